Source: an optimization exercise on an open RTL-to-GDS flow (aim: a short achievable clock period and few clock cycles per item). Production flows keep margins and buffers that such runs may drop. RTL that was checked went through simulation tests only; none was proved equivalent to the original. Runs are listed by start time; runs that overlapped did not see each other's results, and the first one shown may already differ from the original design. Not every run is shown, and edits may drop behaviour that the tests do not exercise. For runs 16 to 24, only the layout was checked, not whether the RTL still works. Power figures rest on the tool's default switching activity, not on a simulated workload.

`flow/run.sh`:
```
#!/bin/bash
# synth_recipe.tcl (not shown) runs the flow's synth.tcl, then flattens the netlist and writes it again
# the make line also repeats each setting of config.mk as NAME=value (left out here)
make -C /OpenROAD-flow-scripts/flow DESIGN_CONFIG=/design/flow/config.mk WORK_HOME=/design/flow/orfs CLKGATE_MAP_FILE= SYNTH_SCRIPT=/design/flow/synth_recipe.tcl finish
```
`flow/config.mk`:
```
export PLATFORM = sky130hd
export DESIGN_NAME = lc3Core
export DESIGN_NICKNAME = lc3Core
export VERILOG_FILES = /design/flow/design.v
export SDC_FILE = /design/flow/constraint.sdc
export NUM_CORES = 4
export LEC_CHECK = 0
export CAP_MARGIN = 20
export CORE_MARGIN = 2
export CORE_UTILIZATION = 40
export SLEW_MARGIN = 20
```
`flow/constraint.sdc`:
```
create_clock -name core_clock -period 8.0 [get_ports {clk}]
set_input_delay 1.6000 -clock core_clock [delete_from_list [all_inputs] [get_ports {clk}]]
set_output_delay 1.6000 -clock core_clock [all_outputs]
set_load 0.01 [all_outputs]
```
`flow/design.v`:
```
package lc3IsaPkg;
    typedef logic [15:0] word_t;     
    typedef logic [2:0]  regIdx_t;   
    typedef logic [2:0]  nzp_t;      
    typedef enum logic [3:0] {
        opBr   = 4'b0000,
        opAdd  = 4'b0001,
        opLd   = 4'b0010,
        opSt   = 4'b0011,
        opJsr  = 4'b0100,  
        opAnd  = 4'b0101,
        opLdr  = 4'b0110,
        opStr  = 4'b0111,
        opRti  = 4'b1000,  
        opNot  = 4'b1001,
        opLdi  = 4'b1010,  
        opSti  = 4'b1011,  
        opJmp  = 4'b1100,  
        opRes  = 4'b1101,  
        opLea  = 4'b1110,
        opTrap = 4'b1111   
    } opcode_t;
    function automatic word_t sext(input word_t field, input int unsigned width);
        word_t shifted;
        shifted = field << (16 - width);  
        sext = $signed(shifted) >>> (16 - width);
    endfunction
    function automatic nzp_t flagsOf(input word_t value);
        if (value[15])
            flagsOf = 3'b100;
        else if (value == '0)
            flagsOf = 3'b010;
        else
            flagsOf = 3'b001;
    endfunction
endpackage
package lc3CtrlPkg;
    typedef enum logic [4:0] {
        start,
        fetch0, fetch1, fetch2,
        decode,
        alu0, br0, jmp0, lea0,
        ld0, ld1, ld2,
        ldr0, ldr1, ldr2,
        st0, st1, st2,
        str0, str1, str2
    } ctrlState_t;
    typedef enum logic [2:0] {busNone, busPc, busEa, busMdr, busAlu} busSrc_t;
    typedef enum logic [1:0] {aluPass, aluAdd, aluAnd, aluNot} aluOp_t;
    typedef enum logic [1:0] {offZero, off6, off9, off11} addr2Sel_t;
    typedef struct packed {
        busSrc_t   busSrc;
        aluOp_t    aluOp;
        logic [2:0] sr1;          
        logic [2:0] sr2;          
        logic [2:0] dr; 
        logic      pcFromEa;      
        logic      addr1FromReg;  
        addr2Sel_t addr2Sel;
        logic      regWe;
        logic      flagWe;
        logic      ldPc;
        logic      ldIr;
        logic      ldMar;
        logic      ldMdr;
        logic      mdrFromMem;    
        logic      memWe;
    } ctrlWord_t;
    localparam ctrlWord_t ctrlIdle = '0;  
endpackage
`timescale 1ns/100ps
module lc3Control
(
    input  logic      clk,
    input  logic      reset,
    input  lc3IsaPkg::word_t     ir,
    input  lc3IsaPkg::nzp_t      nzp,
    output lc3CtrlPkg::ctrlWord_t ctrl,
    output logic      memWe,
    output logic      retire
);
    lc3CtrlPkg::ctrlState_t state;
    lc3CtrlPkg::ctrlState_t nextState;
    lc3CtrlPkg::ctrlState_t decodeTarget;
    lc3IsaPkg::opcode_t    opcode;
    logic       brTaken;
    assign opcode  = lc3IsaPkg::opcode_t'(ir[15:12]);
    assign brTaken = |(ir[11:9] & nzp);  
    assign memWe   = ctrl.memWe;
    always_ff @(posedge clk or posedge reset)
    begin
        if (reset)
            state <= lc3CtrlPkg::start;
        else
            state <= nextState;
    end
    always_ff @(posedge clk or posedge reset)
    begin
        if (reset)
            retire <= 1'b0;
        else
            retire <= (state != lc3CtrlPkg::start) && (nextState == lc3CtrlPkg::fetch0);
    end
    always_comb
    begin
        decodeTarget = lc3CtrlPkg::fetch0;
        case (opcode)
            lc3IsaPkg::opAdd, lc3IsaPkg::opAnd, lc3IsaPkg::opNot: decodeTarget = lc3CtrlPkg::alu0;
            lc3IsaPkg::opBr:  decodeTarget = lc3CtrlPkg::br0;
            lc3IsaPkg::opJmp: decodeTarget = lc3CtrlPkg::jmp0;
            lc3IsaPkg::opLea: decodeTarget = lc3CtrlPkg::lea0;
            lc3IsaPkg::opLd:  decodeTarget = lc3CtrlPkg::ld0;
            lc3IsaPkg::opLdr: decodeTarget = lc3CtrlPkg::ldr0;
            lc3IsaPkg::opSt:  decodeTarget = lc3CtrlPkg::st0;
            lc3IsaPkg::opStr: decodeTarget = lc3CtrlPkg::str0;
            lc3IsaPkg::opJsr, lc3IsaPkg::opRti, lc3IsaPkg::opLdi, lc3IsaPkg::opSti, lc3IsaPkg::opRes, lc3IsaPkg::opTrap: decodeTarget = lc3CtrlPkg::fetch0;  
        endcase
    end
    always_comb
    begin
        case (state)
            lc3CtrlPkg::fetch0: nextState = lc3CtrlPkg::fetch1;
            lc3CtrlPkg::fetch1: nextState = lc3CtrlPkg::fetch2;
            lc3CtrlPkg::fetch2: nextState = lc3CtrlPkg::decode;
            lc3CtrlPkg::decode: nextState = decodeTarget;
            lc3CtrlPkg::ld0:    nextState = lc3CtrlPkg::ld1;
            lc3CtrlPkg::ld1:    nextState = lc3CtrlPkg::ld2;
            lc3CtrlPkg::ldr0:   nextState = lc3CtrlPkg::ldr1;
            lc3CtrlPkg::ldr1:   nextState = lc3CtrlPkg::ldr2;
            lc3CtrlPkg::st0:    nextState = lc3CtrlPkg::st1;
            lc3CtrlPkg::st1:    nextState = lc3CtrlPkg::st2;
            lc3CtrlPkg::str0:   nextState = lc3CtrlPkg::str1;
            lc3CtrlPkg::str1:   nextState = lc3CtrlPkg::str2;
            default: nextState = lc3CtrlPkg::fetch0;  
        endcase
    end
    always_comb
    begin
        ctrl = lc3CtrlPkg::ctrlIdle;
        case (state)
            lc3CtrlPkg::fetch0:
            begin
                ctrl.busSrc = lc3CtrlPkg::busPc;  
                ctrl.ldMar  = 1'b1;
                ctrl.ldPc   = 1'b1;   
            end
            lc3CtrlPkg::fetch1, lc3CtrlPkg::ld1, lc3CtrlPkg::ldr1:
            begin
                ctrl.ldMdr      = 1'b1;
                ctrl.mdrFromMem = 1'b1;
            end
            lc3CtrlPkg::fetch2:
            begin
                ctrl.busSrc = lc3CtrlPkg::busMdr;
                ctrl.ldIr   = 1'b1;
            end
            lc3CtrlPkg::alu0:
            begin
                ctrl.busSrc = lc3CtrlPkg::busAlu;
                ctrl.sr1    = ir[8:6];
                ctrl.sr2    = ir[2:0];
                ctrl.dr     = ir[11:9];
                ctrl.regWe  = 1'b1;
                ctrl.flagWe = 1'b1;
                case (opcode)
                    lc3IsaPkg::opAdd:   ctrl.aluOp = lc3CtrlPkg::aluAdd;
                    lc3IsaPkg::opAnd:   ctrl.aluOp = lc3CtrlPkg::aluAnd;
                    lc3IsaPkg::opNot:   ctrl.aluOp = lc3CtrlPkg::aluNot;
                    default: ctrl.aluOp = lc3CtrlPkg::aluPass;
                endcase
            end
            lc3CtrlPkg::br0:
            begin
                ctrl.addr2Sel = lc3CtrlPkg::off9;      
                ctrl.pcFromEa = 1'b1;
                ctrl.ldPc     = brTaken;
            end
            lc3CtrlPkg::jmp0:
            begin
                ctrl.sr1          = ir[8:6];
                ctrl.addr1FromReg = 1'b1;  
                ctrl.pcFromEa     = 1'b1;
                ctrl.ldPc         = 1'b1;
            end
            lc3CtrlPkg::lea0:
            begin
                ctrl.busSrc   = lc3CtrlPkg::busEa;
                ctrl.addr2Sel = lc3CtrlPkg::off9;
                ctrl.dr       = ir[11:9];
                ctrl.regWe    = 1'b1;
                ctrl.flagWe   = 1'b1;
            end
            lc3CtrlPkg::ld0, lc3CtrlPkg::st0:
            begin
                ctrl.busSrc   = lc3CtrlPkg::busEa;
                ctrl.addr2Sel = lc3CtrlPkg::off9;
                ctrl.ldMar    = 1'b1;
            end
            lc3CtrlPkg::ldr0, lc3CtrlPkg::str0:
            begin
                ctrl.busSrc       = lc3CtrlPkg::busEa;
                ctrl.sr1          = ir[8:6];
                ctrl.addr1FromReg = 1'b1;
                ctrl.addr2Sel     = lc3CtrlPkg::off6;
                ctrl.ldMar        = 1'b1;
            end
            lc3CtrlPkg::ld2, lc3CtrlPkg::ldr2:
            begin
                ctrl.busSrc = lc3CtrlPkg::busMdr;
                ctrl.dr     = ir[11:9];
                ctrl.regWe  = 1'b1;
                ctrl.flagWe = 1'b1;
            end
            lc3CtrlPkg::st1, lc3CtrlPkg::str1:
            begin
                ctrl.busSrc = lc3CtrlPkg::busAlu;  
                ctrl.sr1    = ir[11:9];
                ctrl.ldMdr  = 1'b1;
            end
            lc3CtrlPkg::st2, lc3CtrlPkg::str2: ctrl.memWe = 1'b1;
            default: ;
        endcase
    end
endmodule
`timescale 1ns/100ps
module lc3RegFile
(
    input  logic            clk,
    input  logic            reset,
    input  lc3IsaPkg::regIdx_t         sr1,
    input  lc3IsaPkg::regIdx_t         sr2,
    input  lc3IsaPkg::regIdx_t         dr,
    input  logic            we,
    input  lc3IsaPkg::word_t           wData,
    output lc3IsaPkg::word_t           rData1,
    output lc3IsaPkg::word_t           rData2,
    output lc3IsaPkg::word_t [7:0]     regView
);
    lc3IsaPkg::word_t [7:0] regs;  
    always_ff @(posedge clk or posedge reset)
    begin
        if (reset)
            regs <= '0;
        else if (we)
            regs[dr] <= wData;
    end
    assign rData1 = regs[sr1];
    assign rData2 = regs[sr2];
    assign regView = regs;  
endmodule
`timescale 1ns/100ps
module lc3Datapath
#(
    parameter lc3IsaPkg::word_t resetPc = 16'h3000
)(
    input  logic        clk,
    input  logic        reset,
    input  lc3CtrlPkg::ctrlWord_t   ctrl,
    input  lc3IsaPkg::word_t       mdr,
    output lc3IsaPkg::word_t       bus,
    output lc3IsaPkg::word_t       ir,
    output lc3IsaPkg::nzp_t        nzp,
    output lc3IsaPkg::word_t       pc,
    output lc3IsaPkg::word_t [7:0] regView
);
    lc3IsaPkg::word_t rData1;
    lc3IsaPkg::word_t rData2;
    lc3IsaPkg::word_t aluB;
    lc3IsaPkg::word_t aluOut;
    lc3IsaPkg::word_t addr1;
    lc3IsaPkg::word_t addr2;
    lc3IsaPkg::word_t ea;
    lc3IsaPkg::word_t pcNext;
    lc3RegFile regFile0 (
        .clk     (clk),
        .reset   (reset),
        .sr1     (ctrl.sr1),
        .sr2     (ctrl.sr2),
        .dr      (ctrl.dr),
        .we      (ctrl.regWe),
        .wData   (bus),
        .rData1  (rData1),
        .rData2  (rData2),
        .regView (regView)
    );
    assign aluB = ir[5] ? lc3IsaPkg::sext(ir, 5) : rData2;
    always_comb
    begin
        case (ctrl.aluOp)
            lc3CtrlPkg::aluAdd:  aluOut = rData1 + aluB;
            lc3CtrlPkg::aluAnd:  aluOut = rData1 & aluB;
            lc3CtrlPkg::aluNot:  aluOut = ~rData1;
            default: aluOut = rData1;  
        endcase
    end
    assign addr1 = ctrl.addr1FromReg ? rData1 : pc;
    always_comb
    begin
        case (ctrl.addr2Sel)
            lc3CtrlPkg::off6:    addr2 = lc3IsaPkg::sext(ir, 6);
            lc3CtrlPkg::off9:    addr2 = lc3IsaPkg::sext(ir, 9);
            lc3CtrlPkg::off11:   addr2 = lc3IsaPkg::sext(ir, 11);
            default: addr2 = '0;
        endcase
    end
    assign ea = addr1 + addr2;
    always_comb
    begin
        case (ctrl.busSrc)
            lc3CtrlPkg::busPc:   bus = pc;
            lc3CtrlPkg::busEa:   bus = ea;
            lc3CtrlPkg::busMdr:  bus = mdr;
            lc3CtrlPkg::busAlu:  bus = aluOut;
            default: bus = '0;  
        endcase
    end
    assign pcNext = ctrl.pcFromEa ? ea : pc + 16'd1;
    always_ff @(posedge clk or posedge reset)
    begin
        if (reset)
        begin
            pc  <= resetPc;
            ir  <= '0;
            nzp <= '0;  
        end
        else
        begin
            if (ctrl.ldPc)
                pc <= pcNext;
            if (ctrl.ldIr)
                ir <= bus;
            if (ctrl.flagWe)
                nzp <= lc3IsaPkg::flagsOf(bus);
        end
    end
endmodule
`timescale 1ns/100ps
module lc3MemPort
(
    input  logic      clk,
    input  logic      reset,
    input  lc3CtrlPkg::ctrlWord_t ctrl,
    input  lc3IsaPkg::word_t     bus,
    input  lc3IsaPkg::word_t     memRData,
    output lc3IsaPkg::word_t     memAddr,    
    output lc3IsaPkg::word_t     memWData    
);
    always_ff @(posedge clk or posedge reset)
    begin
        if (reset)
        begin
            memAddr  <= '0;
            memWData <= '0;
        end
        else
        begin
            if (ctrl.ldMar)
                memAddr <= bus;
            if (ctrl.ldMdr)
                memWData <= ctrl.mdrFromMem ? memRData : bus;  
        end
    end
endmodule
`timescale 1ns/100ps
module lc3Core
#(
    parameter lc3IsaPkg::word_t resetPc = 16'h3000
)(
    input  logic        clk,
    input  logic        reset,
    input  lc3IsaPkg::word_t       memRData,
    output lc3IsaPkg::word_t       memAddr,
    output lc3IsaPkg::word_t       memWData,
    output logic        memWe,
    output lc3IsaPkg::word_t       pc,
    output logic        retire,   
    output logic [127:0] regView,  
    output lc3IsaPkg::nzp_t        nzp
);
    lc3CtrlPkg::ctrlWord_t ctrl;
    lc3IsaPkg::word_t     ir;
    lc3IsaPkg::word_t     bus;
    lc3Control control0 (
        .clk   (clk),
        .reset (reset),
        .ir    (ir),
        .nzp   (nzp),
        .ctrl  (ctrl),
        .memWe  (memWe),
        .retire (retire)
    );
    lc3Datapath #(
        .resetPc (resetPc)
    ) datapath0 (
        .clk     (clk),
        .reset   (reset),
        .ctrl    (ctrl),
        .mdr     (memWData),  
        .bus     (bus),
        .ir      (ir),
        .nzp     (nzp),
        .pc      (pc),
        .regView (regView)
    );
    lc3MemPort memPort0 (
        .clk      (clk),
        .reset    (reset),
        .ctrl     (ctrl),
        .bus      (bus),
        .memRData (memRData),
        .memAddr  (memAddr),
        .memWData (memWData)
    );
endmodule
```
==> key figures, run 1 <==
Pwr
  • Combinational power share: around 58%
  • Cell Pwr Density: roughly 380 nW/um^2
  • Max VDD drop: 225 uV
  • Leak Pwr: 6.87 nW
  • Switch share: about half
  • Register share of total power: 24.5%
  • Clk pwr share: 17.7%
  • NetSw: 3.18 mW
  • Final Power: 6.43 mW
  • Int Pwr: 3.25 mW

Synthesis
  • Synthesis warning total: 4
  • Xor and xnor area share after synthesis: 1.61%
  • Simple-Gate Fraction of Synth Area: 21.0%
  • Mapped Cells: 1690
  • Largest family of logic cells by synthesized area: compound AO/OA/AOI/OAI gates
  • Syn avg cell area: 8.06 um^2
  • Synth Net Count: 1749
  • Adder-Cell Fraction of Synth Area: 3.88%
  • Synth Flop Type: dfrtp_1
  • FF+latch count, synth: approximately 200
  • Ys async rst share: 100%
  • Register area share after synthesis: ~37%
  • EDFF count, synth: 0
  • Unique cell type count in the Yosys netlist: 85
  • Mapped cell area: 13600 um^2
  • Mux contribution to synthesized area: 3.76%
  • Area fraction in compound gates after synthesis: 27.2%

Setup path
  • Worst R2R Start: control0.state[1]$_DFF_PP0_
  • CP Capture Type: register
  • Critical Path AT: 7.15 ns
  • R2R Path End: datapath0.regFile0.regs[95]$_DFFE_PP0N_
  • R2r worst-path depth: 19
  • Startpoint types: register
  • CP required: 8.39 ns
  • Crit path max fanout: 14
  • Critical path type: register to register
  • Setup slack, reg-to-reg: 1.24 ns

Min path
  • Hold Path Class: register to register
  • Worst hold stages: 2
  • Hold Path End: datapath0.ir[4]$_DFFE_PP0P_
  • Min-delay src: datapath0.ir[4]$_DFFE_PP0P_

Die
  • Initial Util: 40.6%
  • # rows: 67
  • CORE AREA: 33500 um^2
  • Die ar.: roughly 36000 um^2
  • Die H: around 190 um
  • Die Wd: 189 um
  • # IOs: a little under 200

Place
  • Dpl hpwl: 44500 um
  • RePlAce Congestion: 0.964
  • Post-Place Setup Slack: 1.42 ns
  • Port Buffers: approximately 200

Route
  • # DRC: 0
  • Vias per cell: 6.25
  • Total wire length: ~60000 um
  • Vias: about 14000
  • Routed WL per cell: 26.2 um
  • Post-DRT Antenna Nets: 0
  • Number of DRC markers in iteration 0: 1816
  • Total iterations of the first detailed-routing run: 9

CTS
  • CTS Root Cell: clkbuf_16
  • H-Tree Depth: 1
  • Post-CTS Resized: 0
  • Setup bufs post-CTS: 0
  • Clock tree sinks: 201
  • Clock Pin Slew Worst Setup and Hold Paths: 0.07 ns
  • CTS tree: done
  • Clock latency (worst-skew pair): 0.55 ns
  • Num CTS Buffers: 23
  • Cts hold-fix bufs: 0
  • Clock Path Buffers: 3

Global route
  • Largest net degree at the start of global routing: between 100 and 150
  • First-pass GRT wire length: 89000 um
  • GR Overflow Total: 0
  • All-Layer GR Usage: 33.4%
  • Vias in the first global route: 13400
  • Initial antenna violation count: 1

Timing
  • Minimum clock period: 6.76 ns
  • Clock Skews: roughly 0.0095 ns
  • Relative slew slack: between 20% and 30%
  • Slew Limit Fails: 0
  • Setup Viol. Count Final: 0
  • Final worst slack: 1.24 ns
  • Period utilization: between 80% and 90%
  • RSZ-0062 raised after global routing: false
  • Post-route setup TNS: 0 ns
  • Final Hold Fails: 0
  • Fmax: 148 MHz
  • Slew @ Worst Pin: 1.09 ns

Final layout
  • Ratio of cells with drive above 1 in the final layout: 7.74%
  • Inserted Diodes: 0
  • Area delta synth->final: 23.4%
  • Fill cells: 3254
  • Nets: 1890

Status
  • Status: complete, no violations

Job
  • MaxCap Viol Count: 0
==> layout make-up <==
class	count	area [um^2]	share of cell area (%)
multi-input combinational	1304	7870	46.8
timing repair buffer	247	2350	14.0
sequential	201	5030	29.9
clock buffer	30	632	3.76
tap	448	561	3.33
inverter	54	210	1.25
clock inverter	12	164	0.975
==> layout by cell type (no fill, tap or decap), types with 22 or more instances in the layout <==
| master | count |
|---|---|
| buf_4 | 49 |
| nand3_1 | 29 |
| clkdlybuf4s50_1 | 198 |
| a22oi_1 | 24 |
| o2111ai_1 | 22 |
| clkbuf_16 | 23 |
| nand2_1 | 293 |
| nor3_1 | 23 |
| o211ai_1 | 27 |
| nand4_1 | 25 |
| dfrtp_1 | 199 |
| a21oi_1 | 107 |
| nor2_1 | 108 |
| a21o_1 | 30 |
| inv_1 | 51 |
| ha_1 | 39 |
| o21ai_0 | 185 |
| a211oi_1 | 22 |
| and3_1 | 36 |
| mux2i_1 | 23 |
==> worst max-delay path: stages, from the launching register on <==
cell       delay (ns)
dfrtp_1          0.55
buf_4            0.25
nor3b_2          0.09
o211ai_1         0.90
and3_1           0.61
buf_4            0.30
nand2_1          0.13
o2111ai_1        0.74
o21ai_0          0.24
ha_1             0.39
o21ai_0          0.14
nor3_1           0.12
a2111oi_0        0.44
nor3_1           0.15
a21o_1           0.20
a21oi_1          0.22
nand4_1          0.14
or3b_1           0.23
and2_1           0.57
o21ai_0          0.19
==> sequential cells by signal (all words and copies together), names as in the netlist <==
signal                   count
datapath0.ir                16
datapath0.nzp                3
control0.state               5
datapath0.pc                16
memPort0.memWData           16
datapath0.regFile0.regs    128
memPort0.memAddr            16
control0.retire              1
==> synthesized netlist by cell type (all sizes together), types with 5 or more instances <==
| cell | number | area (um^2) |
|---|---|---|
| inv | 54 | 203 |
| mux2i | 23 | 230 |
| o21a | 6 | 45.0 |
| nor2 | 110 | 415 |
| o211ai | 28 | 215 |
| nor3 | 29 | 160 |
| nor4 | 11 | 75.1 |
| xor2 | 10 | 87.6 |
| nand2b | 7 | 43.8 |
| a32o | 15 | 150 |
| or3 | 12 | 75.1 |
| a311oi | 17 | 149 |
| a222oi | 11 | 110 |
| nand3 | 35 | 205 |
| a21oi | 107 | 536 |
| nand2 | 293 | 1100 |
| a211oi | 22 | 165 |
| and2 | 12 | 75.1 |
| a21o | 30 | 225 |
| clkbuf | 105 | 394 |
| a31oi | 19 | 119 |
| nor3b | 7 | 73.8 |
| and3 | 36 | 225 |
| nand4 | 25 | 156 |
| a21boi | 5 | 37.5 |
| mux2 | 21 | 236 |
| xnor2 | 15 | 131 |
| o2111ai | 22 | 193 |
| dfrtp | 199 | 4980 |
| o22a | 5 | 43.8 |
| ha | 39 | 488 |
| buf | 26 | 161 |
| o21ai | 203 | 1020 |
| nor2b | 21 | 131 |
| o31ai | 5 | 37.5 |
| a2111oi | 5 | 43.8 |
| o22ai | 20 | 125 |
| a22oi | 24 | 180 |
==> stage by stage <==
stage	cell area [um^2]	hold slack, ns	util (%)	cells
finish	16800	0.504	50.1	2296
CTS	16800	0.506	50.1	2296
detailed placement	16000	0.490	47.8	2254
global route	16800	0.528	50.1	2296
floorplan	13600	0.464	-	1690
global placement	16000	0.484	47.8	2254
==> how the worst max path moves through the flow <==
stage                                      startpoint                                 endpoint  slack, ns
after detailed placement  control0.state[2]$_DFF_PP0_  datapath0.regFile0.regs[95]$_DFFE_PP0N_       1.42
after floorplan                                 reset                control0.retire$_DFF_PP0_       0.92
after global routing      control0.state[2]$_DFF_PP0_  datapath0.regFile0.regs[31]$_DFFE_PP0N_       0.82
after global placement    control0.state[1]$_DFF_PP0_             datapath0.nzp[1]$_DFFE_PP0N_       1.56
after CTS                 control0.state[1]$_DFF_PP0_             datapath0.ir[15]$_DFFE_PP0P_       1.37
final                     control0.state[1]$_DFF_PP0_  datapath0.regFile0.regs[95]$_DFFE_PP0N_       1.24
==> power by group through the flow <==
stage,Sequential (mW),Clock [mW],Combinational [mW]
4_1_cts,1.56,1.14,3.64
5_1_grt,1.59,1.19,3.99
3_3_place_gp,1.57,0,3.64
6_report,1.58,1.14,3.72
3_5_place_dp,1.57,0,3.62
2_1_floorplan,1.48,0,2.11
==> metal layers <==
layer	vias up	global-route usage (%)	routed length, um
li1	6462	-	-
met1	7007	47.9	26400
met2	776	50.4	26400
met3	105	6.84	5470
met4	2	10.4	1900
met5	-	0	13
==> cell families (layout without fill, tap and decap cells) <==
family	Yosys count	in the layout
and+or+nand+nor	614	614
DFF	201	201
xor gates and xnor gates	25	25
buffers and inverters	185	343
AOI/OAI and AO/OA	578	578
muxes	46	46
adders and majority gates	41	41
Testbench counts, summed over its fixed seeds: cycles 180,739, instructions 32,000.
==> run 2: changes to the inputs <==
==> flow/design.v (replaced) <==
`timescale 1ns/100ps
module lc3Core
#(
    parameter logic [15:0] resetPc = 16'h3000
)(
    input  logic         clk,
    input  logic         reset,
    input  logic [15:0]  memRData,
    output logic [15:0]  memAddr,
    output logic [15:0]  memWData,
    output logic         memWe,
    output logic [15:0]  pc,
    output logic         retire,
    output logic [127:0] regView,
    output logic [2:0]   nzp
);
    logic [15:0] addrR;      
    logic        weR;        
    logic [15:0] wdR;        
    logic        memCyc;     
    logic        ldCyc;      
    logic [2:0]  ldDr;
    logic [15:0] memNextPc;  
    logic [15:0] ir;
    logic        irValid;
    logic [15:0] irAddr;
    logic [15:0] irPc1;      
    logic [7:0][15:0] regs;
    logic [15:0] flagVal;
    logic        flagValid;
    logic        cValid;
    logic        cWe;
    logic        cFlag;
    logic [2:0]  cDr;
    logic [15:0] cVal;
    logic [15:0] cPc;
    logic [7:0][15:0] aRegs;
    logic [2:0]  aNzp;
    logic [15:0] aPc;
    logic        retireR;
    assign memAddr  = addrR;
    assign memWData = wdR;
    assign memWe    = weR;
    assign pc       = aPc;
    assign retire   = retireR;
    assign regView  = aRegs;
    assign nzp      = aNzp;
    logic [3:0]  op;
    logic [2:0]  dr, sr1, sr2;
    logic [15:0] rA, rB, rS, bOp;
    logic [15:0] sext5, sext6, sext9;
    logic [15:0] sum, pcRel, baseRel, result, target, ea;
    logic [2:0]  nzpE;
    logic        isAdd, isAnd, isNot, isLea, isBr, isJmp;
    logic        isLd, isLdr, isSt, isStr, isMem, isStore, isLoad, wb;
    logic        taken, exec, redirect, stHit;
    assign op  = ir[15:12];
    assign dr  = ir[11:9];
    assign sr1 = ir[8:6];
    assign sr2 = ir[2:0];
    assign sext5 = {{11{ir[4]}}, ir[4:0]};
    assign sext6 = {{10{ir[5]}}, ir[5:0]};
    assign sext9 = {{7{ir[8]}}, ir[8:0]};
    assign isBr  = op == 4'b0000;
    assign isAdd = op == 4'b0001;
    assign isLd  = op == 4'b0010;
    assign isSt  = op == 4'b0011;
    assign isAnd = op == 4'b0101;
    assign isLdr = op == 4'b0110;
    assign isStr = op == 4'b0111;
    assign isNot = op == 4'b1001;
    assign isJmp = op == 4'b1100;
    assign isLea = op == 4'b1110;
    assign isStore = isSt | isStr;
    assign isLoad  = isLd | isLdr;
    assign isMem   = isStore | isLoad;
    assign wb      = isAdd | isAnd | isNot | isLea;
    assign rA  = regs[sr1];
    assign rB  = regs[sr2];
    assign rS  = regs[dr];
    assign bOp = ir[5] ? sext5 : rB;
    assign sum     = rA + bOp;
    assign pcRel   = irPc1 + sext9;
    assign baseRel = rA + sext6;
    always_comb
    begin
        result = pcRel;  
        if (isAdd)
            result = sum;
        else if (isAnd)
            result = rA & bOp;
        else if (isNot)
            result = ~rA;
    end
    assign nzpE = flagValid ? {flagVal[15], flagVal == 16'h0000, !flagVal[15] && flagVal != 16'h0000} : 3'b000;
    assign taken = |(dr & nzpE);
    assign exec     = irValid && !memCyc;
    assign redirect = exec && ((isBr && taken) || isJmp);
    assign target   = isJmp ? rA : pcRel;
    assign ea       = (isLd | isSt) ? pcRel : baseRel;
    assign stHit = weR && irValid && (addrR == irAddr);
    always_ff @(posedge clk or posedge reset)
    begin
        if (reset)
        begin
            addrR     <= resetPc;
            weR       <= 1'b0;
            wdR       <= '0;
            memCyc    <= 1'b0;
            ldCyc     <= 1'b0;
            ldDr      <= '0;
            memNextPc <= '0;
            ir        <= '0;
            irValid   <= 1'b0;
            irAddr    <= '0;
            irPc1     <= '0;
            regs      <= '0;
            flagVal   <= '0;
            flagValid <= 1'b0;
            cValid    <= 1'b0;
            cWe       <= 1'b0;
            cFlag     <= 1'b0;
            cDr       <= '0;
            cVal      <= '0;
            cPc       <= '0;
        end
        else if (memCyc)
        begin
            memCyc <= 1'b0;
            weR    <= 1'b0;
            if (stHit)
            begin
                addrR   <= irAddr;
                irValid <= 1'b0;
            end
            else
                addrR <= irPc1;
            if (ldCyc)
            begin
                regs[ldDr] <= memRData;
                flagVal    <= memRData;
                flagValid  <= 1'b1;
            end
            cValid <= 1'b1;
            cWe    <= ldCyc;
            cFlag  <= ldCyc;
            cDr    <= ldDr;
            cVal   <= memRData;
            cPc    <= memNextPc;
        end
        else
        begin
            ir      <= memRData;
            irAddr  <= addrR;
            irPc1   <= addrR + 16'd1;
            irValid <= !redirect;
            if (exec && isMem)
            begin
                addrR     <= ea;
                memCyc    <= 1'b1;
                weR       <= isStore;
                wdR       <= rS;
                ldCyc     <= isLoad;
                ldDr      <= dr;
                memNextPc <= irPc1;
            end
            else if (redirect)
                addrR <= target;
            else
                addrR <= addrR + 16'd1;
            if (exec && wb)
            begin
                regs[dr]  <= result;
                flagVal   <= result;
                flagValid <= 1'b1;
            end
            cValid <= exec && !isMem;
            cWe    <= wb;
            cFlag  <= wb;
            cDr    <= dr;
            cVal   <= result;
            cPc    <= redirect ? target : irPc1;
        end
    end
    always_ff @(posedge clk or posedge reset)
    begin
        if (reset)
        begin
            aRegs   <= '0;
            aNzp    <= 3'b000;
            aPc     <= resetPc;
            retireR <= 1'b0;
        end
        else
        begin
            retireR <= cValid;
            if (cValid)
            begin
                aPc <= cPc;
                if (cWe)
                    aRegs[cDr] <= cVal;
                if (cFlag)
                    aNzp <= cVal[15] ? 3'b100 : (cVal == 16'h0000) ? 3'b010 : 3'b001;
            end
        end
    end
endmodule
==> run 2 against run 1 <==
Still clean. Global-route usage fell by 3.0 points. Clock skew is 0.055 ns higher. Via count increased by 71%. Hold slack lost 0.037 ns. Final cell count up 60%. Utilization fell by 3.1 points. Clock-buffer cell count grew 42. First-iteration DRC count increased by 80%. Non-clock buffer count is 1 lower. Critical path depth is 6 lower. Maximum frequency is 26% higher. Synthesized area rose by 94%. Critical path type unchanged. Critical endpoint is now regs[11]$_DFFE_PP0P_.
==> key figures, run 2 <==
Status
  • Status: complete, no violations (unchanged)

Timing
  • Period utilization: 67.0% (was 84.5%)
  • Slew @ Worst Pin: 1.24 ns (was 1.09 ns)
  • Slew Limit Fails: 0 (unchanged)
  • Relative slew slack: 16.9% (was 27.1%)
  • Setup Viol. Count Final: 0 (unchanged)
  • Minimum clock period: 5.36 ns (was 6.76 ns)
  • Post-route setup TNS: 0 ns (unchanged)
  • Hold_ws: 0.467 ns (was 0.504 ns)
  • Fmax: 187 MHz (was 148 MHz)
  • RSZ-0062 raised after global routing: false (unchanged)
  • Clock Skews: 0.0644 ns (was 0.00946 ns)
  • Final Hold Fails: 0 (unchanged)

Final layout
  • Nets: 2862 (was 1890)
  • Final Non-Filler Cells: 3679 (was 2296)
  • Inserted Diodes: 0 (unchanged)
  • Area delta synth->final: 16.9% (was 23.4%)
  • Ratio of cells with drive above 1 in the final layout: 12.7% (was 7.74%)
  • Commonest non-fill, non-tap cell in the layout: dfrtp_1 (was nand2_1)
  • Fill cells: 6043 (was 3254)
  • Largest regs: aRegs x128, regs x128
  • Leading cell types in the layout, fill and taps excluded: 425 x dfrtp_1, 278 x nand2_1, 243 x o21ai_0 (was 293 x nand2_1, 199 x dfrtp_1, 198 x clkdlybuf4s50_1)
  • Design Area, Final: 30900 um^2 (was 16800 um^2)

CTS
  • Clock Pin Slew Worst Setup and Hold Paths: 0.06 ns (was 0.07 ns)
  • H-Tree Depth: 2 (was 1)
  • Num CTS Buffers: 50 (was 23)
  • Post-CTS Resized: 0 (unchanged)
  • Clock tree sinks: 433 (was 201)
  • CTS Root Cell: clkbuf_16 (unchanged)
  • Cts hold-fix bufs: 0 (unchanged)
  • Setup bufs post-CTS: 0 (unchanged)
  • Clock latency (worst-skew pair): 0.64 ns (was 0.55 ns)
  • Clock Path Buffers: 3 (unchanged)
  • CTS tree: done (unchanged)

Place
  • RePlAce Congestion: 0.949 (was 0.964)
  • Cell Area, Placed: 29100 um^2 (was 16000 um^2)
  • Dpl hpwl: 69800 um (was 44500 um)
  • Port Buffers: 198 (unchanged)
  • Cells after DPL: 3588 (was 2254)

Global route
  • Initial antenna violation count: 1 (unchanged)
  • Grt peak-use layer: met2 (unchanged)
  • Vias in the first global route: 23600 (was 13400)
  • GR Layer Usage met2: 46.3% (was 50.4%)
  • GR Util met3: 7.46% (was 6.84%)
  • All-Layer GR Usage: 30.3% (was 33.4%)
  • Largest net degree at the start of global routing: 203 (was 134)
  • GR Overflow Total: 0 (unchanged)
  • First-pass GRT wire length: 155000 um (was 89000 um)
  • Met1 usage in global routing: 40.6% (was 47.9%)

Die
  • Die Wd: 261 um (was 189 um)
  • CORE AREA: 65600 um^2 (was 33500 um^2)
  • # rows: 94 (was 67)
  • Initial Util: 40.3% (was 40.6%)
  • # IOs: 199 (unchanged)
  • Die ar.: 68100 um^2 (was 35600 um^2)
  • Die H: 261 um (was 189 um)

Synthesis
  • Unique cell type count in the Yosys netlist: 75 (was 85)
  • Leading area contributor after synthesis: dfrtp_1 (unchanged)
  • Synth Flop Type: dfrtp_1 (unchanged)
  • Largest cells by area after synthesis: dfrtp_1 41%, mux4_2 8.2%, o21ai_0 4.6% (was dfrtp_1 37%, nand2_1 8.1%, o21ai_0 6.8%)
  • Synth Net Count: 2786 (was 1749)
  • Register area share after synthesis: 41.0% (was 36.9%)
  • Post-synth top area share: 40.6% (was 36.6%)
  • Synthesis warning total: 1 (was 4)
  • Mapped Cells: 2702 (was 1690)
  • EDFF count, synth: 0 (unchanged)
  • Syn avg cell area: 9.78 um^2 (was 8.06 um^2)
  • FF+latch count, synth: 433 (was 201)
  • Post-synth top cells: 429 x dfrtp_1, 280 x nand2_1, 243 x o21ai_0 (was 293 x nand2_1, 199 x dfrtp_1, 186 x o21ai_0)
  • Ys async rst share: 100% (unchanged)
  • Top-count cell post-synth: dfrtp_1 (was nand2_1)
  • Mapped cell area: 26400 um^2 (was 13600 um^2)

Route
  • Routed WL per cell: 28.6 um (was 26.2 um)
  • # DRC: 0 (unchanged)
  • Post-DRT Antenna Nets: 0 (unchanged)
  • Number of DRC markers in iteration 0: 3264 (was 1816)
  • Vias: 24600 (was 14400)
  • Total wire length: 105000 um (was 60200 um)
  • Total iterations of the first detailed-routing run: 6 (was 9)
  • Vias per cell: 6.69 (was 6.25)

Min path
  • Min-delay src: memNextPc[8]$_DFFE_PP0P_ (was datapath0.ir[4]$_DFFE_PP0P_)
  • Hold Path Class: register to register (unchanged)

Setup path
  • Worst R2R Start: ir[6]$_DFFE_PP0N_ (was control0.state[1]$_DFF_PP0_)
  • CP Capture Type: register (unchanged)
  • Critical Path AT: 5.90 ns (was 7.15 ns)
  • Startpoint types: register (unchanged)
  • Crit path max fanout: 16 (was 14)
  • Worst stage delay on the critical path: 0.88 ns (was 0.90 ns)
  • Critical path type: register to register (unchanged)
  • Worst path most repeated cell: a21oi_1 (was o21ai_0)
  • Slowest stage cell, crit path: a21oi_1 (was o211ai_1)
  • CP Cell Sequence: buf_4 -> mux4_2 -> mux2i_1 -> inv_1 -> ha_1 -> a211oi_1 -> o211ai_1 -> a221oi_1 -> xnor2_1 -> nand2_1 -> a21oi_1 -> o31ai_1 -> a21oi_1 (was buf_4 -> nor3b_2 -> o211ai_1 -> and3_1 -> buf_4 -> nand2_1 -> o2111ai_1 -> o21ai_0 -> ha_1 -> o21ai_0 -> nor3_1 -> a2111oi_0 -> nor3_1 -> a21o_1 -> a21oi_1 -> nand4_1 -> or3b_1 -> and2_1 -> o21ai_0)
  • Worst Setup SP: ir[6]$_DFFE_PP0N_ (was control0.state[1]$_DFF_PP0_)
  • CP required: 8.54 ns (was 8.39 ns)

Job
  • MaxCap Viol Count: 0 (unchanged)
-- run 2: changes by cell type after synthesis, sizes merged, moves of 45 or more --
| cell | delta |
|---|---|
| a22oi | +75 |
| dfrtp | +230 |
| mux2 | +65 |
| nor2 | +88 |
| a21oi | +45 |
| a221oi | +80 |
| mux4 | +94 |
| a22o | +116 |
| clkbuf | +60 |
| o21ai | +46 |
-- run 2: kinds of logic after synthesis --
| family | Yosys count | synth area share [%] |
|---|---|---|
| multiplexers | 217 | 13.2 |
| AO/OA/AOI/OAI | 935 | 24.4 |
| AND/OR/NAND/NOR | 704 | 11.9 |
| XOR/XNOR | 65 | 2.15 |
| buffers and inverters | 282 | 4.16 |
| flip-flops | 433 | 41.0 |
| adder cells (fa/ha/maj) | 66 | 3.21 |
-- run 2: per-stage QoR --
stage / worst slack [ns] / util (%)
floorplan: 0.556 / -
global placement: 2.86 / 44.3
detailed placement: 2.72 / 44.4
CTS: 2.73 / 47.0
global route: 2.29 / 47.1
finish: 2.64 / 47.1
-- run 2: critical path, delay by kind of cell, from the launching register on --
family,cells,cell delay (ns)
AOI/OAI and AO/OA,6,2.24
xor gates and xnor gates,1,0.18
adders and majority gates,1,0.30
buffers and inverters,2,0.63
DFF,1,0.72
muxes,2,1.16
and+or+nand+nor,1,0.07
-- run 2: routing by layer --
metal | routed length [um] | vias up
met5 | 13 | -
met4 | 5950 | 2
met3 | 11200 | 368
met2 | 46900 | 1572
met1 | 41300 | 12300
li1 | - | 10400
-- run 2: path summary, 6_finish.rpt --
kind / to / slack (ns) / depth (start not counted)
max in group asynchronous: memCyc$_DFF_PP0_ / 4.99 / 3
worst max-delay path: regs[11]$_DFFE_PP0P_ / 2.64 / 13
worst min-delay path: memNextPc[8]$_DFFE_PP0P_ / 0.47 / 2
worst max register to register: regs[11]$_DFFE_PP0P_ / 2.64 / 13
worst min register to register: memNextPc[8]$_DFFE_PP0P_ / 0.47 / 2
min in group asynchronous: aRegs[94]$_DFFE_PP0P_ / 1.46 / 2
-- run 2: cell type report --
class,instances,area [um^2],share of cell area (%)
Sequential cell,433,10800,35.1
Timing Repair Buffer,246,2430,7.87
Multi-Input combinational cell,1987,14600,47.3
Inverter,60,229,0.741
Tap cell,864,1080,3.50
Clock buffer,72,1450,4.71
Clock inverter,17,229,0.741
Testbench counts for the RTL of run 2, summed over its fixed seeds: cycles 46,689, instructions 32,000.
Power of run 2 is not shown: the default activity estimate is doubtful for this run.
==> run 3: changes to the inputs <==
--- a/flow/config.mk
+++ b/flow/config.mk
@@ -6,6 +6,8 @@
 export NUM_CORES = 4
 export LEC_CHECK = 0
+export ABC_CLOCK_PERIOD_IN_PS = 3000
 export CAP_MARGIN = 20
 export CORE_MARGIN = 2
 export CORE_UTILIZATION = 40
+export SETUP_SLACK_MARGIN = 4.5
 export SLEW_MARGIN = 20
==> run 3 against run 2 <==
Synthesized area stayed put. Sequential cell count stayed put. Die area stayed put. First-iteration DRC count is 3.2% higher. Sequential share of layout area is 2.6 points lower. Final cell count is 3.1% higher. Non-clock buffer count is 103 higher.
==> key figures, run 3 <==
Global route
  • GR Overflow Total: 0 (unchanged)
  • Initial antenna violation count: 2 (was 1)
  • Largest net degree at the start of global routing: 198 (was 203)
  • Vias in the first global route: 24000 (was 23600)
  • First-pass GRT wire length: 161000 um (was 155000 um)
  • All-Layer GR Usage: 31.8% (was 30.3%)

Timing
  • Minimum clock period: 4.05 ns (was 5.36 ns)
  • RSZ-0062 raised after global routing: true (was false)
  • Slew Limit Fails: 0 (unchanged)
  • Period utilization: 50.6% (was 67.0%)
  • Final Hold Fails: 0 (unchanged)
  • Post-route setup TNS: 0 ns (unchanged)
  • Slew @ Worst Pin: 1.10 ns (was 1.24 ns)
  • Clock Skews: 0.0513 ns (was 0.0644 ns)
  • Relative slew slack: 26.3% (was 16.9%)
  • Setup Viol. Count Final: 0 (unchanged)
  • Fmax: 247 MHz (was 187 MHz)

Min path
  • Hold Path Class: register to register (unchanged)

Synthesis
  • Post-synth top cells: 429 x dfrtp_1, 280 x nand2_1, 243 x o21ai_0 (unchanged)
  • FF+latch count, synth: 433 (unchanged)
  • Register area share after synthesis: 41.0% (unchanged)
  • Synthesis warning total: 1 (unchanged)
  • Synth Flop Type: dfrtp_1 (unchanged)
  • Mapped cell area: 26400 um^2 (unchanged)
  • EDFF count, synth: 0 (unchanged)
  • Top-count cell post-synth: dfrtp_1 (unchanged)
  • Adder-Cell Fraction of Synth Area: 3.21% (unchanged)
  • Largest cells by area after synthesis: dfrtp_1 41%, mux4_2 8.2%, o21ai_0 4.6% (unchanged)
  • Xor and xnor area share after synthesis: 2.15% (unchanged)
  • Syn avg cell area: 9.78 um^2 (unchanged)
  • Leading area contributor after synthesis: dfrtp_1 (unchanged)
  • Ys async rst share: 100% (unchanged)
  • Largest family of logic cells by synthesized area: compound AO/OA/AOI/OAI gates (unchanged)
  • Mux contribution to synthesized area: 13.2% (unchanged)
  • Simple-Gate Fraction of Synth Area: 11.9% (unchanged)
  • Post-synth top area share: 40.6% (unchanged)
  • Mapped Cells: 2702 (unchanged)
  • Synth Net Count: 2786 (unchanged)
  • Area fraction in compound gates after synthesis: 24.4% (unchanged)
  • Unique cell type count in the Yosys netlist: 75 (unchanged)

Route
  • Routed WL per cell: 29.4 um (was 28.6 um)
  • Post-DRT Antenna Nets: 0 (unchanged)
  • Vias: 25300 (was 24600)
  • Total wire length: 112000 um (was 105000 um)
  • # DRC: 0 (unchanged)
  • Vias per cell: 6.66 (was 6.69)
  • Number of DRC markers in iteration 0: 3370 (was 3264)
  • Total iterations of the first detailed-routing run: 6 (unchanged)

Job
  • MaxCap Viol Count: 0 (unchanged)

Setup path
  • CP required: 8.53 ns (was 8.54 ns)
  • Critical path type: register to register (unchanged)
  • Startpoint types: register (unchanged)
  • Crit path max fanout: 6 (was 16)
  • CP Capture Type: register (unchanged)
  • Critical Path AT: 4.57 ns (was 5.90 ns)

CTS
  • Clock Pin Slew Worst Setup and Hold Paths: 0.06 ns (about the same)
  • Clock latency (worst-skew pair): 0.64 ns (about the same)
  • Clock Path Buffers: 3 (unchanged)
  • CTS Root Cell: clkbuf_16 (unchanged)
  • Num CTS Buffers: 50 (unchanged)
  • H-Tree Depth: 2 (unchanged)
  • Cts hold-fix bufs: 0 (unchanged)
  • CTS tree: done (unchanged)
  • Clock tree sinks: 433 (unchanged)

Status
  • Status: complete, no violations (unchanged)

Final layout
  • Commonest non-fill, non-tap cell in the layout: dfrtp_1 (unchanged)
  • Ratio of cells with drive above 1 in the final layout: 21.9% (was 12.7%)
  • Largest regs: aRegs x128, regs x128 (unchanged)
  • Nets: 2967 (was 2862)
  • Area delta synth->final: 26.4% (was 16.9%)
  • Leading cell types in the layout, fill and taps excluded: 418 x dfrtp_1, 261 x nand2_1, 203 x o21ai_0 (was 425 x dfrtp_1, 278 x nand2_1, 243 x o21ai_0)

Die
  • Initial Util: 40.3% (unchanged)
  • Die ar.: 68100 um^2 (unchanged)
  • Die H: 261 um (unchanged)
  • # rows: 94 (unchanged)
  • # IOs: 199 (unchanged)
  • Die Wd: 261 um (unchanged)
  • CORE AREA: 65600 um^2 (unchanged)

Place
  • RePlAce Congestion: 0.953 (was 0.949)
  • Port Buffers: 198 (unchanged)
  • Dpl hpwl: 72300 um (was 69800 um)
-- run 3: per-stage QoR --
stage	worst slack, ns	hold slack, ns	instance area, um^2	utilization (%)	cells
after floorplan	0.556	0.352	26700	-	2702
after global placement	3.04	0.448	29300	44.6	3586
after detailed placement	2.96	0.454	29300	44.7	3587
after CTS	4.07	0.470	32400	49.3	3754
after global routing	3.90	0.486	33400	50.9	3789
final	3.95	0.470	33400	50.9	3792
-- run 3: kinds of logic (layout without fill, tap and decap cells) --
kind of cell | after synthesis | after routing
XOR/XNOR | 65 | 65
buffers and inverters | 282 | 503
other | 0 | 3
flip-flops | 433 | 433
AND/OR/NAND/NOR | 704 | 705
AO/OA/AOI/OAI | 935 | 936
adder cells (fa/ha/maj) | 66 | 66
multiplexers | 217 | 217
-- run 3: worst paths after layout --
path	slack, ns	cells after the start	startpoint	to
max in group asynchronous	5.19	4	reset	regs[16]$_DFFE_PP0P_
worst min register to register	0.47	2	memNextPc[13]$_DFFE_PP0P_	memNextPc[13]$_DFFE_PP0P_
worst max-delay path	3.95	16	ir[0]$_DFFE_PP0N_	cVal[11]$_DFF_PP0_
worst max register to register	3.95	16	ir[0]$_DFFE_PP0N_	cVal[11]$_DFF_PP0_
worst min-delay path	0.47	2	memNextPc[13]$_DFFE_PP0P_	memNextPc[13]$_DFFE_PP0P_
min in group asynchronous	1.46	3	reset	aRegs[26]$_DFFE_PP0P_
-- run 3: critical path, cell delays in order (launching register included) --
cell and delay (ns):
dfrtp_2 0.45, buf_12 0.16, buf_4 0.12, buf_12 0.11
mux4_2 0.48, nor2b_1 0.15, a211oi_2 0.31, nor2_1 0.10
ha_1 0.36, buf_6 0.14, a21o_1 0.20, a221oi_4 0.34
xnor2_1 0.14, nand2_2 0.12, a21oi_4 0.11, or3_4 0.41
mux2_4 0.27
-- run 3: metal layers --
layer  global-route usage, %  routed length, um  vias to the layer above
met5                       0                 11                        -
met4                    16.0               6320                        2
met3                    6.54              11600                      378
met2                    48.6              50000                     1653
met1                    42.9              43600                    12600
li1                        -                  -                    10600
-- run 3: layout make-up --
class,count,area (um^2)
antenna,3,7.51
clock buffer,71,1430
clock inverter,23,302
fill,5926,32200
inverter,60,236
multi-input combinational,1989,15900
sequential,433,10900
tap,864,1080
timing repair buffer,349,3610
-- run 3: timing repair --
item,in CTS,in global routing
pin swaps,51,73
cloned,5,1
setup buffers,68,34
setup endpoints to repair,209,189
gates resized for setup,132,155
Power of run 3 is not shown: the default activity estimate is doubtful for this run.
==> run 4: changes to the inputs <==
--- a/flow/config.mk
+++ b/flow/config.mk
@@ -6,8 +6,8 @@
 export NUM_CORES = 4
 export LEC_CHECK = 0
-export ABC_CLOCK_PERIOD_IN_PS = 3000
+export ABC_CLOCK_PERIOD_IN_PS = 2000
 export CAP_MARGIN = 20
 export CORE_MARGIN = 2
 export CORE_UTILIZATION = 40
-export SETUP_SLACK_MARGIN = 4.5
+export SETUP_SLACK_MARGIN = 5
 export SLEW_MARGIN = 20
==> run 4 against run 3 <==
Maximum frequency grew 1.6%. Via count grew 2.9%. Synthesized area is the same. Worst setup slack gained 0.063 ns. Clock-buffer cell count is the same.
==> key figures, run 4 <==
Die
  • CORE AREA: 65600 um^2 (unchanged)
  • Die Wd: 261 um (unchanged)
  • Die H: 261 um (unchanged)
  • # IOs: 199 (unchanged)
  • Die ar.: 68100 um^2 (unchanged)
  • Initial Util: 40.3% (unchanged)
  • # rows: 94 (unchanged)

Final layout
  • Largest regs: aRegs x128, regs x128 (unchanged)
  • Ratio of cells with drive above 1 in the final layout: 29.2% (was 21.9%)
  • Commonest non-fill, non-tap cell in the layout: dfrtp_1 (unchanged)
  • Area delta synth->final: 32.1% (was 26.4%)
  • Leading cell types in the layout, fill and taps excluded: 402 x dfrtp_1, 252 x nand2_1, 187 x o21ai_0 (was 418 x dfrtp_1, 261 x nand2_1, 203 x o21ai_0)
  • Nets: 3050 (was 2967)

Synthesis
  • Mux contribution to synthesized area: 13.2% (unchanged)
  • Xor and xnor area share after synthesis: 2.15% (unchanged)
  • Leading area contributor after synthesis: dfrtp_1 (unchanged)
  • Largest cells by area after synthesis: dfrtp_1 41%, mux4_2 8.2%, o21ai_0 4.6% (unchanged)
  • Ys async rst share: 100% (unchanged)
  • FF+latch count, synth: 433 (unchanged)
  • Synth Net Count: 2786 (unchanged)
  • Unique cell type count in the Yosys netlist: 75 (unchanged)
  • Post-synth top cells: 429 x dfrtp_1, 280 x nand2_1, 243 x o21ai_0 (unchanged)
  • Synthesis warning total: 1 (unchanged)
  • EDFF count, synth: 0 (unchanged)
  • Mapped cell area: 26400 um^2 (unchanged)
  • Adder-Cell Fraction of Synth Area: 3.21% (unchanged)
  • Mapped Cells: 2702 (unchanged)
  • Post-synth top area share: 40.6% (unchanged)
  • Register area share after synthesis: 41.0% (unchanged)
  • Synth Flop Type: dfrtp_1 (unchanged)
  • Largest family of logic cells by synthesized area: compound AO/OA/AOI/OAI gates (unchanged)
  • Simple-Gate Fraction of Synth Area: 11.9% (unchanged)
  • Area fraction in compound gates after synthesis: 24.4% (unchanged)
  • Syn avg cell area: 9.78 um^2 (unchanged)
  • Top-count cell post-synth: dfrtp_1 (unchanged)

Timing
  • Period utilization: 49.8% (was 50.6%)
  • Relative slew slack: 15.3% (was 26.3%)
  • Setup Viol. Count Final: 0 (unchanged)
  • Post-route setup TNS: 0 ns (unchanged)
  • Final worst slack: 4.02 ns (was 3.95 ns)
  • Fmax: 251 MHz (was 247 MHz)
  • Slew @ Worst Pin: 1.27 ns (was 1.10 ns)
  • Clock Skews: 0.0228 ns (was 0.0513 ns)
  • Minimum clock period: 3.98 ns (was 4.05 ns)
  • Hold_ws: 0.470 ns (about the same)
  • Final Hold Fails: 0 (unchanged)
  • Slew Limit Fails: 0 (unchanged)
  • RSZ-0062 raised after global routing: true (unchanged)

CTS
  • Num CTS Buffers: 50 (unchanged)
  • H-Tree Depth: 2 (unchanged)
  • Cts hold-fix bufs: 0 (unchanged)
  • Clock Pin Slew Worst Setup and Hold Paths: 0.07 ns (was 0.06 ns)
  • Clock latency (worst-skew pair): 0.63 ns (was 0.64 ns)
  • Clock tree sinks: 433 (unchanged)
  • Clock Path Buffers: 3 (unchanged)
  • CTS Root Cell: clkbuf_16 (unchanged)
  • CTS tree: done (unchanged)

Route
  • Total iterations of the first detailed-routing run: 6 (unchanged)
  • Total wire length: 115000 um (was 112000 um)
  • Number of DRC markers in iteration 0: 3734 (was 3370)
  • Vias: 26000 (was 25300)
  • Post-DRT Antenna Nets: 0 (unchanged)
  • Vias per cell: 6.72 (was 6.66)
  • # DRC: 0 (unchanged)
  • Routed WL per cell: 29.7 um (was 29.4 um)

Global route
  • First-pass GRT wire length: 168000 um (was 161000 um)
  • Initial antenna violation count: 2 (unchanged)
  • All-Layer GR Usage: 33.0% (was 31.8%)
  • Vias in the first global route: 25100 (was 24000)
  • GR Overflow Total: 0 (unchanged)
  • Largest net degree at the start of global routing: 213 (was 198)

Min path
  • Hold Path Class: register to register (unchanged)

Status
  • Status: complete, no violations (unchanged)

Setup path
  • Critical Path AT: 4.50 ns (was 4.57 ns)
  • Startpoint types: register (unchanged)
  • Critical path type: register to register (unchanged)
  • CP Capture Type: register (unchanged)
  • CP required: 8.52 ns (was 8.53 ns)
  • Crit path max fanout: 5 (was 6)

Place
  • Dpl hpwl: 71700 um (was 72300 um)
  • Post-Place Setup Slack: 3.04 ns (was 2.96 ns)
  • Port Buffers: 198 (unchanged)
  • RePlAce Congestion: 0.973 (was 0.953)

Job
  • MaxCap Viol Count: 0 (unchanged)
run 4: cell count changes in the layout (fill, tap and decap cells not counted), moves of 10 or more:
cell,delta
nor2_4,+10
clkdlybuf4s50_1,-181
a221oi_1,-21
buf_4,+45
dlygate4sd2_1,+171
buf_6,+28
dfrtp_1,-16
o21ai_0,-16
a21oi_1,-10
o21ai_2,+15
a221oi_2,+22
a211oi_1,-11
dfrtp_2,+17
run 4: worst paths after layout:
check / slack, ns / cells after the start / endpoint / from
max: 4.02 / 14 / flagVal[14]$_DFFE_PP0P_ / ir[6]$_DFFE_PP0N_
min: 0.47 / 2 / memNextPc[13]$_DFFE_PP0P_ / memNextPc[13]$_DFFE_PP0P_
max reg2reg: 4.02 / 14 / flagVal[14]$_DFFE_PP0P_ / ir[6]$_DFFE_PP0N_
min reg2reg: 0.47 / 2 / memNextPc[13]$_DFFE_PP0P_ / memNextPc[13]$_DFFE_PP0P_
max in group asynchronous: 5.21 / 4 / addrR[0]$_DFF_PP0_ / reset
min in group asynchronous: 1.29 / 2 / aRegs[18]$_DFFE_PP0P_ / reset
run 4: worst max-delay path: stages (launching register included):
cell and delay [ns]:
dfrtp_4 0.50, buf_8 0.15, buf_12 0.13, mux4_2 0.44
mux2i_4 0.27, inv_2 0.11, fa_2 0.40, a211oi_4 0.27
o21a_1 0.20, o211ai_1 0.16, a41oi_2 0.17, xor2_1 0.25
o221ai_4 0.21, mux2_4 0.32, mux2_2 0.26
run 4: area by class of cell:
class                      count  area [um^2]
clock buffer                  71         1440
timing repair buffer         428         4150
inverter                      60          244
multi-input combinational   1993        16900
tap                          864         1080
sequential                   433        10900
clock inverter                21          199
fill                        5788        30700
antenna                        1         2.50
run 4: kinds of logic (layout without fill, tap and decap cells):
kind of cell,count (synthesis),after routing
compound gates,935,936
simple gates,704,709
flops,433,433
buf+inv,282,580
mux,217,217
fa+ha+maj,66,66
xor+xnor,65,65
other cells,0,1
run 4: timing repair:
action                                  in CTS  in global routing
setup buffers                              114                 58
pin swaps                                  102                117
endpoints found under the setup margin     464                233
cloned                                       9                  2
gates resized for setup                    482                186
run 4: metrics by stage:
stage,area [um^2],std cells,utilization (%)
after CTS,33500,3809,51.1
after detailed placement,29700,3594,45.2
after global routing,34900,3870,53.2
after global placement,29700,3594,45.2
after floorplan,27100,2702,-
final,34900,3871,53.2
run 4: metal layers:
| layer | share of wire [%] | track usage (%) | vias up |
|---|---|---|---|
| li1 | - | - | 10700 |
| met1 | 38 | 43.6 | 13000 |
| met2 | 43 | 48.9 | 1783 |
| met3 | 11 | 8.87 | 439 |
| met4 | 6.8 | 18.8 | 2 |
| met5 | 0.011 | 0 | - |
Power of run 4 is not shown: the default activity estimate is doubtful for this run.
==> run 5: changes to the inputs <==
==> flow/design.v (replaced) <==
`timescale 1ns/100ps
module lc3Core
#(
    parameter logic [15:0] resetPc = 16'h3000
)(
    input  logic         clk,
    input  logic         reset,
    input  logic [15:0]  memRData,
    output logic [15:0]  memAddr,
    output logic [15:0]  memWData,
    output logic         memWe,
    output logic [15:0]  pc,
    output logic         retire,
    output logic [127:0] regView,
    output logic [2:0]   nzp
);
    logic [15:0] addrR;      
    logic        weR;        
    logic [15:0] wdR;        
    logic        memCyc;     
    logic        ldCyc;      
    logic [2:0]  ldDr;       
    logic [15:0] memNextPc;  
    logic [15:0] ir;
    logic        irValid;
    logic [15:0] irAddr;
    logic [15:0] irPc1;      
    logic [15:0] pcRel;      
    logic [15:0] opA;        
    logic [15:0] opB;        
    logic [15:0] opS;        
    logic        useB;       
    logic        oOff6;      
    logic        oAdd, oAnd, oNot, oLea, oBr, oJmp, oPcMem, oStore, oLoad, oWb;
    logic [7:0][15:0] regs;
    logic [2:0]  nzpR;
    logic [15:0] pcR;
    logic        retireR;
    assign memAddr  = addrR;
    assign memWData = wdR;
    assign memWe    = weR;
    assign pc       = pcR;
    assign retire   = retireR;
    assign regView  = regs;
    assign nzp      = nzpR;
    logic [15:0] sum, other, result, target, ea;
    logic        sumZero, otherZero, resZero;
    logic        taken, exec, redirect, execMem, stHit, weE;
    assign sum   = opA + opB;
    assign sumZero = &(~(opA ^ opB ^ {opA[14:0] | opB[14:0], 1'b0}));
    always_comb
    begin
        other = pcRel;  
        if (oAnd)
            other = opA & opB;
        else if (oNot)
            other = ~opA;
    end
    assign otherZero = other == 16'h0000;
    assign result  = oAdd ? sum : other;
    assign resZero = oAdd ? sumZero : otherZero;
    assign taken    = |(ir[11:9] & nzpR);
    assign exec     = irValid && !memCyc;
    assign redirect = exec && ((oBr && taken) || oJmp);
    assign target   = oJmp ? opA : pcRel;
    assign execMem  = exec && (oLoad || oStore);
    assign ea       = oPcMem ? pcRel : sum;
    assign weE      = exec && oWb;
    assign stHit = weR && irValid && (addrR == irAddr);
    logic [2:0]  fS1, fS2, fSd;
    logic [15:0] rdA, rdB, rdS, fPc1;
    logic [15:0] wA, wB, wS;
    logic [16:0] fPcRel;
    logic [3:0]  fOp;
    logic        fImm, fOff6, hitA, hitB, hitS;
    assign fOp  = memRData[15:12];
    assign fS1  = memRData[8:6];
    assign fS2  = memRData[2:0];
    assign fSd  = memRData[11:9];
    assign fOff6 = fOp == 4'b0110 || fOp == 4'b0111;
    assign fImm  = memRData[5];
    assign fPc1 = addrR + 16'd1;
    assign fPcRel = {addrR, 1'b1} + {{7{memRData[8]}}, memRData[8:0], 1'b1};
    assign rdA = regs[fS1];
    assign rdB = regs[fS2];
    assign rdS = regs[fSd];
    assign wA = regs[ir[8:6]];
    assign wB = regs[ir[2:0]];
    assign wS = regs[ir[11:9]];
    assign hitA = weE && (ir[11:9] == fS1);
    assign hitB = weE && (ir[11:9] == fS2);
    assign hitS = weE && (ir[11:9] == fSd);
    always_ff @(posedge clk or posedge reset)
    begin
        if (reset)
        begin
            addrR   <= resetPc;
            weR     <= 1'b0;
            memCyc  <= 1'b0;
            ldCyc   <= 1'b0;
            irValid <= 1'b0;
            retireR <= 1'b0;
            regs    <= '0;
            nzpR    <= 3'b000;
            pcR     <= resetPc;
        end
        else if (memCyc)
        begin
            memCyc  <= 1'b0;
            weR     <= 1'b0;
            retireR <= 1'b1;
            pcR     <= memNextPc;
            if (stHit)
            begin
                addrR   <= irAddr;
                irValid <= 1'b0;
            end
            else
                addrR <= irPc1;
            if (ldCyc)
            begin
                regs[ldDr] <= memRData;
                nzpR <= memRData[15] ? 3'b100 : (memRData == 16'h0000) ? 3'b010 : 3'b001;
            end
        end
        else
        begin
            irValid <= !redirect;
            retireR <= exec && !(oLoad || oStore);
            if (exec && !(oLoad || oStore))
                pcR <= redirect ? target : irPc1;
            if (execMem)
            begin
                addrR  <= ea;
                memCyc <= 1'b1;
                weR    <= oStore;
                ldCyc  <= oLoad;
            end
            else if (redirect)
                addrR <= target;
            else
                addrR <= addrR + 16'd1;
            if (weE)
            begin
                regs[ir[11:9]] <= result;
                nzpR <= result[15] ? 3'b100 : resZero ? 3'b010 : 3'b001;
            end
        end
    end
    always_ff @(posedge clk)
    begin
        if (memCyc)
        begin
            opA <= (ldCyc && ldDr == ir[8:6]) ? memRData : wA;
            if (useB)
                opB <= (ldCyc && ldDr == ir[2:0]) ? memRData : wB;
            else
                opB <= oOff6 ? {{10{ir[5]}}, ir[5:0]} : {{11{ir[4]}}, ir[4:0]};
            opS <= (ldCyc && ldDr == ir[11:9]) ? memRData : wS;
        end
        else
        begin
            ir     <= memRData;
            irAddr <= addrR;
            irPc1  <= fPc1;
            pcRel  <= fPcRel[16:1];
            oAdd   <= fOp == 4'b0001;
            oAnd   <= fOp == 4'b0101;
            oNot   <= fOp == 4'b1001;
            oLea   <= fOp == 4'b1110;
            oWb    <= fOp == 4'b0001 || fOp == 4'b0101 || fOp == 4'b1001 || fOp == 4'b1110;
            oBr    <= fOp == 4'b0000;
            oJmp   <= fOp == 4'b1100;
            oPcMem <= fOp == 4'b0010 || fOp == 4'b0011;
            oStore <= fOp == 4'b0011 || fOp == 4'b0111;
            oLoad  <= fOp == 4'b0010 || fOp == 4'b0110;
            useB   <= !fOff6 && !fImm;
            oOff6  <= fOff6;
            opA    <= hitA ? result : rdA;
            if (fOff6)
                opB <= {{10{memRData[5]}}, memRData[5:0]};
            else if (fImm)
                opB <= {{11{memRData[4]}}, memRData[4:0]};
            else
                opB <= hitB ? result : rdB;
            opS    <= hitS ? result : rdS;
            if (execMem)
            begin
                wdR       <= opS;
                ldDr      <= ir[11:9];
                memNextPc <= irPc1;
            end
        end
    end
endmodule
==> run 5 against run 4 <==
Register-to-register slack improved by 0.98 ns. Wire length increased by 14%. Clock skew increased by 0.0079 ns. Global-route usage increased by 4.7 points. Sequential share of layout area decreased by 5.1 points. Clock-buffer cell count decreased by 10. Critical endpoint is now pcRel[14]$_DFFE_PN_. Largest cell class unchanged.
==> key figures, run 5 <==
Status
  • Status: complete, no violations (unchanged)

Setup path
  • CP required: 8.33 ns (was 8.52 ns)
  • R2R Path End: regs[2]$_DFFE_PP0P_ (was flagVal[14]$_DFFE_PP0P_)
  • Setup slack, reg-to-reg: 5.00 ns (was 4.02 ns)
  • Startpoint types: input port (was register)
  • Worst stage delay on the critical path: 0.44 ns (was 0.50 ns)
  • Crit path max fanout: 3 (was 5)
  • Slowest stage cell, crit path: o41ai_4 (was dfrtp_4)
  • Worst path bufs/invs: 4 (was 3)
  • Worst R2R Start: ir[11]$_DFFE_PN_ (was ir[6]$_DFFE_PP0N_)
  • Critical path type: input port to register (was register to register)
  • R2r worst-path depth: 12 (was 14)
  • Worst path most repeated cell: o21ai_2
  • CP Cell Sequence: buf_8 -> clkinv_8 -> ha_4 -> inv_2 -> fa_2 -> a21oi_2 -> o21ai_2 -> o41ai_4 -> buf_4 -> o21ai_2 -> nand3_1 -> o211ai_1 (was buf_8 -> buf_12 -> mux4_2 -> mux2i_4 -> inv_2 -> fa_2 -> a211oi_4 -> o21a_1 -> o211ai_1 -> a41oi_2 -> xor2_1 -> o221ai_4 -> mux2_4 -> mux2_2)
  • CP Capture Type: register (unchanged)
  • Crit-path leading delay family: compound AO/OA/AOI/OAI gates (was multiplexers)
  • Critical Path AT: 3.40 ns (was 4.50 ns)

Final layout
  • Top reg by flops: regs
  • Nets: 3088 (was 3050)
  • Area delta synth->final: 26.5% (was 32.1%)
  • Max reg flops: ~130
  • Ratio of cells with drive above 1 in the final layout: 29.0% (was 29.2%)
  • Commonest non-fill, non-tap cell in the layout: nand2_1 (was dfrtp_1)
  • Leading cell types in the layout, fill and taps excluded: 272 x nand2_1, 261 x a21oi_1, 240 x buf_4 (was 402 x dfrtp_1, 252 x nand2_1, 187 x o21ai_0)

Timing
  • Relative slew slack: 17.3% (was 15.3%)
  • Clock Skews: 0.0308 ns (was 0.0228 ns)
  • Period utilization: 38.4% (was 49.8%)
  • Slew @ Worst Pin: 1.23 ns (was 1.27 ns)
  • Slew Limit Fails: 0 (unchanged)
  • Setup Viol. Count Final: 0 (unchanged)
  • Minimum clock period: 3.07 ns (was 3.98 ns)
  • RSZ-0062 raised after global routing: true (unchanged)
  • Final Hold Fails: 0 (unchanged)
  • Fmax: 325 MHz (was 251 MHz)
  • Post-route setup TNS: 0 ns (unchanged)

Route
  • Vias per cell: 7.10 (was 6.72)
  • Routed WL per cell: 33.7 um (was 29.7 um)
  • Total iterations of the first detailed-routing run: 10 (was 6)
  • Number of DRC markers in iteration 0: 4117 (was 3734)
  • Total wire length: 132000 um (was 115000 um)
  • # DRC: 0 (unchanged)
  • Post-DRT Antenna Nets: 0 (unchanged)
  • Vias: 27700 (was 26000)

Die
  • Die H: 258 um (was 261 um)
  • Die ar.: 66800 um^2 (was 68100 um^2)
  • # IOs: 199 (unchanged)
  • Initial Util: 40.3% (about the same)
  • # rows: 93 (was 94)
  • CORE AREA: 64200 um^2 (was 65600 um^2)
  • Die Wd: 258 um (was 261 um)

Min path
  • Worst hold stages: 0 (was 2)
  • Min-delay src: opS[11]$_DFF_P_ (was memNextPc[13]$_DFFE_PP0P_)
  • Hold Path Class: register to register (unchanged)
  • Hold Path End: wdR[11]$_DFFE_PP_ (was memNextPc[13]$_DFFE_PP0P_)

Global route
  • First-pass GRT wire length: 184000 um (was 168000 um)
  • Met1 usage in global routing: 48.2% (was 43.6%)
  • GR Overflow Total: 0 (unchanged)
  • Grt peak-use layer: met2 (unchanged)
  • GR Layer Usage met2: 53.7% (was 48.9%)
  • Largest net degree at the start of global routing: 168 (was 213)
  • Initial antenna violation count: 16 (was 2)
  • GR Util met3: 13.8% (was 8.87%)
  • All-Layer GR Usage: 37.7% (was 33.0%)
  • Vias in the first global route: 26000 (was 25100)

Synthesis
  • Largest cells by area after synthesis: mux4_2 17%, dfrtp_1 16%, edfxtp_1 12% (was dfrtp_1 41%, mux4_2 8.2%, o21ai_0 4.6%)
  • Post-synth top cells: 284 x nand2_1, 268 x a21oi_1, 210 x nor2_1 (was 429 x dfrtp_1, 280 x nand2_1, 243 x o21ai_0)
  • Register area share after synthesis: 32.3% (was 41.0%)
  • Mapped cell area: 25900 um^2 (was 26400 um^2)
  • Syn avg cell area: 9.47 um^2 (was 9.78 um^2)
  • Synthesis warning total: 1 (unchanged)
  • Top-count cell post-synth: nand2_1 (was dfrtp_1)
  • Ys async rst share: 52.2% (was 100%)
  • Unique cell type count in the Yosys netlist: 93 (was 75)
  • EDFF count, synth: 106 (was 0)
  • Mapped Cells: 2734 (was 2702)
  • Synth Net Count: 2809 (was 2786)
  • Leading area contributor after synthesis: mux4_2 (was dfrtp_1)
  • Synth Flop Type: dfrtp_1 (unchanged)
  • Post-synth top area share: 16.7% (was 40.6%)
  • FF+latch count, synth: 322 (was 433)

CTS
  • Clock latency (worst-skew pair): 0.60 ns (was 0.63 ns)
  • Clock Pin Slew Worst Setup and Hold Paths: 0.06 ns (was 0.07 ns)
  • H-Tree Depth: 2 (unchanged)
  • Num CTS Buffers: 41 (was 50)
  • Clock Path Buffers: 3 (unchanged)
  • Clock tree sinks: 322 (was 433)
  • Cts hold-fix bufs: 0 (unchanged)
  • CTS tree: done (unchanged)
  • CTS Root Cell: clkbuf_16 (unchanged)

Place
  • Port Buffers: 198 (unchanged)
  • Dpl hpwl: 77900 um (was 71700 um)
  • RePlAce Congestion: 0.960 (was 0.973)

Job
  • MaxCap Viol Count: 0 (unchanged)
[run 5: changes by cell type in the layout (fill, tap and decap cells not counted), sizes merged, moves of 29 or more]
| cell | before | now |
|---|---|---|
| a21oi | 153 | 268 |
| a22o | 119 | 8 |
| a22oi | 99 | 38 |
| a32o | 30 | 1 |
| buf | 228 | 294 |
| dfrtp | 429 | 164 |
| dfxtp | 0 | 48 |
| edfxtp | 0 | 106 |
| mux2 | 86 | 11 |
| mux2i | 35 | 106 |
| mux4 | 96 | 192 |
| nand3 | 43 | 82 |
| o21ai | 249 | 206 |
[run 5: how the worst max path moves through the flow]
stage               slack, ns  depth (start not counted)         from                  end
CTS                      4.99                         11  memRData[0]  pcRel[10]$_DFFE_PN_
global route             4.86                         11  memRData[0]  pcRel[10]$_DFFE_PN_
detailed placement       3.49                          7  memRData[5]  pcRel[13]$_DFFE_PN_
finish                   4.93                         12  memRData[0]  pcRel[14]$_DFFE_PN_
floorplan                4.26                          1        reset   addrR[0]$_DFF_PP0_
global placement         3.51                          7  memRData[5]  pcRel[13]$_DFFE_PN_
[run 5: what timing repair did]
action | 4_1_cts | 5_1_grt
endpoints found under the setup margin | 381 | 248
gates resized for setup | 485 | 83
pin swaps | 22 | 21
setup buffers | 182 | 33
cloned | 9 | 6
[run 5: cells by family (layout without fill, tap and decap cells)]
logic type | Yosys count | after routing | synth area share (%)
AO/OA/AOI/OAI | 863 | 863 | 21.8
AND/OR/NAND/NOR | 766 | 766 | 13.5
buffers and inverters | 333 | 645 | 5.54
flip-flops | 322 | 322 | 32.3
multiplexers | 309 | 309 | 21.3
XOR/XNOR | 84 | 84 | 2.84
adder cells (fa/ha/maj) | 57 | 57 | 2.81
other | 0 | 8 | 0
[run 5: stage by stage]
| step | setup slack, ns | utilization [%] | cell area, um^2 | std cells | hold WS (ns) |
|---|---|---|---|---|---|
| floorplan | 4.26 | - | 26100 | 2734 | 0.386 |
| global placement | 3.51 | 44.2 | 28400 | 3592 | 0.391 |
| detailed placement | 3.49 | 44.2 | 28400 | 3595 | 0.389 |
| CTS | 4.99 | 49.8 | 32000 | 3862 | 0.402 |
| global route | 4.86 | 51.0 | 32700 | 3902 | 0.406 |
| finish | 4.93 | 51.0 | 32800 | 3909 | 0.402 |
[run 5: worst reg2reg max path, cell delays in order, from the launching register on]
cell	delay (ns)
edfxtp_1	0.44
buf_12	0.16
clkinv_1	0.07
buf_12	0.22
ha_2	0.41
nor2_1	0.29
nor4b_4	0.26
buf_4	0.29
inv_1	0.15
nor2_4	0.26
buf_12	0.16
a32oi_1	0.05
o21ai_0	0.18
[run 5: area by class of cell]
class / instances / area, um^2
Sequential cell: 322 / 8540
Fill cell: 5930 / 31500
Clock inverter: 15 / 138
Inverter: 72 / 299
Tap cell: 855 / 1070
Multi-Input combinational cell: 2079 / 16700
Antenna cell: 8 / 20.0
Clock buffer: 61 / 1200
Timing Repair Buffer: 497 / 4760
[run 5: layer usage]
layer,wire length [um],vias to the layer above
met5,205,-
met4,10800,18
met3,19300,711
met2,54100,2510
met1,47200,13500
li1,-,11000
Testbench counts for the RTL of run 5, summed over its fixed seeds: cycles 46,681, instructions 32,000.
Power of run 5 is not shown: the default activity estimate is doubtful for this run.
==> run 6: changes to the inputs <==
==> flow/design.v (replaced) <==
`timescale 1ns/100ps
module lc3Mux16
(
    input  logic        sel,
    input  logic [15:0] a,
    input  logic [15:0] b,
    output logic [15:0] y
);
    assign y = sel ? b : a;
endmodule
module lc3MuxN
#(
    parameter int W = 7
)(
    input  logic         sel,
    input  logic [W-1:0] a,
    input  logic [W-1:0] b,
    output logic [W-1:0] y
);
    assign y = sel ? b : a;
endmodule
module lc3AddKs
#(
    parameter int W   = 16,
    parameter bit CIN = 1'b0
)(
    input  logic [W-1:0] a,
    input  logic [W-1:0] b,
    output logic [W-1:0] s,
    output logic         cout
);
    localparam int L = (W > 8) ? 4 : (W > 4) ? 3 : (W > 2) ? 2 : 1;
    logic [W-1:0] p0, g [0:L], p [0:L];
    assign p0 = a ^ b;
    always_comb
    begin
        g[0] = a & b;
        p[0] = p0;
        g[0][0] = (a[0] & b[0]) | (p0[0] & CIN);  
        for (int l = 0; l < L; l++)
        begin
            for (int i = 0; i < W; i++)
            begin
                if (i >= (1 << l))
                begin
                    g[l+1][i] = g[l][i] | (p[l][i] & g[l][i - (1 << l)]);
                    p[l+1][i] = p[l][i] & p[l][i - (1 << l)];
                end
                else
                begin
                    g[l+1][i] = g[l][i];
                    p[l+1][i] = p[l][i];
                end
            end
        end
        s    = p0 ^ {g[L][W-2:0], CIN};
        cout = g[L][W-1];
    end
endmodule
module lc3SumZero
(
    input  logic [15:0] a,
    input  logic [15:0] b,
    output logic        z
);
    assign z = &(~(a ^ b ^ {a[14:0] | b[14:0], 1'b0}));
endmodule
module lc3Mux1
(
    input  logic sel,
    input  logic a,
    input  logic b,
    output logic y
);
    assign y = sel ? b : a;
endmodule
module lc3BrCond
(
    input  logic        oAdd,      
    input  logic        sumN,
    input  logic        sumZ,
    input  logic        otherN,
    input  logic        otherZ,
    input  logic        weE,       
    input  logic [2:0]  nzpR,      
    input  logic [3:0]  fOp,       
    input  logic [2:0]  fMask,
    input  logic        block,     
    input  logic        memCyc,
    input  logic        ldCyc,
    input  logic [15:0] ldData,
    input  logic        oBr,       
    input  logic [2:0]  irMask,
    input  logic        stHit,     
    output logic [2:0]  nzpNext,   
    output logic        mTaken,    
    output logic        takeM,     
    output logic        take       
);
    logic       n, z, pre, tR, tOther, tZ, tM, t1, t0;
    logic [2:0] nzpE, nzpLd, nzpMem;
    assign n = oAdd ? sumN : otherN;
    assign z = oAdd ? sumZ : otherZ;
    assign nzpE   = weE ? {n, z, !n && !z} : nzpR;
    assign nzpLd  = ldData[15] ? 3'b100 : (ldData == 16'h0000) ? 3'b010 : 3'b001;
    assign nzpMem = ldCyc ? nzpLd : nzpR;
    assign nzpNext = memCyc ? nzpMem : nzpE;
    assign mTaken = oBr && |(irMask & nzpMem);
    assign pre    = !block && fOp == 4'b0000;
    assign tR     = |(fMask & nzpR);
    assign tOther = otherN ? fMask[2] : otherZ ? fMask[1] : fMask[0];
    assign tZ     = sumZ ? fMask[1] : fMask[0];
    assign takeM  = memCyc && mTaken && !stHit;
    assign t1 = !memCyc && pre && (weE ? (oAdd ? fMask[2] : tOther) : tR);
    assign t0 = !memCyc && pre && (weE ? (oAdd ? tZ : tOther) : tR);
    lc3Mux1 takeMux (.sel(sumN), .a(t0), .b(t1), .y(take));
endmodule
`timescale 1ns/100ps
module lc3Core
#(
    parameter logic [15:0] resetPc = 16'h3000
)(
    input  logic         clk,
    input  logic         reset,
    input  logic [15:0]  memRData,
    output logic [15:0]  memAddr,
    output logic [15:0]  memWData,
    output logic         memWe,
    output logic [15:0]  pc,
    output logic         retire,
    output logic [127:0] regView,
    output logic [2:0]   nzp
);
    logic        started;    
    logic [15:0] addrR;      
    logic [15:0] addrOut;    
    logic        weR;        
    logic [15:0] wdR;        
    logic        memCyc;     
    logic        ldCyc;      
    logic [2:0]  ldDr;       
    logic [15:0] memNextPc;  
    logic [15:0] ir;         
    logic        irValid;
    logic [15:0] irAddr;
    logic [15:0] irPc1;      
    logic [15:0] pcRel;      
    logic        irTaken;    
    logic [15:0] opA;        
    logic [15:0] opB;        
    logic [15:0] opS;        
    logic        useB;       
    logic        oOff6;      
    logic        oAdd, oAnd, oNot, oBr, oJmp, oPcMem, oStore, oLoad, oWb;
    logic [7:0][15:0] regs;
    logic [7:0][15:0] regOut;
    logic [2:0]  nzpR;
    logic [2:0]  nzpOut;
    logic [15:0] pcR;
    logic        retireR;
    assign memAddr  = addrOut;
    assign memWData = wdR;
    assign memWe    = weR;
    assign pc       = pcR;
    assign retire   = retireR;
    assign regView  = regOut;
    assign nzp      = nzpOut;
    logic        exec, execMem, redirect, weE, stHit;
    logic [15:0] sum, other, result, ea;
    logic        sumZero, otherZero, sumCout;
    assign exec     = irValid && !memCyc;
    assign execMem  = exec && (oLoad || oStore);
    assign redirect = exec && oJmp;
    assign weE      = exec && oWb;
    lc3AddKs #(.W(16), .CIN(1'b0)) addSum (.a(opA), .b(opB), .s(sum), .cout(sumCout));
    lc3SumZero sumZero0 (.a(opA), .b(opB), .z(sumZero));
    always_comb
    begin
        other = pcRel;  
        if (oAnd)
            other = opA & opB;
        else if (oNot)
            other = ~opA;
    end
    assign otherZero = other == 16'h0000;
    lc3Mux16 resMux (.sel(oAdd), .a(other), .b(sum), .y(result));
    assign stHit = weR && irValid && (addrR == irAddr);
    logic [3:0]  fOp;
    logic [2:0]  fS1, fS2, fSd;
    logic        fImm, fOff6;
    logic [15:0] fPc1, fPcRel;
    logic [2:0]  nzpNext;
    logic        take, takeM, mTaken;
    assign fOp   = memRData[15:12];
    assign fS1   = memRData[8:6];
    assign fS2   = memRData[2:0];
    assign fSd   = memRData[11:9];
    assign fOff6 = fOp == 4'b0110 || fOp == 4'b0111;
    assign fImm  = memRData[5];
    assign fPc1 = addrR + 16'd1;
    logic [6:0] hiM, hiP;
    logic       c9;
    assign hiM = addrR[15:9] - 7'd1;
    assign hiP = addrR[15:9] + 7'd1;
    lc3AddKs #(.W(9), .CIN(1'b1)) addPcRel (.a(addrR[8:0]), .b(memRData[8:0]), .s(fPcRel[8:0]), .cout(c9));
    logic [6:0] hiC0, hiC1;
    assign hiC0 = memRData[8] ? hiM : addrR[15:9];
    assign hiC1 = memRData[8] ? addrR[15:9] : hiP;
    lc3MuxN #(.W(7)) hiMux (.sel(c9), .a(hiC0), .b(hiC1), .y(fPcRel[15:9]));
    lc3BrCond brCond (
        .oAdd    (oAdd),
        .sumN    (sum[15]),
        .sumZ    (sumZero),
        .otherN  (other[15]),
        .otherZ  (otherZero),
        .weE     (weE),
        .nzpR    (nzpR),
        .fOp     (fOp),
        .fMask   (fSd),
        .block   (execMem || redirect || !started),
        .memCyc  (memCyc),
        .ldCyc   (ldCyc),
        .ldData  (memRData),
        .oBr     (oBr),
        .irMask  (ir[11:9]),
        .stHit   (stHit),
        .nzpNext (nzpNext),
        .mTaken  (mTaken),
        .takeM   (takeM),
        .take    (take)
    );
    logic [15:0] addrA0, addrA1, addrA2, addrNext;
    always_comb
    begin
        if (!started)
            addrA0 = addrR;
        else if (memCyc)
            addrA0 = stHit ? irAddr : irPc1;
        else
            addrA0 = redirect ? opA : fPc1;
    end
    lc3Mux16 eaMux   (.sel(oPcMem),  .a(sum),    .b(pcRel),  .y(ea));
    lc3Mux16 addrMx1 (.sel(execMem), .a(addrA0), .b(ea),     .y(addrA1));
    lc3Mux16 addrMx2 (.sel(takeM),   .a(addrA1), .b(pcRel),  .y(addrA2));
    lc3Mux16 addrMx3 (.sel(take),    .a(addrA2), .b(fPcRel), .y(addrNext));
    logic [7:0][15:0] regsHold, regsNext;
    always_comb
    begin
        for (int i = 0; i < 8; i++)
            regsHold[i] = (memCyc && ldCyc && ldDr == 3'(i)) ? memRData : regs[i];
    end
    for (genvar i = 0; i < 8; i++)
    begin : gWr
        lc3Mux16 wrMux (.sel(weE && ir[11:9] == 3'(i)), .a(regsHold[i]), .b(result), .y(regsNext[i]));
    end
    logic [2:0] nzpRNext;
    assign nzpRNext = nzpNext;
    logic [15:0] preA, preB, preS, opANext, opBNext, opSNext;
    logic        bypA, bypB, bypS;
    always_comb
    begin
        if (memCyc)
        begin
            preA = (ldCyc && ldDr == ir[8:6]) ? memRData : regs[ir[8:6]];
            if (!useB)
                preB = oOff6 ? {{10{ir[5]}}, ir[5:0]} : {{11{ir[4]}}, ir[4:0]};
            else
                preB = (ldCyc && ldDr == ir[2:0]) ? memRData : regs[ir[2:0]];
            preS = (ldCyc && ldDr == ir[11:9]) ? memRData : regs[ir[11:9]];
        end
        else
        begin
            preA = regs[fS1];
            if (fOff6)
                preB = {{10{memRData[5]}}, memRData[5:0]};
            else if (fImm)
                preB = {{11{memRData[4]}}, memRData[4:0]};
            else
                preB = regs[fS2];
            preS = regs[fSd];
        end
    end
    assign bypA = !memCyc && weE && ir[11:9] == fS1;
    assign bypB = !memCyc && weE && !fOff6 && !fImm && ir[11:9] == fS2;
    assign bypS = !memCyc && weE && ir[11:9] == fSd;
    lc3Mux16 bypMxA (.sel(bypA), .a(preA), .b(result), .y(opANext));
    lc3Mux16 bypMxB (.sel(bypB), .a(preB), .b(result), .y(opBNext));
    lc3Mux16 bypMxS (.sel(bypS), .a(preS), .b(result), .y(opSNext));
    always_ff @(posedge clk or posedge reset)
    begin
        if (reset)
        begin
            started <= 1'b0;
            addrR   <= resetPc;
            weR     <= 1'b0;
            memCyc  <= 1'b0;
            ldCyc   <= 1'b0;
            irValid <= 1'b0;
            retireR <= 1'b0;
            regs    <= '0;
            nzpR    <= 3'b000;
        end
        else
        begin
            started <= 1'b1;
            addrR   <= addrNext;
            regs    <= regsNext;
            nzpR    <= nzpRNext;
            memCyc  <= execMem;
            weR     <= execMem && oStore;
            ldCyc   <= execMem && oLoad;
            retireR <= memCyc || (exec && !(oLoad || oStore));
            if (!started)
                irValid <= 1'b0;
            else if (memCyc)
            begin
                if (stHit)
                    irValid <= 1'b0;
            end
            else
                irValid <= !redirect;
        end
    end
    always_ff @(posedge clk)
    begin
        addrOut <= addrNext;
        regOut  <= regsNext;
        nzpOut  <= nzpRNext;
        opA     <= opANext;
        opB     <= opBNext;
        opS     <= opSNext;
        if (memCyc)
            pcR <= memNextPc;
        else if (exec && !(oLoad || oStore))
            pcR <= redirect ? opA : (oBr && irTaken) ? pcRel : irPc1;
        if (memCyc)
            irTaken <= mTaken;
        else
        begin
            irTaken <= take;   
            ir      <= memRData;
            irAddr  <= addrR;
            irPc1   <= fPc1;
            pcRel   <= fPcRel;
            oAdd    <= fOp == 4'b0001;
            oAnd    <= fOp == 4'b0101;
            oNot    <= fOp == 4'b1001;
            oWb     <= fOp == 4'b0001 || fOp == 4'b0101 || fOp == 4'b1001 || fOp == 4'b1110;
            oBr     <= fOp == 4'b0000;
            oJmp    <= fOp == 4'b1100;
            oPcMem  <= fOp == 4'b0010 || fOp == 4'b0011;
            oStore  <= fOp == 4'b0011 || fOp == 4'b0111;
            oLoad   <= fOp == 4'b0010 || fOp == 4'b0110;
            useB    <= !fOff6 && !fImm;
            oOff6   <= fOff6;
        end
        if (execMem)
        begin
            wdR       <= opS;
            ldDr      <= ir[11:9];
            memNextPc <= irPc1;
        end
    end
endmodule
--- a/flow/config.mk
+++ b/flow/config.mk
@@ -6,5 +6,5 @@
 export NUM_CORES = 4
 export LEC_CHECK = 0
-export ABC_CLOCK_PERIOD_IN_PS = 2000
+export ABC_CLOCK_PERIOD_IN_PS = 1000
 export CAP_MARGIN = 20
 export CORE_MARGIN = 2
@@ -12,2 +12,3 @@
 export SETUP_SLACK_MARGIN = 5
 export SLEW_MARGIN = 20
+export SYNTH_HIERARCHICAL = 1
==> run 6 against run 5 <==
Clock skew up 0.0050 ns. Die area up 10%. Synthesized area up 10%. Synthesized cell count fell by 18%.
==> key figures, run 6 <==
CTS
  • Cts hold-fix bufs: 0 (unchanged)
  • Clock Path Buffers: 3 (unchanged)
  • CTS tree: done (unchanged)
  • Clock latency (worst-skew pair): 0.63 ns (was 0.60 ns)
  • Clock tree sinks: 471 (was 322)
  • Num CTS Buffers: 52 (was 41)
  • H-Tree Depth: 2 (unchanged)
  • Clock Pin Slew Worst Setup and Hold Paths: 0.07 ns (was 0.06 ns)
  • CTS Root Cell: clkbuf_16 (unchanged)

Route
  • # DRC: 0 (unchanged)
  • Total wire length: 97300 um (was 132000 um)
  • Post-DRT Antenna Nets: 0 (unchanged)
  • Vias: 20500 (was 27700)
  • Routed WL per cell: 28.5 um (was 33.7 um)
  • Total iterations of the first detailed-routing run: 7 (was 10)
  • Number of DRC markers in iteration 0: 1803 (was 4117)
  • Vias per cell: 6.00 (was 7.10)

Synthesis
  • Synthesis warning total: 13 (was 1)
  • Mapped cell area: 28600 um^2 (was 25900 um^2)
  • Synth Net Count: 2318 (was 2809)
  • Syn avg cell area: 12.7 um^2 (was 9.47 um^2)
  • Mapped Cells: 2255 (was 2734)

Min path
  • Min-delay src: opS[0]$_DFF_P_ (was opS[11]$_DFF_P_)
  • Hold Path End: wdR[0]$_DFFE_PP_ (was wdR[11]$_DFFE_PP_)
  • Worst hold stages: 0 (unchanged)
  • Hold Path Class: register to register (unchanged)

Place
  • Cells after DPL: 3268 (was 3595)
  • RePlAce Congestion: 0.921 (was 0.960)
  • Post-Place Setup Slack: 2.65 ns (was 3.49 ns)
  • Dpl hpwl: 61100 um (was 77900 um)
  • Port Buffers: 198 (unchanged)

Setup path
  • Crit path max fanout: 10 (was 3)
  • Critical path type: register to register (was input port to register)
  • Crit-path leading delay family: multiplexers (was compound AO/OA/AOI/OAI gates)
  • CP Cell Sequence: buf_12 -> mux2i_2 -> o21ai_2 -> nor4_2 -> and4_4 -> mux2_4 -> mux2_2 -> o21ai_4 -> a21oi_4 -> mux2_4 -> buf_12 -> mux2_4 (was buf_8 -> clkinv_8 -> ha_4 -> inv_2 -> fa_2 -> a21oi_2 -> o21ai_2 -> o41ai_4 -> buf_4 -> o21ai_2 -> nand3_1 -> o211ai_1)
  • CP Capture Type: register (unchanged)
  • Worst stage delay on the critical path: 0.44 ns (about the same)
  • Setup slack, reg-to-reg: 4.57 ns (was 5.00 ns)
  • R2r worst-path depth: 12 (unchanged)
  • Startpoint types: register (was input port)
  • Slowest stage cell, crit path: nor4_2 (was o41ai_4)
  • Worst path most repeated cell: mux2_4 (was o21ai_2)
  • Worst path bufs/invs: 2 (was 4)
  • Worst Setup SP: oNot$_DFFE_PN_ (was memRData[0])
  • CP required: 8.48 ns (was 8.33 ns)
  • Critical Path AT: 3.91 ns (was 3.40 ns)
  • R2R Path End: addrOut[13]$_DFF_P_ (was regs[2]$_DFFE_PP0P_)
  • Worst R2R Start: oNot$_DFFE_PN_ (was ir[11]$_DFFE_PN_)

Status
  • Status: complete, no violations (unchanged)

Final layout
  • Seq. cell area: 11400 um^2 (was 8540 um^2)
  • Nets: 2485 (was 3088)
  • Ratio of cells with drive above 1 in the final layout: 36.6% (was 29.0%)
  • Leading cell types in the layout, fill and taps excluded: 221 x mux2_2, 192 x mux4_2, 186 x mux2_4 (was 272 x nand2_1, 261 x a21oi_1, 240 x buf_4)
  • Area delta synth->final: 19.1% (was 26.5%)
  • Commonest non-fill, non-tap cell in the layout: mux2_2 (was nand2_1)
  • Largest regs: regOut x128, regs x128
  • Fin util: 47.9% (was 51.0%)
  • Fill cells: 6303 (was 5930)
  • Multi-input combinational cell area: 16200 um^2 (was 16700 um^2)
  • Final Non-Filler Cells: 3416 (was 3909)

Pwr
  • Cell Pwr Density: 444 nW/um^2
  • Leak Pwr: 14.1 nW
  • Max VDD drop: between 200 and 250 uV

Global route
  • Vias in the first global route: 20800 (was 26000)
  • GR Overflow Total: 0 (unchanged)
  • Largest net degree at the start of global routing: 87 (was 168)
  • First-pass GRT wire length: 143000 um (was 184000 um)
  • Initial antenna violation count: 1 (was 16)
  • All-Layer GR Usage: 26.0% (was 37.7%)

Die
  • Die H: 271 um (was 258 um)
  • Die ar.: 73700 um^2 (was 66800 um^2)
  • CORE AREA: 71100 um^2 (was 64200 um^2)
  • # rows: 98 (was 93)
  • Die Wd: 271 um (was 258 um)
  • # IOs: 199 (unchanged)
  • Initial Util: 40.2% (was 40.3%)

Timing
  • Final worst slack: 4.57 ns (was 4.93 ns)
  • Fmax: 292 MHz (was 325 MHz)
  • Slew Limit Fails: 0 (unchanged)
  • Final Hold Fails: 0 (unchanged)
  • Setup Viol. Count Final: 0 (unchanged)
  • Minimum clock period: 3.43 ns (was 3.07 ns)
  • Post-route setup TNS: 0 ns (unchanged)
  • Slew @ Worst Pin: 0.963 ns (was 1.23 ns)
  • Clock Skews: 0.0358 ns (was 0.0308 ns)
  • Period utilization: 42.9% (was 38.4%)
  • Relative slew slack: 35.8% (was 17.3%)
  • RSZ-0062 raised after global routing: true (unchanged)

Job
  • MaxCap Viol Count: 0 (unchanged)
-- run 6: timing repair --
item,CTS,global route
pin swaps,14,17
gates resized for setup,296,51
setup endpoints to repair,567,160
setup buffers,31,5
gates cloned,12,2
-- run 6: area by class of cell --
| class | count | area share [%] |
|---|---|---|
| inverters | 74 | 0.838 |
| repair buffers | 299 | 8.99 |
| flip-flops and latches | 471 | 33.6 |
| multi-input cells | 1524 | 47.6 |
| diodes | 1 | 0.00735 |
| clock inverters | 29 | 1.16 |
| clock buffers | 68 | 4.33 |
| well taps | 950 | 3.49 |
-- run 6: how the worst max path moves through the flow --
stage	to	slack, ns	depth (start not counted)
after detailed placement	opB[13]$_DFF_P_	2.65	8
after CTS	addrR[11]$_DFF_PP0_	4.63	13
after floorplan	addrR[0]$_DFF_PP0_	4.47	1
final	addrOut[13]$_DFF_P_	4.57	12
after global routing	addrR[11]$_DFF_PP0_	4.54	13
after global placement	opB[13]$_DFF_P_	2.85	8
-- run 6: report_power, final --
group | leakage [nW] | internal [mW] | switching, mW | total [mW]
clock | 0.906 | 1.54 | 1.09 | 2.63
sequential | 4.81 | 3.72 | 1.21 | 4.94
combinational | 8.35 | 3.82 | 3.74 | 7.56
-- run 6: routing by layer --
| metal | vias to the layer above | GRT usage [%] | routed length, um |
|---|---|---|---|
| li1 | 8847 | - | - |
| met1 | 10300 | 34.7 | 39600 |
| met2 | 1136 | 41.5 | 45200 |
| met3 | 250 | 4.79 | 7980 |
| met4 | 0 | 11.5 | 4530 |
| met5 | - | 0 | 0 |
-- run 6: metrics by stage --
stage	hold slack (ns)	power, mW	instance area (um^2)
floorplan	0.386	9.71	29000
global placement	0.389	12.3	31200
detailed placement	0.389	12.4	31200
CTS	0.406	15.0	33800
global route	0.413	15.9	34100
finish	0.407	15.1	34100
Testbench counts for the RTL of run 6, summed over its fixed seeds: cycles 43,484, instructions 32,000.
==> run 7: changes to the inputs <==
==> flow/flow/run.sh (new file) <==
#!/bin/bash
set -euo pipefail
export SETUP_SLACK_MARGIN=6.5
bash standard.sh > standard.log 2>&1
==> flow/standard.sh (new file) <==
#!/bin/bash
# synth_recipe.tcl (not shown) runs the flow's synth.tcl, then flattens the netlist and writes it again
# the make line also repeats each setting of config.mk as NAME=value (left out here)
make -C /OpenROAD-flow-scripts/flow DESIGN_CONFIG=/design/flow/config.mk WORK_HOME=/design/flow/orfs CLKGATE_MAP_FILE= SYNTH_SCRIPT=/design/flow/synth_recipe.tcl "${@:-finish}"
--- a/flow/config.mk
+++ b/flow/config.mk
@@ -10,5 +10,4 @@
 export CORE_MARGIN = 2
 export CORE_UTILIZATION = 40
-export SETUP_SLACK_MARGIN = 5
 export SLEW_MARGIN = 20
 export SYNTH_HIERARCHICAL = 1
removed: flow/run.sh
==> run 7 against run 6 <==
Critical path depth grew 1. Sequential cell count is the same. Final cell count grew 6.8%. Clock power shrank 7%. Synthesized cell count is the same. Via count grew 12%. First-iteration DRC count grew 33%. Critical endpoint is now addrR[4]$_DFF_PP0_.
==> key figures, run 7 <==
Status
  • Status: complete, no violations (unchanged)

CTS
  • Clock Path Buffers: 3 (unchanged)
  • Num CTS Buffers: 51 (was 52)
  • Clock Pin Slew Worst Setup and Hold Paths: 0.07 ns (about the same)
  • H-Tree Depth: 2 (unchanged)
  • Clock latency (worst-skew pair): 0.64 ns (was 0.63 ns)
  • Clock tree sinks: 471 (unchanged)
  • CTS Root Cell: clkbuf_16 (unchanged)
  • CTS tree: done (unchanged)
  • Cts hold-fix bufs: 0 (unchanged)

Die
  • Die Wd: 271 um (unchanged)
  • Initial Util: 40.2% (unchanged)
  • # rows: 98 (unchanged)
  • CORE AREA: 71100 um^2 (unchanged)
  • # IOs: 199 (unchanged)
  • Die ar.: 73700 um^2 (unchanged)
  • Die H: 271 um (unchanged)

Timing
  • Relative slew slack: 25.3% (was 35.8%)
  • Post-route setup TNS: 0 ns (unchanged)
  • Fmax: 288 MHz (was 292 MHz)
  • Minimum clock period: 3.48 ns (was 3.43 ns)
  • Period utilization: 43.5% (was 42.9%)
  • Final Hold Fails: 0 (unchanged)
  • Slew @ Worst Pin: 1.11 ns (was 0.963 ns)
  • Slew Limit Fails: 0 (unchanged)
  • RSZ-0062 raised after global routing: true (unchanged)
  • Clock Skews: 0.0455 ns (was 0.0358 ns)
  • Setup Viol. Count Final: 0 (unchanged)

Setup path
  • Critical path type: register to register (unchanged)
  • Crit path max fanout: 17 (was 10)
  • Setup slack, reg-to-reg: 4.52 ns (was 4.57 ns)
  • Startpoint types: register (unchanged)
  • Critical Path AT: 3.98 ns (was 3.91 ns)
  • CP Capture Type: register (unchanged)
  • CP required: 8.50 ns (was 8.48 ns)

Final layout
  • Ratio of cells with drive above 1 in the final layout: 59.5% (was 36.6%)
  • Area delta synth->final: 38.5% (was 19.1%)
  • Largest regs: regOut x128, regs x128 (unchanged)
  • Fin util: 55.7% (was 47.9%)
  • Nets: 2716 (was 2485)
  • Design Area, Final: 39600 um^2 (was 34100 um^2)
  • Commonest non-fill, non-tap cell in the layout: mux2_4 (was mux2_2)
  • Leading cell types in the layout, fill and taps excluded: 326 x mux2_4, 196 x buf_6, 192 x mux4_2 (was 221 x mux2_2, 192 x mux4_2, 186 x mux2_4)
  • Final Non-Filler Cells: 3647 (was 3416)

Place
  • Dpl hpwl: 63900 um (was 61100 um)
  • Port Buffers: 198 (unchanged)
  • RePlAce Congestion: 0.889 (was 0.921)
  • Cell Area, Placed: 31900 um^2 (was 31200 um^2)
  • Cells after DPL: 3259 (was 3268)

Route
  • Post-DRT Antenna Nets: 0 (unchanged)
  • Total iterations of the first detailed-routing run: 7 (unchanged)
  • Vias per cell: 6.31 (was 6.00)
  • # DRC: 0 (unchanged)
  • Number of DRC markers in iteration 0: 2391 (was 1803)
  • Routed WL per cell: 32.2 um (was 28.5 um)
  • Vias: 23000 (was 20500)
  • Total wire length: 118000 um (was 97300 um)

Global route
  • Vias in the first global route: 23000 (was 20800)
  • All-Layer GR Usage: 30.2% (was 26.0%)
  • Largest net degree at the start of global routing: 45 (was 87)
  • GR Overflow Total: 0 (unchanged)
  • First-pass GRT wire length: 163000 um (was 143000 um)
  • Initial antenna violation count: 3 (was 1)

Min path
  • Hold Path Class: register to register (unchanged)

Pwr
  • Cell Pwr Density: 434 nW/um^2 (was 444 nW/um^2)
  • Max VDD drop: 223 uV (was 247 uV)
  • Leak Pwr: 16.2 nW (was 14.1 nW)

Synthesis
  • Synthesis warning total: 13 (unchanged)
  • Mapped cell area: 28600 um^2 (unchanged)
  • Synth Net Count: 2318 (unchanged)
  • Syn avg cell area: 12.7 um^2 (unchanged)
  • Mapped Cells: 2255 (unchanged)

Job
  • MaxCap Viol Count: 0 (unchanged)
-- run 7: worst paths after layout --
| kind | depth (start not counted) | start | end |
|---|---|---|---|
| worst min register to register | 0 | opS[10]$_DFF_P_ | wdR[10]$_DFFE_PP_ |
| max in group asynchronous | 6 | reset | addrR[0]$_DFF_PP0_ |
| worst min-delay path | 0 | opS[10]$_DFF_P_ | wdR[10]$_DFFE_PP_ |
| min in group asynchronous | 2 | reset | regs[65]$_DFF_PP0_ |
| worst max register to register | 13 | oNot$_DFFE_PN_ | addrR[4]$_DFF_PP0_ |
| worst max-delay path | 13 | oNot$_DFFE_PN_ | addrR[4]$_DFF_PP0_ |
-- run 7: power breakdown --
part           internal [mW]  switching, mW
logic                   5.06           4.42
clock network           1.39           1.06
registers               3.82           1.43
total                   10.3           6.91
-- run 7: what timing repair did --
| item | 4_1_cts | 5_1_grt |
|---|---|---|
| setup endpoints to repair | 871 | 691 |
| gates resized for setup | 1345 | 205 |
| pin swaps | 69 | 48 |
| setup buffers | 147 | 80 |
| cloned | 53 | 10 |
-- run 7: through the flow --
stage	power, mW	hold slack [ns]	worst slack, ns
2_1_floorplan	10.0	0.386	4.47
3_3_place_gp	12.6	0.390	2.87
3_5_place_dp	12.8	0.389	2.70
4_1_cts	16.3	0.404	4.66
5_1_grt	17.8	0.409	4.50
6_report	17.2	0.403	4.52
-- run 7: routing by layer --
metal  GRT usage (%)  part of all wire, %  up-vias
met5               0                0.039        -
met4            20.0                  8.4        4
met3            7.11                   10      523
met2            47.5                   45     1598
met1            37.0                   36    11500
li1                -                    -     9362
-- run 7: area by class of cell --
class,count,area (um^2)
fill,5609,31500
multi-input combinational,1531,17700
sequential,471,11700
timing repair buffer,522,6990
clock buffer,75,1550
tap,950,1190
inverter,74,329
clock inverter,21,176
timing repair inverter,2,16.3
antenna,1,2.50
-- run 7: worst max-delay path, cell delays in order (launching register included) --
cell and delay [ns]:
edfxtp_1 0.41, buf_12 0.18, buf_4 0.14, mux2i_1 0.17
o21ai_1 0.14, nor4_2 0.35, and4_4 0.29, mux2_4 0.31
mux2_2 0.27, o21ai_2 0.15, a21oi_2 0.12, mux2_4 0.32
buf_4 0.18, mux2_4 0.31
==> run 8: changes to the inputs <==
--- a/flow/design.v
+++ b/flow/design.v
@@ -98,5 +98,5 @@
     output logic        take       
 );
-    logic       n, z, pre, tR, tOther, tZ, tM, t1, t0;
+    logic       n, z, pre, tR, tOther, tN, tZ, tP, tZP;
     logic [2:0] nzpE, nzpLd, nzpMem;
     assign n = oAdd ? sumN : otherN;
@@ -107,12 +107,13 @@
     assign nzpNext = memCyc ? nzpMem : nzpE;
     assign mTaken = oBr && |(irMask & nzpMem);
-    assign pre    = !block && fOp == 4'b0000;
+    assign takeM  = memCyc && mTaken && !stHit;
+    assign pre    = !block && !memCyc && fOp == 4'b0000;
     assign tR     = |(fMask & nzpR);
     assign tOther = otherN ? fMask[2] : otherZ ? fMask[1] : fMask[0];
-    assign tZ     = sumZ ? fMask[1] : fMask[0];
-    assign takeM  = memCyc && mTaken && !stHit;
-    assign t1 = !memCyc && pre && (weE ? (oAdd ? fMask[2] : tOther) : tR);
-    assign t0 = !memCyc && pre && (weE ? (oAdd ? tZ : tOther) : tR);
-    lc3Mux1 takeMux (.sel(sumN), .a(t0), .b(t1), .y(take));
+    assign tN = pre && (!weE ? tR : oAdd ? fMask[2] : tOther);
+    assign tZ = pre && (!weE ? tR : oAdd ? fMask[1] : tOther);
+    assign tP = pre && (!weE ? tR : oAdd ? fMask[0] : tOther);
+    lc3Mux1 takeMuxZ (.sel(sumZ), .a(tP), .b(tZ), .y(tZP));
+    lc3Mux1 takeMuxN (.sel(sumN), .a(tZP), .b(tN), .y(take));
 endmodule
 `timescale 1ns/100ps
@@ -146,4 +147,5 @@
     logic [15:0] irPc1;      
     logic [15:0] pcRel;      
+    logic        pcRelZ;     
     logic        irTaken;    
     logic [15:0] opA;        
@@ -183,5 +185,9 @@
             other = ~opA;
     end
-    assign otherZero = other == 16'h0000;
+    logic [15:0] andV;
+    logic        otherN;
+    assign andV      = opA & opB;
+    assign otherZero = oAnd ? andV == 16'h0000 : oNot ? opA == 16'hffff : pcRelZ;
+    assign otherN    = oAnd ? andV[15] : oNot ? !opA[15] : pcRel[15];
     lc3Mux16 resMux (.sel(oAdd), .a(other), .b(sum), .y(result));
     assign stHit = weR && irValid && (addrR == irAddr);
@@ -198,4 +204,9 @@
     assign fOff6 = fOp == 4'b0110 || fOp == 4'b0111;
     assign fImm  = memRData[5];
+    logic [3:0] dOp;
+    logic       dImm, dOff6;
+    assign dOp   = memCyc ? ir[15:12] : fOp;
+    assign dImm  = memCyc ? ir[5] : fImm;
+    assign dOff6 = dOp == 4'b0110 || dOp == 4'b0111;
     assign fPc1 = addrR + 16'd1;
     logic [6:0] hiM, hiP;
@@ -212,5 +223,5 @@
         .sumN    (sum[15]),
         .sumZ    (sumZero),
-        .otherN  (other[15]),
+        .otherN  (otherN),
         .otherZ  (otherZero),
         .weE     (weE),
@@ -338,21 +349,22 @@
         else
         begin
-            irTaken <= take;   
+            irTaken <= take;
             ir      <= memRData;
             irAddr  <= addrR;
             irPc1   <= fPc1;
             pcRel   <= fPcRel;
-            oAdd    <= fOp == 4'b0001;
-            oAnd    <= fOp == 4'b0101;
-            oNot    <= fOp == 4'b1001;
-            oWb     <= fOp == 4'b0001 || fOp == 4'b0101 || fOp == 4'b1001 || fOp == 4'b1110;
-            oBr     <= fOp == 4'b0000;
-            oJmp    <= fOp == 4'b1100;
-            oPcMem  <= fOp == 4'b0010 || fOp == 4'b0011;
-            oStore  <= fOp == 4'b0011 || fOp == 4'b0111;
-            oLoad   <= fOp == 4'b0010 || fOp == 4'b0110;
-            useB    <= !fOff6 && !fImm;
-            oOff6   <= fOff6;
+            pcRelZ  <= {{7{memRData[8]}}, memRData[8:0]} == ~addrR;
         end
+        oAdd    <= dOp == 4'b0001;
+        oAnd    <= dOp == 4'b0101;
+        oNot    <= dOp == 4'b1001;
+        oWb     <= dOp == 4'b0001 || dOp == 4'b0101 || dOp == 4'b1001 || dOp == 4'b1110;
+        oBr     <= dOp == 4'b0000;
+        oJmp    <= dOp == 4'b1100;
+        oPcMem  <= dOp == 4'b0010 || dOp == 4'b0011;
+        oStore  <= dOp == 4'b0011 || dOp == 4'b0111;
+        oLoad   <= dOp == 4'b0010 || dOp == 4'b0110;
+        useB    <= !dOff6 && !dImm;
+        oOff6   <= dOff6;
         if (execMem)
         begin
==> flow/run.sh (new file) <==
#!/bin/bash
# synth_recipe.tcl (not shown) runs the flow's synth.tcl, then flattens the netlist and writes it again
# the make line also repeats each setting of config.mk as NAME=value (left out here)
make -C /OpenROAD-flow-scripts/flow DESIGN_CONFIG=/design/flow/config.mk WORK_HOME=/design/flow/orfs CLKGATE_MAP_FILE= SYNTH_SCRIPT=/design/flow/synth_recipe.tcl finish
--- a/flow/config.mk
+++ b/flow/config.mk
@@ -10,4 +10,5 @@
 export CORE_MARGIN = 2
 export CORE_UTILIZATION = 40
+export SETUP_SLACK_MARGIN = 5
 export SLEW_MARGIN = 20
 export SYNTH_HIERARCHICAL = 1
removed: flow/flow/run.sh
removed: flow/standard.sh
==> run 8 against run 7 <==
Largest cell class unchanged. Power is 26% lower. Sequential cell count is 5 higher. Clock-buffer cell count is 11 lower. Largest power group unchanged. Clock skew is 0.0014 ns lower. Sequential power is 9.7% lower. Maximum frequency is 7.6% higher. Synthesized cell count is 2.0% higher. Final cell count is 3.8% lower. Worst setup slack better by 0.25 ns. Global-route usage is 2.7 points lower. Final area is 11% lower. Hold slack hardly changed. Still clean.
==> key figures, run 8 <==
Setup path
  • Startpoint types: input port (was register)
  • Crit path max fanout: 8 (was 17)
  • Setup slack, reg-to-reg: 4.84 ns (was 4.52 ns)
  • CP required: 8.49 ns (was 8.50 ns)
  • Critical Path AT: 3.72 ns (was 3.98 ns)
  • CP Capture Type: register (unchanged)
  • Critical path type: input port to register (was register to register)

CTS
  • Cts hold-fix bufs: 0 (unchanged)
  • H-Tree Depth: 2 (unchanged)
  • Clock tree sinks: 476 (was 471)
  • Clock Pin Slew Worst Setup and Hold Paths: 0.07 ns (about the same)
  • Num CTS Buffers: 52 (was 51)
  • Clock Path Buffers: 3 (unchanged)
  • CTS tree: done (unchanged)
  • CTS Root Cell: clkbuf_16 (unchanged)
  • Clock latency (worst-skew pair): 0.64 ns (about the same)

Place
  • Dpl hpwl: 63900 um (about the same)
  • RePlAce Congestion: 0.901 (was 0.889)
  • Cells after DPL: 3318 (was 3259)
  • Port Buffers: 198 (unchanged)

Timing
  • Setup Viol. Count Final: 0 (unchanged)
  • Period utilization: 40.4% (was 43.5%)
  • Clock Skews: 0.0441 ns (was 0.0455 ns)
  • Relative slew slack: 22.3% (was 25.3%)
  • Fmax: 310 MHz (was 288 MHz)
  • RSZ-0062 raised after global routing: true (unchanged)
  • Minimum clock period: 3.23 ns (was 3.48 ns)
  • Final Hold Fails: 0 (unchanged)
  • Slew Limit Fails: 0 (unchanged)
  • Post-route setup TNS: 0 ns (unchanged)
  • Slew @ Worst Pin: 1.16 ns (was 1.11 ns)

Pwr
  • Final Power: 12.8 mW (was 17.2 mW)
  • Max VDD drop: 204 uV (was 223 uV)
  • Cell Pwr Density: 363 nW/um^2 (was 434 nW/um^2)
  • Leak Pwr: 14.6 nW (was 16.2 nW)

Global route
  • Initial antenna violation count: 3 (unchanged)
  • Largest net degree at the start of global routing: 154 (was 45)
  • First-pass GRT wire length: 152000 um (was 163000 um)
  • All-Layer GR Usage: 27.5% (was 30.2%)
  • GR Overflow Total: 0 (unchanged)
  • Vias in the first global route: 22200 (was 23000)

Route
  • Routed WL per cell: 29.7 um (was 32.2 um)
  • Vias per cell: 6.14 (was 6.31)
  • Total wire length: 104000 um (was 118000 um)
  • Total iterations of the first detailed-routing run: 8 (was 7)
  • Vias: 21600 (was 23000)
  • Post-DRT Antenna Nets: 0 (unchanged)
  • # DRC: 0 (unchanged)
  • Number of DRC markers in iteration 0: 2244 (was 2391)

Die
  • CORE AREA: 72600 um^2 (was 71100 um^2)
  • Die ar.: 75100 um^2 (was 73700 um^2)
  • # rows: 99 (was 98)
  • Die Wd: 274 um (was 271 um)
  • Initial Util: 40.2% (about the same)
  • Die H: 274 um (was 271 um)
  • # IOs: 199 (unchanged)

Min path
  • Hold Path Class: register to register (unchanged)

Final layout
  • Area delta synth->final: 20.8% (was 38.5%)
  • Ratio of cells with drive above 1 in the final layout: 38.8% (was 59.5%)
  • Commonest non-fill, non-tap cell in the layout: mux2_2 (was mux2_4)
  • Inserted Diodes: 0 (was 1)
  • Largest regs: regOut x128, regs x128 (unchanged)
  • Final Non-Filler Cells: 3510 (was 3647)
  • Nets: 2570 (was 2716)
  • Leading cell types in the layout, fill and taps excluded: 231 x mux2_2, 192 x mux4_2, 183 x mux2_4, 183 x dfxtp_1, 181 x dlygate4sd2_1 (was 326 x mux2_4, 196 x buf_6, 192 x mux4_2)

Synthesis
  • Syn avg cell area: 12.7 um^2 (about the same)
  • Mapped Cells: 2299 (was 2255)
  • Mapped cell area: 29200 um^2 (was 28600 um^2)
  • Synthesis warning total: 13 (unchanged)
  • Synth Net Count: 2362 (was 2318)

Status
  • Status: complete, no violations (unchanged)

Job
  • MaxCap Viol Count: 0 (unchanged)
run 8: final cells by class:
class	instances	area, um^2
Tap cell	959	1200
Sequential cell	476	11500
Fill cell	6399	37300
Clock inverter	34	327
Multi-Input combinational cell	1561	16700
Inverter	69	267
Clock buffer	64	1440
Timing Repair Buffer	347	3750
run 8: final timing paths:
| path | start | end | cells past startpoint |
|---|---|---|---|
| max | memRData[9] | addrR[10]$_DFF_PP0_ | 9 |
| min | opS[12]$_DFF_P_ | wdR[12]$_DFFE_PP_ | 0 |
| max reg2reg | addrR[7]$_DFF_PP0_ | addrR[14]$_DFF_PP0_ | 7 |
| min reg2reg | opS[12]$_DFF_P_ | wdR[12]$_DFFE_PP_ | 0 |
| max in group asynchronous | reset | regs[119]$_DFF_PP0_ | 3 |
| min in group asynchronous | reset | regs[33]$_DFF_PP0_ | 3 |
run 8: metrics by stage:
step | instance area (um^2) | hold slack (ns) | setup slack, ns | utilization (%)
3_5_place_dp | 31600 | 0.392 | 3.13 | 43.6
5_1_grt | 35200 | 0.413 | 4.77 | 48.5
6_report | 35200 | 0.403 | 4.77 | 48.5
4_1_cts | 34900 | 0.397 | 4.83 | 48.1
2_1_floorplan | 29500 | 0.386 | 4.47 | -
3_3_place_gp | 31600 | 0.392 | 3.17 | 43.6
run 8: what timing repair did:
| action | 4_1_cts | 5_1_grt |
|---|---|---|
| endpoints found under the setup margin | 521 | 140 |
| gates cloned | 21 | 0 |
| pin swaps | 23 | 20 |
| setup buffers | 53 | 20 |
| resized for setup | 385 | 33 |
run 8: per-layer routing:
metal / track usage, % / vias to the layer above / part of all wire [%]
li1: - / 9148 / -
met1: 35.5 / 10900 / 40
met2: 44.0 / 1257 / 46
met3: 5.98 / 280 / 8.7
met4: 12.8 / 2 / 5.2
met5: 0 / - / 0.012
run 8: power by group:
part | switching [mW] | leakage, nW | internal, mW
logic | 2.56 | 8.85 | 3.00
clock network | 1.10 | 0.868 | 1.37
registers | 1.22 | 4.83 | 3.52
total | 4.88 | 14.6 | 7.90
run 8: worst max-delay path, cell delays in order:
cell and delay [ns]:
buf_12 0.11, buf_16 0.12, nor4_4 0.28, nand4_1 0.21, mux2_4 0.37, a21oi_4 0.23, clkbuf_16 0.23, mux2_4 0.30
mux2_4 0.27
Testbench counts for the RTL of run 8, summed over its fixed seeds: cycles 43,484, instructions 32,000.
==> run 9: changes to the inputs <==
--- a/flow/design.v
+++ b/flow/design.v
@@ -98,5 +98,5 @@
     output logic        take       
 );
-    logic       n, z, pre, tR, tOther, tN, tZ, tP, tZP;
+    logic       n, z, pre, tR, tOther, tN, tZ, tP, tZP, ldZ, tMz, tMnz;
     logic [2:0] nzpE, nzpLd, nzpMem;
     assign n = oAdd ? sumN : otherN;
@@ -107,5 +107,8 @@
     assign nzpNext = memCyc ? nzpMem : nzpE;
     assign mTaken = oBr && |(irMask & nzpMem);
-    assign takeM  = memCyc && mTaken && !stHit;
+    assign ldZ  = ldData == 16'h0000;
+    assign tMz  = memCyc && !stHit && oBr && (ldCyc ? irMask[1] : |(irMask & nzpR));
+    assign tMnz = memCyc && !stHit && oBr && (ldCyc ? (ldData[15] ? irMask[2] : irMask[0]) : |(irMask & nzpR));
+    lc3Mux1 takeMuxM (.sel(ldZ), .a(tMnz), .b(tMz), .y(takeM));
     assign pre    = !block && !memCyc && fOp == 4'b0000;
     assign tR     = |(fMask & nzpR);
@@ -367,10 +370,7 @@
         useB    <= !dOff6 && !dImm;
         oOff6   <= dOff6;
-        if (execMem)
-        begin
-            wdR       <= opS;
-            ldDr      <= ir[11:9];
-            memNextPc <= irPc1;
-        end
+        wdR       <= opS;
+        ldDr      <= ir[11:9];
+        memNextPc <= irPc1;
     end
 endmodule
==> run 9 against run 8 <==
Highest routed layer is now met4. Largest cell class unchanged. Final area fell by 2.1%. Synthesized area fell by 1.7%. Still clean. First-iteration DRC count rose by 2.5%. Sequential power barely moved. Sequential share of layout area fell by 0.28 points. Combinational power rose by 1%. Maximum frequency rose by 4.9%.
==> key figures, run 9 <==
Route
  • Number of DRC markers in iteration 0: 2300 (was 2244)
  • Post-DRT Antenna Nets: 0 (unchanged)
  • Vias: 21200 (was 21600)
  • # DRC: 0 (unchanged)
  • Total wire length: 100000 um (was 104000 um)
  • Total iterations of the first detailed-routing run: 5 (was 8)
  • Routed WL per cell: 28.9 um (was 29.7 um)
  • Vias per cell: 6.12 (was 6.14)

Synthesis
  • Synthesis warning total: 13 (unchanged)
  • Synth Net Count: 2342 (was 2362)
  • Mapped Cells: 2279 (was 2299)
  • Syn avg cell area: 12.6 um^2 (was 12.7 um^2)
  • Mapped cell area: 28700 um^2 (was 29200 um^2)

Final layout
  • Commonest non-fill, non-tap cell in the layout: mux2_2 (unchanged)
  • Area delta synth->final: 20.3% (was 20.8%)
  • Multi-input combinational cell area: 16700 um^2 (about the same)
  • Seq. cell area: 11200 um^2 (was 11500 um^2)
  • Nets: 2530 (was 2570)
  • Ratio of cells with drive above 1 in the final layout: 38.7% (was 38.8%)
  • Leading cell types in the layout, fill and taps excluded: 238 x mux2_2, 215 x dfxtp_1, 192 x mux4_2 (was 231 x mux2_2, 192 x mux4_2, 183 x mux2_4, 183 x dfxtp_1, 181 x dlygate4sd2_1)
  • Largest regs: regOut x128, regs x128 (unchanged)
  • Fill cells: 6260 (was 6399)

Die
  • Initial Util: 40.3% (was 40.2%)
  • Die Wd: 272 um (was 274 um)
  • CORE AREA: 71200 um^2 (was 72600 um^2)
  • # rows: 98 (was 99)
  • Die H: 272 um (was 274 um)
  • # IOs: 199 (unchanged)
  • Die ar.: 73900 um^2 (was 75100 um^2)

Place
  • Dpl hpwl: 60800 um (was 63900 um)
  • RePlAce Congestion: 0.940 (was 0.901)
  • Post-Place Setup Slack: 3.13 ns (about the same)
  • Port Buffers: 198 (unchanged)

Setup path
  • Worst path most repeated cell: mux2_2 (was mux2_4)
  • CP required: 8.50 ns (was 8.49 ns)
  • Startpoint types: register (was input port)
  • Worst stage delay on the critical path: 0.38 ns (was 0.37 ns)
  • CP Capture Type: register (unchanged)
  • CP Cell Sequence: ha_1 -> a21oi_1 -> o21ai_0 -> a311oi_2 -> o31ai_4 -> xor2_4 -> mux2_2 -> mux2_2 -> mux2_2 -> mux2_4 (was buf_12 -> buf_16 -> nor4_4 -> nand4_1 -> mux2_4 -> a21oi_4 -> clkbuf_16 -> mux2_4 -> mux2_4)
  • Critical Path AT: 3.58 ns (was 3.72 ns)
  • Slowest stage cell, crit path: dfxtp_4 (was mux2_4)
  • Crit path max fanout: 5 (was 8)
  • Critical path type: register to register (was input port to register)
  • Setup slack, reg-to-reg: 4.92 ns (was 4.84 ns)

Timing
  • Fmax: 325 MHz (was 310 MHz)
  • Minimum clock period: 3.08 ns (was 3.23 ns)
  • Relative slew slack: 27.1% (was 22.3%)
  • Final Hold Fails: 0 (unchanged)
  • Post-route setup TNS: 0 ns (unchanged)
  • Clock Skews: 0.0376 ns (was 0.0441 ns)
  • Final worst slack: 4.92 ns (was 4.77 ns)
  • RSZ-0062 raised after global routing: true (unchanged)
  • Setup Viol. Count Final: 0 (unchanged)
  • Slew Limit Fails: 0 (unchanged)
  • Slew @ Worst Pin: 1.09 ns (was 1.16 ns)
  • Period utilization: 38.5% (was 40.4%)

Global route
  • Vias in the first global route: 21700 (was 22200)
  • Largest net degree at the start of global routing: 154 (unchanged)
  • Initial antenna violation count: 3 (unchanged)
  • GR Overflow Total: 0 (unchanged)
  • All-Layer GR Usage: 26.8% (was 27.5%)
  • First-pass GRT wire length: 148000 um (was 152000 um)

CTS
  • CTS tree: done (unchanged)
  • H-Tree Depth: 2 (unchanged)
  • Clock latency (worst-skew pair): 0.63 ns (was 0.64 ns)
  • Clock tree sinks: 476 (unchanged)
  • Clock Path Buffers: 3 (unchanged)
  • Num CTS Buffers: 52 (unchanged)
  • CTS Root Cell: clkbuf_16 (unchanged)
  • Clock Pin Slew Worst Setup and Hold Paths: 0.06 ns (was 0.07 ns)
  • Cts hold-fix bufs: 0 (unchanged)

Pwr
  • Leak Pwr: 14.3 nW (was 14.6 nW)
  • Final Power: 13.0 mW (was 12.8 mW)
  • Max VDD drop: 212 uV (was 204 uV)
  • Cell Pwr Density: 376 nW/um^2 (was 363 nW/um^2)

Status
  • Status: complete, no violations (unchanged)

Job
  • MaxCap Viol Count: 0 (unchanged)

Min path
  • Hold Path Class: register to register (unchanged)
-- run 9: cell types whose count changed in the layout (fill, tap and decap cells not counted), moves of 8 or more --
cell | before | now
edfxtp_1 | 116 | 81
a221oi_1 | 16 | 3
nand2_1 | 159 | 123
buf_12 | 27 | 18
buf_4 | 104 | 81
dfxtp_1 | 183 | 215
mux2i_1 | 96 | 105
mux2_4 | 183 | 175
a21oi_1 | 65 | 80
-- run 9: critical path: cells and delay by family, from the launching register on --
family	cells	cell delay [ns]
AOI/OAI and AO/OA	4	0.84
xor gates and xnor gates	1	0.21
adders and majority gates	1	0.37
DFF	1	0.38
muxes	4	1.15
-- run 9: layer usage --
metal	vias up	part of all wire (%)	GRT usage (%)
met1	10800	40	35.8
li1	9011	-	-
met5	-	0	0
met3	255	8.7	5.11
met2	1182	46	42.2
met4	0	5.1	12.3
-- run 9: repair_timing --
action	4_1_cts	5_1_grt
hold endpoints to repair	0	0
setup buffers	60	2
endpoints found under the setup margin	511	93
cloned	20	0
pin swaps	26	7
resized for setup	383	23
-- run 9: area by class of cell --
| cell class | count | area share, % |
|---|---|---|
| inverter | 67 | 0.758 |
| sequential | 476 | 32.5 |
| clock inverter | 33 | 1.08 |
| tap | 950 | 3.44 |
| timing repair buffer | 321 | 9.67 |
| multi-input combinational | 1549 | 48.3 |
| antenna | 1 | 0.00725 |
| clock buffer | 65 | 4.28 |
-- run 9: final timing paths --
path | from | end | depth (start not counted)
max | opA[10]$_DFF_P_ | addrR[15]$_DFF_PP0_ | 10
min | opS[1]$_DFF_P_ | wdR[1]$_DFF_P_ | 0
max reg2reg | opA[10]$_DFF_P_ | addrR[15]$_DFF_PP0_ | 10
min reg2reg | opS[1]$_DFF_P_ | wdR[1]$_DFF_P_ | 0
max in group asynchronous | reset | memCyc$_DFF_PP0_ | 3
min in group asynchronous | reset | regs[23]$_DFF_PP0_ | 3
-- run 9: where the power goes --
group	switching (mW)	internal, mW	leakage (nW)
Combinational	2.58	3.05	8.59
Clock	1.08	1.49	0.909
Sequential	1.23	3.54	4.82
-- run 9: per-stage QoR --
stage | util (%) | std cells | instance area, um^2 | hold slack [ns]
global placement | 43.6 | 3281 | 31100 | 0.312
CTS | 48.3 | 3459 | 34400 | 0.328
detailed placement | 43.6 | 3281 | 31100 | 0.312
global route | 48.4 | 3461 | 34500 | 0.338
floorplan | - | 2279 | 29000 | 0.310
finish | 48.4 | 3462 | 34500 | 0.325
Testbench counts for the RTL of run 9, summed over its fixed seeds: cycles 43,484, instructions 32,000.
==> run 10: changes to the inputs <==
==> flow/flow/run.sh (new file) <==
#!/bin/bash
set -euo pipefail
export SETUP_SLACK_MARGIN=6
bash standard.sh > standard.log 2>&1
==> flow/standard.sh (new file) <==
#!/bin/bash
# synth_recipe.tcl (not shown) runs the flow's synth.tcl, then flattens the netlist and writes it again
# the make line also repeats each setting of config.mk as NAME=value (left out here)
make -C /OpenROAD-flow-scripts/flow DESIGN_CONFIG=/design/flow/config.mk WORK_HOME=/design/flow/orfs CLKGATE_MAP_FILE= SYNTH_SCRIPT=/design/flow/synth_recipe.tcl "${@:-finish}"
--- a/flow/config.mk
+++ b/flow/config.mk
@@ -10,5 +10,4 @@
 export CORE_MARGIN = 2
 export CORE_UTILIZATION = 40
-export SETUP_SLACK_MARGIN = 5
 export SLEW_MARGIN = 20
 export SYNTH_HIERARCHICAL = 1
removed: flow/run.sh
==> run 10 against run 9 <==
Register-to-register slack lost 0.09 ns. Non-clock buffer count grew 156. Clock skew shrank 0.0056 ns. First-iteration DRC count grew 26%. Clock power is essentially flat. Worst setup slack lost 0.089 ns. Critical path type unchanged. Sequential cell count is the same. Critical endpoint is now nzpR[1]$_DFF_PP0_. Wire length grew 14%. Still clean on timing, DRC and antenna. Via count grew 8.0%. Clock-buffer cell count grew 5. Largest power group unchanged. Combinational power grew 18%.
==> key figures, run 10 <==
Setup path
  • CP Capture Type: register (unchanged)
  • Critical path type: register to register (unchanged)
  • CP required: 8.46 ns (was 8.50 ns)
  • Crit path max fanout: 4 (was 5)
  • Critical Path AT: 3.63 ns (was 3.58 ns)
  • Startpoint types: register (unchanged)

CTS
  • Clock latency (worst-skew pair): 0.64 ns (was 0.63 ns)
  • CTS Root Cell: clkbuf_16 (unchanged)
  • Num CTS Buffers: 52 (unchanged)
  • H-Tree Depth: 2 (unchanged)
  • Cts hold-fix bufs: 0 (unchanged)
  • Clock Pin Slew Worst Setup and Hold Paths: 0.06 ns (about the same)
  • Clock Path Buffers: 3 (unchanged)
  • CTS tree: done (unchanged)
  • Clock tree sinks: 476 (unchanged)

Die
  • Initial Util: 40.3% (unchanged)
  • Die ar.: 73900 um^2 (unchanged)
  • Die Wd: 272 um (unchanged)
  • CORE AREA: 71200 um^2 (unchanged)
  • # IOs: 199 (unchanged)
  • Die H: 272 um (unchanged)
  • # rows: 98 (unchanged)

Global route
  • GR Overflow Total: 0 (unchanged)
  • Largest net degree at the start of global routing: 78 (was 154)
  • Met1 usage in global routing: 38.7% (was 35.8%)
  • Vias in the first global route: 22700 (was 21700)
  • Initial antenna violation count: 4 (was 3)
  • Grt peak-use layer: met2 (unchanged)
  • GR Util met3: 7.97% (was 5.11%)
  • First-pass GRT wire length: 163000 um (was 148000 um)
  • GR Layer Usage met2: 45.1% (was 42.2%)
  • All-Layer GR Usage: 29.9% (was 26.8%)

Route
  • Total iterations of the first detailed-routing run: 6 (was 5)
  • Routed WL per cell: 31.6 um (was 28.9 um)
  • Vias: 22900 (was 21200)
  • Post-DRT Antenna Nets: 0 (unchanged)
  • Vias per cell: 6.32 (was 6.12)
  • Number of DRC markers in iteration 0: 2899 (was 2300)
  • # DRC: 0 (unchanged)
  • Total wire length: 114000 um (was 100000 um)

Place
  • Dpl hpwl: 62500 um (was 60800 um)
  • Cell Area, Placed: 31700 um^2 (was 31100 um^2)
  • Post-Place Setup Slack: 3.15 ns (was 3.13 ns)
  • RePlAce Congestion: 0.894 (was 0.940)
  • Cells after DPL: 3283 (was 3281)
  • Port Buffers: 198 (unchanged)

Timing
  • Clock Skews: 0.0320 ns (was 0.0376 ns)
  • Minimum clock period: 3.17 ns (was 3.08 ns)
  • Final Hold Fails: 0 (unchanged)
  • Final worst slack: 4.83 ns (was 4.92 ns)
  • Post-route setup TNS: 0 ns (unchanged)
  • Slew @ Worst Pin: 1.15 ns (was 1.09 ns)
  • Hold_ws: 0.325 ns (about the same)
  • Relative slew slack: 23.1% (was 27.1%)
  • Period utilization: 39.6% (was 38.5%)
  • Slew Limit Fails: 0 (unchanged)
  • RSZ-0062 raised after global routing: true (unchanged)
  • Fmax: 316 MHz (was 325 MHz)
  • Setup Viol. Count Final: 0 (unchanged)

Pwr
  • Switch share: 37.6% (was 37.7%)
  • Leak Pwr: 15.8 nW (was 14.3 nW)
  • Register share of total power: 34.8% (was 36.8%)
  • Cell Pwr Density: 366 nW/um^2 (was 376 nW/um^2)
  • Max VDD drop: 210 uV (was 212 uV)
  • Int Pwr: 8.82 mW (was 8.08 mW)
  • Clk pwr share: 18.1% (was 19.9%)
  • Combinational power share: 47.1% (was 43.4%)
  • NetSw: 5.32 mW (was 4.89 mW)

Synthesis
  • Syn avg cell area: 12.6 um^2 (unchanged)
  • Mapped cell area: 28700 um^2 (unchanged)
  • Mapped Cells: 2279 (unchanged)
  • Synth Net Count: 2342 (unchanged)
  • Synthesis warning total: 13 (unchanged)

Final layout
  • Largest regs: regOut x128, regs x128 (unchanged)
  • Commonest non-fill, non-tap cell in the layout: mux2_4 (was mux2_2)
  • Nets: 2692 (was 2530)
  • Ratio of cells with drive above 1 in the final layout: 57.2% (was 38.7%)
  • Final Non-Filler Cells: 3625 (was 3462)
  • Design Area, Final: 38600 um^2 (was 34500 um^2)
  • Area delta synth->final: 34.7% (was 20.3%)
  • Leading cell types in the layout, fill and taps excluded: 318 x mux2_4, 192 x mux4_2, 166 x buf_6 (was 238 x mux2_2, 215 x dfxtp_1, 192 x mux4_2)

Min path
  • Hold Path Class: register to register (unchanged)

Status
  • Status: complete, no violations (unchanged)

Job
  • MaxCap Viol Count: 0 (unchanged)
[run 10: worst max-delay path: stages, from the launching register on]
cell      delay, ns
dfxtp_2        0.44
a22o_1         0.17
a221oi_2       0.03
and3_1         0.17
nand4_1        0.11
o21ai_2        0.08
buf_4          0.14
buf_4          0.12
buf_4          0.12
buf_4          0.12
buf_4          0.12
buf_4          0.12
buf_4          0.12
buf_4          0.12
buf_4          0.12
buf_4          0.12
mux2i_1        0.35
o21ai_0        0.18
o21bai_1       0.26
[run 10: what timing repair did]
item,in CTS,in global routing
setup buffers,152,41
endpoints found under the setup margin,798,629
gates cloned,44,5
pin swaps,52,48
gates resized for setup,1366,227
[run 10: final timing paths]
kind	endpoint	from	slack (ns)	depth (start not counted)
worst max register to register	nzpR[1]$_DFF_PP0_	opB[7]$_DFF_P_	4.83	18
min in group asynchronous	regs[57]$_DFF_PP0_	reset	1.68	3
worst min-delay path	wdR[2]$_DFF_P_	opS[2]$_DFF_P_	0.32	0
worst min register to register	wdR[2]$_DFF_P_	opS[2]$_DFF_P_	0.32	0
worst max-delay path	nzpR[1]$_DFF_PP0_	opB[7]$_DFF_P_	4.83	18
max in group asynchronous	addrR[10]$_DFF_PP0_	reset	5.97	3
[run 10: metrics by stage]
stage                     utilization [%]  power [mW]
after global routing                 54.2        14.7
final                                54.2        14.1
after global placement               44.5        10.3
after detailed placement             44.5        10.4
after floorplan                         -        8.22
after CTS                            52.3        13.5
[run 10: area by class of cell]
type,instances,area (um^2)
Multi-Input combinational cell,1555,18100
Inverter,67,278
Fill cell,5685,32600
Clock buffer,70,1510
Clock inverter,28,312
Antenna cell,2,5.00
Timing Repair Buffer,477,5890
Tap cell,950,1190
Sequential cell,476,11400
[run 10: routing by layer]
layer | share of wire (%) | vias up
met5 | 0.023 | -
met4 | 7.2 | 4
met3 | 11 | 459
met2 | 44 | 1601
met1 | 38 | 11500
li1 | - | 9374
[run 10: power by group through the flow]
| stage | clock [mW] | combinational, mW | sequential, mW |
|---|---|---|---|
| finish | 2.55 | 6.66 | 4.92 |
| global route | 2.67 | 7.00 | 4.99 |
| CTS | 2.58 | 6.14 | 4.79 |
| detailed placement | 0 | 5.60 | 4.75 |
| global placement | 0 | 5.53 | 4.72 |
| floorplan | 0 | 3.87 | 4.36 |
==> run 11: changes to the inputs <==
--- a/flow/design.v
+++ b/flow/design.v
@@ -20,4 +20,30 @@
     assign y = sel ? b : a;
 endmodule
+module lc3AndOr3
+(
+    input  logic        s0,
+    input  logic [15:0] d0,
+    input  logic        s1,
+    input  logic [15:0] d1,
+    input  logic        s2,
+    input  logic [15:0] d2,
+    output logic [15:0] y
+);
+    assign y = ({16{s0}} & d0) | ({16{s1}} & d1) | ({16{s2}} & d2);
+endmodule
+module lc3AndOr4
+(
+    input  logic        s0,
+    input  logic [15:0] d0,
+    input  logic        s1,
+    input  logic [15:0] d1,
+    input  logic        s2,
+    input  logic [15:0] d2,
+    input  logic        s3,
+    input  logic [15:0] d3,
+    output logic [15:0] y
+);
+    assign y = ({16{s0}} & d0) | ({16{s1}} & d1) | ({16{s2}} & d2) | ({16{s3}} & d3);
+endmodule
 module lc3AddKs
 #(
@@ -80,6 +106,12 @@
     input  logic        sumN,
     input  logic        sumZ,
-    input  logic        otherN,
-    input  logic        otherZ,
+    input  logic        oAnd,      
+    input  logic        oNot,
+    input  logic        andN,
+    input  logic        andZ,
+    input  logic        notN,
+    input  logic        notZ,
+    input  logic        leaN,
+    input  logic        leaZ,
     input  logic        weE,       
     input  logic [2:0]  nzpR,      
@@ -98,5 +130,7 @@
     output logic        take       
 );
-    logic       n, z, pre, tR, tOther, tN, tZ, tP, tZP, ldZ, tMz, tMnz;
+    logic       n, z, otherN, otherZ, pre, tR, tOther, tAnd, tNot, tLea, tN, tZ, tP, tZP, ldZ, tMz, tMnz;
+    assign otherN = oAnd ? andN : oNot ? notN : leaN;
+    assign otherZ = oAnd ? andZ : oNot ? notZ : leaZ;
     logic [2:0] nzpE, nzpLd, nzpMem;
     assign n = oAdd ? sumN : otherN;
@@ -113,5 +147,8 @@
     assign pre    = !block && !memCyc && fOp == 4'b0000;
     assign tR     = |(fMask & nzpR);
-    assign tOther = otherN ? fMask[2] : otherZ ? fMask[1] : fMask[0];
+    assign tAnd   = andN ? fMask[2] : andZ ? fMask[1] : fMask[0];
+    assign tNot   = notN ? fMask[2] : notZ ? fMask[1] : fMask[0];
+    assign tLea   = leaN ? fMask[2] : leaZ ? fMask[1] : fMask[0];
+    assign tOther = oAnd ? tAnd : oNot ? tNot : tLea;
     assign tN = pre && (!weE ? tR : oAdd ? fMask[2] : tOther);
     assign tZ = pre && (!weE ? tR : oAdd ? fMask[1] : tOther);
@@ -158,4 +195,5 @@
     logic        oOff6;      
     logic        oAdd, oAnd, oNot, oBr, oJmp, oPcMem, oStore, oLoad, oWb;
+    logic        kAnd, kNot;   
     logic [7:0][15:0] regs;
     logic [7:0][15:0] regOut;
@@ -172,6 +210,6 @@
     assign nzp      = nzpOut;
     logic        exec, execMem, redirect, weE, stHit;
-    logic [15:0] sum, other, result, ea;
-    logic        sumZero, otherZero, sumCout;
+    logic [15:0] sum, other, result;
+    logic        sumZero, sumCout;
     assign exec     = irValid && !memCyc;
     assign execMem  = exec && (oLoad || oStore);
@@ -189,8 +227,8 @@
     end
     logic [15:0] andV;
-    logic        otherN;
-    assign andV      = opA & opB;
-    assign otherZero = oAnd ? andV == 16'h0000 : oNot ? opA == 16'hffff : pcRelZ;
-    assign otherN    = oAnd ? andV[15] : oNot ? !opA[15] : pcRel[15];
+    logic        andZ, notZ;
+    assign andV = opA & opB;
+    assign andZ = andV == 16'h0000;
+    assign notZ = opA == 16'hffff;
     lc3Mux16 resMux (.sel(oAdd), .a(other), .b(sum), .y(result));
     assign stHit = weR && irValid && (addrR == irAddr);
@@ -226,6 +264,12 @@
         .sumN    (sum[15]),
         .sumZ    (sumZero),
-        .otherN  (otherN),
-        .otherZ  (otherZero),
+        .oAnd    (kAnd),
+        .oNot    (kNot),
+        .andN    (andV[15]),
+        .andZ    (andZ),
+        .notN    (!opA[15]),
+        .notZ    (notZ),
+        .leaN    (pcRel[15]),
+        .leaZ    (pcRelZ),
         .weE     (weE),
         .nzpR    (nzpR),
@@ -245,4 +289,6 @@
     );
     logic [15:0] addrA0, addrA1, addrA2, addrNext;
+    logic seqNext;
+    assign seqNext = started && !memCyc && !redirect && !execMem;
     always_comb
     begin
@@ -252,8 +298,10 @@
             addrA0 = stHit ? irAddr : irPc1;
         else
-            addrA0 = redirect ? opA : fPc1;
+            addrA0 = opA;
     end
-    lc3Mux16 eaMux   (.sel(oPcMem),  .a(sum),    .b(pcRel),  .y(ea));
-    lc3Mux16 addrMx1 (.sel(execMem), .a(addrA0), .b(ea),     .y(addrA1));
+    lc3AndOr4 addrMx1 (.s0(execMem && oPcMem), .d0(pcRel),
+                       .s1(execMem && !oPcMem), .d1(sum),
+                       .s2(seqNext), .d2(fPc1),
+                       .s3(!execMem && !seqNext), .d3(addrA0), .y(addrA1));
     lc3Mux16 addrMx2 (.sel(takeM),   .a(addrA1), .b(pcRel),  .y(addrA2));
     lc3Mux16 addrMx3 (.sel(take),    .a(addrA2), .b(fPcRel), .y(addrNext));
@@ -362,4 +410,6 @@
         oAnd    <= dOp == 4'b0101;
         oNot    <= dOp == 4'b1001;
+        kAnd    <= dOp == 4'b0101 || dOp == 4'b0001;
+        kNot    <= dOp == 4'b1001 || dOp == 4'b0001;
         oWb     <= dOp == 4'b0001 || dOp == 4'b0101 || dOp == 4'b1001 || dOp == 4'b1110;
         oBr     <= dOp == 4'b0000;
==> flow/run.sh (new file) <==
#!/bin/bash
# synth_recipe.tcl (not shown) runs the flow's synth.tcl, then flattens the netlist and writes it again
# the make line also repeats each setting of config.mk as NAME=value (left out here)
make -C /OpenROAD-flow-scripts/flow DESIGN_CONFIG=/design/flow/config.mk WORK_HOME=/design/flow/orfs CLKGATE_MAP_FILE= SYNTH_SCRIPT=/design/flow/synth_recipe.tcl finish
--- a/flow/config.mk
+++ b/flow/config.mk
@@ -10,4 +10,5 @@
 export CORE_MARGIN = 2
 export CORE_UTILIZATION = 40
+export SETUP_SLACK_MARGIN = 5
 export SLEW_MARGIN = 20
 export SYNTH_HIERARCHICAL = 1
removed: flow/flow/run.sh
removed: flow/standard.sh
==> run 11 against run 10 <==
First-iteration DRC count decreased by 34%. Via count decreased by 3.2%. Register-to-register slack improved by 0.14 ns. Maximum frequency increased by 3.7%. Sequential power decreased by 3%. Utilization decreased by 5.5 points. Wire length decreased by 11%. Sequential share of layout area increased by 2.6 points. Clock-buffer cell count decreased by 1. Synthesized area increased by 1.3%.
==> key figures, run 11 <==
Timing
  • Fmax: 327 MHz (was 316 MHz)
  • Period utilization: 38.2% (was 39.6%)
  • Slew @ Worst Pin: 1.04 ns (was 1.15 ns)
  • Slew Limit Fails: 0 (unchanged)
  • RSZ-0062 raised after global routing: true (unchanged)
  • Clock Skews: 0.0332 ns (was 0.0320 ns)
  • Final worst slack: 4.94 ns (was 4.83 ns)
  • Final Hold Fails: 0 (unchanged)
  • Minimum clock period: 3.06 ns (was 3.17 ns)
  • Post-route setup TNS: 0 ns (unchanged)
  • Relative slew slack: 30.3% (was 23.1%)
  • Setup Viol. Count Final: 0 (unchanged)

Setup path
  • CP Capture Type: register (unchanged)
  • Setup slack, reg-to-reg: 4.97 ns (was 4.83 ns)
  • Crit path max fanout: 8 (was 4)
  • CP required: 8.49 ns (was 8.46 ns)
  • Critical Path AT: 3.55 ns (was 3.63 ns)
  • Critical path type: input port to register (was register to register)
  • Startpoint types: input port (was register)

Global route
  • Largest net degree at the start of global routing: 87 (was 78)
  • Initial antenna violation count: 0 (was 4)
  • Vias in the first global route: 22400 (was 22700)
  • All-Layer GR Usage: 26.9% (was 29.9%)
  • First-pass GRT wire length: 151000 um (was 163000 um)
  • GR Overflow Total: 0 (unchanged)

CTS
  • CTS tree: done (unchanged)
  • Num CTS Buffers: 52 (unchanged)
  • Clock latency (worst-skew pair): 0.63 ns (was 0.64 ns)
  • Clock tree sinks: 478 (was 476)
  • Clock Pin Slew Worst Setup and Hold Paths: 0.06 ns (about the same)
  • Clock Path Buffers: 3 (unchanged)
  • CTS Root Cell: clkbuf_16 (unchanged)
  • H-Tree Depth: 2 (unchanged)

Synthesis
  • Synth Net Count: 2493 (was 2342)
  • Mapped Cells: 2430 (was 2279)
  • Syn avg cell area: 12.0 um^2 (was 12.6 um^2)
  • Synthesis warning total: 13 (unchanged)
  • Mapped cell area: 29000 um^2 (was 28700 um^2)

Final layout
  • Nets: 2685 (was 2692)
  • Leading cell types in the layout, fill and taps excluded: 232 x nand2_1, 219 x dfxtp_1, 201 x mux2_2 (was 318 x mux2_4, 192 x mux4_2, 166 x buf_6)
  • Commonest non-fill, non-tap cell in the layout: nand2_1 (was mux2_4)
  • Area delta synth->final: 20.4% (was 34.7%)
  • Seq. cell area: 11200 um^2 (was 11400 um^2)
  • Fill cells: 6381 (was 5685)
  • Ratio of cells with drive above 1 in the final layout: 36.5% (was 57.2%)
  • Multi-input combinational cell area: 16900 um^2 (was 18100 um^2)
  • Largest regs: regOut x128, regs x128 (unchanged)

Die
  • # IOs: 199 (unchanged)
  • # rows: 98 (unchanged)
  • Die H: 273 um (was 272 um)
  • CORE AREA: 71700 um^2 (was 71200 um^2)
  • Die Wd: 273 um (was 272 um)
  • Die ar.: 74800 um^2 (was 73900 um^2)
  • Initial Util: 40.5% (was 40.3%)

Route
  • Total wire length: 102000 um (was 114000 um)
  • Vias per cell: 6.12 (was 6.32)
  • Post-DRT Antenna Nets: 0 (unchanged)
  • Number of DRC markers in iteration 0: 1909 (was 2899)
  • Total iterations of the first detailed-routing run: 8 (was 6)
  • # DRC: 0 (unchanged)
  • Routed WL per cell: 28.2 um (was 31.6 um)
  • Vias: 22200 (was 22900)

Status
  • Status: complete, no violations (unchanged)

Pwr
  • Cell Pwr Density: 375 nW/um^2 (was 366 nW/um^2)
  • Leak Pwr: 14.7 nW (was 15.8 nW)
  • Max VDD drop: 215 uV (was 210 uV)

Place
  • Port Buffers: 198 (unchanged)
  • Dpl hpwl: 65000 um (was 62500 um)
  • Post-Place Setup Slack: 3.28 ns (was 3.15 ns)
  • RePlAce Congestion: 0.894 (about the same)

Job
  • MaxCap Viol Count: 0 (unchanged)

Min path
  • Hold Path Class: register to register (unchanged)
[run 11: metal layers]
metal / global-route usage, % / up-vias / share of wire (%)
li1: - / 9438 / -
met1: 34.3 / 11200 / 39
met2: 44.1 / 1172 / 48
met3: 4.66 / 307 / 7.5
met4: 13.5 / 0 / 5.6
met5: 0 / - / 0
[run 11: layout make-up]
| type | instances | share of cell area (%) |
|---|---|---|
| diodes | 3 | 0.0215 |
| clock buffers | 69 | 4.41 |
| clock inverters | 29 | 0.959 |
| inverters | 78 | 0.873 |
| multi-input cells | 1671 | 48.4 |
| flip-flops and latches | 478 | 32.1 |
| well taps | 950 | 3.40 |
| repair buffers | 341 | 9.90 |
[run 11: metrics by stage]
| stage | hold WS, ns | power [mW] | std cells | cell area [um^2] | utilization, % |
|---|---|---|---|---|---|
| floorplan | 0.310 | 8.05 | 2430 | 29400 | - |
| global placement | 0.315 | 10.2 | 3422 | 31400 | 43.7 |
| detailed placement | 0.316 | 10.3 | 3423 | 31400 | 43.8 |
| CTS | 0.332 | 12.9 | 3592 | 34500 | 48.1 |
| global route | 0.335 | 13.7 | 3616 | 35000 | 48.7 |
| finish | 0.328 | 13.1 | 3619 | 35000 | 48.8 |
[run 11: power breakdown]
part           switching (mW)  internal (mW)  total, mW
sequential               1.17           3.58       4.75
clock                    1.08           1.51       2.59
combinational            2.78           2.97       5.75
total                    5.04           8.06       13.1
[run 11: worst paths after layout]
check | startpoint | to | depth (start not counted)
max in group asynchronous | reset | regs[40]$_DFF_PP0_ | 4
min in group asynchronous | reset | regs[115]$_DFF_PP0_ | 2
min reg2reg | opS[8]$_DFF_P_ | wdR[8]$_DFF_P_ | 0
max | memRData[8] | addrR[10]$_DFF_PP0_ | 8
min | opS[8]$_DFF_P_ | wdR[8]$_DFF_P_ | 0
max reg2reg | opA[3]$_DFF_P_ | addrR[8]$_DFF_PP0_ | 8
[run 11: worst max-delay path, cell delays in order]
cell,delay (ns)
clkbuf_4,0.18
buf_12,0.16
nor4_4,0.26
nand4_1,0.17
inv_2,0.16
mux2_4,0.41
mux2_4,0.32
mux2_4,0.27
[run 11: repair_timing]
item	4_1_cts	5_1_grt
pin swaps	25	19
hold buffers	0	0
cloned	17	2
gates resized for setup	368	53
setup buffers	54	21
setup endpoints to repair	551	161
Testbench counts for the RTL of run 11, summed over its fixed seeds: cycles 43,484, instructions 32,000.
==> run 12: changes to the inputs <==
--- a/flow/config.mk
+++ b/flow/config.mk
@@ -9,5 +9,6 @@
 export CAP_MARGIN = 20
 export CORE_MARGIN = 2
-export CORE_UTILIZATION = 40
+export CORE_UTILIZATION = 60
+export PLACE_DENSITY = 0.75
 export SETUP_SLACK_MARGIN = 5
 export SLEW_MARGIN = 20
==> run 12 against run 11 <==
Still clean. Largest power group unchanged. Highest routed layer unchanged. Critical path type is now register to register. Die area shrank 33%. Final area shrank 3.3%. Synthesized area is the same. Synthesized cell count is the same. Global-route usage grew 11 points.
==> key figures, run 12 <==
Status
  • Status: complete, no violations (unchanged)

Timing
  • RSZ-0062 raised after global routing: true (unchanged)
  • Setup Viol. Count Final: 0 (unchanged)
  • Minimum clock period: 3.13 ns (was 3.06 ns)
  • Slew Limit Fails: 0 (unchanged)
  • Slew @ Worst Pin: 1.12 ns (was 1.04 ns)
  • Clock Skews: 0.0268 ns (was 0.0332 ns)
  • Post-route setup TNS: 0 ns (unchanged)
  • Fmax: 320 MHz (was 327 MHz)
  • Final Hold Fails: 0 (unchanged)
  • Period utilization: 39.1% (was 38.2%)
  • Relative slew slack: 24.9% (was 30.3%)

Die
  • # IOs: 199 (unchanged)
  • Die H: 224 um (was 273 um)
  • Die Wd: 224 um (was 273 um)
  • CORE AREA: 47700 um^2 (was 71700 um^2)
  • Die ar.: 50200 um^2 (was 74800 um^2)
  • Initial Util: 60.8% (was 40.5%)
  • # rows: 80 (was 98)

Global route
  • Largest net degree at the start of global routing: 86 (was 87)
  • First-pass GRT wire length: 143000 um (was 151000 um)
  • All-Layer GR Usage: 38.1% (was 26.9%)
  • Vias in the first global route: 23000 (was 22400)
  • Initial antenna violation count: 0 (unchanged)
  • GR Overflow Total: 0 (unchanged)

CTS
  • Cts hold-fix bufs: 0 (unchanged)
  • Clock tree sinks: 478 (unchanged)
  • Clock Pin Slew Worst Setup and Hold Paths: 0.06 ns (about the same)
  • Clock latency (worst-skew pair): 0.61 ns (was 0.63 ns)
  • Clock Path Buffers: 3 (unchanged)
  • H-Tree Depth: 2 (unchanged)
  • CTS tree: done (unchanged)
  • Num CTS Buffers: 51 (was 52)
  • CTS Root Cell: clkbuf_16 (unchanged)

Setup path
  • Slowest stage cell, crit path: dfxtp_1 (was mux2_4)
  • Startpoint types: register (was input port)
  • Worst stage delay on the critical path: 0.50 ns (was 0.41 ns)
  • CP required: 8.48 ns (was 8.49 ns)
  • Worst path most repeated cell: mux2_4 (unchanged)
  • Worst path bufs/invs: 2 (was 3)
  • Crit-path leading delay family: multiplexers (unchanged)
  • Crit path max fanout: 8 (unchanged)
  • Critical Path AT: 3.61 ns (was 3.55 ns)
  • CP Cell Sequence: inv_1 -> ha_1 -> xnor2_1 -> nor4_2 -> nand4_1 -> nor4_4 -> buf_4 -> mux2_4 -> mux2_4 -> mux2_4 (was clkbuf_4 -> buf_12 -> nor4_4 -> nand4_1 -> inv_2 -> mux2_4 -> mux2_4 -> mux2_4)
  • Critical path type: register to register (was input port to register)
  • CP Capture Type: register (unchanged)

Place
  • Cells after DPL: 3089 (was 3423)
  • Dpl hpwl: 59900 um (was 65000 um)
  • Port Buffers: 198 (unchanged)
  • RePlAce Congestion: 0.966 (was 0.894)

Synthesis
  • Syn avg cell area: 12.0 um^2 (unchanged)
  • Synthesis warning total: 13 (unchanged)
  • Mapped Cells: 2430 (unchanged)
  • Synth Net Count: 2493 (unchanged)
  • Mapped cell area: 29000 um^2 (unchanged)

Route
  • Routed WL per cell: 29.6 um (was 28.2 um)
  • # DRC: 0 (unchanged)
  • Total wire length: 95700 um (was 102000 um)
  • Vias: 22400 (was 22200)
  • Vias per cell: 6.91 (was 6.12)
  • Total iterations of the first detailed-routing run: 5 (was 8)
  • Post-DRT Antenna Nets: 0 (unchanged)
  • Number of DRC markers in iteration 0: 3169 (was 1909)

Final layout
  • Nets: 2643 (was 2685)
  • Leading cell types in the layout, fill and taps excluded: 232 x nand2_1, 221 x dfxtp_1, 202 x mux2_2 (was 232 x nand2_1, 219 x dfxtp_1, 201 x mux2_2)
  • Ratio of cells with drive above 1 in the final layout: 34.5% (was 36.5%)
  • Seq. cell area: 11200 um^2 (about the same)
  • Multi-input combinational cell area: 16800 um^2 (was 16900 um^2)
  • Area delta synth->final: 16.5% (was 20.4%)
  • Inserted Diodes: 0 (was 3)
  • Final Non-Filler Cells: 3238 (was 3619)
  • Fill cells: 3328 (was 6381)
  • Largest regs: regOut x128, regs x128 (unchanged)
  • Commonest non-fill, non-tap cell in the layout: nand2_1 (unchanged)

Pwr
  • Leak Pwr: 14.3 nW (was 14.7 nW)
  • Clk pwr share: 19.7% (was 19.8%)
  • Cell Pwr Density: 379 nW/um^2 (was 375 nW/um^2)
  • Register share of total power: 37.2% (was 36.3%)
  • Int Pwr: 7.94 mW (was 8.06 mW)
  • Switch share: 38.1% (was 38.5%)
  • Combinational power share: 43.1% (was 43.9%)
  • NetSw: 4.88 mW (was 5.04 mW)
  • Max VDD drop: 309 uV (was 215 uV)

Min path
  • Hold Path Class: register to register (unchanged)

Job
  • MaxCap Viol Count: 0 (unchanged)
==> run 12: worst reg2reg max path: cells and delay by family (launching register included) <==
family                     cells  cell delay [ns]
and+or+nand+nor                3             0.74
DFF                            1             0.50
adders and majority gates      1             0.30
buffers and inverters          2             0.29
xor gates and xnor gates       1             0.14
muxes                          3             1.05
==> run 12: cell type report <==
class	count	area share, %
clock buffer	74	4.49
clock inverter	22	0.810
inverter	78	0.903
multi-input combinational	1671	49.6
sequential	478	33.1
tap	615	2.27
timing repair buffer	300	8.83
==> run 12: repair_timing <==
| item | 4_1_cts | 5_1_grt |
|---|---|---|
| endpoints found under the setup margin | 496 | 172 |
| cloned | 15 | 0 |
| setup buffers | 33 | 5 |
| pin swaps | 22 | 11 |
| gates resized for setup | 343 | 26 |
==> run 12: worst paths after layout <==
| path | slack [ns] | cells after the start | to | from |
|---|---|---|---|---|
| worst max register to register | 4.87 | 10 | addrR[6]$_DFF_PP0_ | opB[11]$_DFF_P_ |
| max in group asynchronous | 5.29 | 4 | regs[56]$_DFF_PP0_ | reset |
| worst max-delay path | 4.87 | 10 | addrR[6]$_DFF_PP0_ | opB[11]$_DFF_P_ |
| worst min register to register | 0.33 | 0 | wdR[9]$_DFF_P_ | opS[9]$_DFF_P_ |
| worst min-delay path | 0.33 | 0 | wdR[9]$_DFF_P_ | opS[9]$_DFF_P_ |
| min in group asynchronous | 1.39 | 2 | regs[49]$_DFF_PP0_ | reset |
==> run 12: layer usage <==
metal | up-vias | global-route usage [%] | wire length (um)
met2 | 1710 | 58.4 | 42700
met1 | 10900 | 47.9 | 34400
met5 | - | 0 | 0
met3 | 473 | 9.22 | 11100
li1 | 9339 | - | -
met4 | 0 | 26.0 | 7470
==> run 12: power by group through the flow <==
stage | Sequential [mW] | Clock [mW] | Combinational, mW
floorplan | 4.41 | 0 | 3.64
global route | 4.85 | 2.63 | 5.84
detailed placement | 4.73 | 0 | 5.39
global placement | 4.66 | 0 | 5.29
CTS | 4.70 | 2.54 | 5.38
finish | 4.77 | 2.52 | 5.53
==> run 12: per-stage QoR <==
| stage | power (mW) | util [%] | cell area [um^2] | hold slack (ns) | worst slack (ns) |
|---|---|---|---|---|---|
| 2_1_floorplan | 8.05 | - | 29400 | 0.310 | 4.47 |
| 3_3_place_gp | 9.95 | 64.8 | 30900 | 0.313 | 3.39 |
| 3_5_place_dp | 10.1 | 64.8 | 31000 | 0.314 | 3.34 |
| 4_1_cts | 12.6 | 70.6 | 33700 | 0.328 | 4.96 |
| 5_1_grt | 13.3 | 70.8 | 33800 | 0.330 | 4.84 |
| 6_report | 12.8 | 70.8 | 33800 | 0.325 | 4.87 |
==> run 13: changes to the inputs <==
--- a/flow/design.v
+++ b/flow/design.v
@@ -130,5 +130,5 @@
     output logic        take       
 );
-    logic       n, z, otherN, otherZ, pre, tR, tOther, tAnd, tNot, tLea, tN, tZ, tP, tZP, ldZ, tMz, tMnz;
+    logic       n, z, otherN, otherZ, pre, tR, ldZ, tMz, tMnz;
     assign otherN = oAnd ? andN : oNot ? notN : leaN;
     assign otherZ = oAnd ? andZ : oNot ? notZ : leaZ;
@@ -145,15 +145,7 @@
     assign tMnz = memCyc && !stHit && oBr && (ldCyc ? (ldData[15] ? irMask[2] : irMask[0]) : |(irMask & nzpR));
     lc3Mux1 takeMuxM (.sel(ldZ), .a(tMnz), .b(tMz), .y(takeM));
-    assign pre    = !block && !memCyc && fOp == 4'b0000;
-    assign tR     = |(fMask & nzpR);
-    assign tAnd   = andN ? fMask[2] : andZ ? fMask[1] : fMask[0];
-    assign tNot   = notN ? fMask[2] : notZ ? fMask[1] : fMask[0];
-    assign tLea   = leaN ? fMask[2] : leaZ ? fMask[1] : fMask[0];
-    assign tOther = oAnd ? tAnd : oNot ? tNot : tLea;
-    assign tN = pre && (!weE ? tR : oAdd ? fMask[2] : tOther);
-    assign tZ = pre && (!weE ? tR : oAdd ? fMask[1] : tOther);
-    assign tP = pre && (!weE ? tR : oAdd ? fMask[0] : tOther);
-    lc3Mux1 takeMuxZ (.sel(sumZ), .a(tP), .b(tZ), .y(tZP));
-    lc3Mux1 takeMuxN (.sel(sumN), .a(tZP), .b(tN), .y(take));
+    assign pre  = !block && !memCyc && !weE && fOp == 4'b0000;
+    assign tR   = |(fMask & nzpR);
+    assign take = pre && tR;
 endmodule
 `timescale 1ns/100ps
@@ -189,4 +181,5 @@
     logic        pcRelZ;     
     logic        irTaken;    
+    logic        irDefer;    
     logic [15:0] opA;        
     logic [15:0] opB;        
@@ -214,5 +207,5 @@
     assign exec     = irValid && !memCyc;
     assign execMem  = exec && (oLoad || oStore);
-    assign redirect = exec && oJmp;
+    assign redirect = exec && (oJmp || (oBr && irDefer && |(ir[11:9] & nzpR)));
     assign weE      = exec && oWb;
     lc3AddKs #(.W(16), .CIN(1'b0)) addSum (.a(opA), .b(opB), .s(sum), .cout(sumCout));
@@ -298,5 +291,5 @@
             addrA0 = stHit ? irAddr : irPc1;
         else
-            addrA0 = opA;
+            addrA0 = oJmp ? opA : pcRel;
     end
     lc3AndOr4 addrMx1 (.s0(execMem && oPcMem), .d0(pcRel),
@@ -395,10 +388,14 @@
             pcR <= memNextPc;
         else if (exec && !(oLoad || oStore))
-            pcR <= redirect ? opA : (oBr && irTaken) ? pcRel : irPc1;
+            pcR <= redirect ? (oJmp ? opA : pcRel) : (oBr && irTaken) ? pcRel : irPc1;
         if (memCyc)
+        begin
             irTaken <= mTaken;
+            irDefer <= 1'b0;
+        end
         else
         begin
             irTaken <= take;
+            irDefer <= weE;
             ir      <= memRData;
             irAddr  <= addrR;
--- a/flow/config.mk
+++ b/flow/config.mk
@@ -9,6 +9,5 @@
 export CAP_MARGIN = 20
 export CORE_MARGIN = 2
-export CORE_UTILIZATION = 60
-export PLACE_DENSITY = 0.75
+export CORE_UTILIZATION = 40
 export SETUP_SLACK_MARGIN = 5
 export SLEW_MARGIN = 20
==> run 13 against run 12 <==
Still clean on timing, DRC and antenna. Clock-buffer cell count shrank 8. Global-route usage shrank 12 points. Power shrank 1.4%. Utilization shrank 23 points. Sequential power shrank 1%. Synthesized cell count shrank 3.2%. Via count shrank 5.8%. Combinational power shrank 2%. Maximum frequency grew 3.6%. First-iteration DRC count shrank 28%. Register-to-register slack gained 0.18 ns. Clock skew grew 0.0060 ns. Largest cell class unchanged. Largest power group unchanged.
==> key figures, run 13 <==
Status
  • Status: complete, no violations (unchanged)

Final layout
  • Nets: 2575 (was 2643)
  • Ratio of cells with drive above 1 in the final layout: 35.4% (was 34.5%)
  • Final Non-Filler Cells: 3506 (was 3238)
  • Fill cells: 6372 (was 3328)
  • Leading cell types in the layout, fill and taps excluded: 233 x mux2_2, 233 x dfxtp_1, 193 x mux4_2 (was 232 x nand2_1, 221 x dfxtp_1, 202 x mux2_2)
  • Area delta synth->final: 18.1% (was 16.5%)
  • Largest regs: regOut x128, regs x128 (unchanged)

CTS
  • H-Tree Depth: 2 (unchanged)
  • CTS Root Cell: clkbuf_16 (unchanged)
  • Cts hold-fix bufs: 0 (unchanged)
  • Num CTS Buffers: 51 (unchanged)
  • Clock Pin Slew Worst Setup and Hold Paths: 0.06 ns (about the same)
  • Clock Path Buffers: 3 (unchanged)
  • Clock latency (worst-skew pair): 0.63 ns (was 0.61 ns)
  • Clock tree sinks: 479 (was 478)
  • CTS tree: done (unchanged)

Timing
  • Final Hold Fails: 0 (unchanged)
  • Minimum clock period: 3.02 ns (was 3.13 ns)
  • Period utilization: 37.8% (was 39.1%)
  • Clock Skews: 0.0328 ns (was 0.0268 ns)
  • Post-route setup TNS: 0 ns (unchanged)
  • Relative slew slack: 19.4% (was 24.9%)
  • Setup Viol. Count Final: 0 (unchanged)
  • Slew @ Worst Pin: 1.20 ns (was 1.12 ns)
  • Fmax: 331 MHz (was 320 MHz)
  • RSZ-0062 raised after global routing: true (unchanged)
  • Slew Limit Fails: 0 (unchanged)

Setup path
  • CP Capture Type: register (unchanged)
  • Slowest stage cell, crit path: ha_1 (was dfxtp_1)
  • Worst path bufs/invs: 3 (was 2)
  • Critical path type: input port to register (was register to register)
  • Critical Path AT: 3.51 ns (was 3.61 ns)
  • Startpoint types: input port (was register)
  • Crit path max fanout: 7 (was 8)
  • Worst stage delay on the critical path: 0.36 ns (was 0.50 ns)
  • CP required: 8.48 ns (about the same)
  • Crit-path leading delay family: multiplexers (unchanged)
  • CP Cell Sequence: buf_4 -> buf_12 -> ha_1 -> o211ai_1 -> buf_4 -> nand2_2 -> a21o_4 -> mux2_4 -> mux2_4 (was inv_1 -> ha_1 -> xnor2_1 -> nor4_2 -> nand4_1 -> nor4_4 -> buf_4 -> mux2_4 -> mux2_4 -> mux2_4)

Global route
  • First-pass GRT wire length: 143000 um (about the same)
  • Largest net degree at the start of global routing: 154 (was 86)
  • Vias in the first global route: 21400 (was 23000)
  • All-Layer GR Usage: 25.6% (was 38.1%)
  • GR Overflow Total: 0 (unchanged)
  • Initial antenna violation count: 3 (was 0)

Place
  • Port Buffers: 198 (unchanged)
  • Dpl hpwl: 61800 um (was 59900 um)
  • RePlAce Congestion: 0.891 (was 0.966)
  • Cells after DPL: 3354 (was 3089)

Job
  • MaxCap Viol Count: 0 (unchanged)

Route
  • Post-DRT Antenna Nets: 0 (unchanged)
  • Total wire length: 97900 um (was 95700 um)
  • Number of DRC markers in iteration 0: 2268 (was 3169)
  • Vias: 21100 (was 22400)
  • Total iterations of the first detailed-routing run: 5 (unchanged)
  • Vias per cell: 6.01 (was 6.91)
  • Routed WL per cell: 27.9 um (was 29.6 um)
  • # DRC: 0 (unchanged)

Die
  • Initial Util: 40.4% (was 60.8%)
  • CORE AREA: 71600 um^2 (was 47700 um^2)
  • Die ar.: 74500 um^2 (was 50200 um^2)
  • # rows: 98 (was 80)
  • # IOs: 199 (unchanged)
  • Die H: 273 um (was 224 um)
  • Die Wd: 273 um (was 224 um)

Synthesis
  • Synth Net Count: 2416 (was 2493)
  • Mapped Cells: 2353 (was 2430)
  • Synthesis warning total: 13 (unchanged)
  • Syn avg cell area: 12.3 um^2 (was 12.0 um^2)
  • Mapped cell area: 28900 um^2 (was 29000 um^2)

Pwr
  • Clk pwr share: 20.0% (was 19.7%)
  • Int Pwr: 7.86 mW (was 7.94 mW)
  • Final Power: 12.6 mW (was 12.8 mW)
  • Combinational power share: 42.8% (was 43.1%)
  • NetSw: 4.79 mW (was 4.88 mW)
  • Cell Pwr Density: 370 nW/um^2 (was 379 nW/um^2)
  • Max VDD drop: 238 uV (was 309 uV)
  • Register share of total power: 37.2% (about the same)
  • Switch share: 37.9% (was 38.1%)
  • Leak Pwr: 14.2 nW (was 14.3 nW)

Min path
  • Hold Path Class: register to register (unchanged)
-- run 13: final timing paths --
| check | start | to | cells past startpoint | slack, ns |
|---|---|---|---|---|
| min in group asynchronous | reset | regs[96]$_DFF_PP0_ | 3 | 1.59 |
| setup / recovery | memRData[2] | addrR[9]$_DFF_PP0_ | 9 | 4.98 |
| hold reg to reg | opS[11]$_DFF_P_ | wdR[11]$_DFF_P_ | 0 | 0.32 |
| setup reg to reg | memCyc$_DFF_PP0_ | regOut[29]$_DFF_P_ | 5 | 5.05 |
| max in group asynchronous | reset | regs[24]$_DFF_PP0_ | 3 | 5.67 |
| hold / removal | opS[11]$_DFF_P_ | wdR[11]$_DFF_P_ | 0 | 0.32 |
-- run 13: cell type report --
cell class	instances	area (um^2)	share of cell area, %
multi-input cells	1603	16700	48.8
flip-flops and latches	479	11200	32.8
repair buffers	301	3010	8.80
clock buffers	66	1480	4.32
well taps	950	1190	3.48
clock inverters	29	312	0.911
inverters	76	298	0.871
diodes	2	5.00	0.0146
-- run 13: stage by stage --
stage	util, %	hold slack [ns]	setup WS (ns)	cell area [um^2]
floorplan	-	0.310	4.47	29300
global placement	43.8	0.317	3.36	31400
detailed placement	43.8	0.313	3.32	31400
CTS	47.2	0.326	5.00	33800
global route	47.7	0.330	4.96	34200
finish	47.7	0.324	4.98	34200
-- run 13: power by group through the flow --
stage                     Combinational (mW)  Sequential, mW  Clock, mW
after floorplan                         3.56            4.40          0
after global placement                  5.29            4.67          0
after detailed placement                5.35            4.73          0
after CTS                               5.26            4.66       2.57
after global routing                    5.78            4.82       2.66
final                                   5.41            4.71       2.53
-- run 13: timing repair --
item / CTS / global route
pin swaps: 20 / 13
setup buffers: 32 / 14
gates cloned: 7 / 2
setup endpoints to repair: 451 / 124
resized for setup: 314 / 50
-- run 13: per-layer routing --
layer	track usage (%)	vias up	wire length, um	part of all wire, %
li1	-	9136	-	-
met1	34.0	10600	40300	41
met2	40.5	1101	44500	45
met3	4.76	259	7910	8.1
met4	12.1	0	5140	5.3
met5	0	-	0	0
Testbench counts for the RTL of run 13, summed over its fixed seeds: cycles 44,773, instructions 32,000.
==> run 14: changes to the inputs <==
==> flow/flow/run.sh (new file) <==
#!/bin/bash
set -euo pipefail
export SETUP_SLACK_MARGIN=6
bash standard.sh > standard.log 2>&1
==> flow/standard.sh (new file) <==
#!/bin/bash
# synth_recipe.tcl (not shown) runs the flow's synth.tcl, then flattens the netlist and writes it again
# the make line also repeats each setting of config.mk as NAME=value (left out here)
make -C /OpenROAD-flow-scripts/flow DESIGN_CONFIG=/design/flow/config.mk WORK_HOME=/design/flow/orfs CLKGATE_MAP_FILE= SYNTH_SCRIPT=/design/flow/synth_recipe.tcl "${@:-finish}"
--- a/flow/config.mk
+++ b/flow/config.mk
@@ -10,5 +10,4 @@
 export CORE_MARGIN = 2
 export CORE_UTILIZATION = 40
-export SETUP_SLACK_MARGIN = 5
 export SLEW_MARGIN = 20
 export SYNTH_HIERARCHICAL = 1
removed: flow/run.sh
==> run 14 against run 13 <==
Via count up 12%. Clock skew rose by 0.0028 ns. Sequential share of layout area decreased by 4.0 points. Largest power group unchanged. Clock power increased by 5%. Synthesized area is the same. Register-to-register slack improved by 0.12 ns. Non-clock buffer count is 220 higher. Wire length increased by 21%. Final cell count increased by 6.7%. Final area grew 17%.
==> key figures, run 14 <==
Setup path
  • R2R Path End: addrOut[12]$_DFF_P_ (was regOut[29]$_DFF_P_)
  • Critical Path AT: 3.40 ns (was 3.51 ns)
  • CP Capture Type: register (unchanged)
  • Setup slack, reg-to-reg: 5.17 ns (was 5.05 ns)
  • Critical path type: input port to register (unchanged)
  • Crit path max fanout: 8 (was 7)
  • Startpoint types: input port (unchanged)
  • R2r worst-path depth: 11 (was 5)
  • Worst R2R Start: opA[0]$_DFF_P_ (was memCyc$_DFF_PP0_)
  • CP required: 8.52 ns (was 8.48 ns)
  • Worst Setup SP: memRData[7] (was memRData[2])

Place
  • Cell Area, Placed: 32000 um^2 (was 31400 um^2)
  • RePlAce Congestion: 0.889 (was 0.891)
  • Dpl hpwl: 63100 um (was 61800 um)
  • Cells after DPL: 3351 (was 3354)
  • Post-Place Setup Slack: 3.22 ns (was 3.32 ns)
  • Port Buffers: 198 (unchanged)

Die
  • Die Wd: 273 um (unchanged)
  • # IOs: 199 (unchanged)
  • Initial Util: 40.4% (unchanged)
  • # rows: 98 (unchanged)
  • Die ar.: 74500 um^2 (unchanged)
  • Die H: 273 um (unchanged)
  • CORE AREA: 71600 um^2 (unchanged)

Min path
  • Min-delay src: opS[14]$_DFF_P_ (was opS[11]$_DFF_P_)
  • Worst hold stages: 0 (unchanged)
  • Hold Path Class: register to register (unchanged)
  • Hold Path End: wdR[14]$_DFF_P_ (was wdR[11]$_DFF_P_)

Global route
  • Largest net degree at the start of global routing: 68 (was 154)
  • Vias in the first global route: 23600 (was 21400)
  • GR Overflow Total: 0 (unchanged)
  • All-Layer GR Usage: 30.8% (was 25.6%)
  • First-pass GRT wire length: 167000 um (was 143000 um)
  • Initial antenna violation count: 3 (unchanged)

CTS
  • Num CTS Buffers: 53 (was 51)
  • CTS tree: done (unchanged)
  • Clock Path Buffers: 3 (unchanged)
  • Clock latency (worst-skew pair): 0.65 ns (was 0.63 ns)
  • H-Tree Depth: 2 (unchanged)
  • Clock Pin Slew Worst Setup and Hold Paths: 0.06 ns (about the same)
  • CTS Root Cell: clkbuf_16 (unchanged)
  • Clock tree sinks: 479 (unchanged)
  • Cts hold-fix bufs: 0 (unchanged)

Timing
  • Hold_ws: 0.325 ns (was 0.324 ns)
  • Final worst slack: 5.12 ns (was 4.98 ns)
  • Final Hold Fails: 0 (unchanged)
  • Post-route setup TNS: 0 ns (unchanged)
  • Slew Limit Fails: 0 (unchanged)
  • Minimum clock period: 2.88 ns (was 3.02 ns)
  • Period utilization: 36.0% (was 37.8%)
  • Setup Viol. Count Final: 0 (unchanged)
  • Slew @ Worst Pin: 1.16 ns (was 1.20 ns)
  • Clock Skews: 0.0356 ns (was 0.0328 ns)
  • Fmax: 347 MHz (was 331 MHz)
  • RSZ-0062 raised after global routing: true (unchanged)
  • Relative slew slack: 21.8% (was 19.4%)

Final layout
  • Commonest non-fill, non-tap cell in the layout: mux2_4
  • Leading cell types in the layout, fill and taps excluded: 311 x mux2_4, 193 x mux4_2, 184 x buf_6 (was 233 x mux2_2, 233 x dfxtp_1, 193 x mux4_2)
  • Design Area, Final: 39900 um^2 (was 34200 um^2)
  • Inserted Diodes: 0 (was 2)
  • Final Non-Filler Cells: 3740 (was 3506)
  • Nets: 2808 (was 2575)
  • Fin util: 55.7% (was 47.7%)
  • Area delta synth->final: 37.7% (was 18.1%)
  • Largest regs: regOut x128, regs x128 (unchanged)
  • Ratio of cells with drive above 1 in the final layout: 57.7% (was 35.4%)
  • Fill cells: 5698 (was 6372)

Pwr
  • Leak Pwr: 16.5 nW (was 14.2 nW)
  • Max VDD drop: 242 uV (was 238 uV)
  • Cell Pwr Density: 370 nW/um^2 (about the same)
  • Final Power: 14.7 mW (was 12.6 mW)

Synthesis
  • Mapped Cells: 2353 (unchanged)
  • Syn avg cell area: 12.3 um^2 (unchanged)
  • Mapped cell area: 28900 um^2 (unchanged)
  • Synthesis warning total: 13 (unchanged)
  • Synth Net Count: 2416 (unchanged)

Route
  • Total iterations of the first detailed-routing run: 7 (was 5)
  • Routed WL per cell: 31.6 um (was 27.9 um)
  • Total wire length: 118000 um (was 97900 um)
  • Post-DRT Antenna Nets: 0 (unchanged)
  • Number of DRC markers in iteration 0: 3041 (was 2268)
  • # DRC: 0 (unchanged)
  • Vias: 23700 (was 21100)
  • Vias per cell: 6.34 (was 6.01)

Job
  • MaxCap Viol Count: 0 (unchanged)

Status
  • Status: complete, no violations (unchanged)
run 14: cell count changes in the layout (fill, tap and decap cells not counted), sizes merged, moves of 2 or more:
cell,before,now
buf,110,505
dlygate4sd2,181,1
clkbuf,69,80
mux2,391,400
bufbuf,6,11
clkinv,20,15
clkinvlp,3,8
inv,78,74
diode,2,0
run 14: power by group:
part | switching, mW | internal, mW | total [mW]
clock network | 1.10 | 1.55 | 2.65
registers | 1.28 | 3.64 | 4.92
logic | 3.27 | 3.89 | 7.16
total | 5.64 | 9.09 | 14.7
run 14: how the worst max path moves through the flow:
stage | slack (ns) | to
after floorplan | 4.47 | addrR[0]$_DFF_PP0_
after global placement | 3.26 | addrR[10]$_DFF_PP0_
after detailed placement | 3.22 | addrR[11]$_DFF_PP0_
after CTS | 5.16 | addrR[11]$_DFF_PP0_
after global routing | 5.09 | addrOut[12]$_DFF_P_
final | 5.12 | addrR[11]$_DFF_PP0_
run 14: worst max-delay path, cell delays in order:
cell	delay, ns
buf_12	0.10
buf_12	0.12
nor4_4	0.26
and4_4	0.31
mux2_4	0.41
mux2_4	0.32
mux2_4	0.28
run 14: repair_timing:
| item | CTS | global route |
|---|---|---|
| pin swaps | 79 | 77 |
| setup endpoints to repair | 756 | 563 |
| resized for setup | 1438 | 220 |
| setup buffers | 176 | 53 |
| cloned | 55 | 5 |
run 14: cell type report:
cell class | instances | area (um^2) | share of cell area (%)
clock inverter | 24 | 302 | 0.757
inverter | 76 | 345 | 0.866
timing repair buffer | 521 | 6500 | 16.3
timing repair inverter | 2 | 12.5 | 0.0314
sequential | 479 | 11400 | 28.7
multi-input combinational | 1612 | 18500 | 46.3
tap | 950 | 1190 | 2.98
clock buffer | 76 | 1590 | 3.98
run 14: metal layers:
layer | wire [um] | share of wire [%] | GRT usage [%] | vias to the layer above
li1 | - | - | - | 9649
met1 | 42800 | 36 | 37.8 | 11800
met2 | 52800 | 45 | 47.7 | 1720
met3 | 12900 | 11 | 7.74 | 534
met4 | 9780 | 8.3 | 20.9 | 4
met5 | 30 | 0.025 | 0 | -
==> run 15: changes to the inputs <==
==> flow/flow/run.sh (replaced) <==
#!/bin/bash
set -euo pipefail
export SETUP_SLACK_MARGIN=7
bash standard.sh > standard.log 2>&1
==> run 15 against run 14 <==
Still clean on timing, DRC and antenna. Global-route usage grew 1.6 points. Clock power about the same. Maximum frequency fell by 4.8%. Register-to-register slack worse by 0.10 ns. First-iteration DRC count rose by 4.4%. Clock-buffer cell count fell by 8. Synthesized area unchanged. Sequential power rose by 1%. Critical path depth stayed put. Clock skew fell by 0.0067 ns. Critical endpoint is now addrR[4]$_DFF_PP0_.
==> key figures, run 15 <==
Global route
  • First-pass GRT wire length: 174000 um (was 167000 um)
  • GR Layer Usage met2: 48.7% (was 47.7%)
  • GR Util met3: 9.58% (was 7.74%)
  • Grt peak-use layer: met2 (unchanged)
  • All-Layer GR Usage: 32.3% (was 30.8%)
  • Vias in the first global route: 24400 (was 23600)
  • Initial antenna violation count: 8 (was 3)
  • GR Overflow Total: 0 (unchanged)
  • Met1 usage in global routing: 39.4% (was 37.8%)
  • Largest net degree at the start of global routing: 75 (was 68)

Route
  • Vias per cell: 6.44 (was 6.34)
  • Number of DRC markers in iteration 0: 3175 (was 3041)
  • Total iterations of the first detailed-routing run: 6 (was 7)
  • Vias: 24800 (was 23700)
  • Routed WL per cell: 33.1 um (was 31.6 um)
  • Post-DRT Antenna Nets: 0 (unchanged)
  • Total wire length: 128000 um (was 118000 um)
  • # DRC: 0 (unchanged)

Final layout
  • Ratio of cells with drive above 1 in the final layout: 61.4% (was 57.7%)
  • Multi-input combinational cell area: 18700 um^2 (was 18500 um^2)
  • Fill cells: 5325 (was 5698)
  • Final Non-Filler Cells: 3856 (was 3740)
  • Seq. cell area: 11500 um^2 (was 11400 um^2)
  • Fin util: 59.2% (was 55.7%)
  • Commonest non-fill, non-tap cell in the layout: mux2_4 (unchanged)
  • Area delta synth->final: 46.5% (was 37.7%)
  • Leading cell types in the layout, fill and taps excluded: 329 x mux2_4, 270 x buf_6, 193 x mux4_2 (was 311 x mux2_4, 193 x mux4_2, 184 x buf_6)
  • Largest regs: regOut x128, regs x128 (unchanged)
  • Nets: 2921 (was 2808)

Timing
  • Clock Skews: 0.0289 ns (was 0.0356 ns)
  • Slew Limit Fails: 0 (unchanged)
  • Period utilization: 37.9% (was 36.0%)
  • Post-route setup TNS: 0 ns (unchanged)
  • Minimum clock period: 3.03 ns (was 2.88 ns)
  • Fmax: 330 MHz (was 347 MHz)
  • RSZ-0062 raised after global routing: true (unchanged)
  • Final worst slack: 4.97 ns (was 5.12 ns)
  • Final Hold Fails: 0 (unchanged)
  • Relative slew slack: 15.9% (was 21.8%)
  • Slew @ Worst Pin: 1.25 ns (was 1.16 ns)
  • Setup Viol. Count Final: 0 (unchanged)

CTS
  • Clock Path Buffers: 3 (unchanged)
  • Clock tree sinks: 479 (unchanged)
  • Num CTS Buffers: 52 (was 53)
  • CTS Root Cell: clkbuf_16 (unchanged)
  • CTS tree: done (unchanged)
  • Clock latency (worst-skew pair): 0.65 ns (about the same)
  • Cts hold-fix bufs: 0 (unchanged)
  • H-Tree Depth: 2 (unchanged)
  • Clock Pin Slew Worst Setup and Hold Paths: 0.06 ns (about the same)

Place
  • RePlAce Congestion: 0.911 (was 0.889)
  • Post-Place Setup Slack: 3.21 ns (was 3.22 ns)
  • Cells after DPL: 3350 (was 3351)
  • Port Buffers: 198 (unchanged)
  • Dpl hpwl: 64900 um (was 63100 um)

Synthesis
  • Syn avg cell area: 12.3 um^2 (unchanged)
  • Mapped Cells: 2353 (unchanged)
  • Synthesis warning total: 13 (unchanged)
  • Mapped cell area: 28900 um^2 (unchanged)
  • Synth Net Count: 2416 (unchanged)

Job
  • MaxCap Viol Count: 0 (unchanged)

Pwr
  • Max VDD drop: 224 uV (was 242 uV)
  • Cell Pwr Density: 360 nW/um^2 (was 370 nW/um^2)
  • Leak Pwr: 17.6 nW (was 16.5 nW)

Setup path
  • Startpoint types: input port (unchanged)
  • Worst stage delay on the critical path: 0.42 ns (was 0.41 ns)
  • Slowest stage cell, crit path: mux2_4 (unchanged)
  • Crit path max fanout: 8 (unchanged)
  • Worst path most repeated cell: mux2_4 (unchanged)
  • Critical Path AT: 3.54 ns (was 3.40 ns)
  • CP Cell Sequence: buf_12 -> buf_16 -> nor4_4 -> and4_4 -> mux2_4 -> mux2_4 -> mux2_4 (was buf_12 -> buf_12 -> nor4_4 -> and4_4 -> mux2_4 -> mux2_4 -> mux2_4)
  • CP Capture Type: register (unchanged)
  • CP required: 8.51 ns (was 8.52 ns)
  • Critical path type: input port to register (unchanged)

Die
  • Initial Util: 40.4% (unchanged)
  • # rows: 98 (unchanged)
  • Die ar.: 74500 um^2 (unchanged)
  • CORE AREA: 71600 um^2 (unchanged)
  • # IOs: 199 (unchanged)
  • Die H: 273 um (unchanged)
  • Die Wd: 273 um (unchanged)

Status
  • Status: complete, no violations (unchanged)

Min path
  • Hold Path Class: register to register (unchanged)
[run 15: stage by stage]
| stage | hold WS [ns] | cell area [um^2] | power, mW |
|---|---|---|---|
| after floorplan | 0.310 | 30600 | 8.33 |
| after global placement | 0.314 | 32300 | 10.5 |
| after detailed placement | 0.312 | 32300 | 10.5 |
| after CTS | 0.329 | 40700 | 14.6 |
| after global routing | 0.330 | 42400 | 15.8 |
| final | 0.327 | 42400 | 15.3 |
[run 15: path summary, 6_finish.rpt]
kind / from / to / slack [ns] / depth (start not counted)
setup / recovery: memRData[0] / addrR[4]$_DFF_PP0_ / 4.97 / 7
hold / removal: opS[11]$_DFF_P_ / wdR[11]$_DFF_P_ / 0.33 / 0
setup reg to reg: opA[0]$_DFF_P_ / addrR[14]$_DFF_PP0_ / 5.07 / 11
hold reg to reg: opS[11]$_DFF_P_ / wdR[11]$_DFF_P_ / 0.33 / 0
max in group asynchronous: reset / nzpR[0]$_DFF_PP0_ / 6.44 / 7
min in group asynchronous: reset / regs[37]$_DFF_PP0_ / 1.26 / 6
[run 15: critical path: cells and delay by family]
kind / cells / cell delay [ns]
mux: 3 / 1.01
simple gates: 2 / 0.66
buf+inv: 2 / 0.24
[run 15: repair_timing]
item | CTS | global route
pin swaps | 85 | 57
setup buffers | 220 | 85
cloned | 91 | 8
endpoints found under the setup margin | 846 | 846
gates resized for setup | 1522 | 213
endpoints found under the hold margin | 0 | 0
[run 15: where the power goes]
group | switching (mW) | total [mW] | internal (mW) | leakage (nW)
Clock | 1.09 | 2.63 | 1.54 | 0.921
Combinational | 3.47 | 7.67 | 4.20 | 11.8
Sequential | 1.32 | 4.99 | 3.67 | 4.87
[run 15: area by class of cell]
| type | count | share of cell area (%) |
|---|---|---|
| Antenna cell | 5 | 0.0295 |
| Sequential cell | 479 | 27.1 |
| Inverter | 76 | 0.885 |
| Tap cell | 950 | 2.80 |
| Timing Repair Buffer | 624 | 20.2 |
| Timing Repair inverter | 9 | 0.348 |
| Clock buffer | 68 | 3.65 |
| Multi-Input combinational cell | 1616 | 44.2 |
| Clock inverter | 29 | 0.755 |
[run 15: layer usage]
layer,wire length (um),vias to the layer above
li1,-,9882
met1,45400,12300
met2,55600,2007
met3,15000,665
met4,11700,0
met5,0,-
==> run 16: changes to the inputs <==
--- a/flow/design.v
+++ b/flow/design.v
@@ -130,5 +130,5 @@
     output logic        take       
 );
-    logic       n, z, otherN, otherZ, pre, tR, ldZ, tMz, tMnz;
+    logic       n, z, otherN, otherZ, pre, tR;
     assign otherN = oAnd ? andN : oNot ? notN : leaN;
     assign otherZ = oAnd ? andZ : oNot ? notZ : leaZ;
@@ -141,8 +141,5 @@
     assign nzpNext = memCyc ? nzpMem : nzpE;
     assign mTaken = oBr && |(irMask & nzpMem);
-    assign ldZ  = ldData == 16'h0000;
-    assign tMz  = memCyc && !stHit && oBr && (ldCyc ? irMask[1] : |(irMask & nzpR));
-    assign tMnz = memCyc && !stHit && oBr && (ldCyc ? (ldData[15] ? irMask[2] : irMask[0]) : |(irMask & nzpR));
-    lc3Mux1 takeMuxM (.sel(ldZ), .a(tMnz), .b(tMz), .y(takeM));
+    assign takeM = memCyc && !stHit && oBr && !ldCyc && |(irMask & nzpR);
     assign pre  = !block && !memCyc && !weE && fOp == 4'b0000;
     assign tR   = |(fMask & nzpR);
@@ -173,4 +170,5 @@
     logic        ldCyc;      
     logic [2:0]  ldDr;       
+    logic [7:0]  ldWe;       
     logic [15:0] memNextPc;  
     logic [15:0] ir;         
@@ -180,5 +178,4 @@
     logic [15:0] pcRel;      
     logic        pcRelZ;     
-    logic        irTaken;    
     logic        irDefer;    
     logic [15:0] opA;        
@@ -303,5 +300,5 @@
     begin
         for (int i = 0; i < 8; i++)
-            regsHold[i] = (memCyc && ldCyc && ldDr == 3'(i)) ? memRData : regs[i];
+            regsHold[i] = ldWe[i] ? memRData : regs[i];
     end
     for (genvar i = 0; i < 8; i++)
@@ -355,4 +352,5 @@
             regs    <= '0;
             nzpR    <= 3'b000;
+            ldWe    <= '0;
         end
         else
@@ -361,4 +359,6 @@
             addrR   <= addrNext;
             regs    <= regsNext;
+            for (int i = 0; i < 8; i++)
+                ldWe[i] <= execMem && oLoad && ir[11:9] == 3'(i);
             nzpR    <= nzpRNext;
             memCyc  <= execMem;
@@ -388,13 +388,9 @@
             pcR <= memNextPc;
         else if (exec && !(oLoad || oStore))
-            pcR <= redirect ? (oJmp ? opA : pcRel) : (oBr && irTaken) ? pcRel : irPc1;
+            pcR <= redirect ? (oJmp ? opA : pcRel) : oBr ? addrR : irPc1;
         if (memCyc)
-        begin
-            irTaken <= mTaken;
-            irDefer <= 1'b0;
-        end
+            irDefer <= ldCyc;
         else
         begin
-            irTaken <= take;
             irDefer <= weE;
             ir      <= memRData;
==> flow/flow/run.sh (replaced) <==
#!/bin/bash
set -euo pipefail
export SETUP_SLACK_MARGIN=6
bash standard.sh > standard.log 2>&1
==> run 16 against run 15 <==
Maximum frequency rose by 1.6%. Die area increased by 0.69%. Still clean. Final cell count is 3.2% lower. Critical endpoint is now addrOut[14]$_DFF_P_. Hold slack barely moved. Via count down 5.5%. Non-clock buffer count decreased by 116. Combinational power down 2%. Worst setup slack better by 0.047 ns. Clock-buffer cell count up 2. Sequential cell count up 7.
==> key figures, run 16 <==
Timing
  • Slew @ Worst Pin: 0.934 ns (was 1.25 ns)
  • Clock Skews: 0.0333 ns (was 0.0289 ns)
  • Final worst slack: 5.02 ns (was 4.97 ns)
  • Post-route setup TNS: 0 ns (unchanged)
  • Setup Viol. Count Final: 0 (unchanged)
  • Slew Limit Fails: 0 (unchanged)
  • Final Hold Fails: 0 (unchanged)
  • RSZ-0062 raised after global routing: true (unchanged)
  • Relative slew slack: 37.1% (was 15.9%)
  • Period utilization: 37.3% (was 37.9%)
  • Minimum clock period: 2.98 ns (was 3.03 ns)
  • Fmax: 335 MHz (was 330 MHz)

Final layout
  • Seq. cell area: 11600 um^2 (was 11500 um^2)
  • Ratio of cells with drive above 1 in the final layout: 56.2% (was 61.4%)
  • Commonest non-fill, non-tap cell in the layout: mux2_4 (unchanged)
  • Fin util: 55.2% (was 59.2%)
  • Area delta synth->final: 36.2% (was 46.5%)
  • Design Area, Final: 39700 um^2 (was 42400 um^2)
  • Leading cell types in the layout, fill and taps excluded: 303 x mux2_4, 177 x mux4_2, 169 x mux2i_1 (was 329 x mux2_4, 270 x buf_6, 193 x mux4_2)
  • Largest regs: regOut x128, regs x128 (unchanged)
  • Nets: 2798 (was 2921)
  • Fill cells: 5816 (was 5325)
  • Multi-input combinational cell area: 18700 um^2 (about the same)

Synthesis
  • Synthesis warning total: 13 (unchanged)
  • Synth Net Count: 2433 (was 2416)
  • Mapped cell area: 29200 um^2 (was 28900 um^2)
  • Mapped Cells: 2370 (was 2353)
  • Syn avg cell area: 12.3 um^2 (about the same)

CTS
  • Clock Path Buffers: 3 (unchanged)
  • CTS Root Cell: clkbuf_16 (unchanged)
  • Num CTS Buffers: 53 (was 52)
  • H-Tree Depth: 2 (unchanged)
  • Clock Pin Slew Worst Setup and Hold Paths: 0.06 ns (about the same)
  • Clock latency (worst-skew pair): 0.63 ns (was 0.65 ns)
  • Cts hold-fix bufs: 0 (unchanged)
  • CTS tree: done (unchanged)
  • Clock tree sinks: 486 (was 479)

Die
  • Initial Util: 40.6% (was 40.4%)
  • Die ar.: 75100 um^2 (was 74500 um^2)
  • CORE AREA: 71900 um^2 (was 71600 um^2)
  • # IOs: 199 (unchanged)
  • Die Wd: 274 um (was 273 um)
  • # rows: 98 (unchanged)
  • Die H: 274 um (was 273 um)

Route
  • Routed WL per cell: 31.3 um (was 33.1 um)
  • # DRC: 0 (unchanged)
  • Vias per cell: 6.29 (was 6.44)
  • Total iterations of the first detailed-routing run: 6 (unchanged)
  • Number of DRC markers in iteration 0: 2716 (was 3175)
  • Post-DRT Antenna Nets: 0 (unchanged)
  • Vias: 23500 (was 24800)
  • Total wire length: 117000 um (was 128000 um)

Setup path
  • Crit path max fanout: 7 (was 8)
  • CP Capture Type: register (unchanged)
  • Critical Path AT: 3.47 ns (was 3.54 ns)
  • CP required: 8.49 ns (was 8.51 ns)
  • Critical path type: input port to register (unchanged)
  • Setup slack, reg-to-reg: 5.15 ns (was 5.07 ns)
  • Startpoint types: input port (unchanged)

Pwr
  • NetSw: 5.78 mW (was 5.88 mW)
  • Clk pwr share: 17.1% (was 17.2%)
  • Leak Pwr: 16.2 nW (was 17.6 nW)
  • Cell Pwr Density: 381 nW/um^2 (was 360 nW/um^2)
  • Max VDD drop: 228 uV (was 224 uV)
  • Int Pwr: 9.36 mW (was 9.40 mW)
  • Combinational power share: 49.6% (was 50.2%)
  • Final Power: 15.1 mW (was 15.3 mW)
  • Register share of total power: 33.3% (was 32.6%)
  • Switch share: 38.2% (was 38.5%)

Place
  • Post-Place Setup Slack: 3.18 ns (was 3.21 ns)
  • RePlAce Congestion: 0.897 (was 0.911)
  • Cell Area, Placed: 32200 um^2 (was 32300 um^2)
  • Port Buffers: 198 (unchanged)
  • Dpl hpwl: 63900 um (was 64900 um)

Global route
  • GR Overflow Total: 0 (unchanged)
  • All-Layer GR Usage: 29.7% (was 32.3%)
  • Vias in the first global route: 23500 (was 24400)
  • Initial antenna violation count: 2 (was 8)
  • First-pass GRT wire length: 164000 um (was 174000 um)
  • Largest net degree at the start of global routing: 72 (was 75)

Min path
  • Hold Path Class: register to register (unchanged)

Status
  • Status: complete, no violations (unchanged)

Job
  • MaxCap Viol Count: 0 (unchanged)
==> run 16: worst paths after layout <==
path,from,endpoint,cells after the start
max reg2reg,opA[0]$_DFF_P_,addrOut[12]$_DFF_P_,12
min in group asynchronous,reset,regs[117]$_DFF_PP0_,3
min,opS[10]$_DFF_P_,wdR[10]$_DFF_P_,0
min reg2reg,opS[10]$_DFF_P_,wdR[10]$_DFF_P_,0
max,memRData[4],addrOut[14]$_DFF_P_,9
max in group asynchronous,reset,regs[60]$_DFF_PP0_,3
==> run 16: layout make-up <==
type                    instances  area share [%]
clock inverters                30           0.744
multi-input cells            1613            47.1
well taps                     950            2.99
clock buffers                  70            3.92
inverters                      72           0.753
flip-flops and latches        486            29.3
diodes                          1         0.00630
repair inverters                1          0.0126
repair buffers                508            15.2
==> run 16: power by group through the flow <==
stage / registers [mW] / clock network [mW] / logic, mW
2_1_floorplan: 4.55 / 0 / 4.01
3_3_place_gp: 4.87 / 0 / 5.82
3_5_place_dp: 4.91 / 0 / 5.89
4_1_cts: 4.91 / 2.62 / 6.78
5_1_grt: 5.14 / 2.72 / 7.86
6_report: 5.04 / 2.59 / 7.52
==> run 16: repair_timing <==
| item | CTS | global route |
|---|---|---|
| pin swaps | 62 | 64 |
| gates resized for setup | 1322 | 278 |
| setup buffers | 157 | 56 |
| cloned | 45 | 8 |
| endpoints found under the setup margin | 783 | 633 |
==> run 16: worst max-delay path: stages <==
cell      delay, ns
buf_8          0.10
buf_12         0.12
ha_4           0.23
and2_4         0.15
a221oi_4       0.29
nand2_2        0.10
a21o_4         0.28
mux2_4         0.32
mux2_4         0.27
==> run 16: stage by stage <==
step	hold slack [ns]	cells
after global routing	0.340	3730
final	0.327	3731
after CTS	0.328	3666
after global placement	0.315	3364
after floorplan	0.310	2370
after detailed placement	0.312	3364
==> run 16: per-layer routing <==
| metal | GRT usage, % | vias up | share of wire [%] |
|---|---|---|---|
| li1 | - | 9681 | - |
| met1 | 37.1 | 11800 | 38 |
| met2 | 46.4 | 1500 | 45 |
| met3 | 6.73 | 432 | 9.4 |
| met4 | 19.4 | 0 | 7.8 |
| met5 | 0 | - | 0 |
==> run 17: changes to the inputs <==
==> flow/flow/run.sh (replaced) <==
#!/bin/bash
set -euo pipefail
export SETUP_SLACK_MARGIN=5.5
bash standard.sh > standard.log 2>&1
==> run 17 against run 16 <==
Hold slack worse by 0.0068 ns. Combinational power is 6.8% lower. Power is 3.4% lower. Sequential share of layout area is 1.5 points higher. Critical path type unchanged. Still clean.
==> key figures, run 17 <==
CTS
  • Cts hold-fix bufs: 0 (unchanged)
  • Clock Path Buffers: 3 (unchanged)
  • CTS Root Cell: clkbuf_16 (unchanged)
  • H-Tree Depth: 2 (unchanged)
  • Clock tree sinks: 486 (unchanged)
  • CTS tree: done (unchanged)
  • Clock Pin Slew Worst Setup and Hold Paths: 0.06 ns (about the same)
  • Num CTS Buffers: 54 (was 53)
  • Clock latency (worst-skew pair): 0.63 ns (about the same)

Final layout
  • Leading cell types in the layout, fill and taps excluded: 228 x mux2_4, 177 x mux4_2, 173 x mux2i_1 (was 303 x mux2_4, 177 x mux4_2, 169 x mux2i_1)
  • Final Non-Filler Cells: 3656 (was 3731)
  • Inserted Diodes: 0 (was 1)
  • Area delta synth->final: 29.5% (was 36.2%)
  • Design Area, Final: 37700 um^2 (was 39700 um^2)
  • Largest regs: regOut x128, regs x128 (unchanged)
  • Nets: 2724 (was 2798)
  • Commonest non-fill, non-tap cell in the layout: mux2_4 (unchanged)
  • Ratio of cells with drive above 1 in the final layout: 52.7% (was 56.2%)
  • Fill cells: 6081 (was 5816)

Global route
  • Vias in the first global route: 22700 (was 23500)
  • All-Layer GR Usage: 28.2% (was 29.7%)
  • GR Overflow Total: 0 (unchanged)
  • First-pass GRT wire length: 157000 um (was 164000 um)
  • Largest net degree at the start of global routing: 72 (unchanged)
  • Initial antenna violation count: 2 (unchanged)

Timing
  • Final worst slack: 5.04 ns (was 5.02 ns)
  • Final Hold Fails: 0 (unchanged)
  • Minimum clock period: 2.96 ns (was 2.98 ns)
  • Slew @ Worst Pin: 1.01 ns (was 0.934 ns)
  • Setup Viol. Count Final: 0 (unchanged)
  • RSZ-0062 raised after global routing: true (unchanged)
  • Clock Skews: 0.0368 ns (was 0.0333 ns)
  • Post-route setup TNS: 0 ns (unchanged)
  • Relative slew slack: 32.5% (was 37.1%)
  • Period utilization: 37.0% (was 37.3%)
  • Fmax: 338 MHz (was 335 MHz)
  • Slew Limit Fails: 0 (unchanged)

Synthesis
  • Syn avg cell area: 12.3 um^2 (unchanged)
  • Mapped cell area: 29200 um^2 (unchanged)
  • Synthesis warning total: 13 (unchanged)
  • Mapped Cells: 2370 (unchanged)
  • Synth Net Count: 2433 (unchanged)

Pwr
  • NetSw: 5.57 mW (was 5.78 mW)
  • Register share of total power: 34.3% (was 33.3%)
  • Switch share: 38.1% (was 38.2%)
  • Max VDD drop: 252 uV (was 228 uV)
  • Leak Pwr: 15.4 nW (was 16.2 nW)
  • Cell Pwr Density: 387 nW/um^2 (was 381 nW/um^2)
  • Int Pwr: 9.05 mW (was 9.36 mW)
  • Clk pwr share: 17.7% (was 17.1%)
  • Combinational power share: 47.9% (was 49.6%)

Die
  • # IOs: 199 (unchanged)
  • Die Wd: 274 um (unchanged)
  • CORE AREA: 71900 um^2 (unchanged)
  • Die H: 274 um (unchanged)
  • # rows: 98 (unchanged)
  • Initial Util: 40.6% (unchanged)
  • Die ar.: 75100 um^2 (unchanged)

Route
  • Total iterations of the first detailed-routing run: 8 (was 6)
  • # DRC: 0 (unchanged)
  • Vias: 22700 (was 23500)
  • Post-DRT Antenna Nets: 0 (unchanged)
  • Total wire length: 110000 um (was 117000 um)
  • Number of DRC markers in iteration 0: 2407 (was 2716)
  • Routed WL per cell: 30.2 um (was 31.3 um)
  • Vias per cell: 6.22 (was 6.29)

Setup path
  • Crit path max fanout: 7 (unchanged)
  • Startpoint types: input port (unchanged)
  • R2r worst-path depth: 11 (was 12)
  • Critical Path AT: 3.44 ns (was 3.47 ns)
  • CP required: 8.48 ns (was 8.49 ns)
  • CP Capture Type: register (unchanged)
  • Critical path type: input port to register (unchanged)

Job
  • MaxCap Viol Count: 0 (unchanged)

Min path
  • Hold Path Class: register to register (unchanged)
  • Worst hold stages: 0 (unchanged)

Place
  • RePlAce Congestion: 0.908 (was 0.897)
  • Port Buffers: 198 (unchanged)
  • Cell Area, Placed: 31800 um^2 (was 32200 um^2)
  • Post-Place Setup Slack: 3.26 ns (was 3.18 ns)
  • Cells after DPL: 3363 (was 3364)
  • Dpl hpwl: 63000 um (was 63900 um)

Status
  • Status: complete, no violations (unchanged)
-- run 17: cell types whose count changed in the layout (fill, tap and decap cells not counted), moves of 9 or more --
cell and delta:
buf_12 -21, buf_16 -15, buf_4 -16, buf_6 -29, inv_1 +10, inv_2 -10
mux2_2 +75, mux2_4 -75, nor2_1 +10, o221ai_1 +15, o221ai_2 -9
-- run 17: final timing paths --
| check | start | end | slack (ns) |
|---|---|---|---|
| max reg2reg | opB[0]$_DFF_P_ | regs[28]$_DFF_PP0_ | 5.16 |
| max in group asynchronous | reset | addrR[11]$_DFF_PP0_ | 5.64 |
| min reg2reg | opS[8]$_DFF_P_ | wdR[8]$_DFF_P_ | 0.32 |
| max | memRData[1] | addrR[11]$_DFF_PP0_ | 5.04 |
| min in group asynchronous | reset | regs[87]$_DFF_PP0_ | 1.57 |
| min | opS[8]$_DFF_P_ | wdR[8]$_DFF_P_ | 0.32 |
-- run 17: final cells by class --
class                      instances  area [um^2]  area share [%]
multi-input combinational       1611        17900            47.4
sequential                       486        11600            30.7
timing repair buffer             434         4930            13.1
clock buffer                      74         1570            4.17
tap                              950         1190            3.15
inverter                          72          295           0.782
clock inverter                    27          264           0.700
timing repair inverter             2         12.5          0.0332
-- run 17: repair_timing --
item | 4_1_cts | 5_1_grt
setup buffers | 90 | 53
endpoints found under the hold margin | 0 | 0
cloned | 37 | 12
gates resized for setup | 1181 | 241
endpoints found under the setup margin | 706 | 452
pin swaps | 56 | 49
-- run 17: worst max-delay path, cell delays in order --
cell	delay, ns
buf_6	0.12
buf_12	0.14
ha_4	0.20
nor2b_4	0.12
o211ai_1	0.25
nand2_2	0.12
a21o_4	0.29
mux2_4	0.32
mux2_4	0.27
-- run 17: stage by stage --
stage                     util [%]  hold WS, ns  power, mW
after CTS                     50.2        0.319       13.8
after detailed placement      44.2        0.313       10.7
final                         52.5        0.320       14.6
after floorplan                  -        0.310       8.40
after global placement        44.2        0.316       10.5
after global routing          52.5        0.331       15.2
-- run 17: metal layers --
layer	wire length, um	GRT usage, %
met4	7390	15.7
met1	42400	36.1
met3	10000	5.72
met5	13	0
met2	50600	44.8
-- run 17: power by group through the flow --
stage | Clock [mW] | Sequential [mW] | Combinational [mW]
3_5_place_dp | 0 | 4.89 | 5.77
2_1_floorplan | 0 | 4.52 | 3.88
4_1_cts | 2.63 | 4.92 | 6.24
6_report | 2.59 | 5.02 | 7.01
5_1_grt | 2.73 | 5.13 | 7.37
3_3_place_gp | 0 | 4.84 | 5.69
==> run 18: changes to the inputs <==
--- a/flow/design.v
+++ b/flow/design.v
@@ -130,5 +130,5 @@
     output logic        take       
 );
-    logic       n, z, otherN, otherZ, pre, tR;
+    logic       n, z, otherN, otherZ, pre, tR, ldZ, tMz, tMnz;
     assign otherN = oAnd ? andN : oNot ? notN : leaN;
     assign otherZ = oAnd ? andZ : oNot ? notZ : leaZ;
@@ -141,5 +141,8 @@
     assign nzpNext = memCyc ? nzpMem : nzpE;
     assign mTaken = oBr && |(irMask & nzpMem);
-    assign takeM = memCyc && !stHit && oBr && !ldCyc && |(irMask & nzpR);
+    assign ldZ  = ldData == 16'h0000;
+    assign tMz  = memCyc && !stHit && oBr && (ldCyc ? irMask[1] : |(irMask & nzpR));
+    assign tMnz = memCyc && !stHit && oBr && (ldCyc ? (ldData[15] ? irMask[2] : irMask[0]) : |(irMask & nzpR));
+    lc3Mux1 takeMuxM (.sel(ldZ), .a(tMnz), .b(tMz), .y(takeM));
     assign pre  = !block && !memCyc && !weE && fOp == 4'b0000;
     assign tR   = |(fMask & nzpR);
@@ -390,5 +393,5 @@
             pcR <= redirect ? (oJmp ? opA : pcRel) : oBr ? addrR : irPc1;
         if (memCyc)
-            irDefer <= ldCyc;
+            irDefer <= 1'b0;
         else
         begin
==> flow/flow/run.sh (replaced) <==
#!/bin/bash
set -euo pipefail
export SETUP_SLACK_MARGIN=6
bash standard.sh > standard.log 2>&1
==> run 18 against run 17 <==
Maximum frequency down 0.94%. Wire length up 2.3%. First-iteration DRC count rose by 6.5%. Critical path type unchanged. Non-clock buffer count up 39. Sequential cell count stayed put. Global-route usage grew 0.81 points.
==> key figures, run 18 <==
Status
  • Status: complete, no violations (unchanged)

CTS
  • H-Tree Depth: 2 (unchanged)
  • Clock latency (worst-skew pair): 0.64 ns (was 0.63 ns)
  • Clock Path Buffers: 3 (unchanged)
  • Clock Pin Slew Worst Setup and Hold Paths: 0.06 ns (about the same)
  • CTS Root Cell: clkbuf_16 (unchanged)
  • Clock tree sinks: 486 (unchanged)
  • CTS tree: done (unchanged)
  • Num CTS Buffers: 54 (unchanged)

Min path
  • Hold Path Class: register to register (unchanged)
  • Min-delay src: opS[14]$_DFF_P_ (was opS[8]$_DFF_P_)
  • Worst hold stages: 0 (unchanged)
  • Hold Path End: wdR[14]$_DFF_P_ (was wdR[8]$_DFF_P_)

Final layout
  • Nets: 2773 (was 2724)
  • Inserted Diodes: 0 (unchanged)
  • Area delta synth->final: 34.3% (was 29.5%)
  • Ratio of cells with drive above 1 in the final layout: 55.5% (was 52.7%)
  • Largest regs: regOut x128, regs x128 (unchanged)
  • Commonest non-fill, non-tap cell in the layout: mux2_4 (unchanged)
  • Leading cell types in the layout, fill and taps excluded: 292 x mux2_4, 197 x nand2_1, 193 x mux4_2 (was 228 x mux2_4, 177 x mux4_2, 173 x mux2i_1)

Setup path
  • CP Capture Type: register (unchanged)
  • Critical Path AT: 3.47 ns (was 3.44 ns)
  • Critical path type: input port to register (unchanged)
  • Crit path max fanout: 7 (unchanged)
  • CP required: 8.49 ns (was 8.48 ns)
  • Worst R2R Start: addrR[0]$_DFF_PP0_ (was opB[0]$_DFF_P_)
  • Setup slack, reg-to-reg: 5.02 ns (was 5.16 ns)
  • R2r worst-path depth: 9 (was 11)
  • Startpoint types: input port (unchanged)
  • R2R Path End: addrR[10]$_DFF_PP0_ (was regs[28]$_DFF_PP0_)

Global route
  • Largest net degree at the start of global routing: 72 (unchanged)
  • Initial antenna violation count: 2 (unchanged)
  • First-pass GRT wire length: 161000 um (was 157000 um)
  • GR Overflow Total: 0 (unchanged)
  • Vias in the first global route: 22800 (was 22700)
  • All-Layer GR Usage: 29.1% (was 28.2%)

Synthesis
  • Mapped cell area: 29200 um^2 (about the same)
  • Mapped Cells: 2377 (was 2370)
  • Synthesis warning total: 13 (unchanged)
  • Synth Net Count: 2440 (was 2433)
  • Syn avg cell area: 12.3 um^2 (about the same)

Route
  • Post-DRT Antenna Nets: 0 (unchanged)
  • Routed WL per cell: 30.4 um (was 30.2 um)
  • Total iterations of the first detailed-routing run: 6 (was 8)
  • Vias per cell: 6.21 (was 6.22)
  • Number of DRC markers in iteration 0: 2563 (was 2407)
  • Vias: 23100 (was 22700)
  • # DRC: 0 (unchanged)
  • Total wire length: 113000 um (was 110000 um)

Timing
  • Setup Viol. Count Final: 0 (unchanged)
  • Fmax: 335 MHz (was 338 MHz)
  • Relative slew slack: 30.3% (was 32.5%)
  • Hold_ws: 0.325 ns (was 0.320 ns)
  • Final Hold Fails: 0 (unchanged)
  • Slew Limit Fails: 0 (unchanged)
  • Period utilization: 37.3% (was 37.0%)
  • Post-route setup TNS: 0 ns (unchanged)
  • Slew @ Worst Pin: 1.04 ns (was 1.01 ns)
  • Minimum clock period: 2.98 ns (was 2.96 ns)
  • Clock Skews: 0.0390 ns (was 0.0368 ns)
  • RSZ-0062 raised after global routing: true (unchanged)

Die
  • CORE AREA: 72600 um^2 (was 71900 um^2)
  • # rows: 99 (was 98)
  • # IOs: 199 (unchanged)
  • Die Wd: 274 um (about the same)
  • Die H: 274 um (about the same)
  • Die ar.: 75200 um^2 (was 75100 um^2)
  • Initial Util: 40.2% (was 40.6%)

Pwr
  • Switch share: 38.2% (was 38.1%)
  • Clk pwr share: 17.5% (was 17.7%)
  • Combinational power share: 48.9% (was 47.9%)
  • Int Pwr: 9.26 mW (was 9.05 mW)
  • Final Power: 15.0 mW (was 14.6 mW)
  • Max VDD drop: 237 uV (was 252 uV)
  • NetSw: 5.71 mW (was 5.57 mW)
  • Leak Pwr: 16.0 nW (was 15.4 nW)
  • Register share of total power: 33.5% (was 34.3%)
  • Cell Pwr Density: 382 nW/um^2 (was 387 nW/um^2)

Job
  • MaxCap Viol Count: 0 (unchanged)

Place
  • Dpl hpwl: 63300 um (was 63000 um)
  • RePlAce Congestion: 0.918 (was 0.908)
  • Port Buffers: 198 (unchanged)
==> run 18: critical path, cell delays in order <==
cell      delay [ns]
buf_12          0.10
buf_12          0.13
ha_4            0.20
nor2b_4         0.12
o211ai_1        0.28
nand2_2         0.14
a21o_4          0.29
mux2_4          0.32
mux2_4          0.27
==> run 18: power by group through the flow <==
stage | Sequential (mW) | Combinational [mW] | Clock [mW]
global route | 5.11 | 7.67 | 2.76
detailed placement | 4.87 | 5.79 | 0
floorplan | 4.51 | 3.95 | 0
finish | 5.02 | 7.32 | 2.63
CTS | 4.91 | 6.69 | 2.67
global placement | 4.82 | 5.73 | 0
==> run 18: what timing repair did <==
action                                  CTS  global route
hold buffers                              0             0
pin swaps                                55            48
setup endpoints to repair               789           655
endpoints found under the hold margin     0             0
gates cloned                             48             7
setup buffers                           128            50
resized for setup                      1378           222
==> run 18: per-stage QoR <==
stage,worst slack (ns),area (um^2),util [%],std cells
2_1_floorplan,4.36,30300,-,2377
5_1_grt,4.98,39200,54.0,3715
6_report,5.02,39200,54.0,3715
4_1_cts,5.07,37700,51.9,3658
3_3_place_gp,3.29,32000,44.1,3380
3_5_place_dp,3.27,32000,44.1,3380
==> run 18: how the worst max path moves through the flow <==
stage | end | slack (ns) | cells past startpoint | start
2_1_floorplan | addrR[0]$_DFF_PP0_ | 4.36 | 1 | reset
3_3_place_gp | addrR[15]$_DFF_PP0_ | 3.29 | 8 | memRData[4]
3_5_place_dp | addrR[15]$_DFF_PP0_ | 3.27 | 8 | memRData[4]
4_1_cts | addrR[10]$_DFF_PP0_ | 5.07 | 7 | memRData[12]
5_1_grt | addrR[10]$_DFF_PP0_ | 4.98 | 9 | addrR[0]$_DFF_PP0_
6_report | addrOut[13]$_DFF_P_ | 5.02 | 9 | memRData[1]
==> run 18: routing by layer <==
metal	vias up	global-route usage (%)	part of all wire, %
li1	9569	-	-
met1	11600	38.0	39
met4	2	15.0	6.1
met2	1514	45.4	46
met3	363	6.23	9.8
met5	-	0	0.0080
==> run 18: layout make-up <==
cell class / count / area, um^2
timing repair buffer: 473 / 5810
clock inverter: 26 / 302
fill: 5947 / 33400
clock buffer: 76 / 1590
sequential: 486 / 11600
inverter: 74 / 328
tap: 959 / 1200
multi-input combinational: 1621 / 18400
==> run 19: changes to the inputs <==
--- a/flow/design.v
+++ b/flow/design.v
@@ -130,5 +130,5 @@
     output logic        take       
 );
-    logic       n, z, otherN, otherZ, pre, tR, ldZ, tMz, tMnz;
+    logic       n, z, otherN, otherZ, pre, tR;
     assign otherN = oAnd ? andN : oNot ? notN : leaN;
     assign otherZ = oAnd ? andZ : oNot ? notZ : leaZ;
@@ -141,12 +141,60 @@
     assign nzpNext = memCyc ? nzpMem : nzpE;
     assign mTaken = oBr && |(irMask & nzpMem);
-    assign ldZ  = ldData == 16'h0000;
-    assign tMz  = memCyc && !stHit && oBr && (ldCyc ? irMask[1] : |(irMask & nzpR));
-    assign tMnz = memCyc && !stHit && oBr && (ldCyc ? (ldData[15] ? irMask[2] : irMask[0]) : |(irMask & nzpR));
-    lc3Mux1 takeMuxM (.sel(ldZ), .a(tMnz), .b(tMz), .y(takeM));
+    assign takeM = memCyc && !stHit && oBr && !ldCyc && |(irMask & nzpR);
     assign pre  = !block && !memCyc && !weE && fOp == 4'b0000;
     assign tR   = |(fMask & nzpR);
     assign take = pre && tR;
 endmodule
+module lc3PcRelNext
+(
+    input  logic [15:0] addr,
+    input  logic [8:0]  off,
+    input  logic        take,
+    input  logic [15:0] alt,
+    output logic [15:0] y
+);
+    logic [8:0] p, g0;
+    logic [8:0] g [0:4];
+    logic [8:0] pp [0:4];
+    logic [9:0] c;           
+    logic [6:0] hiM, hiP, hiC0, hiC1;
+    logic [15:0] in0, in1;
+    assign p  = addr[8:0] ^ off;
+    assign g0 = addr[8:0] & off;
+    always_comb
+    begin
+        g[0] = g0;
+        pp[0] = p;
+        g[0][0] = addr[0] | off[0];  
+        for (int l = 0; l < 4; l++)
+        begin
+            for (int i = 0; i < 9; i++)
+            begin
+                if (i >= (1 << l))
+                begin
+                    g[l+1][i]  = g[l][i] | (pp[l][i] & g[l][i - (1 << l)]);
+                    pp[l+1][i] = pp[l][i] & pp[l][i - (1 << l)];
+                end
+                else
+                begin
+                    g[l+1][i]  = g[l][i];
+                    pp[l+1][i] = pp[l][i];
+                end
+            end
+        end
+        c = {g[4], 1'b1};
+    end
+    assign hiM  = addr[15:9] - 7'd1;
+    assign hiP  = addr[15:9] + 7'd1;
+    assign hiC0 = off[8] ? hiM : addr[15:9];
+    assign hiC1 = off[8] ? addr[15:9] : hiP;
+    assign in0 = take ? {hiC0, p} : alt;
+    assign in1 = take ? {hiC1, ~p} : alt;
+    for (genvar i = 0; i < 9; i++)
+    begin : gLo
+        lc3Mux1 cMux (.sel(c[i]), .a(in0[i]), .b(in1[i]), .y(y[i]));
+    end
+    lc3MuxN #(.W(7)) hiMux (.sel(c[9]), .a(in0[15:9]), .b(in1[15:9]), .y(y[15:9]));
+endmodule
 `timescale 1ns/100ps
 module lc3Core
@@ -225,5 +273,6 @@
     assign notZ = opA == 16'hffff;
     lc3Mux16 resMux (.sel(oAdd), .a(other), .b(sum), .y(result));
-    assign stHit = weR && irValid && (addrR == irAddr);
+    logic stHitR;
+    assign stHit = weR && stHitR;
     logic [3:0]  fOp;
     logic [2:0]  fS1, fS2, fSd;
@@ -298,5 +347,5 @@
                        .s3(!execMem && !seqNext), .d3(addrA0), .y(addrA1));
     lc3Mux16 addrMx2 (.sel(takeM),   .a(addrA1), .b(pcRel),  .y(addrA2));
-    lc3Mux16 addrMx3 (.sel(take),    .a(addrA2), .b(fPcRel), .y(addrNext));
+    lc3PcRelNext addrMx3 (.addr(addrR), .off(memRData[8:0]), .take(take), .alt(addrA2), .y(addrNext));
     logic [7:0][15:0] regsHold, regsNext;
     always_comb
@@ -393,5 +442,5 @@
             pcR <= redirect ? (oJmp ? opA : pcRel) : oBr ? addrR : irPc1;
         if (memCyc)
-            irDefer <= 1'b0;
+            irDefer <= ldCyc;
         else
         begin
@@ -416,4 +465,5 @@
         useB    <= !dOff6 && !dImm;
         oOff6   <= dOff6;
+        stHitR    <= (oPcMem ? pcRel : sum) == addrR;
         wdR       <= opS;
         ldDr      <= ir[11:9];
==> run 19 against run 18 <==
Synthesized cell count is 4.7% higher. Maximum frequency is 3.6% lower. Via count is 10% higher. Sequential share of layout area is 1.8 points lower. Clock skew is 0.019 ns lower. Sequential power is 2% higher. Synthesized area is 2.4% higher. Critical path depth is 2 higher. Final cell count is 5.5% higher. Global-route usage is 2.1 points higher. Combinational power is 9.6% higher. Wire length is 16% higher. Largest power group unchanged.
==> key figures, run 19 <==
Status
  • Status: complete, no violations (unchanged)

CTS
  • H-Tree Depth: 2 (unchanged)
  • Cts hold-fix bufs: 0 (unchanged)
  • Clock Path Buffers: 3 (unchanged)
  • Num CTS Buffers: 56 (was 54)
  • Clock latency (worst-skew pair): 0.63 ns (was 0.64 ns)
  • Clock Pin Slew Worst Setup and Hold Paths: 0.06 ns (about the same)
  • Clock tree sinks: 487 (was 486)
  • CTS tree: done (unchanged)
  • CTS Root Cell: clkbuf_16 (unchanged)

Final layout
  • Seq. cell area: 11600 um^2 (about the same)
  • Nets: 2977 (was 2773)
  • Final Non-Filler Cells: 3921 (was 3715)
  • Design Area, Final: 41700 um^2 (was 39200 um^2)
  • Leading cell types in the layout, fill and taps excluded: 316 x mux2_4, 193 x buf_6, 167 x mux4_2 (was 292 x mux2_4, 197 x nand2_1, 193 x mux4_2)
  • Ratio of cells with drive above 1 in the final layout: 55.6% (was 55.5%)
  • Fin util: 56.2% (was 54.0%)
  • Multi-input combinational cell area: 19600 um^2 (was 18400 um^2)
  • Largest regs: regOut x128, regs x128 (unchanged)
  • Fill cells: 5855 (was 5947)
  • Commonest non-fill, non-tap cell in the layout: mux2_4 (unchanged)
  • Area delta synth->final: 39.4% (was 34.3%)

Setup path
  • Worst path bufs/invs: 3 (was 2)
  • Worst R2R Start: ir[10]$_DFFE_PN_ (was addrR[0]$_DFF_PP0_)
  • Slowest stage cell, crit path: a222oi_1 (was mux2_4)
  • Crit path max fanout: 7 (unchanged)
  • Worst path most repeated cell: mux2_4
  • Critical path type: register to register (was input port to register)
  • Worst stage delay on the critical path: 0.56 ns (was 0.32 ns)
  • Critical Path AT: 3.60 ns (was 3.47 ns)
  • Crit-path leading delay family: compound AO/OA/AOI/OAI gates (was multiplexers)
  • Startpoint types: register (was input port)
  • CP Cell Sequence: buf_12 -> a222oi_1 -> a2bb2oi_4 -> buf_6 -> a31oi_4 -> buf_12 -> a22oi_2 -> nand2_1 -> mux2_4 -> mux2_4 -> mux2_4 (was buf_12 -> buf_12 -> ha_4 -> nor2b_4 -> o211ai_1 -> nand2_2 -> a21o_4 -> mux2_4 -> mux2_4)
  • CP required: 8.50 ns (was 8.49 ns)
  • Worst Setup SP: ir[10]$_DFFE_PN_ (was memRData[1])
  • CP Capture Type: register (unchanged)

Min path
  • Min-delay src: opS[0]$_DFF_P_ (was opS[14]$_DFF_P_)
  • Hold Path Class: register to register (unchanged)

Global route
  • GR Util met3: 7.45% (was 6.23%)
  • Grt peak-use layer: met2 (unchanged)
  • Vias in the first global route: 24700 (was 22800)
  • First-pass GRT wire length: 177000 um (was 161000 um)
  • GR Overflow Total: 0 (unchanged)
  • Initial antenna violation count: 6 (was 2)
  • Largest net degree at the start of global routing: 80 (was 72)
  • Met1 usage in global routing: 39.2% (was 38.0%)
  • GR Layer Usage met2: 47.9% (was 45.4%)
  • All-Layer GR Usage: 31.1% (was 29.1%)

Synthesis
  • Synth Net Count: 2562 (was 2440)
  • Synthesis warning total: 16 (was 13)
  • Mapped Cells: 2488 (was 2377)
  • Mapped cell area: 29900 um^2 (was 29200 um^2)
  • Syn avg cell area: 12.0 um^2 (was 12.3 um^2)

Die
  • CORE AREA: 74200 um^2 (was 72600 um^2)
  • Die ar.: 77000 um^2 (was 75200 um^2)
  • # IOs: 199 (unchanged)
  • Initial Util: 40.3% (was 40.2%)
  • Die H: 277 um (was 274 um)
  • Die Wd: 277 um (was 274 um)
  • # rows: 100 (was 99)

Pwr
  • Max VDD drop: 259 uV (was 237 uV)
  • Final Power: 16.0 mW (was 15.0 mW)
  • Leak Pwr: 17.0 nW (was 16.0 nW)
  • Cell Pwr Density: 383 nW/um^2 (was 382 nW/um^2)

Place
  • RePlAce Congestion: 0.891 (was 0.918)
  • Port Buffers: 198 (unchanged)
  • Cell Area, Placed: 33100 um^2 (was 32000 um^2)
  • Cells after DPL: 3498 (was 3380)
  • Post-Place Setup Slack: 3.02 ns (was 3.27 ns)
  • Dpl hpwl: 68600 um (was 63300 um)

Timing
  • Clock Skews: 0.0200 ns (was 0.0390 ns)
  • Fmax: 323 MHz (was 335 MHz)
  • Slew Limit Fails: 0 (unchanged)
  • Final worst slack: 4.90 ns (was 5.02 ns)
  • Setup Viol. Count Final: 0 (unchanged)
  • Post-route setup TNS: 0 ns (unchanged)
  • Slew @ Worst Pin: 1.16 ns (was 1.04 ns)
  • Relative slew slack: 21.9% (was 30.3%)
  • Hold_ws: 0.324 ns (was 0.325 ns)
  • RSZ-0062 raised after global routing: true (unchanged)
  • Final Hold Fails: 0 (unchanged)
  • Minimum clock period: 3.10 ns (was 2.98 ns)
  • Period utilization: 38.7% (was 37.3%)

Route
  • Total iterations of the first detailed-routing run: 6 (unchanged)
  • Routed WL per cell: 33.4 um (was 30.4 um)
  • Vias per cell: 6.50 (was 6.21)
  • # DRC: 0 (unchanged)
  • Number of DRC markers in iteration 0: 3128 (was 2563)
  • Total wire length: 131000 um (was 113000 um)
  • Vias: 25500 (was 23100)
  • Post-DRT Antenna Nets: 0 (unchanged)

Job
  • MaxCap Viol Count: 0 (unchanged)
run 19: worst reg2reg max path: stages, from the launching register on:
cell	delay [ns]
edfxtp_1	0.44
buf_12	0.15
a222oi_1	0.56
a2bb2oi_4	0.23
buf_6	0.12
a31oi_4	0.18
buf_12	0.23
a22oi_2	0.12
nand2_1	0.08
mux2_4	0.32
mux2_4	0.29
mux2_4	0.27
run 19: where the power goes:
| group | switching (mW) | total [mW] | internal (mW) |
|---|---|---|---|
| combinational | 3.67 | 8.02 | 4.34 |
| clock | 1.12 | 2.83 | 1.71 |
| sequential | 1.41 | 5.12 | 3.71 |
run 19: what timing repair did:
action	CTS	global route
pin swaps	120	57
endpoints found under the setup margin	740	592
setup buffers	175	75
resized for setup	1403	278
gates cloned	47	19
run 19: worst paths after layout:
kind / to / slack [ns] / cells after the start
min in group asynchronous: started$_DFF_PP0_ / 1.36 / 2
worst max register to register: addrR[5]$_DFF_PP0_ / 4.90 / 11
max in group asynchronous: regs[0]$_DFF_PP0_ / 6.09 / 3
worst max-delay path: addrR[5]$_DFF_PP0_ / 4.90 / 11
worst min register to register: wdR[0]$_DFF_P_ / 0.32 / 0
worst min-delay path: wdR[0]$_DFF_P_ / 0.32 / 0
run 19: layout make-up:
cell class,instances,share of cell area (%)
antenna,3,0.0180
clock buffer,77,3.97
clock inverter,27,0.897
inverter,87,0.885
multi-input combinational,1718,47.0
sequential,487,27.9
tap,969,2.91
timing repair buffer,552,16.4
timing repair inverter,1,0.0120
run 19: metal layers:
layer	wire, um	vias up
met5	40	-
met1	47300	12700
met2	57200	1958
met3	15900	570
met4	10700	6
li1	-	10200
==> run 20: changes to the inputs <==
--- a/flow/design.v
+++ b/flow/design.v
@@ -330,5 +330,5 @@
         .take    (take)
     );
-    logic [15:0] addrA0, addrA1, addrA2, addrNext;
+    logic [15:0] addrA0, addrA2, addrNext;
     logic seqNext;
     assign seqNext = started && !memCyc && !redirect && !execMem;
@@ -342,9 +342,8 @@
             addrA0 = oJmp ? opA : pcRel;
     end
-    lc3AndOr4 addrMx1 (.s0(execMem && oPcMem), .d0(pcRel),
+    lc3AndOr4 addrMx1 (.s0((execMem && oPcMem) || takeM), .d0(pcRel),
                        .s1(execMem && !oPcMem), .d1(sum),
                        .s2(seqNext), .d2(fPc1),
-                       .s3(!execMem && !seqNext), .d3(addrA0), .y(addrA1));
-    lc3Mux16 addrMx2 (.sel(takeM),   .a(addrA1), .b(pcRel),  .y(addrA2));
+                       .s3(!execMem && !seqNext && !takeM), .d3(addrA0), .y(addrA2));
     lc3PcRelNext addrMx3 (.addr(addrR), .off(memRData[8:0]), .take(take), .alt(addrA2), .y(addrNext));
     logic [7:0][15:0] regsHold, regsNext;
==> run 20 against run 19 <==
Still clean on timing, DRC and antenna. Sequential power shrank 1%. First-iteration DRC count shrank 12%. Global-route usage grew 0.47 points. Critical endpoint is now opB[9]$_DFF_P_. Largest cell class unchanged. Largest power group unchanged. Highest routed layer unchanged.
==> key figures, run 20 <==
Global route
  • Initial antenna violation count: 3 (was 6)
  • Largest net degree at the start of global routing: 79 (was 80)
  • First-pass GRT wire length: 174000 um (was 177000 um)
  • GR Overflow Total: 0 (unchanged)
  • All-Layer GR Usage: 31.6% (was 31.1%)
  • Vias in the first global route: 24400 (was 24700)

Timing
  • Period utilization: 36.5% (was 38.7%)
  • Fmax: 343 MHz (was 323 MHz)
  • Slew Limit Fails: 0 (unchanged)
  • Final Hold Fails: 0 (unchanged)
  • Minimum clock period: 2.92 ns (was 3.10 ns)
  • Setup Viol. Count Final: 0 (unchanged)
  • Relative slew slack: 21.6% (was 21.9%)
  • Slew @ Worst Pin: 1.17 ns (was 1.16 ns)
  • Clock Skews: 0.0390 ns (was 0.0200 ns)
  • RSZ-0062 raised after global routing: true (unchanged)
  • Post-route setup TNS: 0 ns (unchanged)

Final layout
  • Final Non-Filler Cells: 3837 (was 3921)
  • Leading cell types in the layout, fill and taps excluded: 304 x mux2_4, 186 x mux4_2, 170 x buf_6 (was 316 x mux2_4, 193 x buf_6, 167 x mux4_2)
  • Area delta synth->final: 38.5% (was 39.4%)
  • Ratio of cells with drive above 1 in the final layout: 57.1% (was 55.6%)
  • Largest regs: regOut x128, regs x128 (unchanged)
  • Design Area, Final: 41000 um^2 (was 41700 um^2)
  • Commonest non-fill, non-tap cell in the layout: mux2_4 (unchanged)
  • Nets: 2903 (was 2977)

Die
  • Die H: 276 um (was 277 um)
  • # rows: 99 (was 100)
  • Die Wd: 276 um (was 277 um)
  • # IOs: 199 (unchanged)
  • Initial Util: 40.5% (was 40.3%)
  • Die ar.: 76200 um^2 (was 77000 um^2)
  • CORE AREA: 73100 um^2 (was 74200 um^2)

Pwr
  • Register share of total power: 32.0% (was 32.1%)
  • Clk pwr share: 16.9% (was 17.7%)
  • Cell Pwr Density: 385 nW/um^2 (was 383 nW/um^2)
  • NetSw: 6.10 mW (was 6.21 mW)
  • Int Pwr: 9.66 mW (was 9.76 mW)
  • Combinational power share: 51.1% (was 50.2%)
  • Leak Pwr: 16.6 nW (was 17.0 nW)
  • Switch share: 38.7% (was 38.9%)
  • Max VDD drop: 239 uV (was 259 uV)

Setup path
  • CP Capture Type: register (unchanged)
  • Critical path type: input port to register (was register to register)
  • CP Cell Sequence: buf_12 -> buf_12 -> buf_8 -> xor2_2 -> or4_4 -> nor3_4 -> buf_6 -> buf_12 -> mux2_4 (was buf_12 -> a222oi_1 -> a2bb2oi_4 -> buf_6 -> a31oi_4 -> buf_12 -> a22oi_2 -> nand2_1 -> mux2_4 -> mux2_4 -> mux2_4)
  • Critical Path AT: 3.44 ns (was 3.60 ns)
  • Slowest stage cell, crit path: or4_4 (was a222oi_1)
  • Worst path most repeated cell: buf_12 (was mux2_4)
  • CP required: 8.52 ns (was 8.50 ns)
  • Startpoint types: input port (was register)
  • Crit path max fanout: 7 (unchanged)
  • Worst stage delay on the critical path: 0.51 ns (was 0.56 ns)

Status
  • Status: complete, no violations (unchanged)

Route
  • Post-DRT Antenna Nets: 0 (unchanged)
  • Total wire length: 122000 um (was 131000 um)
  • # DRC: 0 (unchanged)
  • Vias: 24500 (was 25500)
  • Vias per cell: 6.38 (was 6.50)
  • Routed WL per cell: 31.9 um (was 33.4 um)
  • Number of DRC markers in iteration 0: 2755 (was 3128)
  • Total iterations of the first detailed-routing run: 19 (was 6)

Job
  • MaxCap Viol Count: 0 (unchanged)

Place
  • Cells after DPL: 3427 (was 3498)
  • Port Buffers: 198 (unchanged)
  • RePlAce Congestion: 0.874 (was 0.891)
  • Dpl hpwl: 64000 um (was 68600 um)
  • Cell Area, Placed: 32900 um^2 (was 33100 um^2)

CTS
  • Clock latency (worst-skew pair): 0.66 ns (was 0.63 ns)
  • Clock tree sinks: 487 (unchanged)
  • H-Tree Depth: 2 (unchanged)
  • CTS tree: done (unchanged)
  • Clock Path Buffers: 3 (unchanged)
  • Cts hold-fix bufs: 0 (unchanged)
  • CTS Root Cell: clkbuf_16 (unchanged)
  • Num CTS Buffers: 55 (was 56)
  • Clock Pin Slew Worst Setup and Hold Paths: 0.06 ns (about the same)

Synthesis
  • Mapped Cells: 2420 (was 2488)
  • Synth Net Count: 2494 (was 2562)
  • Syn avg cell area: 12.2 um^2 (was 12.0 um^2)
  • Synthesis warning total: 16 (unchanged)
  • Mapped cell area: 29600 um^2 (was 29900 um^2)

Min path
  • Hold Path Class: register to register (unchanged)
[run 20: cell types whose count changed in the layout (fill, tap and decap cells not counted), moves of 12 or more]
| cell | delta |
|---|---|
| a211oi_1 | -34 |
| a22oi_2 | +12 |
| a32oi_1 | -14 |
| and2_1 | +31 |
| buf_16 | +16 |
| buf_4 | +24 |
| buf_6 | -23 |
| clkbuf_16 | -15 |
| mux2_4 | -12 |
| mux2i_1 | -17 |
| mux4_2 | +19 |
| nor2b_1 | -23 |
| o22ai_1 | -16 |
[run 20: final cells by class]
| cell class | instances | area (um^2) |
|---|---|---|
| flip-flops and latches | 487 | 11600 |
| repair inverters | 1 | 5.00 |
| fillers | 5732 | 32100 |
| inverters | 83 | 363 |
| multi-input cells | 1662 | 19300 |
| clock buffers | 71 | 1580 |
| clock inverters | 33 | 335 |
| diodes | 2 | 5.00 |
| repair buffers | 539 | 6540 |
| well taps | 959 | 1200 |
[run 20: metal layers]
metal | global-route usage [%] | share of wire, %
met2 | 46.9 | 43
met4 | 20.5 | 8.4
met3 | 9.52 | 11
met5 | 0 | 0.018
met1 | 40.0 | 37
[run 20: worst paths after layout]
path	start	to	slack, ns	cells after the start
max	memRData[1]	opB[9]$_DFF_P_	5.08	9
min	opS[14]$_DFF_P_	wdR[14]$_DFF_P_	0.33	0
max reg2reg	opB[0]$_DFF_P_	regOut[60]$_DFF_P_	5.16	12
min reg2reg	opS[14]$_DFF_P_	wdR[14]$_DFF_P_	0.33	0
max in group asynchronous	reset	regs[43]$_DFF_PP0_	6.16	4
min in group asynchronous	reset	regs[68]$_DFF_PP0_	1.30	2
[run 20: power groups by stage]
stage          combinational, mW  clock (mW)  sequential [mW]
2_1_floorplan               4.27           0             4.55
3_5_place_dp                6.17           0             4.91
5_1_grt                     8.44        2.79             5.14
3_3_place_gp                6.10           0             4.87
4_1_cts                     7.38        2.69             4.92
6_report                    8.06        2.66             5.05
[run 20: what timing repair did]
| action | 4_1_cts | 5_1_grt |
|---|---|---|
| endpoints found under the setup margin | 789 | 592 |
| cloned | 58 | 4 |
| pin swaps | 108 | 65 |
| setup buffers | 200 | 42 |
| gates resized for setup | 1391 | 215 |
[run 20: worst max-delay path: cells and delay by family]
| family | cells | cell delay, ns |
|---|---|---|
| and+or+nand+nor | 2 | 0.74 |
| muxes | 1 | 0.30 |
| buffers and inverters | 5 | 0.63 |
| xor gates and xnor gates | 1 | 0.16 |
[run 20: metrics by stage]
step / power (mW) / hold WS (ns) / setup slack, ns / utilization (%)
6_report: 15.8 / 0.333 / 5.08 / 56.0
3_5_place_dp: 11.1 / 0.320 / 3.26 / 45.0
3_3_place_gp: 11.0 / 0.316 / 3.30 / 45.0
2_1_floorplan: 8.83 / 0.310 / 4.36 / -
5_1_grt: 16.4 / 0.336 / 5.06 / 56.0
4_1_cts: 15.0 / 0.335 / 5.14 / 54.3
==> run 21: changes to the inputs <==
--- a/flow/design.v
+++ b/flow/design.v
@@ -217,4 +217,5 @@
     logic [15:0] addrOut;    
     logic        weR;        
+    logic        weOut;      
     logic [15:0] wdR;        
     logic        memCyc;     
@@ -245,5 +246,5 @@
     assign memAddr  = addrOut;
     assign memWData = wdR;
-    assign memWe    = weR;
+    assign memWe    = weOut;
     assign pc       = pcR;
     assign retire   = retireR;
@@ -390,4 +391,8 @@
     lc3Mux16 bypMxB (.sel(bypB), .a(preB), .b(result), .y(opBNext));
     lc3Mux16 bypMxS (.sel(bypS), .a(preS), .b(result), .y(opSNext));
+    logic weNext;
+    lc3Mux1 weMux (.sel(execMem), .a(1'b0), .b(oStore), .y(weNext));
+    logic [15:0] irPcRel;
+    lc3AddKs #(.W(16), .CIN(1'b0)) addIrPcRel (.a(irPc1), .b({{7{ir[8]}}, ir[8:0]}), .s(irPcRel), .cout());
     always_ff @(posedge clk or posedge reset)
     begin
@@ -397,4 +402,5 @@
             addrR   <= resetPc;
             weR     <= 1'b0;
+            weOut   <= 1'b0;
             memCyc  <= 1'b0;
             ldCyc   <= 1'b0;
@@ -415,4 +421,5 @@
             memCyc  <= execMem;
             weR     <= execMem && oStore;
+            weOut   <= weNext;
             ldCyc   <= execMem && oLoad;
             retireR <= memCyc || (exec && !(oLoad || oStore));
@@ -441,5 +448,9 @@
             pcR <= redirect ? (oJmp ? opA : pcRel) : oBr ? addrR : irPc1;
         if (memCyc)
+        begin
             irDefer <= ldCyc;
+            pcRel   <= irPcRel;
+            pcRelZ  <= {{7{ir[8]}}, ir[8:0]} == ~irAddr;
+        end
         else
         begin
==> run 21 against run 20 <==
Die area increased by 3.6%. Critical endpoint is now stHitR$_DFF_P_. Critical path type is now register to register. Clock-buffer cell count increased by 3. Largest power group unchanged. Via count increased by 4.0%. Worst setup slack got worse by 0.11 ns.
==> key figures, run 21 <==
Final layout
  • Seq. cell area: 11500 um^2 (was 11600 um^2)
  • Area delta synth->final: 36.7% (was 38.5%)
  • Leading cell types in the layout, fill and taps excluded: 303 x mux2_4, 181 x mux4_2, 163 x buf_6 (was 304 x mux2_4, 186 x mux4_2, 170 x buf_6)
  • Ratio of cells with drive above 1 in the final layout: 55.5% (was 57.1%)
  • Commonest non-fill, non-tap cell in the layout: mux2_4 (unchanged)
  • Multi-input combinational cell area: 20500 um^2 (was 19300 um^2)
  • Nets: 3020 (was 2903)
  • Largest regs: regOut x128, regs x128 (unchanged)
  • Fill cells: 6063 (was 5732)

Setup path
  • Slowest stage cell, crit path: a221oi_4 (was or4_4)
  • CP Cell Sequence: ha_4 -> buf_4 -> nand2_1 -> o211ai_1 -> nor3b_4 -> nor3b_4 -> buf_6 -> a221oi_4 -> mux2i_1 -> xor2_1 -> nand4_1 -> nor4_4 (was buf_12 -> buf_12 -> buf_8 -> xor2_2 -> or4_4 -> nor3_4 -> buf_6 -> buf_12 -> mux2_4)
  • CP required: 8.53 ns (was 8.52 ns)
  • Startpoint types: register (was input port)
  • Critical path type: register to register (was input port to register)
  • Worst path most repeated cell: nor3b_4 (was buf_12)
  • Worst R2R Start: opB[3]$_DFF_P_ (was opB[0]$_DFF_P_)
  • Crit-path leading delay family: simple AND/OR/NAND/NOR gates (unchanged)
  • CP Capture Type: register (unchanged)
  • Critical Path AT: 3.56 ns (was 3.44 ns)
  • Crit path max fanout: 4 (was 7)
  • Worst path bufs/invs: 2 (was 5)
  • Worst Setup SP: opB[3]$_DFF_P_ (was memRData[1])
  • Worst stage delay on the critical path: 0.38 ns (was 0.51 ns)

Timing
  • Setup Viol. Count Final: 0 (unchanged)
  • Slew Limit Fails: 0 (unchanged)
  • Period utilization: 37.9% (was 36.5%)
  • Relative slew slack: 24.6% (was 21.6%)
  • RSZ-0062 raised after global routing: true (unchanged)
  • Minimum clock period: 3.03 ns (was 2.92 ns)
  • Post-route setup TNS: 0 ns (unchanged)
  • Hold_ws: 0.326 ns (was 0.333 ns)
  • Final Hold Fails: 0 (unchanged)
  • Slew @ Worst Pin: 1.12 ns (was 1.17 ns)
  • Clock Skews: 0.0215 ns (was 0.0390 ns)
  • Fmax: 330 MHz (was 343 MHz)

Place
  • RePlAce Congestion: 0.916 (was 0.874)
  • Dpl hpwl: 70100 um (was 64000 um)
  • Port Buffers: 198 (unchanged)

Synthesis
  • Syn avg cell area: 12.0 um^2 (was 12.2 um^2)
  • Mapped Cells: 2551 (was 2420)
  • Synthesis warning total: 16 (unchanged)
  • Mapped cell area: 30700 um^2 (was 29600 um^2)
  • Synth Net Count: 2642 (was 2494)

Job
  • MaxCap Viol Count: 0 (unchanged)

Global route
  • Initial antenna violation count: 4 (was 3)
  • GR Overflow Total: 0 (unchanged)
  • Largest net degree at the start of global routing: 82 (was 79)
  • First-pass GRT wire length: 181000 um (was 174000 um)
  • Vias in the first global route: 25600 (was 24400)
  • All-Layer GR Usage: 31.6% (about the same)

CTS
  • Clock Path Buffers: 3 (unchanged)
  • Clock latency (worst-skew pair): 0.64 ns (was 0.66 ns)
  • CTS Root Cell: clkbuf_16 (unchanged)
  • Clock tree sinks: 488 (was 487)
  • Clock Pin Slew Worst Setup and Hold Paths: 0.06 ns (about the same)
  • Num CTS Buffers: 56 (was 55)
  • Cts hold-fix bufs: 0 (unchanged)
  • H-Tree Depth: 2 (unchanged)
  • CTS tree: done (unchanged)

Die
  • Die Wd: 281 um (was 276 um)
  • Die ar.: 78900 um^2 (was 76200 um^2)
  • Initial Util: 40.4% (was 40.5%)
  • # IOs: 199 (unchanged)
  • Die H: 281 um (was 276 um)
  • # rows: 101 (was 99)
  • CORE AREA: 75900 um^2 (was 73100 um^2)

Pwr
  • Final Power: 16.2 mW (was 15.8 mW)
  • Leak Pwr: 17.0 nW (was 16.6 nW)
  • Cell Pwr Density: 387 nW/um^2 (was 385 nW/um^2)
  • Max VDD drop: 252 uV (was 239 uV)

Route
  • Vias per cell: 6.36 (was 6.38)
  • # DRC: 0 (unchanged)
  • Number of DRC markers in iteration 0: 2865 (was 2755)
  • Total wire length: 131000 um (was 122000 um)
  • Post-DRT Antenna Nets: 0 (unchanged)
  • Total iterations of the first detailed-routing run: 9 (was 19)
  • Vias: 25500 (was 24500)
  • Routed WL per cell: 32.6 um (was 31.9 um)

Status
  • Status: complete, no violations (unchanged)

Min path
  • Hold Path Class: register to register (unchanged)
  • Min-delay src: opS[6]$_DFF_P_ (was opS[14]$_DFF_P_)
-- run 21: per-layer routing --
layer,part of all wire (%),global-route usage (%),up-vias
li1,-,-,10400
met1,36,37.8,12800
met2,44,48.3,1768
met3,12,9.44,557
met4,8.6,22.7,0
met5,0,0,-
-- run 21: where the power goes --
group          total, mW  switching, mW  internal [mW]
Sequential          5.06           1.39           3.68
Combinational       8.52           3.91           4.62
Clock               2.66           1.14           1.51
-- run 21: layout make-up --
cell class | count | share of cell area, %
tap | 1030 | 3.07
multi-input combinational | 1785 | 48.9
timing repair buffer | 515 | 15.3
clock inverter | 31 | 0.839
antenna | 1 | 0.00597
clock buffer | 74 | 3.70
sequential | 488 | 27.3
inverter | 83 | 0.853
-- run 21: stage by stage --
step,std cells,worst slack (ns),instance area [um^2],util [%]
after CTS,3940,5.02,40300,53.1
final,4007,4.97,41900,55.2
after floorplan,2551,4.34,32100,-
after detailed placement,3627,3.19,33900,44.7
after global placement,3627,3.24,33900,44.7
after global routing,4006,4.94,41900,55.2
-- run 21: worst paths after layout --
kind                                       endpoint  slack [ns]  cells after the start
worst max-delay path                 stHitR$_DFF_P_        4.97                     12
worst min-delay path                 wdR[6]$_DFF_P_        0.33                      0
worst max register to register       stHitR$_DFF_P_        4.97                     12
worst min register to register       wdR[6]$_DFF_P_        0.33                      0
max in group asynchronous       addrR[12]$_DFF_PP1_        6.02                      4
min in group asynchronous       regs[120]$_DFF_PP0_        1.60                      3
-- run 21: timing repair --
item                                    in CTS  in global routing
cloned                                      54                 10
resized for setup                         1400                243
pin swaps                                  107                 74
endpoints found under the hold margin        0                  0
endpoints found under the setup margin     801                650
setup buffers                              154                 56
-- run 21: worst register-to-register path: cells and delay by family, from the launching register on --
family	cells	cell delay, ns
multiplexers	1	0.16
buffers and inverters	2	0.24
XOR/XNOR	1	0.26
AO/OA/AOI/OAI	2	0.65
adder cells (fa/ha/maj)	1	0.29
AND/OR/NAND/NOR	5	0.97
flip-flops	1	0.37
==> run 22: changes to the inputs <==
--- a/flow/design.v
+++ b/flow/design.v
@@ -130,5 +130,5 @@
     output logic        take       
 );
-    logic       n, z, otherN, otherZ, pre, tR;
+    logic       n, z, otherN, otherZ, pre, tR, ldZ, tMz, tMnz;
     assign otherN = oAnd ? andN : oNot ? notN : leaN;
     assign otherZ = oAnd ? andZ : oNot ? notZ : leaZ;
@@ -141,60 +141,12 @@
     assign nzpNext = memCyc ? nzpMem : nzpE;
     assign mTaken = oBr && |(irMask & nzpMem);
-    assign takeM = memCyc && !stHit && oBr && !ldCyc && |(irMask & nzpR);
+    assign ldZ  = ldData == 16'h0000;
+    assign tMz  = memCyc && !stHit && oBr && (ldCyc ? irMask[1] : |(irMask & nzpR));
+    assign tMnz = memCyc && !stHit && oBr && (ldCyc ? (ldData[15] ? irMask[2] : irMask[0]) : |(irMask & nzpR));
+    lc3Mux1 takeMuxM (.sel(ldZ), .a(tMnz), .b(tMz), .y(takeM));
     assign pre  = !block && !memCyc && !weE && fOp == 4'b0000;
     assign tR   = |(fMask & nzpR);
     assign take = pre && tR;
 endmodule
-module lc3PcRelNext
-(
-    input  logic [15:0] addr,
-    input  logic [8:0]  off,
-    input  logic        take,
-    input  logic [15:0] alt,
-    output logic [15:0] y
-);
-    logic [8:0] p, g0;
-    logic [8:0] g [0:4];
-    logic [8:0] pp [0:4];
-    logic [9:0] c;           
-    logic [6:0] hiM, hiP, hiC0, hiC1;
-    logic [15:0] in0, in1;
-    assign p  = addr[8:0] ^ off;
-    assign g0 = addr[8:0] & off;
-    always_comb
-    begin
-        g[0] = g0;
-        pp[0] = p;
-        g[0][0] = addr[0] | off[0];  
-        for (int l = 0; l < 4; l++)
-        begin
-            for (int i = 0; i < 9; i++)
-            begin
-                if (i >= (1 << l))
-                begin
-                    g[l+1][i]  = g[l][i] | (pp[l][i] & g[l][i - (1 << l)]);
-                    pp[l+1][i] = pp[l][i] & pp[l][i - (1 << l)];
-                end
-                else
-                begin
-                    g[l+1][i]  = g[l][i];
-                    pp[l+1][i] = pp[l][i];
-                end
-            end
-        end
-        c = {g[4], 1'b1};
-    end
-    assign hiM  = addr[15:9] - 7'd1;
-    assign hiP  = addr[15:9] + 7'd1;
-    assign hiC0 = off[8] ? hiM : addr[15:9];
-    assign hiC1 = off[8] ? addr[15:9] : hiP;
-    assign in0 = take ? {hiC0, p} : alt;
-    assign in1 = take ? {hiC1, ~p} : alt;
-    for (genvar i = 0; i < 9; i++)
-    begin : gLo
-        lc3Mux1 cMux (.sel(c[i]), .a(in0[i]), .b(in1[i]), .y(y[i]));
-    end
-    lc3MuxN #(.W(7)) hiMux (.sel(c[9]), .a(in0[15:9]), .b(in1[15:9]), .y(y[15:9]));
-endmodule
 `timescale 1ns/100ps
 module lc3Core
@@ -331,5 +283,5 @@
         .take    (take)
     );
-    logic [15:0] addrA0, addrA2, addrNext;
+    logic [15:0] addrA0, addrA1, addrA2, addrNext;
     logic seqNext;
     assign seqNext = started && !memCyc && !redirect && !execMem;
@@ -343,9 +295,10 @@
             addrA0 = oJmp ? opA : pcRel;
     end
-    lc3AndOr4 addrMx1 (.s0((execMem && oPcMem) || takeM), .d0(pcRel),
+    lc3AndOr4 addrMx1 (.s0(execMem && oPcMem), .d0(pcRel),
                        .s1(execMem && !oPcMem), .d1(sum),
                        .s2(seqNext), .d2(fPc1),
-                       .s3(!execMem && !seqNext && !takeM), .d3(addrA0), .y(addrA2));
-    lc3PcRelNext addrMx3 (.addr(addrR), .off(memRData[8:0]), .take(take), .alt(addrA2), .y(addrNext));
+                       .s3(!execMem && !seqNext), .d3(addrA0), .y(addrA1));
+    lc3Mux16 addrMx2 (.sel(takeM),   .a(addrA1), .b(pcRel),  .y(addrA2));
+    lc3Mux16 addrMx3 (.sel(take),    .a(addrA2), .b(fPcRel), .y(addrNext));
     logic [7:0][15:0] regsHold, regsNext;
     always_comb
@@ -449,5 +402,5 @@
         if (memCyc)
         begin
-            irDefer <= ldCyc;
+            irDefer <= 1'b0;
             pcRel   <= irPcRel;
             pcRelZ  <= {{7{ir[8]}}, ir[8:0]} == ~irAddr;
==> run 22 against run 21 <==
Combinational power is 2% lower. Register-to-register slack improved by 0.04 ns. First-iteration DRC count rose by 17%. Clock skew hardly changed. Hold slack got worse by 0.00066 ns. Maximum frequency down 0.30%. Clock power decreased by 3%. Sequential cell count stayed put. Non-clock buffer count is 19 lower. Largest cell class unchanged. Highest routed layer is now met5.
==> key figures, run 22 <==
Status
  • Status: complete, no violations (unchanged)

Pwr
  • Leak Pwr: 16.8 nW (was 17.0 nW)
  • Final Power: 16.0 mW (was 16.2 mW)
  • Max VDD drop: 249 uV (was 252 uV)
  • Cell Pwr Density: 391 nW/um^2 (was 387 nW/um^2)

CTS
  • Clock tree sinks: 488 (unchanged)
  • Clock Pin Slew Worst Setup and Hold Paths: 0.06 ns (about the same)
  • Clock latency (worst-skew pair): 0.62 ns (was 0.64 ns)
  • CTS Root Cell: clkbuf_16 (unchanged)
  • Clock Path Buffers: 3 (unchanged)
  • Num CTS Buffers: 53 (was 56)
  • CTS tree: done (unchanged)
  • H-Tree Depth: 2 (unchanged)

Die
  • # IOs: 199 (unchanged)
  • Die H: 278 um (was 281 um)
  • Initial Util: 40.4% (about the same)
  • Die ar.: 77300 um^2 (was 78900 um^2)
  • CORE AREA: 74400 um^2 (was 75900 um^2)
  • Die Wd: 278 um (was 281 um)
  • # rows: 100 (was 101)

Setup path
  • Worst path most repeated cell: mux2_4 (was nor3b_4)
  • Worst stage delay on the critical path: 0.43 ns (was 0.38 ns)
  • Critical Path AT: 3.54 ns (was 3.56 ns)
  • CP Capture Type: register (unchanged)
  • Critical path type: input port to register (was register to register)
  • Crit path max fanout: 8 (was 4)
  • Startpoint types: input port (was register)
  • CP required: 8.50 ns (was 8.53 ns)
  • CP Cell Sequence: buf_6 -> buf_12 -> buf_12 -> nor4_4 -> and4_4 -> mux2_4 -> mux2_4 -> mux2_4 (was ha_4 -> buf_4 -> nand2_1 -> o211ai_1 -> nor3b_4 -> nor3b_4 -> buf_6 -> a221oi_4 -> mux2i_1 -> xor2_1 -> nand4_1 -> nor4_4)
  • Slowest stage cell, crit path: mux2_4 (was a221oi_4)

Timing
  • Slew Limit Fails: 0 (unchanged)
  • Fmax: 329 MHz (was 330 MHz)
  • Relative slew slack: 26.2% (was 24.6%)
  • Period utilization: 38.0% (was 37.9%)
  • Final Hold Fails: 0 (unchanged)
  • Setup Viol. Count Final: 0 (unchanged)
  • Clock Skews: 0.0217 ns (was 0.0215 ns)
  • RSZ-0062 raised after global routing: true (unchanged)
  • Post-route setup TNS: 0 ns (unchanged)
  • Hold_ws: 0.325 ns (was 0.326 ns)
  • Minimum clock period: 3.04 ns (was 3.03 ns)
  • Final worst slack: 4.96 ns (was 4.97 ns)
  • Slew @ Worst Pin: 1.10 ns (was 1.12 ns)

Route
  • Total wire length: 126000 um (was 131000 um)
  • Routed WL per cell: 32.5 um (was 32.6 um)
  • # DRC: 0 (unchanged)
  • Vias: 24900 (was 25500)
  • Post-DRT Antenna Nets: 0 (unchanged)
  • Number of DRC markers in iteration 0: 3341 (was 2865)
  • Vias per cell: 6.43 (was 6.36)
  • Total iterations of the first detailed-routing run: 7 (was 9)

Place
  • Port Buffers: 198 (unchanged)
  • Dpl hpwl: 69100 um (was 70100 um)
  • Cells after DPL: 3514 (was 3627)
  • Post-Place Setup Slack: 3.21 ns (was 3.19 ns)
  • RePlAce Congestion: 0.911 (was 0.916)

Global route
  • First-pass GRT wire length: 177000 um (was 181000 um)
  • All-Layer GR Usage: 31.0% (was 31.6%)
  • Largest net degree at the start of global routing: 85 (was 82)
  • GR Overflow Total: 0 (unchanged)
  • Initial antenna violation count: 4 (unchanged)
  • Vias in the first global route: 24800 (was 25600)

Final layout
  • Ratio of cells with drive above 1 in the final layout: 54.3% (was 55.5%)
  • Area delta synth->final: 36.2% (was 36.7%)
  • Largest regs: regOut x128, regs x128 (unchanged)
  • Leading cell types in the layout, fill and taps excluded: 308 x mux2_4, 186 x mux2i_1, 182 x buf_6 (was 303 x mux2_4, 181 x mux4_2, 163 x buf_6)
  • Nets: 2939 (was 3020)
  • Inserted Diodes: 0 (was 1)
  • Commonest non-fill, non-tap cell in the layout: mux2_4 (unchanged)
  • Final Non-Filler Cells: 3873 (was 4007)
  • Fill cells: 5914 (was 6063)

Job
  • MaxCap Viol Count: 0 (unchanged)

Synthesis
  • Synth Net Count: 2578 (was 2642)
  • Mapped cell area: 30000 um^2 (was 30700 um^2)
  • Mapped Cells: 2498 (was 2551)
  • Synthesis warning total: 13 (was 16)
  • Syn avg cell area: 12.0 um^2 (about the same)

Min path
  • Hold Path Class: register to register (unchanged)
## run 22: through the flow
| stage | utilization (%) | cell area (um^2) |
|---|---|---|
| 5_1_grt | 55.0 | 40900 |
| 3_3_place_gp | 44.4 | 33000 |
| 3_5_place_dp | 44.4 | 33100 |
| 2_1_floorplan | - | 31200 |
| 4_1_cts | 52.7 | 39300 |
| 6_report | 55.0 | 40900 |
## run 22: worst paths after layout
path	start	end	slack [ns]	cells after the start
worst max-delay path	memRData[4]	addrR[10]$_DFF_PP0_	4.96	8
worst min-delay path	opS[1]$_DFF_P_	wdR[1]$_DFF_P_	0.33	0
worst max register to register	opB[0]$_DFF_P_	regOut[12]$_DFF_P_	5.01	11
worst min register to register	opS[1]$_DFF_P_	wdR[1]$_DFF_P_	0.33	0
max in group asynchronous	reset	regs[68]$_DFF_PP0_	6.03	5
min in group asynchronous	reset	regs[38]$_DFF_PP0_	1.37	3
## run 22: critical path, delay by kind of cell
kind | cells | cell delay (ns)
buffers and inverters | 3 | 0.34
and+or+nand+nor | 2 | 0.54
muxes | 3 | 1.04
## run 22: layout make-up
class / count / area [um^2] / share of cell area [%]
clock buffer: 72 / 1570 / 3.85
sequential: 488 / 11500 / 28.1
clock inverter: 28 / 253 / 0.618
timing repair buffer: 496 / 6280 / 15.3
multi-input combinational: 1739 / 19800 / 48.3
tap: 969 / 1210 / 2.96
inverter: 81 / 334 / 0.816
## run 22: report_power, final
part	switching, mW	leakage [nW]	internal (mW)
sequential	1.37	4.96	3.70
combinational	3.84	10.9	4.54
clock	1.09	0.908	1.48
total	6.30	16.8	9.72
## run 22: timing repair
action	4_1_cts	5_1_grt
pin swaps	63	50
hold endpoints to repair	0	0
hold buffers	0	0
resized for setup	1404	253
endpoints found under the setup margin	766	595
setup buffers	149	54
cloned	48	8
## run 22: per-layer routing
layer	GRT usage [%]	wire length [um]	share of wire, %	vias up
met5	0	42	0.033	-
met4	19.3	9800	7.8	6
met3	7.56	13600	11	508
met2	48.6	56300	45	1782
met1	38.4	46100	37	12500
li1	-	-	-	10100
==> run 23: changes to the inputs <==
==> flow/flow/run.sh (replaced) <==
#!/bin/bash
set -euo pipefail
export SETUP_SLACK_MARGIN=5.5
bash standard.sh > standard.log 2>&1
==> run 23 against run 22 <==
Power fell by 3.6%. Hold slack improved by 0.0010 ns. Utilization down 3.3 points. Via count is 4.0% lower. Clock skew rose by 0.0029 ns. Clock-buffer cell count rose by 5. Register-to-register slack better by 0.07 ns. Maximum frequency up 1.4%. Non-clock buffer count is 101 lower. Final area down 6.1%. Synthesized area unchanged. Critical path type unchanged.
==> key figures, run 23 <==
Global route
  • GR Layer Usage met2: 46.5% (was 48.6%)
  • Grt peak-use layer: met2 (unchanged)
  • GR Util met3: 6.89% (was 7.56%)
  • Met1 usage in global routing: 37.2% (was 38.4%)
  • All-Layer GR Usage: 29.2% (was 31.0%)
  • First-pass GRT wire length: 168000 um (was 177000 um)
  • Largest net degree at the start of global routing: 161 (was 85)
  • GR Overflow Total: 0 (unchanged)
  • Vias in the first global route: 23900 (was 24800)
  • Initial antenna violation count: 5 (was 4)

CTS
  • CTS tree: done (unchanged)
  • CTS Root Cell: clkbuf_16 (unchanged)
  • Clock Pin Slew Worst Setup and Hold Paths: 0.06 ns (about the same)
  • Clock latency (worst-skew pair): 0.62 ns (about the same)
  • Num CTS Buffers: 55 (was 53)
  • Cts hold-fix bufs: 0 (unchanged)
  • Clock Path Buffers: 3 (unchanged)
  • H-Tree Depth: 2 (unchanged)
  • Clock tree sinks: 488 (unchanged)

Final layout
  • Fill cells: 6268 (was 5914)
  • Largest regs: regOut x128, regs x128 (unchanged)
  • Area delta synth->final: 27.9% (was 36.2%)
  • Ratio of cells with drive above 1 in the final layout: 50.6% (was 54.3%)
  • Final Non-Filler Cells: 3772 (was 3873)
  • Nets: 2837 (was 2939)
  • Leading cell types in the layout, fill and taps excluded: 240 x mux2_4, 193 x mux2i_1, 164 x mux2_2 (was 308 x mux2_4, 186 x mux2i_1, 182 x buf_6)
  • Commonest non-fill, non-tap cell in the layout: mux2_4 (unchanged)

Place
  • Cells after DPL: 3508 (was 3514)
  • RePlAce Congestion: 0.892 (was 0.911)
  • Dpl hpwl: 69000 um (was 69100 um)
  • Port Buffers: 198 (unchanged)

Synthesis
  • Synthesis warning total: 13 (unchanged)
  • Syn avg cell area: 12.0 um^2 (unchanged)
  • Mapped cell area: 30000 um^2 (unchanged)
  • Synth Net Count: 2578 (unchanged)
  • Mapped Cells: 2498 (unchanged)

Pwr
  • Switch share: 39.3% (about the same)
  • Cell Pwr Density: 402 nW/um^2 (was 391 nW/um^2)
  • Leak Pwr: 15.7 nW (was 16.8 nW)
  • Clk pwr share: 17.5% (was 16.1%)
  • Max VDD drop: 249 uV (about the same)
  • NetSw: 6.06 mW (was 6.30 mW)
  • Register share of total power: 33.3% (was 31.6%)
  • Int Pwr: 9.38 mW (was 9.72 mW)
  • Final Power: 15.4 mW (was 16.0 mW)
  • Combinational power share: 49.2% (was 52.3%)

Timing
  • Slew Limit Fails: 0 (unchanged)
  • Fmax: 334 MHz (was 329 MHz)
  • Post-route setup TNS: 0 ns (unchanged)
  • Relative slew slack: 20.0% (was 26.2%)
  • Period utilization: 37.4% (was 38.0%)
  • Slew @ Worst Pin: 1.19 ns (was 1.10 ns)
  • Setup Viol. Count Final: 0 (unchanged)
  • Minimum clock period: 3.00 ns (was 3.04 ns)
  • Clock Skews: 0.0247 ns (was 0.0217 ns)
  • Final Hold Fails: 0 (unchanged)
  • RSZ-0062 raised after global routing: true (unchanged)

Die
  • CORE AREA: 74400 um^2 (unchanged)
  • Initial Util: 40.4% (unchanged)
  • Die H: 278 um (unchanged)
  • # IOs: 199 (unchanged)
  • Die Wd: 278 um (unchanged)
  • Die ar.: 77300 um^2 (unchanged)
  • # rows: 100 (unchanged)

Route
  • Routed WL per cell: 31.6 um (was 32.5 um)
  • Vias: 23900 (was 24900)
  • Total wire length: 119000 um (was 126000 um)
  • Total iterations of the first detailed-routing run: 7 (unchanged)
  • # DRC: 0 (unchanged)
  • Vias per cell: 6.33 (was 6.43)
  • Number of DRC markers in iteration 0: 2915 (was 3341)
  • Post-DRT Antenna Nets: 0 (unchanged)

Status
  • Status: complete, no violations (unchanged)

Setup path
  • Setup slack, reg-to-reg: 5.08 ns (was 5.01 ns)
  • CP required: 8.49 ns (was 8.50 ns)
  • CP Capture Type: register (unchanged)
  • Critical path type: input port to register (unchanged)
  • Crit path max fanout: 31 (was 8)
  • Worst Setup SP: memRData[11] (was memRData[4])
  • Critical Path AT: 3.49 ns (was 3.54 ns)
  • R2R Path End: addrR[14]$_DFF_PP0_ (was regOut[12]$_DFF_P_)
  • Worst R2R Start: addrR[0]$_DFF_PP0_ (was opB[0]$_DFF_P_)
  • R2r worst-path depth: 9 (was 11)
  • Startpoint types: input port (unchanged)

Min path
  • Hold Path End: wdR[11]$_DFF_P_ (was wdR[1]$_DFF_P_)
  • Worst hold stages: 0 (unchanged)
  • Hold Path Class: register to register (unchanged)
  • Min-delay src: opS[11]$_DFF_P_ (was opS[1]$_DFF_P_)

Job
  • MaxCap Viol Count: 0 (unchanged)
run 23: power groups by stage:
| stage | clock network, mW | logic, mW | registers, mW |
|---|---|---|---|
| global placement | 0 | 6.27 | 4.93 |
| global route | 2.84 | 7.97 | 5.23 |
| finish | 2.70 | 7.59 | 5.15 |
| floorplan | 0 | 4.29 | 4.51 |
| detailed placement | 0 | 6.35 | 4.97 |
| CTS | 2.74 | 7.00 | 5.02 |
run 23: layer usage:
layer,vias to the layer above,share of wire [%]
li1,9911,-
met1,12100,38
met2,1505,45
met3,411,9.7
met4,4,6.6
met5,-,0.025
run 23: layout make-up:
type	count	area [um^2]	share of cell area, %
Clock buffer	77	1680	4.36
Inverter	81	333	0.866
Timing Repair Buffer	395	4560	11.9
Multi-Input combinational cell	1736	18900	49.2
Sequential cell	488	11500	29.9
Antenna cell	2	5.00	0.0130
Clock inverter	24	262	0.680
Tap cell	969	1210	3.15
run 23: worst max-delay path, cell delays in order:
cell and delay (ns):
buf_2 0.12, buf_12 0.17, nor4_2 0.23, and4_4 0.31, mux2_4 0.43, mux2_4 0.33
mux2_4 0.27
run 23: worst max-delay path by stage:
| stage | endpoint | slack [ns] | depth (start not counted) |
|---|---|---|---|
| 2_1_floorplan | addrR[0]$_DFF_PP0_ | 4.34 | 1 |
| 3_3_place_gp | addrR[14]$_DFF_PP0_ | 3.29 | 8 |
| 3_5_place_dp | addrR[15]$_DFF_PP0_ | 3.24 | 8 |
| 4_1_cts | addrR[15]$_DFF_PP0_ | 5.00 | 9 |
| 5_1_grt | addrR[15]$_DFF_PP0_ | 4.98 | 9 |
| 6_report | addrR[9]$_DFF_PP0_ | 5.00 | 7 |
run 23: through the flow:
step                instance area (um^2)  utilization (%)  setup WS [ns]  hold WS, ns
global route                       38400             51.6           4.98        0.332
finish                             38400             51.6           5.00        0.326
CTS                                37000             49.7           5.00        0.326
global placement                   32700             44.0           3.29        0.314
floorplan                          30800                -           4.34        0.310
detailed placement                 32700             44.0           3.24        0.313
run 23: repair_timing:
item | 4_1_cts | 5_1_grt
hold endpoints to repair | 0 | 0
pin swaps | 53 | 40
setup endpoints to repair | 636 | 485
setup buffers | 80 | 42
cloned | 26 | 13
resized for setup | 1245 | 203
==> run 24: changes to the inputs <==
--- a/flow/design.v
+++ b/flow/design.v
@@ -149,4 +149,55 @@
     assign take = pre && tR;
 endmodule
+module lc3PcRelNext
+(
+    input  logic [15:0] addr,
+    input  logic [8:0]  off,
+    input  logic        take,
+    input  logic [15:0] alt,
+    output logic [15:0] y
+);
+    logic [8:0] p, g0;
+    logic [8:0] g [0:4];
+    logic [8:0] pp [0:4];
+    logic [9:0] c;           
+    logic [6:0] hiM, hiP, hiC0, hiC1;
+    logic [15:0] in0, in1;
+    assign p  = addr[8:0] ^ off;
+    assign g0 = addr[8:0] & off;
+    always_comb
+    begin
+        g[0] = g0;
+        pp[0] = p;
+        g[0][0] = addr[0] | off[0];  
+        for (int l = 0; l < 4; l++)
+        begin
+            for (int i = 0; i < 9; i++)
+            begin
+                if (i >= (1 << l))
+                begin
+                    g[l+1][i]  = g[l][i] | (pp[l][i] & g[l][i - (1 << l)]);
+                    pp[l+1][i] = pp[l][i] & pp[l][i - (1 << l)];
+                end
+                else
+                begin
+                    g[l+1][i]  = g[l][i];
+                    pp[l+1][i] = pp[l][i];
+                end
+            end
+        end
+        c = {g[4], 1'b1};
+    end
+    assign hiM  = addr[15:9] - 7'd1;
+    assign hiP  = addr[15:9] + 7'd1;
+    assign hiC0 = off[8] ? hiM : addr[15:9];
+    assign hiC1 = off[8] ? addr[15:9] : hiP;
+    assign in0 = take ? {hiC0, p} : alt;
+    assign in1 = take ? {hiC1, ~p} : alt;
+    for (genvar i = 0; i < 9; i++)
+    begin : gLo
+        lc3Mux1 cMux (.sel(c[i]), .a(in0[i]), .b(in1[i]), .y(y[i]));
+    end
+    lc3MuxN #(.W(7)) hiMux (.sel(c[9]), .a(in0[15:9]), .b(in1[15:9]), .y(y[15:9]));
+endmodule
 `timescale 1ns/100ps
 module lc3Core
@@ -295,10 +346,13 @@
             addrA0 = oJmp ? opA : pcRel;
     end
-    lc3AndOr4 addrMx1 (.s0(execMem && oPcMem), .d0(pcRel),
-                       .s1(execMem && !oPcMem), .d1(sum),
-                       .s2(seqNext), .d2(fPc1),
-                       .s3(!execMem && !seqNext), .d3(addrA0), .y(addrA1));
-    lc3Mux16 addrMx2 (.sel(takeM),   .a(addrA1), .b(pcRel),  .y(addrA2));
-    lc3Mux16 addrMx3 (.sel(take),    .a(addrA2), .b(fPcRel), .y(addrNext));
+    logic [15:0] lateV;
+    logic        selL;
+    lc3AndOr3 addrMx1 (.s0(execMem && oPcMem), .d0(pcRel),
+                       .s1(seqNext), .d1(fPc1),
+                       .s2(!execMem && !seqNext), .d2(addrA0), .y(addrA1));
+    lc3PcRelNext addrMx2 (.addr(addrR), .off(memRData[8:0]), .take(take), .alt(addrA1), .y(addrA2));
+    lc3Mux16 lateMx  (.sel(takeM), .a(sum), .b(pcRel), .y(lateV));
+    assign selL = takeM || (execMem && !oPcMem);
+    lc3Mux16 addrMx3 (.sel(selL),  .a(addrA2), .b(lateV), .y(addrNext));
     logic [7:0][15:0] regsHold, regsNext;
     always_comb
==> flow/flow/run.sh (replaced) <==
#!/bin/bash
set -euo pipefail
export SETUP_SLACK_MARGIN=6
bash standard.sh > standard.log 2>&1
==> run 24 against run 23 <==
Still clean on timing, DRC and antenna. Synthesized cell count grew 3.6%. Non-clock buffer count grew 101. Final area up 7.4%. Critical path depth up 3. Power rose by 3.4%. Clock power decreased by 8.9%. Die area up 2.4%.
==> key figures, run 24 <==
Final layout
  • Largest regs: regOut x128, regs x128 (unchanged)
  • Area delta synth->final: 34.1% (was 27.9%)
  • Nets: 3037 (was 2837)
  • Commonest non-fill, non-tap cell in the layout: mux2_4 (unchanged)
  • Leading cell types in the layout, fill and taps excluded: 327 x mux2_4, 185 x mux4_2, 174 x buf_6 (was 240 x mux2_4, 193 x mux2i_1, 164 x mux2_2)
  • Ratio of cells with drive above 1 in the final layout: 53.5% (was 50.6%)
  • Inserted Diodes: 0 (was 2)

Die
  • CORE AREA: 76100 um^2 (was 74400 um^2)
  • Initial Util: 40.5% (was 40.4%)
  • Die ar.: 79200 um^2 (was 77300 um^2)
  • Die Wd: 281 um (was 278 um)
  • Die H: 281 um (was 278 um)
  • # IOs: 199 (unchanged)
  • # rows: 101 (was 100)

Place
  • RePlAce Congestion: 0.928 (was 0.892)
  • Post-Place Setup Slack: 3.04 ns (was 3.24 ns)
  • Dpl hpwl: 70400 um (was 69000 um)
  • Port Buffers: 198 (unchanged)

Setup path
  • Slowest stage cell, crit path: a222oi_1 (was mux2_4)
  • Critical path type: input port to register (unchanged)
  • Crit-path leading delay family: compound AO/OA/AOI/OAI gates (was multiplexers)
  • CP required: 8.52 ns (was 8.49 ns)
  • CP Capture Type: register (unchanged)
  • Startpoint types: input port (unchanged)
  • Worst stage delay on the critical path: 0.68 ns (was 0.43 ns)
  • Crit path max fanout: 10 (was 31)
  • CP Depth: 10 (was 7)
  • R2r worst-path depth: 15 (was 9)
  • Critical Path AT: 3.69 ns (was 3.49 ns)
  • Worst path bufs/invs: 4 (was 2)
  • CP Cell Sequence: buf_12 -> a222oi_1 -> nor2_4 -> buf_8 -> buf_6 -> buf_6 -> nor2_2 -> a21oi_1 -> mux2_4 -> mux2_4 (was buf_2 -> buf_12 -> nor4_2 -> and4_4 -> mux2_4 -> mux2_4 -> mux2_4)

Timing
  • Fmax: 315 MHz (was 334 MHz)
  • Slew Limit Fails: 0 (unchanged)
  • Slew @ Worst Pin: 1.10 ns (was 1.19 ns)
  • Setup Viol. Count Final: 0 (unchanged)
  • Minimum clock period: 3.17 ns (was 3.00 ns)
  • Final Hold Fails: 0 (unchanged)
  • Post-route setup TNS: 0 ns (unchanged)
  • Period utilization: 39.7% (was 37.4%)
  • Clock Skews: 0.0274 ns (was 0.0247 ns)
  • Relative slew slack: 25.6% (was 20.0%)
  • RSZ-0062 raised after global routing: true (unchanged)
  • Final worst slack: 4.83 ns (was 5.00 ns)

CTS
  • Clock Pin Slew Worst Setup and Hold Paths: 0.07 ns (was 0.06 ns)
  • CTS tree: done (unchanged)
  • Cts hold-fix bufs: 0 (unchanged)
  • H-Tree Depth: 2 (unchanged)
  • CTS Root Cell: clkbuf_16 (unchanged)
  • Clock tree sinks: 488 (unchanged)
  • Clock latency (worst-skew pair): 0.65 ns (was 0.62 ns)
  • Num CTS Buffers: 52 (was 55)
  • Clock Path Buffers: 3 (unchanged)

Synthesis
  • Mapped cell area: 30800 um^2 (was 30000 um^2)
  • Mapped Cells: 2589 (was 2498)
  • Syn avg cell area: 11.9 um^2 (was 12.0 um^2)
  • Synth Net Count: 2680 (was 2578)
  • Synthesis warning total: 16 (was 13)

Route
  • Number of DRC markers in iteration 0: 2889 (was 2915)
  • Routed WL per cell: 31.3 um (was 31.6 um)
  • Vias per cell: 6.33 (about the same)
  • Vias: 25500 (was 23900)
  • Post-DRT Antenna Nets: 0 (unchanged)
  • Total wire length: 126000 um (was 119000 um)
  • Total iterations of the first detailed-routing run: 8 (was 7)
  • # DRC: 0 (unchanged)

Global route
  • All-Layer GR Usage: 30.7% (was 29.2%)
  • Largest net degree at the start of global routing: 84 (was 161)
  • Vias in the first global route: 25300 (was 23900)
  • Initial antenna violation count: 1 (was 5)
  • GR Overflow Total: 0 (unchanged)
  • First-pass GRT wire length: 178000 um (was 168000 um)

Pwr
  • Cell Pwr Density: 387 nW/um^2 (was 402 nW/um^2)
  • Final Power: 16.0 mW (was 15.4 mW)
  • Leak Pwr: 17.1 nW (was 15.7 nW)
  • Max VDD drop: 244 uV (was 249 uV)

Job
  • MaxCap Viol Count: 0 (unchanged)

Min path
  • Worst hold stages: 0 (unchanged)
  • Hold Path Class: register to register (unchanged)

Status
  • Status: complete, no violations (unchanged)
-- run 24: worst paths after layout --
kind | startpoint | to | slack (ns)
setup / recovery | memRData[9] | addrR[0]$_DFF_PP0_ | 4.83
hold / removal | opS[0]$_DFF_P_ | wdR[0]$_DFF_P_ | 0.32
setup reg to reg | ir[10]$_DFFE_PN_ | addrR[7]$_DFF_PP0_ | 4.92
hold reg to reg | opS[0]$_DFF_P_ | wdR[0]$_DFF_P_ | 0.32
max in group asynchronous | reset | addrR[13]$_DFF_PP1_ | 6.02
min in group asynchronous | reset | regs[19]$_DFF_PP0_ | 1.41
-- run 24: power breakdown --
part / switching (mW) / internal [mW] / leakage (nW)
logic: 3.84 / 4.59 / 11.3
clock network: 1.13 / 1.33 / 0.836
registers: 1.41 / 3.67 / 4.96
total: 6.38 / 9.59 / 17.1
-- run 24: what timing repair did --
item | CTS | global route
pin swaps | 72 | 56
setup buffers | 144 | 52
gates resized for setup | 1361 | 244
setup endpoints to repair | 755 | 636
gates cloned | 47 | 8
-- run 24: cell type report --
class,count,area (um^2)
Clock buffer,71,1490
Timing Repair Buffer,496,6130
Clock inverter,26,241
Multi-Input combinational cell,1805,20200
Inverter,103,427
Sequential cell,488,11500
Fill cell,6314,34800
Tap cell,1030,1290
-- run 24: metal layers --
metal | up-vias | part of all wire, % | global-route usage, %
met5 | - | 0 | 0
met4 | 0 | 7.5 | 19.1
met3 | 478 | 10 | 6.69
met2 | 1748 | 45 | 48.3
met1 | 12800 | 37 | 38.4
li1 | 10400 | - | -
-- run 24: per-stage QoR --
step           cells  hold slack [ns]  area [um^2]  utilization [%]
2_1_floorplan   2589            0.310        32000                -
3_3_place_gp    3671            0.316        34000             44.7
3_5_place_dp    3671            0.312        34000             44.7
4_1_cts         3959            0.326        39700             52.2
5_1_grt         4019            0.330        41300             54.3
6_report        4019            0.324        41300             54.3

-- static timing again, ports no longer ideal --
Ports are ideal in the flow. The routed layouts listed here were re-timed in OpenROAD. Step 1 sets driving cells, clkbuf_16 on the clock port and buf_2 on the other inputs (assumed; they add their load-dependent delay and slew). Step 2 adds t to the input delays and takes it off the output delays; t is the mean of the earliest and latest rising clock arrival at the registers after step 1. Input paths then give back, and output paths get back, about the clock's delay inside the block. Slacks: ideal / step 1 / step 2; pairs: ideal / step 1.
run	t (ns)	setup WS [ns]	worst setup path at the end	worst register clock-pin slew, ns	worst slew at a driven data input, ns
run 1	0.593	1.241 / 1.241 / 1.241	register to register	0.07 / 0.07	0.05
run 2	0.669	2.642 / 2.642 / 2.642	register to register	0.06 / 0.06	0.09
run 3	0.679	3.955 / 3.955 / 3.955	register to register	0.07 / 0.07	0.07
run 4	0.681	4.018 / 4.018 / 4.018	register to register	0.07 / 0.07	0.06
run 5	0.658	4.927 / 4.931 / 4.294	input to register	0.07 / 0.07	0.09
run 6	0.686	4.571 / 4.571 / 4.018	input to register	0.07 / 0.07	0.08
run 7	0.690	4.523 / 4.523 / 4.052	input to register	0.07 / 0.07	0.10
run 8	0.686	4.770 / 4.788 / 4.102	input to register	0.08 / 0.08	0.08
run 9	0.677	4.920 / 4.920 / 4.285	input to register	0.07 / 0.07	0.07
run 10	0.695	4.831 / 4.831 / 4.266	input to register	0.07 / 0.07	0.31
run 11	0.673	4.943 / 4.968 / 4.315	input to register	0.07 / 0.07	0.06
run 12	0.663	4.871 / 4.871 / 4.234	input to register	0.07 / 0.07	0.07
run 13	0.676	4.979 / 5.020 / 4.344	input to register	0.07 / 0.07	0.08
run 14	0.701	5.117 / 5.110 / 4.436	input to register	0.07 / 0.07	0.17
run 15	0.702	4.972 / 4.985 / 4.283	input to register	0.07 / 0.07	0.30
run 16	0.689	5.019 / 5.038 / 4.349	input to register	0.07 / 0.07	0.10
run 17	0.690	5.044 / 5.082 / 4.393	input to register	0.07 / 0.07	0.09
run 18	0.689	5.015 / 4.987 / 4.298	input to register	0.07 / 0.07	0.12
run 19	0.689	4.905 / 4.905 / 4.448	input to register	0.07 / 0.07	0.23
run 20	0.705	5.081 / 5.074 / 4.393	input to register	0.07 / 0.07	0.31
run 21	0.704	4.971 / 4.971 / 4.353	input to register	0.07 / 0.07	0.28
run 22	0.685	4.962 / 4.915 / 4.230	input to register	0.07 / 0.07	0.22
run 23	0.679	5.004 / 5.041 / 4.361	input to register	0.07 / 0.07	0.18
run 24	0.706	4.825 / 4.850 / 4.144	input to register	0.07 / 0.07	0.09
After both steps every run listed still meets setup and hold. The setup slack of run 22, which loses most, moves by -0.047 ns with the drivers and by -0.732 ns with both steps.
